Background: an optimization exercise with open tools, aiming at small area. Do not read the settings as production practice.
In this exercise RTL edits were held to simulation tests only and were not proved equivalent to the original.
Order is by start time. A run may have started before the one above it ended, and the first run may already hold edits.
Not every run is shown, and edits may drop behaviour that the tests do not exercise.
No activity file was given, so power comes from the tool's default toggle rates.

==> design/flow/design.v <==
module apb_slave_mem #(
    parameter int DEPTH    = 16,
    parameter int ADDR_LSB = 2
) (
    input  logic        hclk,
    input  logic        hreset,
    input  logic [2:0]  pselx,
    input  logic        penable,
    input  logic        pwrite,
    input  logic [31:0] paddr,
    input  logic [31:0] pwdata,
    output logic [31:0] prdata,
    output logic        perr,
    output logic [15:0] wr_count,
    output logic [15:0] rd_count
);
    localparam int AW = $clog2(DEPTH);
    typedef enum logic [1:0] {
        ST_IDLE,
        ST_SETUP,
        ST_ACCESS
    } state_e;
    state_e        state_q, state_d;
    logic [31:0]   mem_q [3][DEPTH];
    logic [2:0]    lat_sel_q;
    logic [AW-1:0] lat_idx_q;
    logic          lat_wr_q;
    logic [31:0]   prdata_q;
    logic          perr_q;
    logic [15:0]   wr_count_q;
    logic [15:0]   rd_count_q;
    logic          sel;
    logic          multi;
    logic          lat_multi;
    logic [AW-1:0] idx;
    logic          mismatch;
    logic          err_set;
    logic          latch;
    logic          commit;
    logic          commit_ok;
    logic [31:0]   rd_word;
    logic          unused_paddr;
    assign sel       = |pselx;
    assign multi     = (pselx & (pselx - 3'd1)) != 3'd0;
    assign lat_multi = (lat_sel_q & (lat_sel_q - 3'd1)) != 3'd0;
    assign idx       = paddr[ADDR_LSB +: AW];
    assign mismatch  = (pselx != lat_sel_q) || (idx != lat_idx_q) || (pwrite != lat_wr_q);
    assign commit_ok = commit && !multi && !lat_multi;
    assign unused_paddr = ^paddr;
    always_comb begin
        rd_word = '0;
        for (int b = 0; b < 3; b++) begin
            if (pselx[b]) rd_word = rd_word | mem_q[b][idx];
        end
    end
    always_ff @(posedge hclk or posedge hreset) begin
        if (hreset) state_q <= ST_IDLE;
        else        state_q <= state_d;
    end
    always_comb begin
        state_d = state_q;
        err_set = multi;
        latch   = 1'b0;
        commit  = 1'b0;
        case (state_q)
            ST_IDLE: begin
                if (penable) begin
                    err_set = 1'b1;
                end else if (sel) begin
                    state_d = ST_SETUP;
                    latch   = 1'b1;
                end
            end
            ST_SETUP: begin
                if (!sel) begin
                    state_d = ST_IDLE;
                    err_set = 1'b1;
                end else if (penable) begin
                    state_d = ST_ACCESS;
                    commit  = 1'b1;
                    if (mismatch) err_set = 1'b1;
                end
            end
            ST_ACCESS: begin
                if (!sel) begin
                    state_d = ST_IDLE;
                end else if (penable) begin
                    err_set = 1'b1;
                end else begin
                    state_d = ST_SETUP;
                    latch   = 1'b1;
                end
            end
            default: state_d = ST_IDLE;
        endcase
    end
    always_ff @(posedge hclk or posedge hreset) begin
        if (hreset) begin
            for (int b = 0; b < 3; b++) begin
                for (int w = 0; w < DEPTH; w++) begin
                    mem_q[b][w] <= '0;
                end
            end
            lat_sel_q  <= '0;
            lat_idx_q  <= '0;
            lat_wr_q   <= 1'b0;
            prdata_q   <= '0;
            perr_q     <= 1'b0;
            wr_count_q <= '0;
            rd_count_q <= '0;
        end else begin
            if (latch) begin
                lat_sel_q <= pselx;
                lat_idx_q <= idx;
                lat_wr_q  <= pwrite;
                if (!pwrite && !multi) prdata_q <= rd_word;
            end
            if (commit_ok && lat_wr_q) begin
                for (int b = 0; b < 3; b++) begin
                    if (lat_sel_q[b]) mem_q[b][lat_idx_q] <= pwdata;
                end
                wr_count_q <= wr_count_q + 16'd1;
            end
            if (commit_ok && !lat_wr_q) rd_count_q <= rd_count_q + 16'd1;
            if (err_set) perr_q <= 1'b1;
        end
    end
    assign prdata   = prdata_q;
    assign perr     = perr_q;
    assign wr_count = wr_count_q;
    assign rd_count = rd_count_q;
endmodule
==> design/flow/run.sh <==
#!/bin/bash
# synth_recipe.tcl (not shown) runs the flow's synth.tcl, then flattens the netlist and writes it again
# the make line also repeats each setting of config.mk as NAME=value (left out here)
make -C /OpenROAD-flow-scripts/flow DESIGN_CONFIG=/design/flow/config.mk WORK_HOME=/design/flow/orfs CLKGATE_MAP_FILE= SYNTH_SCRIPT=/design/flow/synth_recipe.tcl finish
==> design/flow/config.mk <==
export PLATFORM = sky130hd
export DESIGN_NAME = apb_slave_mem
export DESIGN_NICKNAME = apb_slave_mem
export VERILOG_FILES = /design/flow/design.v
export SDC_FILE = /design/flow/constraint.sdc
export NUM_CORES = 4
export LEC_CHECK = 0
export CAP_MARGIN = 20
export CORE_MARGIN = 2
export CORE_UTILIZATION = 40
export SLEW_MARGIN = 20
==> design/flow/constraint.sdc <==
create_clock -name core_clock -period 5.0 [get_ports {hclk}]
set_input_delay 1.0000 -clock core_clock [delete_from_list [all_inputs] [get_ports {hclk}]]
set_output_delay 1.0000 -clock core_clock [all_outputs]
set_load 0.01 [all_outputs]
==> results of run 1 <==
routing by layer:
metal	share of wire, %	global-route usage, %	up-vias
li1	-	-	20470
met1	39	43.25	28660
met2	42	46.77	3420
met3	11	8.027	987
met4	7.6	21.30	8
met5	0.018	0	-
worst max-delay path, cell delays in order (launching register included):
cell	delay, ns
dfrtp_1	0.42
nand2b_1	0.18
a221o_1	0.31
nor4_2	0.56
and2_2	0.62
nand2_4	0.60
buf_4	0.44
mux2_4	0.32
flip-flops by register name (all words and copies together), names as in the netlist:
signal      cells
lat_idx_q       4
lat_sel_q       3
lat_wr_q        1
mem_q        1536
perr_q          1
prdata_q       32
rd_count_q     16
state_q         2
wr_count_q     16
metrics by stage:
step	hold WS [ns]	instances	util, %	setup slack [ns]	power [W]
floorplan	0.4592	5494	-	-18.32	0.01554
global placement	0.4581	7853	42.94	0.6522	0.01682
detailed placement	0.4565	7854	42.96	0.6909	0.01688
CTS	0.4682	8165	46.08	1.426	0.03002
global route	0.4788	8167	46.08	1.279	0.03075
finish	0.4628	8181	46.10	1.355	0.03002
power by group through the flow:
stage          clock [W]  sequential [W]  combinational [W]
2_1_floorplan          0          0.0141            0.00144
3_3_place_gp           0          0.0141            0.00269
3_5_place_dp           0          0.0142            0.00273
4_1_cts           0.0134          0.0139            0.00274
5_1_grt           0.0139          0.0140            0.00289
6_report          0.0133          0.0139            0.00281
kinds of logic (layout without fill, tap and decap cells):
logic type | after synthesis | after routing | synth area share [%]
AND/OR/NAND/NOR | 500 | 500 | 3.342
AO/OA/AOI/OAI | 963 | 963 | 9.574
buffers and inverters | 564 | 755 | 3.721
XOR/XNOR | 39 | 39 | 0.4575
adder cells (fa/ha/maj) | 3 | 3 | 0.04692
other | 0 | 16 | 0
multiplexers | 1814 | 1814 | 28.86
flip-flops | 1611 | 1611 | 54.00
cell type report:
class                           count  area, um2  area share (%)
Timing Repair Buffer              434       4232           4.950
Antenna cell                       16      40.04         0.04684
Tap cell                         2480       3103           3.630
Clock inverter                     47      633.1          0.7406
Sequential cell                  1611      40310           47.16
Inverter                           10      41.29         0.04830
Clock buffer                      264       5154           6.029
Multi-Input combinational cell   3319      31970           37.40
layout by cell type (no fill, tap or decap), types with 28 or more instances in the layout:
cell / n
mux2i_1: 176
o22ai_1: 88
dfrtp_1: 1611
nand3_1: 30
buf_2: 28
a22oi_1: 232
clkbuf_8: 44
o21ai_0: 101
clkdlybuf4s50_1: 75
nand2_1: 112
mux2_4: 300
a21oi_1: 90
clkbuf_16: 175
clkbuf_1: 45
buf_12: 66
a221oi_1: 78
buf_4: 261
o221ai_1: 35
nor2_1: 144
a22o_1: 81
mux2_2: 1319
final timing paths:
path / startpoint / endpoint / cells past startpoint / slack (ns)
worst max-delay path: state_q[1] / mem_q[26][1] / 7 / 1.35
worst min-delay path: wr_count_q[15] / wr_count_q[15] / 1 / 0.46
worst max register to register: state_q[1] / mem_q[26][1] / 7 / 1.35
worst min register to register: wr_count_q[15] / wr_count_q[15] / 1 / 0.46
max in group asynchronous: hreset / mem_q[43][4] / 4 / 2.90
min in group asynchronous: hreset / mem_q[5][15] / 2 / 0.72
==> summary.md, run 1 <==
| Metric | Value |
|---|---|
| GRT Util Overall | 32.42% |
| Routed vias | 53550 |
| Post-cts resize count | 0 |
| I/O Buffers | 107 |
| RSZ-0062 raised after global routing | false |
| Hold crit path type | register to register |
| Int Pwr | 0.02222 W |
| FF+latch count, synth | 1611 |
| Nets@finish | roughly 5600 |
| Period utilization | 72.91% |
| Vias in the first global route | between 50000 and 60000 |
| Final setup fails | 0 |
| Cell Area, Placed | around 0.080 mm2 |
| Status | timing/DRC/antenna clean |
| Clock latency (worst-skew pair) | 0.86 ns |
| WL per Instance | 38.23 um |
| Ys Warns | 2 |
| Endpoints failing hold | 0 |
| Biggest area consumer among synthesized cells | dfrtp_1 |
| Measured slew at the worst slew-check pin | approximately 1.3 ns |
| Die X | 436.0 um |
| Share of cells above drive strength 1 | between 40% and 50% |
| Die area | 0.1901 mm2 |
| WL final | 312.8 mm |
| Number of synthesized flops with an enable pin | 0 |
| Total CTS buffers | ~170 |
| Critical path class | register to register |
| I/O pin cnt | 136 |
| Pleak | around 42 nW |
| Combinational Power Share | 9.3% |
| CTS Sinks | 1611 |
| Setup TNS | 0 ns |
| First-pass GRT wire length | roughly 430 mm |
| Cells after Synth | 5494 |
| Starting Density | 40.26% |
| H-tree depth | 4 |
| Pin count of the biggest net entering global routing | around 130 |
| TritonRoute pass-1 iters | 6 |
| Area of the core | between 0.15 and 0.2 mm2 |
| # rows | 158 |
| Synth top area cells | dfrtp_1, mux2_2, mux2_4 |
| Drt drc | 0 |
| Number of fill cells | 16590 |
| Post-CTS setup buffers | 0 |
| Remaining Overflow, GRT | 0 |
| Vias per inst | 6.546 |
| Fmax | 274.3 MHz |
| Slew HR | 13.42% |
| Max Slew Vio Count | 0 |
| DRT iter0 DRCs | 7098 |
| Area delta synth->final | 14.50% |
| Die height | 436.0 um |
| Register area share after synthesis | 54.00% |
| Post-route cell area | 0.08548 mm2 |
| Worst VDD drop | 0.0003953 V |
| Avg Cell Area, Syn | 13.59 um2 |
| Synthesized area | roughly 0.075 mm2 |
| Worst Setup End Kind | register |
| Post-DP HPWL | about 190 mm |
| Clock-pin transition on the worst setup and hold timing paths | 0.06 ns |
| Clk buf depth | 3 |
| Sequential power share | 46.4% |
| Crit Path Max Fanout | 18 |
| Placer Congestion | roughly 0.9 |
| Cts-stage hold buffer count | 0 |
| MaxCap Viol Count | 0 |
| Final min period | 3.645 ns |
| Sw Share | 25.97% |
| Asr flop ratio synth | between 90% and 100% |
| PwrDens | between 300 and 400 mW/mm2 |
| Most used flip-flop cell after synthesis | dfrtp_1 |
| Clock Skews | between 0.04 and 0.05 ns |
| Cell with the most instances after synthesis | dfrtp_1 |
| Clock network power share | about 44% |
| CTS root buf | clkbuf_16 |
| Routed Antenna Nets | 0 |
| Syn nets | between 5000 and 6000 |
| Yosys top cell area share | 54.00% |
| CP required | 5.70 ns |
| CTS tree | done |
| Worst setup SP type | register |
| Antenna violations before repair | 23 |
| Commonest cells in the netlist | dfrtp_1, mux2_2, mux2_4 |
| WP data arrival | 4.34 ns |
| Switch Pwr | just under 0.008 W |
| Netlist cell types | 83 |
==> inputs of run 2 (changes only) <==
==> design/flow/design.v (replaced) <==
module apb_slave_mem (
    input  logic        hclk,
    input  logic        hreset,
    input  logic [2:0]  pselx,
    input  logic        penable,
    input  logic        pwrite,
    input  logic [31:0] paddr,
    input  logic [31:0] pwdata,
    output logic [31:0] prdata,
    output logic        perr,
    output logic [15:0] wr_count,
    output logic [15:0] rd_count
);
    localparam logic [1:0] ST_IDLE   = 2'd0;
    localparam logic [1:0] ST_SETUP  = 2'd1;
    localparam logic [1:0] ST_ACCESS = 2'd2;
    logic [1:0]  state_q, state_d;
    logic [31:0] mem_q [48];
    logic [47:0] vld_q;
    logic [2:0]  lat_sel_q;
    logic [3:0]  lat_idx_q;
    logic        lat_wr_q;
    logic [31:0] prdata_q;
    logic        perr_q;
    logic [15:0] wr_count_q;
    logic [15:0] rd_count_q;
    logic        sel, multi, lat_multi, mismatch;
    logic        err_set, latch, commit, commit_ok;
    logic [3:0]  idx;
    logic [31:0] rd_word;
    logic [47:0] rsel, wsel;
    assign sel       = |pselx;
    assign multi     = (pselx[0] & pselx[1]) | (pselx[0] & pselx[2]) | (pselx[1] & pselx[2]);
    assign lat_multi = (lat_sel_q[0] & lat_sel_q[1]) | (lat_sel_q[0] & lat_sel_q[2]) | (lat_sel_q[1] & lat_sel_q[2]);
    assign idx       = paddr[5:2];
    assign mismatch  = (pselx != lat_sel_q) || (idx != lat_idx_q) || (pwrite != lat_wr_q);
    assign commit_ok = commit && !multi && !lat_multi;
    always_comb begin
        for (int b = 0; b < 3; b++)
            for (int w = 0; w < 16; w++) begin
                rsel[b*16+w] = pselx[b] && (idx == w[3:0]) && vld_q[b*16+w];
                wsel[b*16+w] = commit_ok && lat_wr_q && lat_sel_q[b] && (lat_idx_q == w[3:0]);
            end
        rd_word = '0;
        for (int k = 0; k < 48; k++)
            rd_word = rd_word | (mem_q[k] & {32{rsel[k]}});
    end
    always_comb begin
        state_d = state_q;
        err_set = multi;
        latch   = 1'b0;
        commit  = 1'b0;
        case (state_q)
            ST_IDLE: begin
                if (penable) begin
                    err_set = 1'b1;
                end else if (sel) begin
                    state_d = ST_SETUP;
                    latch   = 1'b1;
                end
            end
            ST_SETUP: begin
                if (!sel) begin
                    state_d = ST_IDLE;
                    err_set = 1'b1;
                end else if (penable) begin
                    state_d = ST_ACCESS;
                    commit  = 1'b1;
                    if (mismatch) err_set = 1'b1;
                end
            end
            ST_ACCESS: begin
                if (!sel) begin
                    state_d = ST_IDLE;
                end else if (penable) begin
                    err_set = 1'b1;
                end else begin
                    state_d = ST_SETUP;
                    latch   = 1'b1;
                end
            end
            default: state_d = ST_IDLE;
        endcase
    end
    always_ff @(posedge hclk or posedge hreset) begin
        if (hreset) begin
            state_q    <= ST_IDLE;
            vld_q      <= '0;
            prdata_q   <= '0;
            perr_q     <= 1'b0;
            wr_count_q <= '0;
            rd_count_q <= '0;
        end else begin
            state_q <= state_d;
            vld_q   <= vld_q | wsel;
            if (latch && !pwrite && !multi) prdata_q <= rd_word;
            if (commit_ok && lat_wr_q)  wr_count_q <= wr_count_q + 16'd1;
            if (commit_ok && !lat_wr_q) rd_count_q <= rd_count_q + 16'd1;
            if (err_set) perr_q <= 1'b1;
        end
    end
    always_ff @(posedge hclk) begin
        if (latch) begin
            lat_sel_q <= pselx;
            lat_idx_q <= idx;
            lat_wr_q  <= pwrite;
        end
    end
    always_ff @(posedge hclk) begin
        for (int k = 0; k < 48; k++)
            if (wsel[k]) mem_q[k] <= pwdata;
    end
    assign prdata   = prdata_q;
    assign perr     = perr_q;
    assign wr_count = wr_count_q;
    assign rd_count = rd_count_q;
endmodule
--- a/design/flow/config.mk
+++ b/design/flow/config.mk
@@ -9,3 +9,3 @@
 export CORE_MARGIN = 2
-export CORE_UTILIZATION = 40
+export CORE_UTILIZATION = 70
 export SLEW_MARGIN = 20
==> run 2 against run 1 <==
Utilization up 36 points. Cell area down 18%. Non-clock buffer count down 71. Sequential power up 11%. Final cell count down 41%. Global-route usage up 16 points. Combinational power down 69%.
==> summary.md, run 2 <==
| Metric | Value |
|---|---|
| Vias per inst | around 8 |
| Die height | 298.0 um |
| Slew HR | 21.21% |
| First-pass GRT wire length | 290.4 mm |
| Endpoints failing hold | 0 |
| Clock latency (worst-skew pair) | 0.77 ns |
| Setup TNS | 0 ns |
| Ys Warns | 2 |
| PwrDens | 400.0 mW/mm2 |
| Commonest cells in the netlist | edfxtp_1, a221oi_1, a22oi_1 |
| Asr flop ratio synth | 6.932% |
| Worst-path cell chain | clkdlybuf4s50_1, buf_4, nor4b_1, and3_2, buf_4, a221oi_1, nand4_1, o32a_1 |
| Area of the core | 0.08541 mm2 |
| Top flop regs | mem_q x1536, vld_q x48, prdata_q x32 |
| Worst setup SP type | input pin |
| Worst Setup End Kind | register |
| GRT Util Overall | 48.44% |
| Share of cells above drive strength 1 | 16.77% |
| Area fraction in compound gates after synthesis | between 10% and 20% |
| Die area | about 0.09 mm2 |
| Clk buf depth | 3 |
| CTS root buf | clkbuf_16 |
| Syn nets | 3328 |
| Cts-stage hold buffer count | 0 |
| Measured slew at the worst slew-check pin | 1.182 ns |
| Number of fill cells | 4145 |
| Post-DP HPWL | 120.9 mm |
| Remaining Overflow, GRT | 0 |
| Mux contribution to synthesized area | 0.03723% |
| WL per Instance | 43.71 um |
| Starting Density | 70.82% |
| Synthesized area | 0.06049 mm2 |
| Buf/Inv on CP | 3 |
| Critical path class | input pin to register |
| Most used flip-flop cell after synthesis | edfxtp_1 |
| Yosys top cell area share | between 70% and 80% |
| Simple-Gate Fraction of Synth Area | under 10% |
| WL final | 212.7 mm |
| H-tree depth | 4 |
| CTS Sinks | 1659 |
| TritonRoute pass-1 iters | 13 |
| I/O pin cnt | 136 |
| Antenna violations before repair | 7 |
| Max Slew Vio Count | 0 |
| CTS tree | done |
| Slowest CP cell | and3_2 |
| Adder-Cell Fraction of Synth Area | 0.05791% |
| Post-CTS setup buffers | 0 |
| Fmax | 241.2 MHz |
| Routed Antenna Nets | 0 |
| Top Layer Used | met5 |
| CP required | about 5.7 ns |
| WP data arrival | 4.82 ns |
| Period utilization | 82.92% |
| Cells after Synth | 3255 |
| Most frequent cells in the layout | edfxtp_1, a221oi_1, a22oi_1, a22o_1, buf_4 |
| Xor and xnor area share after synthesis | less than 1% |
| Place WS | roughly 0.29 ns |
| CP max stage delay | a little under 1 ns |
| Final setup fails | 0 |
| Clock Skews | ~0.034 ns |
| Crit Path Max Fanout | 17 |
| Cell with the most instances after synthesis | edfxtp_1 |
| Die X | 298.0 um |
| Biggest area consumer among synthesized cells | edfxtp_1 |
| Post-cts resize count | 0 |
| M1 WL | 64.45 mm |
| Largest family of logic cells by synthesized area | compound AO/OA/AOI/OAI gates |
| Met3 WL | 36.81 mm |
| Total CTS buffers | 158 |
| Worst VDD drop | 0.0003757 V |
| RSZ-0062 raised after global routing | false |
| I/O Buffers | 107 |
| Vias in the first global route | 37620 |
| Largest register FFs | 1536 |
| Clock-pin transition on the worst setup and hold timing paths | 0.06 ns |
| Routed vias | 39060 |
| Top Family by Delay on Critical Path | simple AND/OR/NAND/NOR gates |
| Placer Congestion | 0.9505 |
| Crit-path most repeated cell | buf_4 |
| Final min period | 4.146 ns |
| Top reg by flops | mem_q |
| Netlist cell types | 65 |
| Register area share after synthesis | 81.40% |
| Number of synthesized flops with an enable pin | 1544 |
| Met2 Routed Length | 92.29 mm |
| Synth top area cells | edfxtp_1, dfrtp_1, a221oi_1 |
| Area delta synth->final | 16.00% |
| Pin count of the biggest net entering global routing | 86 |
| DRT iter0 DRCs | 7876 |
| Most common cell after layout, fill and taps aside | edfxtp_1 |
| FF+latch count, synth | between 1500 and 2000 |
| Avg Cell Area, Syn | 18.59 um2 |
| Drt drc | 0 |
| Hold Slack | 0.4593 ns |
| Pleak | 22.98 nW |
| Nets@finish | about 3700 |
| Setup WS post-layout | approximately 0.85 ns |
| Status | timing/DRC/antenna clean |
| Hold crit path type | register to register |
| # rows | 107 |
| MaxCap Viol Count | 0 |
==> run 2: changes by cell type after synthesis, moves of 155 or more <==
cell | previous run | this run
edfxtp_1 | 0 | 1544
mux2i_1 | 176 | 0
clkbuf_1 | 292 | 94
a22o_1 | 81 | 236
a221oi_1 | 78 | 238
mux2_2 | 1319 | 2
dfrtp_1 | 1611 | 115
mux2_4 | 300 | 0
==> run 2: power breakdown <==
part           internal, W  switching, W
Clock              0.00676       0.00504
Sequential          0.0153      0.000133
Combinational     0.000330      0.000531
==> run 2: stage by stage <==
| stage | power, W | area [um2] | instances | util (%) |
|---|---|---|---|---|
| finish | 0.02807 | 70170 | 4866 | 82.16 |
| global route | 0.02852 | 70160 | 4860 | 82.14 |
| detailed placement | 0.01653 | 65050 | 4566 | 76.16 |
| CTS | 0.02798 | 70140 | 4859 | 82.11 |
| floorplan | 0.01591 | 60490 | 3255 | - |
| global placement | 0.01650 | 65020 | 4565 | 76.12 |
==> run 2: cell families after synthesis <==
group	count (synthesis)
adders and majority gates	3
muxes	2
buffers and inverters	200
AOI/OAI and AO/OA	852
DFF	1659
xor gates and xnor gates	40
and+or+nand+nor	499
==> run 2: path summary, 6_finish.rpt <==
check	slack, ns	end	cells past startpoint	start
setup / recovery	0.85	prdata_q[30]	8	paddr[2]
hold / removal	0.46	vld_q[26]	1	vld_q[26]
setup reg to reg	1.89	prdata_q[15]	7	vld_q[15]
hold reg to reg	0.46	vld_q[26]	1	vld_q[26]
max in group asynchronous	3.32	prdata_q[30]	3	hreset
min in group asynchronous	0.85	rd_count_q[14]	2	hreset
==> run 2: cell type report <==
type	count	area [um2]	share of cell area, %
diodes	6	15.01	0.02140
clock buffers	218	4417	6.294
clock inverters	75	670.6	0.9557
inverters	5	23.77	0.03388
multi-input cells	1396	10790	15.38
flip-flops and latches	1659	49240	70.17
well taps	1144	1431	2.040
repair buffers	363	3583	5.107
==> run 2: worst register-to-register path: stages (launching register included) <==
cell,delay [ns]
dfrtp_1,0.39
and2_1,0.41
and2_1,0.68
buf_12,0.37
a22oi_1,0.14
nand4_1,0.12
or4_1,0.56
o32a_1,0.32
==> run 2: per-layer routing <==
| layer | GRT usage, % | vias up |
|---|---|---|
| met2 | 70.20 | 4414 |
| met1 | 62.44 | 19170 |
| met3 | 16.31 | 1097 |
| met5 | 0 | - |
| met4 | 34.15 | 8 |
| li1 | - | 14380 |
==> inputs of run 3 (changes only) <==
--- a/design/flow/config.mk
+++ b/design/flow/config.mk
@@ -10,2 +10,5 @@
 export CORE_UTILIZATION = 70
+export CTS_BUF_LIST = sky130_fd_sc_hd__clkbuf_8
+export CTS_CLUSTER_SIZE = 30
+export GPL_TIMING_DRIVEN = 0
 export SLEW_MARGIN = 20
==> run 3 against run 2 <==
Worst setup slack got worse by 1.1 ns. Wire length increased by 14%. First-iteration DRC count increased by 25%. Highest routed layer unchanged. Clock power decreased by 9%. Now fails the layout checks on setup timing. Die area unchanged. Sequential cell count unchanged. Largest power group unchanged. Critical path type unchanged.
==> summary.md, run 3 <==
| Metric | Value |
|---|---|
| Status | complete, but fails checks |
| Layout check faults | setup timing |
| Starting Density | 70.82% |
| GRT Util Overall | 54.97% |
| Avg Cell Area, Syn | 18.59 um2 |
| Fmax | 189.3 MHz |
| Die X | 298.0 um |
| Number of fill cells | 4131 |
| Ys Warns | 2 |
| Hold crit path type | input pin to register |
| Xor and xnor area share after synthesis | 0.5791% |
| Final min period | 5.281 ns |
| TritonRoute pass-1 iters | 7 |
| Netlist cell types | 65 |
| PwrDens | 380.4 mW/mm2 |
| Biggest area consumer among synthesized cells | edfxtp_1 |
| Number of synthesized flops with an enable pin | 1544 |
| Endpoints failing hold | 0 |
| Clock Skews | 0.06437 ns |
| Worst VDD drop | 0.0003654 V |
| Commonest cells in the netlist | edfxtp_1, a221oi_1, a22oi_1 |
| Area of the multi-input gates | 0.01070 mm2 |
| Routed Antenna Nets | 0 |
| Mux contribution to synthesized area | 0.03723% |
| Yosys top cell area share | about three quarters |
| RSZ-0062 raised after global routing | false |
| Nets@finish | 3803 |
| H-tree depth | 4 |
| Routed vias | approximately 42000 |
| Area fraction in compound gates after synthesis | 11.65% |
| Finished Layout Cells | 5112 |
| Die area | 0.08879 mm2 |
| Cells after Synth | 3255 |
| Syn nets | between 3000 and 4000 |
| Pleak | 23.74 nW |
| Placer Congestion | 0.9804 |
| Period utilization | 105.6% |
| Drt drc | 0 |
| Worst flop-to-flop path startpoint | state_q[0] |
| Clk buf depth | 3 |
| DRT iter0 DRCs | between 9000 and 10000 |
| Synthesized area | 0.06049 mm2 |
| Top reg by flops | mem_q |
| Post-DP HPWL | 155.4 mm |
| Remaining Overflow, GRT | 0 |
| Register area share after synthesis | 81.40% |
| Worst r2r path cells | 8 |
| Share of cells above drive strength 1 | approximately 18% |
| Largest register FFs | around 1500 |
| WL per Instance | around 47 um |
| Slew HR | 5.091% |
| Reg-to-Reg End | mem_q[39][12] |
| Clock latency (worst-skew pair) | 0.99 ns |
| FF+latch count, synth | 1659 |
| Vias per inst | just over 8 |
| WP data arrival | 6.15 ns |
| Crit Path Max Fanout | 10 |
| Reg area | 0.04924 mm2 |
| Final setup fails | 2 |
| Die height | between 200 and 300 um |
| Worst Setup End Kind | register |
| Top flop regs | mem_q x1536, vld_q x48, prdata_q x32 |
| Worst setup SP type | input pin |
| Measured slew at the worst slew-check pin | 1.424 ns |
| Worst Setup SP | pselx[0] |
| I/O Buffers | 107 |
| CTS Sinks | 1659 |
| Simple-Gate Fraction of Synth Area | 4.757% |
| Most frequent cells in the layout | edfxtp_1, clkbuf_8, a221oi_1, a22oi_1, a22o_1 |
| Most common cell after layout, fill and taps aside | edfxtp_1 |
| Area of the core | between 0.08 and 0.09 mm2 |
| Setup TNS | -0.3238 ns |
| # rows | 107 |
| Cell with the most instances after synthesis | edfxtp_1 |
| Clock-pin transition on the worst setup and hold timing paths | ~0.070 ns |
| Critical path class | input pin to register |
| Antenna violations before repair | 29 |
| R2R Setup Slk | ~0.91 ns |
| Area delta synth->final | 17.16% |
| Adder-Cell Fraction of Synth Area | less than 1% |
| Vias in the first global route | 38920 |
| MaxCap Viol Count | 0 |
| Synth top area cells | edfxtp_1, dfrtp_1, a221oi_1 |
| CP required | 5.86 ns |
| Dpl cells | 4631 |
| Total CTS buffers | 240 |
| Max Slew Vio Count | 0 |
| Largest family of logic cells by synthesized area | compound AO/OA/AOI/OAI gates |
| First-pass GRT wire length | 319.8 mm |
| Pin count of the biggest net entering global routing | 70 |
| Asr flop ratio synth | 6.932% |
| CTS root buf | clkbuf_8 |
| WL final | 242.8 mm |
| Crit path to | prdata_q[6] |
| I/O pin cnt | 136 |
| Most used flip-flop cell after synthesis | edfxtp_1 |
| Setup WS post-layout | -0.2813 ns |
| CTS tree | done |
-- run 3: how the worst min path moves through the flow --
stage,start,end,cells past startpoint
floorplan,vld_q[27],vld_q[27],1
detailed placement,vld_q[3],vld_q[3],1
global placement,vld_q[29],vld_q[29],1
global route,pwdata[31],mem_q[35][31],1
finish,pwdata[31],mem_q[3][31],1
CTS,pwdata[28],mem_q[30][28],1
-- run 3: stage by stage --
stage	hold slack, ns	area, um2	total power, W	setup WS, ns	util [%]
4_1_cts	0.2760	70790	0.02673	0.01745	82.88
3_5_place_dp	0.4443	66050	0.01653	-0.9590	77.33
5_1_grt	0.3070	70820	0.02738	0.1615	82.92
6_report	0.3015	70870	0.02696	-0.2813	82.98
3_3_place_gp	0.4401	63000	0.01647	-3.506	73.75
2_1_floorplan	0.4249	60490	0.01591	0.7930	-
-- run 3: per-layer routing --
layer	track usage [%]	wire (um)	vias up	share of wire, %
met3	30.77	50260	1611	21
met4	43.31	26110	32	11
met1	65.91	69680	20000	29
met5	3.409	525	-	0.22
met2	72.92	96210	5457	40
li1	-	-	14760	-
-- run 3: final cells by class --
cell class,count,area share (%)
Buffer,195,1.373
Multi-Input combinational cell,1396,15.10
Clock inverter,176,1.289
Inverter,5,0.03707
Timing Repair Buffer,233,5.210
Antenna cell,26,0.09180
Clock buffer,278,5.399
Tap cell,1144,2.020
Sequential cell,1659,69.48
-- run 3: what timing repair did --
action,4_1_cts,5_1_grt
hold endpoints to repair,0,0
gates cloned,0,0
setup buffers,1,0
hold buffers,0,0
gates resized for setup,0,1
setup endpoints to repair,11,4
pin swaps,1,0
-- run 3: logic make-up (layout without fill, tap and decap cells) --
logic type                 after synthesis  after routing
adders and majority gates                3              3
xor gates and xnor gates                40             40
and+or+nand+nor                        499            499
DFF                                   1659           1659
muxes                                    2              2
buffers and inverters                  200            887
other                                    0             26
AOI/OAI and AO/OA                      852            852
-- run 3: worst max-delay path, stage by stage --
cell and delay [ns]:
clkdlybuf4s50_1 0.63, buf_2 0.40, clkbuf_1 0.67, and3_1 0.68
buf_2 0.56, buf_1 1.09, a22oi_1 0.52, nand4_1 0.27
nor3_1 0.10, a31oi_1 0.18
-- run 3: report_power, final --
group	leakage (nW)	internal [W]	total, W	switching [W]
Clock	2.77	0.00537	0.0107	0.00530
Sequential	15.4	0.0153	0.0154	0.000129
Combinational	5.57	0.000323	0.000887	0.000564
==> inputs of run 4 (changes only) <==
--- a/design/flow/design.v
+++ b/design/flow/design.v
@@ -1 +1,44 @@
+module apb_mem_bit (
+    input  logic q,
+    input  logic wen,
+    input  logic hen,
+    input  logic wd,
+    output logic d
+);
+    assign d = ~((q | wen) & (wd | hen));
+endmodule
+module apb_rd_aoi222 (
+    input  logic [2:0] q,
+    input  logic [2:0] s,
+    output logic       y_n
+);
+    assign y_n = ~|(q & s);
+endmodule
+module apb_rd_nand4 (
+    input  logic [3:0] a,
+    output logic       y
+);
+    assign y = ~&a;
+endmodule
+module apb_rd_or4 (
+    input  logic [3:0] a,
+    output logic       y
+);
+    assign y = |a;
+endmodule
+module apb_mem_rdbit (
+    input  logic [47:0] q,
+    input  logic [47:0] rsel,
+    output logic        y
+);
+    logic [15:0] t_n;
+    logic [3:0]  u;
+    for (genvar j = 0; j < 16; j++) begin : g_t
+        apb_rd_aoi222 u_t (.q(q[j*3 +: 3]), .s(rsel[j*3 +: 3]), .y_n(t_n[j]));
+    end
+    for (genvar j = 0; j < 4; j++) begin : g_u
+        apb_rd_nand4 u_u (.a(t_n[j*4 +: 4]), .y(u[j]));
+    end
+    apb_rd_or4 u_y (.a(u), .y(y));
+endmodule
 module apb_slave_mem (
@@ -16,17 +59,19 @@
     localparam logic [1:0] ST_ACCESS = 2'd2;
-    logic [1:0]  state_q, state_d;
-    logic [31:0] mem_q [48];
-    logic [47:0] vld_q;
-    logic [2:0]  lat_sel_q;
-    logic [3:0]  lat_idx_q;
-    logic        lat_wr_q;
-    logic [31:0] prdata_q;
-    logic        perr_q;
-    logic [15:0] wr_count_q;
-    logic [15:0] rd_count_q;
-    logic        sel, multi, lat_multi, mismatch;
-    logic        err_set, latch, commit, commit_ok;
-    logic [3:0]  idx;
-    logic [31:0] rd_word;
-    logic [47:0] rsel, wsel;
+    logic [1:0]    state_q, state_d;
+    logic [1535:0] mem_q, mem_d;
+    logic [47:0]   vld_q;
+    logic          phase_q;
+    logic [2:0]    lat_sel_q;
+    logic [3:0]    lat_idx_q;
+    logic          lat_wr_q;
+    logic [31:0]   prdata_q;
+    logic          perr_q;
+    logic [15:0]   wr_count_q;
+    logic [15:0]   rd_count_q;
+    logic          sel, multi, lat_multi, mismatch;
+    logic          err_set, latch, commit, commit_ok;
+    logic [3:0]    idx;
+    logic [31:0]   mux_word, rd_word, wd;
+    logic [47:0]   rsel, wsel;
+    logic          hit;
     assign sel       = |pselx;
@@ -37,3 +82,3 @@
     assign commit_ok = commit && !multi && !lat_multi;
-    always_comb begin
+    always_comb
         for (int b = 0; b < 3; b++)
@@ -43,5 +88,16 @@
             end
-        rd_word = '0;
-        for (int k = 0; k < 48; k++)
-            rd_word = rd_word | (mem_q[k] & {32{rsel[k]}});
+    assign hit = |rsel;
+    for (genvar i = 0; i < 32; i++) begin : g_rd
+        logic [47:0] col;
+        for (genvar k = 0; k < 48; k++) begin : g_col
+            assign col[k] = mem_q[k*32+i];
+        end
+        apb_mem_rdbit u_rd (.q(col), .rsel(rsel), .y(mux_word[i]));
+    end
+    assign rd_word = mux_word ^ {32{phase_q & hit}};
+    assign wd = pwdata ^ {32{phase_q}};
+    for (genvar k = 0; k < 48; k++) begin : g_word
+        for (genvar i = 0; i < 32; i++) begin : g_bit
+            apb_mem_bit u_bit (.q(mem_q[k*32+i]), .wen(wsel[k]), .hen(~wsel[k]), .wd(wd[i]), .d(mem_d[k*32+i]));
+        end
     end
@@ -87,2 +143,3 @@
             state_q    <= ST_IDLE;
+            phase_q    <= 1'b0;
             vld_q      <= '0;
@@ -94,2 +151,3 @@
             state_q <= state_d;
+            phase_q <= ~phase_q;
             vld_q   <= vld_q | wsel;
@@ -108,6 +166,3 @@
     end
-    always_ff @(posedge hclk) begin
-        for (int k = 0; k < 48; k++)
-            if (wsel[k]) mem_q[k] <= pwdata;
-    end
+    always_ff @(posedge hclk) mem_q <= mem_d;
     assign prdata   = prdata_q;
--- a/design/flow/config.mk
+++ b/design/flow/config.mk
@@ -10,5 +10,3 @@
 export CORE_UTILIZATION = 70
-export CTS_BUF_LIST = sky130_fd_sc_hd__clkbuf_8
-export CTS_CLUSTER_SIZE = 30
-export GPL_TIMING_DRIVEN = 0
 export SLEW_MARGIN = 20
+export SYNTH_HIERARCHICAL = 1
==> run 4 against run 3 <==
Now clean on timing, DRC and antenna. Combinational power rose by 24%. Clock power rose by about 10%. Register-to-register slack improved by 0.67 ns. Sequential power fell by 9%. Utilization rose by 1.5 points. Critical path depth did not move. Sequential cell count rose by 1. Cell area fell by 9.3%.
==> summary.md, run 4 <==
| Metric | Value |
|---|---|
| Status | timing/DRC/antenna clean |
| WL final | roughly 210 mm |
| WL per Instance | 33.88 um |
| CP required | roughly 5.7 ns |
| Synthesized area | 0.05387 mm2 |
| Crit Path Max Fanout | 32 |
| Number of fill cells | 4188 |
| Yosys top cell area share | 57.08% |
| Total CTS buffers | 155 |
| Reg-to-Reg End | prdata_q[2] |
| Area delta synth->final | 19.34% |
| CTS tree | done |
| Period utilization | 88.53% |
| Clock Skews | 0.02553 ns |
| Ys Warns | 7 |
| Netlist cell types | 67 |
| Number of synthesized flops with an enable pin | 8 |
| Syn nets | ~4600 |
| Biggest area consumer among synthesized cells | dfxtp_1 |
| Clock latency (worst-skew pair) | 0.79 ns |
| Routed Antenna Nets | 0 |
| Register area share after synthesis | 62.92% |
| Worst Setup End Kind | register |
| Cell with the most instances after synthesis | o22ai_1 |
| Antenna violations before repair | 43 |
| Nets@finish | 5072 |
| CP max stage delay | 0.77 ns |
| Most common cell after layout, fill and taps aside | o22ai_1 |
| Endpoints failing hold | 0 |
| Die area | a little under 0.08 mm2 |
| Clk buf depth | 3 |
| Most used flip-flop cell after synthesis | dfxtp_1 |
| Top flop regs | mem_q x1536, vld_q x48, prdata_q x32 |
| DRT iter0 DRCs | ~11000 |
| I/O Buffers | 107 |
| Pin count of the biggest net entering global routing | 52 |
| CTS Sinks | 1660 |
| Vias per inst | 8.318 |
| Post-DP HPWL | 121.7 mm |
| Cts-stage hold buffer count | 0 |
| Top reg by flops | mem_q |
| Critical path class | input pin to register |
| CTS root buf | clkbuf_16 |
| Starting Density | 70.81% |
| Worst setup SP type | input pin |
| Max Slew Vio Count | 0 |
| Pleak | 24.75 nW |
| FF+latch count, synth | 1660 |
| Measured slew at the worst slew-check pin | 1.189 ns |
| Placer Congestion | 1.007 |
| GRT Util Overall | about half |
| # rows | 101 |
| Synth top area cells | dfxtp_1, o22ai_1, a222oi_1 |
| MaxCap Viol Count | 0 |
| WHS Endpoint | mem_q[1391] |
| Final setup fails | 0 |
| Fmax | 225.9 MHz |
| Post-CTS setup buffers | 0 |
| Routed vias | 51290 |
| H-tree depth | 4 |
| PwrDens | roughly 420 mW/mm2 |
| First-pass GRT wire length | between 300 and 400 mm |
| Asr flop ratio synth | 6.988% |
| Slew HR | between 20 and 25% |
| Vias in the first global route | 49800 |
| Share of cells above drive strength 1 | 11.05% |
| Most frequent cells in the layout | o22ai_1, dfxtp_1, a222oi_1, buf_4, clkbuf_16 |
| I/O pin cnt | around 140 |
| Commonest cells in the netlist | o22ai_1, dfxtp_1, a222oi_1 |
| Die X | 281.4 um |
| Remaining Overflow, GRT | 0 |
| Avg Cell Area, Syn | 11.89 um2 |
| Hold crit path type | register to register |
| Slowest CP cell | or4_1 |
| Die height | 281.4 um |
| R2R Setup Slk | about 1.6 ns |
| Worst flop-to-flop path startpoint | vld_q[0] |
| Post-cts resize count | 0 |
| Hold Startpoint | mem_q[1391] |
| Clock-pin transition on the worst setup and hold timing paths | about 0.060 ns |
| Dpl cells | 5869 |
| Worst-path cell chain | clkdlybuf4s50_1, and2_0, and3_1, buf_12, a222oi_1, nand4_1, or4_1, inv_1, o311ai_0, a211o_1 |
| Area of the core | 0.07608 mm2 |
| Worst VDD drop | ~0.00045 V |
| Hold Slack | around 0.44 ns |
| Worst r2r path cells | 8 |
| Largest register FFs | 1536 |
| Setup TNS | 0 ns |
| Final min period | 4.426 ns |
| TritonRoute pass-1 iters | 17 |
| Finished Layout Cells | between 6000 and 7000 |
| Cells after Synth | 4529 |
| WP data arrival | 5.08 ns |
| RSZ-0062 raised after global routing | false |
| Drt drc | 0 |
| Worst Hold Depth | 1 |
==> run 4: changes by cell type after synthesis, moves of 43 or more <==
cell      before   now
dfxtp_1        0  1536
edfxtp_1    1544     8
o22ai_1       23  1539
a222oi_1       2   512
a221oi_1     238     0
a22oi_1      237     1
a22o_1       236     1
inv_1          5    70
clkbuf_1      94    32
buf_2         61    10
nand4_1       92   138
nand2b_1       3    46
==> run 4: Yosys stat by module (local to each module, per instance), excerpt <==
module         times used  flops+latches  cells
apb_mem_bit          1536              0      1
apb_slave_mem           1           1660   2321
apb_rd_aoi222         512              0      1
apb_rd_nand4          128              0      1
apb_rd_or4             32              0      1
==> run 4: how the worst max path moves through the flow <==
stage,start,to,slack (ns),cells past startpoint
final,pselx[0],prdata_q[2],0.57,10
after global routing,paddr[4],prdata_q[8],0.57,10
after CTS,pselx[0],prdata_q[27],0.82,10
after detailed placement,pselx[0],prdata_q[27],0.05,10
after global placement,pselx[0],prdata_q[27],0.09,10
after floorplan,pselx[2],mem_q[1000],0.82,10
==> run 4: through the flow <==
| stage | instance area, um2 | utilization [%] | total power [W] | worst slack, ns |
|---|---|---|---|---|
| 3_3_place_gp | 59000 | 77.55 | 0.01527 | 0.08510 |
| 4_1_cts | 64150 | 84.32 | 0.02678 | 0.8237 |
| 6_report | 64290 | 84.51 | 0.02695 | 0.5735 |
| 3_5_place_dp | 59030 | 77.60 | 0.01534 | 0.05037 |
| 2_1_floorplan | 53870 | - | 0.01483 | 0.8159 |
| 5_1_grt | 64250 | 84.45 | 0.02747 | 0.5745 |
==> run 4: cell families (layout without fill, tap and decap cells) <==
family	count (synthesis)	after routing	synth area share, %
AO/OA/AOI/OAI	2193	2193	29.54
flip-flops	1660	1660	62.92
AND/OR/NAND/NOR	464	464	5.026
buffers and inverters	123	708	0.9988
XOR/XNOR	72	72	1.171
multiplexers	13	13	0.2648
adder cells (fa/ha/maj)	4	4	0.08361
other	0	22	0
==> run 4: power by group <==
part | internal, W | leakage, nW | total [W] | switching, W
Clock | 0.00670 | 2.53 | 0.0118 | 0.00511
Sequential | 0.0137 | 15.7 | 0.0140 | 0.000312
Combinational | 0.000469 | 6.55 | 0.00110 | 0.000634
==> run 4: layer usage <==
| layer | global-route usage [%] | routed length, um | vias up |
|---|---|---|---|
| met4 | 39.58 | 18160 | 34 |
| met3 | 21.07 | 35210 | 1142 |
| li1 | - | - | 20770 |
| met1 | 62.08 | 69110 | 24550 |
| met5 | 0.4884 | 276 | - |
| met2 | 72.75 | 86180 | 4795 |
==> run 4: cell type report <==
type / count / area (um2) / share of cell area [%]
Multi-Input combinational cell: 2746 / 20060 / 31.20
Sequential cell: 1660 / 33900 / 52.73
Tap cell: 1030 / 1289 / 2.005
Clock inverter: 37 / 430.4 / 0.6695
Inverter: 70 / 265.3 / 0.4126
Timing Repair Buffer: 366 / 3608 / 5.613
Antenna cell: 22 / 55.05 / 0.08563
Clock buffer: 235 / 4683 / 7.285
==> run 4: worst max-delay path, delay by kind of cell <==
family | cells | cell delay [ns]
AO/OA/AOI/OAI | 3 | 0.87
AND/OR/NAND/NOR | 4 | 2.24
buffers and inverters | 3 | 0.94
==> inputs of run 5 (changes only) <==
--- a/design/flow/config.mk
+++ b/design/flow/config.mk
@@ -9,3 +9,3 @@
 export CORE_MARGIN = 2
-export CORE_UTILIZATION = 70
+export CORE_UTILIZATION = 55
 export SLEW_MARGIN = 20
==> run 5 against run 4 <==
Wire length down 0.19%. Clock power up 8%. Critical path type unchanged. Register-to-register slack about the same. Synthesized area unchanged. Maximum frequency up 1.6%. Critical endpoint is now prdata_q[25].
==> summary.md, run 5 <==
| Metric | Value |
|---|---|
| Status | timing/DRC/antenna clean |
| Die area | 0.1005 mm2 |
| CP required | 5.64 ns |
| Period utilization | 87.12% |
| # rows | around 110 |
| Switch Pwr | 0.006154 W |
| Nets@finish | 5147 |
| Critical path class | input pin to register |
| Netlist cell types | 67 |
| Synthesized area | 0.05387 mm2 |
| Routing usage on met3 | between 10% and 20% |
| Post-CTS setup buffers | 0 |
| Routed vias | 48990 |
| Share of cells above drive strength 1 | 12.69% |
| Drt drc | 0 |
| Clock latency (worst-skew pair) | 0.78 ns |
| CP max stage delay | 0.76 ns |
| Dpl cells | between 6000 and 7000 |
| Endpoints failing hold | 0 |
| Worst Hold Depth | 1 |
| FF+latch count, synth | approximately 1700 |
| Area of the core | 0.09685 mm2 |
| WL per Instance | 32.14 um |
| Cell with the most instances after synthesis | o22ai_1 |
| Worst VDD drop | about 0.00033 V |
| GRT Util Overall | 40.28% |
| Fmax | 229.6 MHz |
| Adder-Cell Fraction of Synth Area | 0.08362% |
| Antenna violations before repair | 17 |
| Int Pwr | 0.02170 W |
| Register area share after synthesis | 62.92% |
| Slew HR | 22.36% |
| Remaining Overflow, GRT | 0 |
| Crit-path most repeated cell | buf_4 |
| Ys Warns | 7 |
| First-pass GRT wire length | slightly above 300 mm |
| Area fraction in compound gates after synthesis | about 30% |
| Asr flop ratio synth | about 7.0% |
| Starting Density | 55.62% |
| RSZ-0062 raised after global routing | false |
| TritonRoute pass-1 iters | 13 |
| Yosys top cell area share | 57.08% |
| Worst r2r path cells | 9 |
| Crit Path Max Fanout | 18 |
| Post-cts resize count | 0 |
| WL final | between 200 and 250 mm |
| Final setup fails | 0 |
| Max Slew Vio Count | 0 |
| Worst-path cell chain | clkdlybuf4s50_1, nor3b_1, buf_4, and3_1, buf_4, a222oi_1, nand4_1, or4_1, inv_1, o2111ai_1, o311ai_0, a211o_1 |
| Xor and xnor area share after synthesis | 1.171% |
| Number of fill cells | 7321 |
| Grt met2 use | 59.22% |
| Sequential power share | between 50% and 60% |
| Die height | 317.0 um |
| Area delta synth->final | 22.09% |
| GRT Max-Usage Layer | met2 |
| Clock network power share | between 40% and 50% |
| Most frequent cells in the layout | o22ai_1, dfxtp_1, a222oi_1, buf_4, clkbuf_16 |
| CTS Sinks | 1660 |
| Cts-stage hold buffer count | 0 |
| H-tree depth | 4 |
| PwrDens | 423.6 mW/mm2 |
| Slowest CP cell | nor3b_1 |
| Hold Slack | 0.4426 ns |
| Met1 usage | ~54% |
| Clock-pin transition on the worst setup and hold timing paths | roughly 0.06 ns |
| Largest register FFs | 1536 |
| Top reg by flops | mem_q |
| Total CTS buffers | 163 |
| Final min period | 4.356 ns |
| Avg Cell Area, Syn | 11.89 um2 |
| Mux contribution to synthesized area | 0.2648% |
| Hold crit path type | register to register |
| Biggest area consumer among synthesized cells | dfxtp_1 |
| Die X | 317.0 um |
| Final Util | 67.91% |
| Simple-Gate Fraction of Synth Area | 5.026% |
| Largest family of logic cells by synthesized area | compound AO/OA/AOI/OAI gates |
| MaxCap Viol Count | 0 |
| CTS tree | done |
| I/O Buffers | around 110 |
| Pleak | between 20 and 30 nW |
| Combinational Power Share | about 3.9% |
| Post-DP HPWL | 126.7 mm |
| Clock Skews | roughly 0.027 ns |
| Syn nets | 4602 |
| Sw Share | 22.09% |
| Measured slew at the worst slew-check pin | 1.163 ns |
| Finished Layout Cells | 6488 |
| Placer Congestion | between 0.9 and 1 |
| Most common cell after layout, fill and taps aside | o22ai_1 |
| Cells after Synth | 4529 |
| WP data arrival | 5.00 ns |
| DRT iter0 DRCs | just over 8000 |
| Number of synthesized flops with an enable pin | 8 |
| Worst Setup End Kind | register |
| Clk buf depth | 3 |
| I/O pin cnt | between 100 and 150 |
| CTS root buf | clkbuf_16 |
| Synth top area cells | dfxtp_1, o22ai_1, a222oi_1 |
| Vias per inst | roughly 7.6 |
| Commonest cells in the netlist | o22ai_1, dfxtp_1, a222oi_1 |
| Most used flip-flop cell after synthesis | dfxtp_1 |
| Vias in the first global route | approximately 46000 |
| Routed Antenna Nets | 0 |
| Worst setup SP type | input pin |
| Top flop regs | mem_q x1536, vld_q x48, prdata_q x32 |
| Pin count of the biggest net entering global routing | 63 |
[run 5: cell counts after synthesis]
No cell type changed its count.
[run 5: per-module statistics from Yosys (local to each module, per instance), a selection]
module	cells	cell area, um2	times used
apb_mem_bit	1	6.256	1536
apb_rd_nand4	1	6.256	128
apb_rd_aoi222	1	10.01	512
apb_slave_mem	2321	38090	1
apb_rd_or4	1	7.507	32
[run 5: path summary, 6_finish.rpt]
path | start | to | slack [ns]
worst max-delay path | paddr[4] | prdata_q[25] | 0.64
worst min-delay path | mem_q[1000] | mem_q[1000] | 0.44
worst max register to register | vld_q[0] | prdata_q[22] | 1.58
worst min register to register | mem_q[1000] | mem_q[1000] | 0.44
max in group asynchronous | hreset | phase_q | 3.33
min in group asynchronous | hreset | rd_count_q[4] | 0.70
[run 5: power groups by stage]
stage | combinational [W] | clock (W) | sequential (W)
3_5_place_dp | 0.00105 | 0 | 0.0143
3_3_place_gp | 0.00102 | 0 | 0.0143
5_1_grt | 0.00115 | 0.0134 | 0.0140
2_1_floorplan | 0.000602 | 0 | 0.0142
4_1_cts | 0.00105 | 0.0128 | 0.0140
6_report | 0.00108 | 0.0128 | 0.0140
[run 5: critical path: cells and delay by family]
kind | cells | cell delay (ns)
AO/OA/AOI/OAI | 4 | 0.73
AND/OR/NAND/NOR | 4 | 1.84
buffers and inverters | 4 | 1.40
[run 5: layer usage]
layer  vias to the layer above  share of wire [%]
met5                         -              0.047
met4                        16                5.8
met3                       565                 12
met2                      3155                 43
met1                     24380                 39
li1                      20870                  -
[run 5: logic make-up after synthesis]
family                   after synthesis
AO/OA/AOI/OAI                       2193
AND/OR/NAND/NOR                      464
multiplexers                          13
adder cells (fa/ha/maj)                4
flip-flops                          1660
buffers and inverters                123
XOR/XNOR                              72
[run 5: through the flow]
stage	instance area [um2]	worst slack (ns)	total power (W)	setup TNS (ns)
6_report	65770	0.6440	0.02786	0
5_1_grt	65760	0.5886	0.02856	0
4_1_cts	65680	0.7650	0.02787	0
3_5_place_dp	60040	-0.007421	0.01533	-0.007421
3_3_place_gp	60040	0.1299	0.01529	0
2_1_floorplan	53870	0.8159	0.01483	0
[run 5: area by class of cell]
type                       count  area [um2]  area share (%)
clock buffer                 239        4912           7.469
multi-input combinational   2746       20040           30.48
sequential                  1660       33900           51.54
tap                         1276        1597           2.427
clock inverter                60       726.9           1.105
inverter                      70       267.8          0.4071
timing repair buffer         433        4317           6.563
antenna                        4       10.01         0.01522
==> inputs of run 6 (changes only) <==
==> design/flow/flow/run.sh (new file) <==
#!/bin/bash
# Own layout flow: the standard flow (standard synthesis unchanged),
# with two layout settings changed:
#  - port buffers are the smallest buffer (buf_1) instead of the default pick;
#  - the clock tree uses clkbuf_8 with larger sink clusters and no dummy
#    loads, which keeps flip-flop clock-pin slew near 100 ps.
# Each tool's full output goes to the ORFS logs under orfs/logs/; make's own
# output goes to standard.log in the work folder.
set -euo pipefail
cd "$(dirname "$0")/.."
bash standard.sh \
  "BUFFER_PORTS_ARGS=-buffer_cell sky130_fd_sc_hd__buf_1" \
  "CTS_ARGS=-sink_clustering_enable -repair_clock_nets -dont_use_dummy_load -buf_list sky130_fd_sc_hd__clkbuf_8 -sink_clustering_size 14 -sink_clustering_max_diameter 50" \
  finish > standard.log 2>&1
==> design/flow/standard.sh (new file) <==
#!/bin/bash
# synth_recipe.tcl (not shown) runs the flow's synth.tcl, then flattens the netlist and writes it again
# the make line also repeats each setting of config.mk as NAME=value (left out here)
make -C /OpenROAD-flow-scripts/flow DESIGN_CONFIG=/design/flow/config.mk WORK_HOME=/design/flow/orfs CLKGATE_MAP_FILE= SYNTH_SCRIPT=/design/flow/synth_recipe.tcl "${@:-finish}"
--- a/design/flow/config.mk
+++ b/design/flow/config.mk
@@ -9,3 +9,3 @@
 export CORE_MARGIN = 2
-export CORE_UTILIZATION = 55
+export CORE_UTILIZATION = 60
 export SLEW_MARGIN = 20
removed: design/flow/run.sh
==> run 6 against run 5 <==
Wire length down 0.88%. Sequential power about the same. Critical path depth down 2. Synthesized cell count unchanged. Largest cell class unchanged. Highest routed layer unchanged.
==> summary.md, run 6 <==
| Metric | Value |
|---|---|
| First-pass GRT wire length | 300.4 mm |
| Top flop regs | mem_q x1536, vld_q x48, prdata_q x32 |
| FF+latch count, synth | 1660 |
| Pleak | around 23 nW |
| WL per Instance | 33.61 um |
| Clock-pin transition on the worst setup and hold timing paths | 0.09 ns |
| Setup WS post-layout | 0.7673 ns |
| RSZ-0062 raised after global routing | false |
| I/O pin cnt | 136 |
| Critical path class | input pin to register |
| Top Family by Delay on Critical Path | simple AND/OR/NAND/NOR gates |
| Number of fill cells | between 6000 and 7000 |
| Commonest cells in the netlist | o22ai_1, dfxtp_1, a222oi_1 |
| Most used flip-flop cell after synthesis | dfxtp_1 |
| Area delta synth->final | 11.73% |
| Period utilization | 84.65% |
| Setup TNS | 0 ns |
| Clock latency (worst-skew pair) | 0.85 ns |
| Hold crit path type | input pin to async pin |
| Reg area | 0.03390 mm2 |
| Total CTS buffers | 146 |
| Routed vias | 49010 |
| Area of the multi-input gates | 0.02005 mm2 |
| Final min period | about 4.2 ns |
| Post-cts resize count | 0 |
| Starting Density | 60.77% |
| Synth top area cells | dfxtp_1, o22ai_1, a222oi_1 |
| Largest register FFs | between 1500 and 2000 |
| Ys Warns | 7 |
| Drt drc | 0 |
| Buf/Inv on CP | 2 |
| Place WS | 0.1679 ns |
| Worst Setup End Kind | register |
| Measured slew at the worst slew-check pin | around 1.3 ns |
| Number of synthesized flops with an enable pin | 8 |
| Fmax | 236.3 MHz |
| Slew HR | about 13% |
| Synthesized area | 0.05387 mm2 |
| CP max stage delay | 0.79 ns |
| Cell with the most instances after synthesis | o22ai_1 |
| WP data arrival | 4.95 ns |
| Biggest area consumer among synthesized cells | dfxtp_1 |
| GRT Util Overall | 43.05% |
| Worst setup SP type | input pin |
| Endpoints failing hold | 0 |
| Share of cells above drive strength 1 | 9.008% |
| Pin count of the biggest net entering global routing | 49 |
| Yosys top cell area share | 57.08% |
| H-tree depth | 4 |
| Post-route cell area | 0.06019 mm2 |
| Cell Area, Placed | 0.05812 mm2 |
| Post-CTS setup buffers | 0 |
| Crit Path Max Fanout | 19 |
| Clk buf depth | 3 |
| Status | timing/DRC/antenna clean |
| Remaining Overflow, GRT | 0 |
| I/O Buffers | ~110 |
| CTS root buf | clkbuf_8 |
| Worst-path cell chain | buf_1, nor2b_1, and3_1, buf_4, a222oi_1, nand4_1, or4_1, a31oi_1, o31ai_1, a221o_1 |
| TritonRoute pass-1 iters | 13 |
| Syn nets | approximately 4600 |
| Placer Congestion | 1.000 |
| Avg Cell Area, Syn | 11.89 um2 |
| Die height | between 300 and 400 um |
| Post-DP HPWL | between 100 and 150 mm |
| Most frequent cells in the layout | o22ai_1, dfxtp_1, a222oi_1, buf_4, clkbuf_8 |
| Area of the core | approximately 0.09 mm2 |
| Netlist cell types | 67 |
| Top reg by flops | mem_q |
| WL final | between 200 and 250 mm |
| Final setup fails | 0 |
| DRT iter0 DRCs | 8746 |
| Max Slew Vio Count | 0 |
| Most common cell after layout, fill and taps aside | o22ai_1 |
| Slowest CP cell | or4_1 |
| Routed Antenna Nets | 0 |
| Cts-stage hold buffer count | 0 |
| Vias in the first global route | 46160 |
| CP required | ~5.7 ns |
| MaxCap Viol Count | 0 |
| PwrDens | 361.9 mW/mm2 |
| Register area share after synthesis | 62.92% |
| CTS tree | done |
| # rows | 109 |
| Die X | 303.6 um |
| Antenna violations before repair | 39 |
| Clock Skews | 0.04869 ns |
| Vias per inst | 7.970 |
| Hold Slack | 0.2014 ns |
| Asr flop ratio synth | roughly 7.0% |
| Cells after Synth | 4529 |
| Worst VDD drop | 0.0002774 V |
| Die area | a little over 0.09 mm2 |
| Nets@finish | just over 5000 |
| CTS Sinks | 1660 |
==> run 6: cell count changes in the layout (fill, tap and decap cells not counted), moves of 5 or more <==
| cell | delta |
|---|---|
| clkinv_2 | -27 |
| buf_12 | -35 |
| clkbuf_8 | +104 |
| clkbuf_16 | -169 |
| diode_2 | +18 |
| clkdlybuf4s50_1 | -107 |
| buf_4 | -55 |
| inv_6 | -7 |
| clkinvlp_4 | -7 |
| clkinv_8 | -5 |
| bufinv_16 | -13 |
| clkbuf_1 | -28 |
| buf_1 | +107 |
==> run 6: per-module statistics from Yosys, one instance, submodules excluded, a selection <==
module,flops+latches,times used
apb_rd_or4,0,32
apb_slave_mem,1660,1
apb_rd_nand4,0,128
apb_rd_aoi222,0,512
apb_mem_bit,0,1536
==> run 6: kinds of logic (layout without fill, tap and decap cells) <==
| group | count (synthesis) | after routing | synth area share, % |
|---|---|---|---|
| and+or+nand+nor | 464 | 464 | 5.026 |
| xor gates and xnor gates | 72 | 72 | 1.171 |
| AOI/OAI and AO/OA | 2193 | 2193 | 29.54 |
| DFF | 1660 | 1660 | 62.92 |
| muxes | 13 | 13 | 0.2648 |
| buffers and inverters | 123 | 556 | 0.9988 |
| adders and majority gates | 4 | 4 | 0.08361 |
| other | 0 | 22 | 0 |
==> run 6: where the power goes <==
part	internal, W	switching (W)
clock network	0.00261	0.00419
registers	0.0137	0.000293
logic	0.000378	0.000604
==> run 6: layout make-up <==
cell class                      instances  share of cell area, %
Sequential cell                      1660                  56.32
Multi-Input combinational cell       2746                  33.32
Timing Repair Buffer                  340                  4.072
Clock buffer                          146                  3.339
Tap cell                             1165                  2.422
Inverter                               70                 0.4407
Antenna cell                           22                0.09147
==> run 6: final timing paths <==
check,end,cells after the start,slack (ns),from
hold reg to reg,mem_q[158],1,0.45,mem_q[158]
min in group core_clock,mem_q[158],1,0.45,mem_q[158]
max in group asynchronous,vld_q[42],3,3.70,hreset
setup reg to reg,prdata_q[3],8,1.46,vld_q[0]
setup / recovery,prdata_q[3],10,0.77,paddr[2]
hold / removal,wr_count_q[3],2,0.20,hreset
==> run 6: metrics by stage <==
step                      cells  utilization [%]  power [W]
after floorplan            4529                -    0.01483
after global placement     5981            65.56    0.01520
after detailed placement   5981            65.56    0.01524
after CTS                  6127            67.83    0.02175
after global routing       6129            67.84    0.02239
final                      6149            67.90    0.02178
==> run 6: per-layer routing <==
| metal | share of wire (%) | routed length (um) | vias up | track usage (%) |
|---|---|---|---|---|
| li1 | - | - | 20550 | - |
| met1 | 37 | 77060 | 24010 | 56.39 |
| met2 | 42 | 86630 | 3703 | 62.11 |
| met3 | 14 | 29680 | 720 | 13.47 |
| met4 | 6.4 | 13150 | 26 | 26.78 |
| met5 | 0.082 | 169 | - | 0 |
==> run 6: worst reg2reg max path, stage by stage (launching register included) <==
cell      delay, ns
dfrtp_1        0.38
and3_1         0.42
buf_4          0.39
a222oi_1       0.37
nand4_1        0.51
or4_1          0.80
a31oi_1        0.22
o31ai_1        0.09
a221o_1        0.27
==> inputs of run 7 (changes only) <==
--- a/design/flow/design.v
+++ b/design/flow/design.v
@@ -8,2 +8,32 @@
     assign d = ~((q | wen) & (wd | hen));
+endmodule
+module apb_mem_en (
+    input  logic a,
+    input  logic d,
+    output logic en,
+    output logic en_n
+);
+    assign en   = a & d;
+    assign en_n = ~(a & d);
+endmodule
+module apb_mem_rsel (
+    input  logic s,
+    input  logic d,
+    input  logic v,
+    output logic y
+);
+    assign y = s & d & v;
+endmodule
+module apb_mem_wd_n (
+    input  logic [31:0] pwdata,
+    input  logic        phase,
+    output logic [31:0] wd_n
+);
+    assign wd_n = ~(pwdata ^ {32{phase}});
+endmodule
+module apb_mem_wd (
+    input  logic [31:0] wd_n,
+    output logic [31:0] wd
+);
+    assign wd = ~wd_n;
 endmodule
@@ -73,4 +103,8 @@
     logic [3:0]    idx;
-    logic [31:0]   mux_word, rd_word, wd;
-    logic [47:0]   rsel, wsel;
+    logic [31:0]   mux_word, rd_word;
+    logic [31:0]   wd [3];
+    logic [31:0]   wd_n;
+    logic [47:0]   rsel, rsel_hi, wsel, wen, hen, wen_hi, hen_hi;
+    logic [15:0]   rdec, wdec;
+    logic [2:0]    bw;
     logic          hit;
@@ -83,7 +117,18 @@
     always_comb
-        for (int b = 0; b < 3; b++)
-            for (int w = 0; w < 16; w++) begin
-                rsel[b*16+w] = pselx[b] && (idx == w[3:0]) && vld_q[b*16+w];
-                wsel[b*16+w] = commit_ok && lat_wr_q && lat_sel_q[b] && (lat_idx_q == w[3:0]);
-            end
+        for (int w = 0; w < 16; w++) begin
+            rdec[w] = idx == w[3:0];
+            wdec[w] = lat_idx_q == w[3:0];
+        end
+    assign bw = lat_sel_q & {3{commit_ok && lat_wr_q}};
+    for (genvar b = 0; b < 3; b++) begin : g_bank
+        for (genvar w = 0; w < 16; w++) begin : g_sel
+            apb_mem_rsel u_rs_lo (.s(pselx[b]), .d(rdec[w]), .v(vld_q[b*16+w]), .y(rsel[b*16+w]));
+            apb_mem_rsel u_rs_hi (.s(pselx[b]), .d(rdec[w]), .v(vld_q[b*16+w]), .y(rsel_hi[b*16+w]));
+            apb_mem_en u_en_lo (.a(bw[b]), .d(wdec[w]), .en(wen[b*16+w]), .en_n(hen[b*16+w]));
+            apb_mem_en u_en_hi (.a(bw[b]), .d(wdec[w]), .en(wen_hi[b*16+w]), .en_n(hen_hi[b*16+w]));
+        end
+        apb_mem_wd u_wd (.wd_n(wd_n), .wd(wd[b]));
+    end
+    assign wsel = wen;
+    apb_mem_wd_n u_wd_n (.pwdata(pwdata), .phase(phase_q), .wd_n(wd_n));
     assign hit = |rsel;
@@ -94,9 +139,23 @@
         end
-        apb_mem_rdbit u_rd (.q(col), .rsel(rsel), .y(mux_word[i]));
+        logic [47:0] rs;
+        if (i < 16) begin : g_lo
+            assign rs = rsel;
+        end else begin : g_hi
+            assign rs = rsel_hi;
+        end
+        apb_mem_rdbit u_rd (.q(col), .rsel(rs), .y(mux_word[i]));
     end
     assign rd_word = mux_word ^ {32{phase_q & hit}};
-    assign wd = pwdata ^ {32{phase_q}};
     for (genvar k = 0; k < 48; k++) begin : g_word
         for (genvar i = 0; i < 32; i++) begin : g_bit
-            apb_mem_bit u_bit (.q(mem_q[k*32+i]), .wen(wsel[k]), .hen(~wsel[k]), .wd(wd[i]), .d(mem_d[k*32+i]));
+            logic we, he;
+            if (i < 16) begin : g_lo
+                assign we = wen[k];
+                assign he = hen[k];
+            end else begin : g_hi
+                assign we = wen_hi[k];
+                assign he = hen_hi[k];
+            end
+            apb_mem_bit u_bit (.q(mem_q[k*32+i]), .wen(we), .hen(he),
+                               .wd(wd[k/16][i]), .d(mem_d[k*32+i]));
         end
==> run 7 against run 6 <==
Non-clock buffer count fell by 167. Sequential cell count did not move. Die area rose by 1.2%. Worst setup slack improved by 0.40 ns. Cell area fell by 2.3%. Critical path depth rose by 2. Synthesized cell count rose by 3.4%. First-iteration DRC count fell by 7.0%. Wire length fell by 12%. Largest cell class unchanged. Highest routed layer is now met4.
==> summary.md, run 7 <==
| Metric | Value |
|---|---|
| Ys Warns | 8 |
| H-tree depth | 4 |
| Synth top area cells | dfxtp_1, o22ai_1, a222oi_1 |
| TritonRoute pass-1 iters | 14 |
| PwrDens | about 370 mW/mm2 |
| Endpoints failing hold | 0 |
| Worst setup SP type | input pin |
| Clock latency (worst-skew pair) | ~0.86 ns |
| Reg-to-Reg End | prdata_q[7] |
| Buf/Inv on CP | 3 |
| Yosys top cell area share | 56.37% |
| Post-route cell area | 0.05878 mm2 |
| Remaining Overflow, GRT | 0 |
| Cells after Synth | 4685 |
| Largest register FFs | 1536 |
| Largest family of logic cells by synthesized area | compound AO/OA/AOI/OAI gates |
| Clock-pin transition on the worst setup and hold timing paths | 0.08 ns |
| Biggest area consumer among synthesized cells | dfxtp_1 |
| Vias in the first global route | 43800 |
| Area fraction in compound gates after synthesis | 27.98% |
| Int Pwr | 0.01659 W |
| Final min period | 3.836 ns |
| Slowest CP cell | or4_1 |
| Register area share after synthesis | 62.14% |
| Drt drc | 0 |
| Clock Skews | 0.05851 ns |
| Top Family by Delay on Critical Path | simple AND/OR/NAND/NOR gates |
| Die height | 305.5 um |
| DRT iter0 DRCs | 8135 |
| Tot Pwr | around 0.022 W |
| Mux contribution to synthesized area | 0.04129% |
| Worst r2r path cells | 8 |
| Share of cells above drive strength 1 | 5.961% |
| Routed vias | 47580 |
| Post-DP HPWL | 121.0 mm |
| Syn nets | 4758 |
| Cell Area, Placed | 0.05672 mm2 |
| Synthesized area | around 0.055 mm2 |
| Number of fill cells | 7372 |
| Slew HR | 24.69% |
| GRT Util Overall | 37.46% |
| Final setup fails | 0 |
| CP required | 5.68 ns |
| Crit Path Max Fanout | 14 |
| Vias per inst | 7.740 |
| Hold Slack | 0.2638 ns |
| Top flop regs | mem_q x1536, vld_q x48, prdata_q x32 |
| Hold crit path type | input pin to async pin |
| Placer Congestion | 0.9402 |
| FF+latch count, synth | 1660 |
| Starting Density | 60.60% |
| Simple-Gate Fraction of Synth Area | approximately 7.4% |
| Combinational Power Share | 4.0% |
| Total CTS buffers | 148 |
| First-pass GRT wire length | 272.5 mm |
| Commonest cells in the netlist | dfxtp_1, o22ai_1, a222oi_1 |
| Most used flip-flop cell after synthesis | dfxtp_1 |
| Area of the core | 0.09001 mm2 |
| Antenna violations before repair | 4 |
| Status | timing/DRC/antenna clean |
| Setup TNS | 0 ns |
| Die area | 0.09334 mm2 |
| MaxCap Viol Count | 0 |
| I/O Buffers | 107 |
| WL final | 181.9 mm |
| WP data arrival | 4.52 ns |
| Max Slew Vio Count | 0 |
| CTS root buf | clkbuf_8 |
| Sequential power share | 64.5% |
| Pleak | 21.92 nW |
| Clk buf depth | 3 |
| Critical path class | input pin to register |
| Routed Antenna Nets | 0 |
| Adder-Cell Fraction of Synth Area | less than 1% |
| Cts-stage hold buffer count | 0 |
| # rows | 110 |
| Most frequent cells in the layout | o22ai_1, dfxtp_1, a222oi_1, clkbuf_8, nand4_1 |
| Sw Share | 22.99% |
| Xor and xnor area share after synthesis | between 1 and 1.5% |
| I/O pin cnt | 136 |
| Post-CTS setup buffers | 0 |
| Measured slew at the worst slew-check pin | 1.119 ns |
| Fmax | between 200 and 300 MHz |
| Avg Cell Area, Syn | 11.64 um2 |
| Asr flop ratio synth | 6.988% |
| Top reg by flops | mem_q |
| Reg area | 0.03389 mm2 |
| WL per Instance | between 20 and 30 um |
| Die X | 305.5 um |
| Nets@finish | 5041 |
| CP max stage delay | 0.64 ns |
| Worst VDD drop | 0.0002681 V |
| Pin count of the biggest net entering global routing | 70 |
| Final Util | roughly two thirds |
| R2R Setup Slk | 1.77 ns |
| CTS tree | done |
| Worst flop-to-flop path startpoint | vld_q[36] |
| Period utilization | 76.72% |
| Netlist cell types | 49 |
| Area of the multi-input gates | between 0.02 and 0.025 mm2 |
| Post-cts resize count | 0 |
| Number of synthesized flops with an enable pin | 8 |
| Area delta synth->final | 7.769% |
| RSZ-0062 raised after global routing | false |
| CTS Sinks | 1660 |
| Switch Pwr | 0.004951 W |
| Clock network power share | 31.5% |
| Worst-path cell chain | buf_1, nand2b_1, nor3_1, buf_4, and3_1, buf_4, a222oi_1, nand4_1, or4_1, and3_1, a21oi_1, o311ai_1 |
| Worst Setup End Kind | register |
## run 7: changes by cell type in the layout (fill, tap and decap cells not counted), sizes merged, moves of 20 or more
| cell | before | now |
|---|---|---|
| inv | 70 | 100 |
| a21oi | 2 | 33 |
| nand2b | 46 | 8 |
| nand3 | 13 | 47 |
| xor2 | 57 | 4 |
| nor2 | 45 | 21 |
| nand2 | 75 | 111 |
| and2 | 9 | 99 |
| a21boi | 20 | 0 |
| o311ai | 12 | 32 |
| and3 | 52 | 133 |
| xnor2 | 15 | 68 |
| or2 | 8 | 49 |
| buf | 340 | 170 |
## run 7: area by class of cell
class / instances / share of cell area [%]
Inverter: 100 / 0.6428
Antenna cell: 6 / 0.02554
Clock buffer: 148 / 3.465
Sequential cell: 1660 / 57.66
Timing Repair Buffer: 173 / 1.611
Tap cell: 1176 / 2.503
Multi-Input combinational cell: 2885 / 34.09
## run 7: worst max path at each step
stage,from,end,cells after the start
final,paddr[5],prdata_q[7],12
after global routing,paddr[5],prdata_q[7],12
after CTS,paddr[5],prdata_q[7],12
after detailed placement,paddr[5],prdata_q[7],12
after global placement,paddr[5],prdata_q[7],12
after floorplan,hreset,perr_q,1
## run 7: layer usage
layer  vias up  track usage, %  wire length, um
li1      20640               -                -
met2      2846           53.85            78140
met5         -               0                0
met4         0           22.83            11830
met3       458           5.692            17960
met1     23640           53.31            73960
## run 7: metrics by stage
step	worst slack (ns)	std cells
6_report	1.164	6148
5_1_grt	1.107	6146
4_1_cts	1.347	6141
3_5_place_dp	0.4395	5993
3_3_place_gp	0.4738	5993
2_1_floorplan	0.9276	4685
## run 7: power by group through the flow
stage / combinational (W) / sequential (W) / clock (W)
after detailed placement: 0.000850 / 0.0142 / 0
final: 0.000868 / 0.0139 / 0.00678
after global routing: 0.000926 / 0.0139 / 0.00734
after global placement: 0.000826 / 0.0142 / 0
after floorplan: 0.000547 / 0.0141 / 0
after CTS: 0.000848 / 0.0139 / 0.00686
## run 7: per-module statistics from Yosys, one instance, submodules excluded, excerpt
module,copies in the design,flops+latches,cells
apb_mem_bit,1536,0,1
apb_mem_en,96,0,2
apb_mem_rsel,96,0,1
apb_mem_wd,3,0,32
apb_mem_wd_n,1,0,36
apb_rd_aoi222,512,0,1
apb_rd_nand4,128,0,1
apb_rd_or4,32,0,1
apb_slave_mem,1,1660,2057
## run 7: cells by family after synthesis
group                    after synthesis
AO/OA/AOI/OAI                       2122
XOR/XNOR                              72
adder cells (fa/ha/maj)                3
buffers and inverters                140
flip-flops                          1660
multiplexers                           2
AND/OR/NAND/NOR                      686
==> inputs of run 8 (changes only) <==
==> design/flow/flow/run.sh (replaced) <==
#!/bin/bash
# Own layout flow: the standard flow (standard synthesis unchanged),
# with two layout settings changed:
#  - port buffers are the smallest buffer (buf_1) instead of the default pick;
#  - the clock tree uses clkbuf_8 with larger sink clusters and no dummy
#    loads, which keeps flip-flop clock-pin slew under about 120 ps.
# Each tool's full output goes to the ORFS logs under orfs/logs/; make's own
# output goes to standard.log in the work folder.
set -euo pipefail
cd "$(dirname "$0")/.."
bash standard.sh \
  "BUFFER_PORTS_ARGS=-buffer_cell sky130_fd_sc_hd__buf_1" \
  "CTS_ARGS=-sink_clustering_enable -repair_clock_nets -dont_use_dummy_load -buf_list sky130_fd_sc_hd__clkbuf_8 -sink_clustering_size 16 -sink_clustering_max_diameter 60" \
  finish > standard.log 2>&1
==> run 8 against run 7 <==
Utilization is 0.47 points lower. Count of clock-buffer cells in the layout decreased by 30. Hold slack improved by 0.0090 ns. Clock skew is 0.0036 ns higher. Wire length is 0.25% lower. Critical path type unchanged.
==> summary.md, run 8 <==
| Metric | Value |
|---|---|
| Status | timing/DRC/antenna clean |
| Top reg by flops | mem_q |
| Top Layer Used | met4 |
| Synth top area cells | dfxtp_1, o22ai_1, a222oi_1 |
| CP max stage delay | about 0.66 ns |
| Max Slew Vio Count | 0 |
| Remaining Overflow, GRT | 0 |
| I/O pin cnt | 136 |
| Clock-pin transition on the worst setup and hold timing paths | roughly 0.10 ns |
| Finished Layout Cells | 6117 |
| Top Family by Delay on Critical Path | simple AND/OR/NAND/NOR gates |
| Nets@finish | 5011 |
| Worst Setup End Kind | register |
| Clk buf depth | 3 |
| Met3 WL | 17.39 mm |
| Met2 Routed Length | 77.28 mm |
| Routed vias | 47470 |
| Commonest cells in the netlist | dfxtp_1, o22ai_1, a222oi_1 |
| Slowest CP cell | or4_1 |
| Die height | slightly above 300 um |
| Syn nets | around 4800 |
| Asr flop ratio synth | 6.988% |
| Die area | a little over 0.09 mm2 |
| MaxCap Viol Count | 0 |
| Final setup fails | 0 |
| First-pass GRT wire length | 271.9 mm |
| Worst setup SP type | input pin |
| WL final | 181.4 mm |
| Sw Share | a little under a quarter |
| Fmax | 258.3 MHz |
| CTS tree | done |
| Most used flip-flop cell after synthesis | dfxtp_1 |
| Yosys top cell area share | between 50% and 60% |
| H-tree depth | 3 |
| Clock network power share | 29.3% |
| Placer Congestion | 0.9402 |
| Cts-stage hold buffer count | 0 |
| Number of synthesized flops with an enable pin | 8 |
| Worst VDD drop | 0.0002669 V |
| Antenna violations before repair | 5 |
| WP data arrival | 4.56 ns |
| Vias per inst | 7.760 |
| Endpoints failing hold | 0 |
| Crit Path Max Fanout | 14 |
| Die X | 305.5 um |
| Biggest area consumer among synthesized cells | dfxtp_1 |
| M1 WL | between 70 and 80 mm |
| Dpl cells | 5993 |
| Combinational Power Share | 4.1% |
| Avg Cell Area, Syn | around 12 um2 |
| Starting Density | between 60% and 70% |
| Area of the core | 0.09001 mm2 |
| Share of cells above drive strength 1 | 5.369% |
| Vias in the first global route | 43540 |
| Final Util | 64.84% |
| CTS root buf | clkbuf_8 |
| Final min period | 3.872 ns |
| FF+latch count, synth | 1660 |
| Setup TNS | 0 ns |
| RSZ-0062 raised after global routing | false |
| DRT iter0 DRCs | 8289 |
| Int Pwr | around 0.016 W |
| Critical path class | input pin to register |
| Area delta synth->final | 6.999% |
| WL per Instance | 29.66 um |
| I/O Buffers | 107 |
| Drt drc | 0 |
| CP required | 5.69 ns |
| Ys Warns | 8 |
| Slew HR | 28.51% |
| Routed Antenna Nets | 0 |
| PwrDens | 357.8 mW/mm2 |
| Clock Skews | 0.06214 ns |
| Cells after Synth | between 4000 and 5000 |
| GRT Util Overall | between 30% and 40% |
| Top flop regs | mem_q x1536, vld_q x48, prdata_q x32 |
| Post-DP HPWL | 121.0 mm |
| CTS Sinks | around 1700 |
| Sequential power share | 66.5% |
| Netlist cell types | 49 |
| Hold crit path type | input pin to async pin |
| Period utilization | about 77% |
| Synthesized area | approximately 0.055 mm2 |
| Switch Pwr | just under 0.005 W |
| Pleak | roughly 22 nW |
| TritonRoute pass-1 iters | 12 |
| # rows | 110 |
| Register area share after synthesis | a little over 60% |
| Clock latency (worst-skew pair) | 0.82 ns |
| Pin count of the biggest net entering global routing | 70 |
| Post-CTS setup buffers | 0 |
| Worst-path cell chain | buf_1, nand2b_1, nor3_1, buf_4, and3_1, buf_4, a222oi_1, nand4_1, or4_1, and3_1, a21oi_1, o311ai_1 |
| Buf/Inv on CP | 3 |
| Total CTS buffers | roughly 120 |
| Measured slew at the worst slew-check pin | 1.063 ns |
| Largest register FFs | 1536 |
| Most frequent cells in the layout | o22ai_1, dfxtp_1, a222oi_1, nand4_1, and3_1 |
| Post-cts resize count | 0 |
## run 8: cell types whose count changed in the layout (fill, tap and decap cells not counted)
cell,change
clkbuf_8,-30
nor3_1,+1
diode_2,-1
nor3_2,-1
## run 8: layout make-up
| class | count | area, um2 |
|---|---|---|
| multi-input combinational | 2885 | 20040 |
| inverter | 100 | 377.9 |
| antenna | 5 | 12.51 |
| clock buffer | 118 | 1624 |
| tap | 1176 | 1471 |
| sequential | 1660 | 33890 |
| timing repair buffer | 173 | 947.2 |
| fill | 7398 | 31650 |
## run 8: power groups by stage
stage          clock, W  sequential [W]  combinational [W]
6_report        0.00613          0.0139           0.000865
5_1_grt         0.00667          0.0139           0.000925
4_1_cts         0.00620          0.0139           0.000848
3_5_place_dp          0          0.0142           0.000850
3_3_place_gp          0          0.0142           0.000826
2_1_floorplan         0          0.0141           0.000547
## run 8: through the flow
step,worst slack [ns],power [W],hold slack (ns),cell area (um2)
2_1_floorplan,0.9276,0.01467,0.4213,54540
3_3_place_gp,0.4738,0.01500,0.4283,56720
3_5_place_dp,0.4395,0.01503,0.4363,56720
4_1_cts,1.343,0.02093,0.2444,58340
5_1_grt,1.124,0.02153,0.2786,58360
6_report,1.128,0.02088,0.2729,58360
## run 8: logic make-up (layout without fill, tap and decap cells)
| group | after synthesis | in the layout | synth area share [%] |
|---|---|---|---|
| AO/OA/AOI/OAI | 2122 | 2122 | 27.98 |
| XOR/XNOR | 72 | 72 | 1.184 |
| adder cells (fa/ha/maj) | 3 | 3 | 0.06422 |
| buffers and inverters | 140 | 391 | 1.204 |
| flip-flops | 1660 | 1660 | 62.14 |
| multiplexers | 2 | 2 | 0.04129 |
| other | 0 | 5 | 0 |
| AND/OR/NAND/NOR | 686 | 686 | 7.386 |
## run 8: worst reg2reg max path, cell delays in order (launching register included)
cell and delay [ns]:
dfrtp_1 0.40, and3_1 0.44, buf_4 0.28, a222oi_1 0.50, nand4_1 0.42, or4_1 0.66, and3_1 0.20, a21oi_1 0.11
o311ai_1 0.11
## run 8: Yosys stat by module, one instance, submodules excluded, excerpt
module	cells	flops+latches	cell area [um2]	times used
apb_rd_nand4	1	0	6.256	128
apb_mem_en	2	0	10.01	96
apb_mem_bit	1	0	6.256	1536
apb_mem_wd	32	0	120.1	3
apb_mem_wd_n	36	0	356.6	1
apb_slave_mem	2057	1660	36490	1
## run 8: worst paths after layout
kind / startpoint / slack [ns] / to / depth (start not counted)
max: paddr[5] / 1.13 / prdata_q[7] / 12
min: hreset / 0.27 / wr_count_q[9] / 2
max reg2reg: vld_q[36] / 1.75 / prdata_q[7] / 8
min reg2reg: mem_q[1290] / 0.45 / mem_q[1290] / 1
max in group asynchronous: hreset / 3.81 / vld_q[33] / 3
min in group core_clock: mem_q[1290] / 0.45 / mem_q[1290] / 1
## run 8: metal layers
| layer | track usage (%) | vias up |
|---|---|---|
| li1 | - | 20590 |
| met1 | 53.38 | 23610 |
| met2 | 53.57 | 2776 |
| met3 | 5.331 | 492 |
| met4 | 22.82 | 0 |
| met5 | 0 | - |
==> inputs of run 9 (changes only) <==
--- a/design/flow/design.v
+++ b/design/flow/design.v
@@ -2,8 +2,7 @@
     input  logic q,
-    input  logic wen,
-    input  logic hen,
-    input  logic wd,
+    input  logic w_n,
+    input  logic x,
     output logic d
 );
-    assign d = ~((q | wen) & (wd | hen));
+    assign d = ~((x | w_n) & q);
 endmodule
@@ -12,6 +11,4 @@
     input  logic d,
-    output logic en,
     output logic en_n
 );
-    assign en   = a & d;
     assign en_n = ~(a & d);
@@ -26,14 +23,15 @@
 endmodule
-module apb_mem_wd_n (
-    input  logic [31:0] pwdata,
+module apb_mem_xd (
+    input  logic [31:0] wdata_n,
     input  logic        phase,
-    output logic [31:0] wd_n
-);
-    assign wd_n = ~(pwdata ^ {32{phase}});
-endmodule
-module apb_mem_wd (
-    input  logic [31:0] wd_n,
-    output logic [31:0] wd
-);
-    assign wd = ~wd_n;
+    output logic [31:0] y
+);
+    assign y = ~(wdata_n ^ {32{phase}});
+endmodule
+module apb_mem_x (
+    input  logic y,
+    input  logic pend,
+    output logic x
+);
+    assign x = y & pend;
 endmodule
@@ -93,2 +91,4 @@
     logic          phase_q;
+    logic          pend_q;
+    logic [31:0]   wdata_n_q;
     logic [2:0]    lat_sel_q;
@@ -101,11 +101,10 @@
     logic          sel, multi, lat_multi, mismatch;
-    logic          err_set, latch, commit, commit_ok;
+    logic          err_set, latch, commit, commit_ok, wr_commit;
     logic [3:0]    idx;
-    logic [31:0]   mux_word, rd_word;
-    logic [31:0]   wd [3];
-    logic [31:0]   wd_n;
-    logic [47:0]   rsel, rsel_hi, wsel, wen, hen, wen_hi, hen_hi;
+    logic [31:0]   mux_word, rd_word, xd, rd_fix;
+    logic [31:0]   x [3];
+    logic [47:0]   rsel, rsel_hi, wen_n, wen_hi_n;
     logic [15:0]   rdec, wdec;
     logic [2:0]    bw;
-    logic          hit;
+    logic          hit, byp;
     assign sel       = |pselx;
@@ -116,2 +115,3 @@
     assign commit_ok = commit && !multi && !lat_multi;
+    assign wr_commit = commit_ok && lat_wr_q;
     always_comb
@@ -121,3 +121,3 @@
         end
-    assign bw = lat_sel_q & {3{commit_ok && lat_wr_q}};
+    assign bw = lat_sel_q & {3{wr_commit | pend_q}};
     for (genvar b = 0; b < 3; b++) begin : g_bank
@@ -126,9 +126,21 @@
             apb_mem_rsel u_rs_hi (.s(pselx[b]), .d(rdec[w]), .v(vld_q[b*16+w]), .y(rsel_hi[b*16+w]));
-            apb_mem_en u_en_lo (.a(bw[b]), .d(wdec[w]), .en(wen[b*16+w]), .en_n(hen[b*16+w]));
-            apb_mem_en u_en_hi (.a(bw[b]), .d(wdec[w]), .en(wen_hi[b*16+w]), .en_n(hen_hi[b*16+w]));
-        end
-        apb_mem_wd u_wd (.wd_n(wd_n), .wd(wd[b]));
-    end
-    assign wsel = wen;
-    apb_mem_wd_n u_wd_n (.pwdata(pwdata), .phase(phase_q), .wd_n(wd_n));
+            apb_mem_en u_en_lo (.a(bw[b]), .d(wdec[w]), .en_n(wen_n[b*16+w]));
+            apb_mem_en u_en_hi (.a(bw[b]), .d(wdec[w]), .en_n(wen_hi_n[b*16+w]));
+        end
+        for (genvar i = 0; i < 32; i++) begin : g_x
+            apb_mem_x u_x (.y(xd[i]), .pend(pend_q), .x(x[b][i]));
+        end
+    end
+    apb_mem_xd u_xd (.wdata_n(wdata_n_q), .phase(phase_q), .y(xd));
+    for (genvar k = 0; k < 48; k++) begin : g_word
+        for (genvar i = 0; i < 32; i++) begin : g_bit
+            logic we_n;
+            if (i < 16) begin : g_lo
+                assign we_n = wen_n[k];
+            end else begin : g_hi
+                assign we_n = wen_hi_n[k];
+            end
+            apb_mem_bit u_bit (.q(mem_q[k*32+i]), .w_n(we_n), .x(x[k/16][i]), .d(mem_d[k*32+i]));
+        end
+    end
     assign hit = |rsel;
@@ -147,17 +159,5 @@
     end
-    assign rd_word = mux_word ^ {32{phase_q & hit}};
-    for (genvar k = 0; k < 48; k++) begin : g_word
-        for (genvar i = 0; i < 32; i++) begin : g_bit
-            logic we, he;
-            if (i < 16) begin : g_lo
-                assign we = wen[k];
-                assign he = hen[k];
-            end else begin : g_hi
-                assign we = wen_hi[k];
-                assign he = hen_hi[k];
-            end
-            apb_mem_bit u_bit (.q(mem_q[k*32+i]), .wen(we), .hen(he),
-                               .wd(wd[k/16][i]), .d(mem_d[k*32+i]));
-        end
-    end
+    assign byp = pend_q && ((pselx & lat_sel_q) != 3'd0) && (idx == lat_idx_q);
+    assign rd_fix  = byp ? wdata_n_q : {32{phase_q & hit}};
+    assign rd_word = mux_word ^ rd_fix;
     always_comb begin
@@ -203,2 +203,3 @@
             phase_q    <= 1'b0;
+            pend_q     <= 1'b0;
             vld_q      <= '0;
@@ -211,5 +212,6 @@
             phase_q <= ~phase_q;
-            vld_q   <= vld_q | wsel;
+            pend_q  <= wr_commit;
+            vld_q   <= vld_q | ~wen_n;
             if (latch && !pwrite && !multi) prdata_q <= rd_word;
-            if (commit_ok && lat_wr_q)  wr_count_q <= wr_count_q + 16'd1;
+            if (wr_commit)              wr_count_q <= wr_count_q + 16'd1;
             if (commit_ok && !lat_wr_q) rd_count_q <= rd_count_q + 16'd1;
@@ -218,2 +220,3 @@
     end
+    always_ff @(posedge hclk) wdata_n_q <= ~pwdata;
     always_ff @(posedge hclk) begin
==> design/flow/flow/run.sh (replaced) <==
#!/bin/bash
# Own layout flow: the standard flow (standard synthesis unchanged),
# with two layout settings changed:
#  - port buffers are the smallest buffer (buf_1) instead of the default pick;
#  - the clock tree uses clkbuf_8 with larger sink clusters and no dummy
#    loads, which keeps flip-flop clock-pin slew near 100 ps.
# Each tool's full output goes to the ORFS logs under orfs/logs/; make's own
# output goes to standard.log in the work folder.
set -euo pipefail
cd "$(dirname "$0")/.."
bash standard.sh \
  "BUFFER_PORTS_ARGS=-buffer_cell sky130_fd_sc_hd__buf_1" \
  "CTS_ARGS=-sink_clustering_enable -repair_clock_nets -dont_use_dummy_load -buf_list sky130_fd_sc_hd__clkbuf_8 -sink_clustering_size 14 -sink_clustering_max_diameter 50" \
  finish > standard.log 2>&1
==> run 9 against run 8 <==
First-iteration DRC count is 9.7% lower. Global-route usage shrank 2.3 points. Synthesized area fell by 2.0%. Worst setup slack improved by 0.10 ns. Hold slack lost 0.019 ns. Synthesized cell count up 1.0%. Clock skew shrank 0.022 ns. Largest cell class unchanged. Largest power group unchanged.
==> summary.md, run 9 <==
| Metric | Value |
|---|---|
| Post-cts resize count | 0 |
| Slew HR | 19.31% |
| Pleak | 21.61 nW |
| Die X | 302.5 um |
| Die area | 0.09149 mm2 |
| Nets@finish | 5092 |
| WP data arrival | 4.47 ns |
| Register area share after synthesis | between 60% and 70% |
| Worst flop-to-flop path startpoint | lat_idx_q[0] |
| Die height | ~300 um |
| Antenna violations before repair | 4 |
| WL per Instance | 26.65 um |
| Pin count of the biggest net entering global routing | roughly 80 |
| Top reg by flops | mem_q |
| Critical path class | input pin to register |
| Largest register FFs | approximately 1500 |
| Avg Cell Area, Syn | between 10 and 15 um2 |
| Sequential power share | 65.9% |
| Cell with the most instances after synthesis | dfxtp_1 |
| Clock network power share | a little under a third |
| Synth top area cells | dfxtp_1, o21ai_1, a222oi_1 |
| Most frequent cells in the layout | dfxtp_1, o21ai_1, a222oi_1, clkbuf_8, nand4_1 |
| Post-CTS setup buffers | 0 |
| Final setup fails | 0 |
| Area of the multi-input gates | 0.01850 mm2 |
| DRT iter0 DRCs | 7489 |
| I/O Buffers | 107 |
| Fmax | 265.4 MHz |
| Endpoints failing hold | 0 |
| Drt drc | 0 |
| Asr flop ratio synth | around 6.9% |
| Combinational Power Share | 3.1% |
| Top flop regs | mem_q x1536, vld_q x48 |
| Placer Congestion | 0.9181 |
| Crit Path Max Fanout | 32 |
| Worst VDD drop | 0.0003044 V |
| Worst Setup End Kind | register |
| Worst r2r path cells | 4 |
| Vias per inst | 6.955 |
| Commonest cells in the netlist | dfxtp_1, o21ai_1, a222oi_1 |
| Reg area | 0.03456 mm2 |
| Most common cell after layout, fill and taps aside | dfxtp_1 |
| Max Slew Vio Count | 0 |
| R2R Setup Slk | 1.89 ns |
| Routed vias | 43020 |
| Remaining Overflow, GRT | 0 |
| MaxCap Viol Count | 0 |
| CTS root buf | clkbuf_8 |
| Post-DP HPWL | 106.7 mm |
| CP required | between 5 and 6 ns |
| Syn nets | around 4800 |
| Clock latency (worst-skew pair) | 0.85 ns |
| Sw Share | around 23% |
| CTS tree | done |
| Biggest area consumer among synthesized cells | dfxtp_1 |
| Setup TNS | 0 ns |
| Switch Pwr | 0.004929 W |
| Clock-pin transition on the worst setup and hold timing paths | 0.09 ns |
| Tot Pwr | roughly 0.022 W |
| Routed Antenna Nets | 0 |
| Area delta synth->final | 8.010% |
| Measured slew at the worst slew-check pin | 1.206 ns |
| GRT Util Overall | about a third |
| First-pass GRT wire length | about 250 mm |
| Clk buf depth | 3 |
| Synthesized area | ~0.053 mm2 |
| WL final | about 160 mm |
| Clock Skews | 0.04060 ns |
| Cells after Synth | approximately 4700 |
| Ys Warns | 8 |
| Hold crit path type | input pin to async pin |
| Yosys top cell area share | around three fifths |
| Area of the core | approximately 0.09 mm2 |
| RSZ-0062 raised after global routing | false |
| # rows | 109 |
| Worst setup SP type | input pin |
| Netlist cell types | 50 |
| Vias in the first global route | 40010 |
| Total CTS buffers | 148 |
| Most used flip-flop cell after synthesis | dfxtp_1 |
| Cts-stage hold buffer count | 0 |
| Period utilization | 75.35% |
| TritonRoute pass-1 iters | 13 |
| Starting Density | 60.48% |
| Share of cells above drive strength 1 | under 10% |
| Final min period | 3.767 ns |
| Status | timing/DRC/antenna clean |
| Int Pwr | 0.01697 W |
| PwrDens | roughly 380 mW/mm2 |
| Number of fill cells | roughly 7000 |
| CTS Sinks | 1693 |
| FF+latch count, synth | ~1700 |
| I/O pin cnt | 136 |
| Reg-to-Reg End | mem_q[1224] |
| H-tree depth | 4 |
| Number of synthesized flops with an enable pin | 8 |
-- run 9: cell types whose count changed in the layout (fill, tap and decap cells not counted), sizes merged, moves of 28 or more --
cell	before	now
a32oi	0	32
inv	100	38
nand2b	8	57
or2	49	2
nor3	21	50
and3	133	105
nand3	47	105
o21ai	4	1536
dfxtp	1536	1568
a21oi	33	4
o2111ai	0	32
o22ai	1536	0
o311ai	32	0
-- run 9: how the worst max path moves through the flow --
| stage | startpoint | end |
|---|---|---|
| final | paddr[5] | prdata_q[19] |
| after CTS | paddr[2] | prdata_q[19] |
| after floorplan | hreset | pend_q |
| after global placement | paddr[2] | prdata_q[2] |
| after global routing | paddr[4] | prdata_q[25] |
| after detailed placement | paddr[2] | prdata_q[19] |
-- run 9: metrics by stage --
step           util [%]  hold slack, ns  setup WS, ns  cell area, um2  instances
3_5_place_dp      63.00          0.3863        0.4605           55680       6031
2_1_floorplan         -          0.3734        0.8992           53450       4732
5_1_grt           65.32          0.2634         1.080           57720       6181
4_1_cts           65.31          0.2157         1.342           57710       6179
3_3_place_gp      62.99          0.3794        0.4886           55670       6031
6_report          65.33          0.2534         1.233           57730       6185
-- run 9: power groups by stage --
stage,Sequential (W),Combinational (W),Clock [W]
6_report,0.0144,0.000686,0.00679
5_1_grt,0.0145,0.000756,0.00740
4_1_cts,0.0144,0.000670,0.00692
3_5_place_dp,0.0147,0.000673,0
3_3_place_gp,0.0147,0.000639,0
2_1_floorplan,0.0146,0.000414,0
-- run 9: final cells by class --
type / count / area share (%)
inverters: 38 / 0.2557
diodes: 6 / 0.02601
well taps: 1165 / 2.525
flip-flops and latches: 1693 / 59.86
clock buffers: 148 / 3.528
repair buffers: 186 / 1.766
multi-input cells: 2949 / 32.04
-- run 9: cells by family (layout without fill, tap and decap cells) --
kind of cell             Yosys count  count (layout)  synth area share, %
AND/OR/NAND/NOR                  748             748                8.017
other                              0               6                    0
buffers and inverters             90             372               0.8169
XOR/XNOR                          68              68                1.142
multiplexers                       2               2              0.04213
flip-flops                      1693            1693                64.65
AO/OA/AOI/OAI                   2124            2124                25.17
adder cells (fa/ha/maj)            7               7               0.1592
-- run 9: Yosys stat by module (local to each module, per instance), a selection --
module | times used | flip-flops and latches | area, um2
apb_mem_bit | 1536 | 0 | 5.005
apb_rd_aoi222 | 512 | 0 | 10.01
apb_mem_en | 96 | 0 | 3.754
apb_slave_mem | 1 | 1693 | 37680
apb_mem_x | 96 | 0 | 6.256
apb_rd_nand4 | 128 | 0 | 6.256
apb_mem_xd | 1 | 0 | 356.6
apb_rd_or4 | 32 | 0 | 7.507
apb_mem_rsel | 96 | 0 | 6.256
-- run 9: critical path: stages --
cell	delay, ns
buf_1	0.34
nand2b_1	0.17
nor2_1	0.78
and3_1	0.92
nor4_1	0.28
nand4_1	0.21
nor3_2	0.06
buf_4	0.28
o2111ai_1	0.28
nand3_1	0.10
-- run 9: routing by layer --
layer | track usage, % | up-vias | wire, um
met5 | 0 | - | 8
met4 | 19.87 | 2 | 9487
met3 | 6.387 | 391 | 15710
met2 | 51.45 | 2256 | 71700
met1 | 48.89 | 20960 | 67950
li1 | - | 19410 | -
==> inputs of run 10 (changes only) <==
==> design/flow/flow/run.sh (replaced) <==
#!/bin/bash
# Own layout flow: the standard flow (standard synthesis unchanged),
# with two layout settings changed:
#  - port buffers are the smallest buffer (buf_1) instead of the default pick;
#  - the clock tree uses clkbuf_8 with larger sink clusters and no dummy
#    loads, which keeps flip-flop clock-pin slew under about 120 ps.
# Each tool's full output goes to the ORFS logs under orfs/logs/; make's own
# output goes to standard.log in the work folder.
set -euo pipefail
cd "$(dirname "$0")/.."
bash standard.sh \
  "BUFFER_PORTS_ARGS=-buffer_cell sky130_fd_sc_hd__buf_1" \
  "CTS_ARGS=-sink_clustering_enable -repair_clock_nets -dont_use_dummy_load -buf_list sky130_fd_sc_hd__clkbuf_8 -sink_clustering_size 16 -sink_clustering_max_diameter 60" \
  finish > standard.log 2>&1
==> run 10 against run 9 <==
Still clean on timing, DRC and antenna. Utilization fell by 0.41 points. Final cell count fell by 0.40%. Sequential share of layout area rose by 0.38 points. Hold slack improved by 0.0016 ns. Maximum frequency fell by 0.28%. Count of clock-buffer cells in the layout fell by 27. Critical path type unchanged. Largest power group unchanged.
==> summary.md, run 10 <==
| Metric | Value |
|---|---|
| Cells after Synth | 4732 |
| Hold Slack | 0.2550 ns |
| Avg Cell Area, Syn | 11.30 um2 |
| First-pass GRT wire length | roughly 240 mm |
| Setup TNS | 0 ns |
| Post-DP HPWL | 106.7 mm |
| Dpl cells | 6031 |
| WP data arrival | 4.51 ns |
| Crit Path Max Fanout | 32 |
| PwrDens | 370.9 mW/mm2 |
| MaxCap Viol Count | 0 |
| Top reg by flops | mem_q |
| WL final | 163.9 mm |
| Post-CTS setup buffers | 0 |
| Total CTS buffers | 121 |
| Clk buf depth | 3 |
| Most common cell after layout, fill and taps aside | dfxtp_1 |
| Endpoints failing hold | 0 |
| GRT Max-Usage Layer | met2 |
| R2R Setup Slk | ~1.8 ns |
| Pleak | 21.43 nW |
| Fmax | 264.7 MHz |
| Buf/Inv on CP | 2 |
| Slew HR | 16.81% |
| Vias per inst | roughly 7.0 |
| Slowest CP cell | nor4_1 |
| Drt drc | 0 |
| Synthesized area | approximately 0.053 mm2 |
| Register area share after synthesis | roughly 65% |
| Yosys top cell area share | 58.73% |
| FF+latch count, synth | 1693 |
| Worst VDD drop | 0.0003252 V |
| Max Slew Vio Count | 0 |
| I/O Buffers | roughly 110 |
| Cell with the most instances after synthesis | dfxtp_1 |
| Place WS | 0.4605 ns |
| Most frequent cells in the layout | dfxtp_1, o21ai_1, a222oi_1, nand4_1, clkbuf_8 |
| Hold crit path type | input pin to async pin |
| Netlist cell types | 50 |
| Setup WS post-layout | 1.222 ns |
| Area of the multi-input gates | 0.01850 mm2 |
| Final min period | 3.778 ns |
| Share of cells above drive strength 1 | 4.471% |
| Number of fill cells | 7079 |
| Period utilization | around three quarters |
| Worst r2r path cells | 4 |
| Asr flop ratio synth | 6.911% |
| Tot Pwr | 0.02128 W |
| Die height | 302.5 um |
| Syn nets | 4808 |
| Top Family by Delay on Critical Path | simple AND/OR/NAND/NOR gates |
| Biggest area consumer among synthesized cells | dfxtp_1 |
| Routed Antenna Nets | 0 |
| # rows | 109 |
| Area delta synth->final | 7.334% |
| Clock latency (worst-skew pair) | 0.83 ns |
| Critical path class | input pin to register |
| WL per Instance | ~27 um |
| Finished Layout Cells | 6160 |
| Most used flip-flop cell after synthesis | dfxtp_1 |
| RSZ-0062 raised after global routing | false |
| CTS root buf | clkbuf_8 |
| GRT Util Overall | 34.75% |
| Worst Setup End Kind | register |
| Ys Warns | 8 |
| I/O pin cnt | 136 |
| Nets@finish | 5066 |
| CP required | 5.73 ns |
| Grt met2 use | about half |
| Cts-stage hold buffer count | 0 |
| Number of synthesized flops with an enable pin | 8 |
| Antenna violations before repair | 5 |
| CP Depth | 10 |
| Die X | 302.5 um |
| Clock Skews | 0.05258 ns |
| Starting Density | 60.48% |
| Area of the core | 0.08837 mm2 |
| CTS tree | done |
| Measured slew at the worst slew-check pin | 1.243 ns |
| Vias in the first global route | between 30000 and 40000 |
| CP max stage delay | 0.90 ns |
| Reg area | around 0.035 mm2 |
| Worst flop-to-flop path startpoint | lat_idx_q[0] |
| Placer Congestion | 0.9181 |
| Routed vias | around 43000 |
| DRT iter0 DRCs | 7449 |
| Worst-path cell chain | buf_1, nand2b_1, nor2_1, and3_1, nor4_1, nand4_1, nor3_2, buf_4, o2111ai_1, nand3_1 |
| Remaining Overflow, GRT | 0 |
| Largest register FFs | 1536 |
| Die area | 0.09149 mm2 |
| Commonest cells in the netlist | dfxtp_1, o21ai_1, a222oi_1 |
| Worst Setup SP | paddr[4] |
| Post-cts resize count | 0 |
| Status | timing/DRC/antenna clean |
| Worst setup SP type | input pin |
| CTS Sinks | between 1500 and 2000 |
| Final setup fails | 0 |
| Synth top area cells | dfxtp_1, o21ai_1, a222oi_1 |
| Met1 usage | 48.81% |
| Top flop regs | mem_q x1536, vld_q x48 |
| Clock-pin transition on the worst setup and hold timing paths | 0.10 ns |
| Routing usage on met3 | 6.316% |
| H-tree depth | 3 |
| TritonRoute pass-1 iters | 13 |
| Pin count of the biggest net entering global routing | 81 |
[run 10: Yosys stat by module, one instance, submodules excluded, a selection]
module / area, um2 / copies in the design
apb_mem_rsel: 6.256 / 96
apb_mem_xd: 356.6 / 1
apb_mem_x: 6.256 / 96
apb_rd_nand4: 6.256 / 128
apb_mem_en: 3.754 / 96
apb_rd_or4: 7.507 / 32
apb_mem_bit: 5.005 / 1536
apb_slave_mem: 37680 / 1
apb_rd_aoi222: 10.01 / 512
[run 10: area by class of cell]
cell class                 count  share of cell area (%)
antenna                        7                 0.03053
inverter                      38                  0.2573
timing repair buffer         187                   1.790
tap                         1165                   2.541
sequential                  1693                   60.24
multi-input combinational   2949                   32.24
clock buffer                 121                   2.903
[run 10: path summary, 6_finish.rpt]
path / end
worst max-delay path: prdata_q[25]
worst min-delay path: vld_q[3]
worst max register to register: mem_q[968]
worst min register to register: mem_q[1486]
max in group asynchronous: rd_count_q[8]
min in group core_clock: wdata_n_q[3]
[run 10: cells by family after synthesis]
kind of cell / Yosys count / synth area share (%)
xor+xnor: 68 / 1.142
mux: 2 / 0.04213
buf+inv: 90 / 0.8169
compound gates: 2124 / 25.17
flops: 1693 / 64.65
fa+ha+maj: 7 / 0.1592
simple gates: 748 / 8.017
[run 10: layer usage]
layer	part of all wire (%)	wire length, um	vias up
li1	-	-	19310
met1	42	68390	20880
met2	43	70790	2235
met3	9.1	14970	397
met4	5.9	9715	4
met5	0.013	22	-
[run 10: where the power goes]
part	internal (W)	switching, W	total [W]
clock	0.00215	0.00402	0.00617
combinational	0.000249	0.000435	0.000683
sequential	0.0141	0.000348	0.0144
total	0.0165	0.00480	0.0213
[run 10: metrics by stage]
step	area (um2)	util, %
final	57370	64.92
after global routing	57370	64.91
after CTS	57340	64.89
after detailed placement	55680	63.00
after global placement	55670	62.99
after floorplan	53450	-
==> inputs of run 11 (changes only) <==
--- a/design/flow/design.v
+++ b/design/flow/design.v
@@ -50,7 +50,7 @@
 endmodule
-module apb_rd_or4 (
+module apb_rd_nor4 (
     input  logic [3:0] a,
-    output logic       y
-);
-    assign y = |a;
+    output logic       y_n
+);
+    assign y_n = ~|a;
 endmodule
@@ -59,3 +59,3 @@
     input  logic [47:0] rsel,
-    output logic        y
+    output logic        y_n
 );
@@ -69,3 +69,3 @@
     end
-    apb_rd_or4 u_y (.a(u), .y(y));
+    apb_rd_nor4 u_y (.a(u), .y_n(y_n));
 endmodule
@@ -103,3 +103,3 @@
     logic [3:0]    idx;
-    logic [31:0]   mux_word, rd_word, xd, rd_fix;
+    logic [31:0]   mux_word_n, rd_word, xd, rd_fix;
     logic [31:0]   x [3];
@@ -157,3 +157,3 @@
         end
-        apb_mem_rdbit u_rd (.q(col), .rsel(rs), .y(mux_word[i]));
+        apb_mem_rdbit u_rd (.q(col), .rsel(rs), .y_n(mux_word_n[i]));
     end
@@ -161,3 +161,3 @@
     assign rd_fix  = byp ? wdata_n_q : {32{phase_q & hit}};
-    assign rd_word = mux_word ^ rd_fix;
+    assign rd_word = ~(mux_word_n ^ rd_fix);
     always_comb begin
==> run 11 against run 10 <==
Sequential power about the same. Via count down 2.9%. Critical path depth up 1. Combinational power down 2.9%. Power up 0.94%. Non-clock buffer count up 8. Clock skew up 0.0057 ns. Sequential cell count unchanged. Critical endpoint is now prdata_q[30]. Largest cell class unchanged. Largest power group unchanged. Highest routed layer unchanged.
==> summary.md, run 11 <==
| Metric | Value |
|---|---|
| Status | timing/DRC/antenna clean |
| Worst VDD drop | between 0.0003 and 0.0004 V |
| Netlist cell types | 41 |
| Die X | 301.4 um |
| Worst r2r path cells | 7 |
| WP data arrival | 4.43 ns |
| Slowest CP cell | and3_1 |
| Final Util | between 60% and 70% |
| Number of synthesized flops with an enable pin | 8 |
| Antenna violations before repair | 3 |
| R2R Setup Slk | 1.81 ns |
| Worst flop-to-flop path startpoint | lat_sel_q[2] |
| H-tree depth | 4 |
| CTS tree | done |
| Die height | 301.4 um |
| Finished Layout Cells | 6130 |
| Cells after Synth | around 4700 |
| Final setup fails | 0 |
| Drt drc | 0 |
| Reg-to-Reg End | mem_q[327] |
| Clock Skews | 0.05827 ns |
| GRT Util Overall | around 34% |
| CP max stage delay | 0.94 ns |
| Total CTS buffers | between 100 and 150 |
| Pleak | 21.27 nW |
| Clock latency (worst-skew pair) | 0.84 ns |
| # rows | approximately 110 |
| Most common cell after layout, fill and taps aside | o21ai_1 |
| TritonRoute pass-1 iters | 10 |
| Buf/Inv on CP | 2 |
| CTS Sinks | 1693 |
| Synthesized area | 0.05306 mm2 |
| Worst-path cell chain | buf_1, nand2b_1, nor2_1, and3_1, nor4_1, nand4_1, nor3_2, buf_4, o21ai_0, xor2_1, o21ai_0 |
| CP Depth | 11 |
| Most frequent cells in the layout | o21ai_1, dfxtp_1, a222oi_1, nand2_1, nand4_1 |
| FF+latch count, synth | 1693 |
| Cell with the most instances after synthesis | o21ai_1 |
| Synth top area cells | dfxtp_1, o21ai_1, a222oi_1 |
| I/O Buffers | 107 |
| Top Layer Used | met5 |
| Post-cts resize count | 0 |
| Top reg by flops | mem_q |
| Measured slew at the worst slew-check pin | around 1.2 ns |
| Share of cells above drive strength 1 | 5.483% |
| CTS root buf | clkbuf_8 |
| Area delta synth->final | 7.906% |
| RSZ-0062 raised after global routing | false |
| Final min period | 3.749 ns |
| Critical path class | input pin to register |
| Top Family by Delay on Critical Path | simple AND/OR/NAND/NOR gates |
| Post-CTS setup buffers | 0 |
| Starting Density | 60.32% |
| Hold crit path type | input pin to async pin |
| CP required | 5.68 ns |
| Routed Antenna Nets | 0 |
| Slew HR | between 15 and 20% |
| Setup TNS | 0 ns |
| Clock-pin transition on the worst setup and hold timing paths | 0.09 ns |
| Fmax | between 200 and 300 MHz |
| Crit path to | prdata_q[30] |
| Post-DP HPWL | 103.6 mm |
| WL per Instance | 25.99 um |
| M1 WL | 69.66 mm |
| Dpl cells | between 5000 and 6000 |
| PwrDens | 375.2 mW/mm2 |
| Routed vias | 41570 |
| Vias in the first global route | 39120 |
| Endpoints failing hold | 0 |
| Number of fill cells | 7118 |
| Area of the core | 0.08797 mm2 |
| Crit Path Max Fanout | 32 |
| Vias per inst | 6.781 |
| Most used flip-flop cell after synthesis | dfxtp_1 |
| Top flop regs | mem_q x1536, vld_q x48 |
| Remaining Overflow, GRT | 0 |
| Met2 Routed Length | 68.76 mm |
| Crit-path most repeated cell | o21ai_0 |
| Die area | slightly above 0.09 mm2 |
| Largest register FFs | about 1500 |
| Clk buf depth | 3 |
| Avg Cell Area, Syn | 11.36 um2 |
| Period utilization | 74.99% |
| Syn nets | approximately 4700 |
| Asr flop ratio synth | around 6.9% |
| Biggest area consumer among synthesized cells | dfxtp_1 |
| Commonest cells in the netlist | o21ai_1, dfxtp_1, a222oi_1 |
| First-pass GRT wire length | 238.9 mm |
| Placer Congestion | 0.8794 |
| Worst Setup SP | paddr[2] |
| Pin count of the biggest net entering global routing | 101 |
| DRT iter0 DRCs | 6713 |
| Max Slew Vio Count | 0 |
| Worst setup SP type | input pin |
| Ys Warns | 8 |
| Cts-stage hold buffer count | 0 |
| I/O pin cnt | 136 |
| MaxCap Viol Count | 0 |
| Yosys top cell area share | 59.16% |
| Met3 WL | approximately 17 mm |
| Worst Setup End Kind | register |
| WL final | 159.3 mm |
| Register area share after synthesis | 65.13% |
| Nets@finish | roughly 5000 |
run 11: cell count changes in the layout (fill, tap and decap cells not counted), sizes merged, moves of 4 or more:
cell / delta
clkbuf: +9
a32oi: -32
buf: +8
xor2: +30
o2111ai: -32
nor3: -34
inv: -4
o21ai: +65
nand3: -67
nor4: +31
nand2: +35
or4: -32
run 11: layout make-up:
class,count,area (um2),share of cell area [%]
tap,1165,1458,2.546
clock buffer,130,1789,3.125
antenna,4,10.01,0.01748
timing repair buffer,195,1080,1.886
sequential,1693,34560,60.36
inverter,34,132.6,0.2316
multi-input combinational,2909,18230,31.84
run 11: report_power, final:
group	internal, W	switching (W)	total [W]
logic	0.000250	0.000412	0.000663
clock network	0.00234	0.00407	0.00641
registers	0.0141	0.000331	0.0144
total	0.0167	0.00481	0.0215
run 11: Yosys stat by module, one instance, submodules excluded, excerpt:
| module | flip-flops and latches | cells inside |
|---|---|---|
| apb_mem_x | 0 | 1 |
| apb_mem_xd | 0 | 36 |
| apb_mem_bit | 0 | 1 |
| apb_rd_aoi222 | 0 | 1 |
| apb_slave_mem | 1693 | 2138 |
| apb_rd_nor4 | 0 | 1 |
| apb_rd_nand4 | 0 | 1 |
| apb_mem_en | 0 | 1 |
| apb_mem_rsel | 0 | 1 |
run 11: routing by layer:
layer  global-route usage [%]  vias to the layer above
li1                         -                    18990
met1                    49.14                    20430
met2                    51.03                     1875
met3                    8.674                      269
met4                    10.40                        6
met5                        0                        -
run 11: logic make-up (layout without fill, tap and decap cells):
logic type	count (synthesis)	count (layout)	synth area share (%)
mux	2	2	0.04244
fa+ha+maj	7	7	0.1603
simple gates	678	678	7.505
compound gates	2122	2122	24.89
xor+xnor	100	100	1.679
other cells	0	4	0
flops	1693	1693	65.13
buf+inv	68	359	0.6013
run 11: per-stage QoR:
stage	power, W	hold WS (ns)	cell area, um2	setup WS, ns
3_5_place_dp	0.01536	0.3863	55440	0.5969
5_1_grt	0.02222	0.2594	57250	1.163
4_1_cts	0.02158	0.2118	57230	1.502
3_3_place_gp	0.01531	0.3789	55410	0.6532
2_1_floorplan	0.01504	0.3734	53060	0.8992
6_report	0.02148	0.2384	57260	1.251
run 11: worst min-delay path by stage:
stage / endpoint / slack [ns] / cells after the start
2_1_floorplan: mem_q[1000] / 0.37 / 1
3_3_place_gp: mem_q[89] / 0.38 / 1
3_5_place_dp: mem_q[1288] / 0.39 / 1
4_1_cts: rd_count_q[4] / 0.21 / 2
5_1_grt: wdata_n_q[29] / 0.26 / 2
6_report: rd_count_q[11] / 0.24 / 2
==> inputs of run 12 (changes only) <==
--- a/design/flow/config.mk
+++ b/design/flow/config.mk
@@ -9,3 +9,3 @@
 export CORE_MARGIN = 2
-export CORE_UTILIZATION = 60
+export CORE_UTILIZATION = 75
 export SLEW_MARGIN = 20
==> run 12 against run 11 <==
Utilization rose by 16 points. Sequential share of layout area grew 0.72 points. Clock skew fell by 0.016 ns. Critical path type unchanged. Largest power group unchanged.
==> summary.md, run 12 <==
| Metric | Value |
|---|---|
| Crit Path Max Fanout | 17 |
| WL per Instance | around 26 um |
| DRT iter0 DRCs | a little over 8000 |
| Final setup fails | 0 |
| MaxCap Viol Count | 0 |
| PwrDens | approximately 370 mW/mm2 |
| RSZ-0062 raised after global routing | false |
| Worst flop-to-flop path startpoint | lat_sel_q[0] |
| Final min period | between 3 and 4 ns |
| Number of synthesized flops with an enable pin | 8 |
| Reg-to-Reg End | mem_q[221] |
| Fmax | 255.8 MHz |
| Area delta synth->final | 6.640% |
| Biggest area consumer among synthesized cells | dfxtp_1 |
| GRT Util Overall | between 40% and 50% |
| Syn nets | 4746 |
| R2R Setup Slk | 1.75 ns |
| Largest register FFs | 1536 |
| Status | timing/DRC/antenna clean |
| Measured slew at the worst slew-check pin | 1.269 ns |
| Area of the multi-input gates | 0.01821 mm2 |
| Worst VDD drop | roughly 0.00034 V |
| Worst setup SP type | input pin |
| TritonRoute pass-1 iters | 13 |
| Period utilization | 78.18% |
| Starting Density | 75.77% |
| Cts-stage hold buffer count | 0 |
| Post-CTS setup buffers | 0 |
| Worst r2r path cells | 7 |
| Top reg by flops | mem_q |
| Max Slew Vio Count | 0 |
| Avg Cell Area, Syn | about 11 um2 |
| Die height | between 200 and 300 um |
| Netlist cell types | slightly above 40 |
| Worst Setup End Kind | register |
| Asr flop ratio synth | slightly below 7% |
| Endpoints failing hold | 0 |
| Cell with the most instances after synthesis | o21ai_1 |
| Share of cells above drive strength 1 | 4.630% |
| I/O Buffers | between 100 and 150 |
| Synthesized area | 0.05306 mm2 |
| I/O pin cnt | 136 |
| Total CTS buffers | 116 |
| Commonest cells in the netlist | o21ai_1, dfxtp_1, a222oi_1 |
| Most common cell after layout, fill and taps aside | o21ai_1 |
| Ys Warns | 8 |
| First-pass GRT wire length | 230.4 mm |
| Post-cts resize count | 0 |
| Most used flip-flop cell after synthesis | dfxtp_1 |
| Number of fill cells | between 4000 and 5000 |
| Slew HR | 14.72% |
| Cells after Synth | 4670 |
| Remaining Overflow, GRT | 0 |
| Clock Skews | 0.04215 ns |
| Routed Antenna Nets | 0 |
| CTS tree | done |
| Vias per inst | between 7 and 8 |
| Die area | around 0.073 mm2 |
| CP required | 5.64 ns |
| Post-DP HPWL | roughly 100 mm |
| Pin count of the biggest net entering global routing | 101 |
| H-tree depth | 3 |
| Place WS | roughly 0.67 ns |
| Hold crit path type | input pin to async pin |
| Register area share after synthesis | 65.13% |
| Reg area | 0.03456 mm2 |
| Die X | between 200 and 300 um |
| Nets@finish | 5002 |
| Placer Congestion | 0.9677 |
| Pleak | 21.04 nW |
| Most frequent cells in the layout | o21ai_1, dfxtp_1, a222oi_1, nand2_1, nand4_1 |
| Critical path class | input pin to register |
| Vias in the first global route | approximately 40000 |
| Drt drc | 0 |
| Cell Area, Placed | 0.05497 mm2 |
| Top flop regs | mem_q x1536, vld_q x48 |
| CTS root buf | clkbuf_8 |
| Clock latency (worst-skew pair) | 0.77 ns |
| WL final | 152.7 mm |
| WP data arrival | between 4 and 5 ns |
| Setup TNS | 0 ns |
| FF+latch count, synth | around 1700 |
| Clk buf depth | 3 |
| # rows | 97 |
| Routed vias | about 43000 |
| Area of the core | 0.07003 mm2 |
| Synth top area cells | dfxtp_1, o21ai_1, a222oi_1 |
| Clock-pin transition on the worst setup and hold timing paths | 0.10 ns |
| Yosys top cell area share | 59.16% |
| Setup WS post-layout | 1.091 ns |
| Post-route cell area | roughly 0.057 mm2 |
| CTS Sinks | approximately 1700 |
| Antenna violations before repair | 3 |
==> run 12: cell counts after synthesis <==
No cell type changed its count.
==> run 12: how the worst max path moves through the flow <==
stage,from,to,slack (ns),cells past startpoint
global placement,paddr[3],prdata_q[15],0.75,11
global route,paddr[2],prdata_q[13],1.14,11
CTS,pselx[0],mem_q[1],1.44,10
finish,paddr[2],prdata_q[30],1.09,11
floorplan,hreset,pend_q,0.90,1
detailed placement,paddr[2],prdata_q[30],0.67,11
==> run 12: per-layer routing <==
metal / wire length, um / vias up / GRT usage, %
li1: - / 18910 / -
met1: 60580 / 20690 / 55.96
met2: 66750 / 2717 / 59.81
met3: 20200 / 432 / 11.56
met4: 5129 / 2 / 14.80
met5: 90 / - / 0.8553
==> run 12: modules after synthesis (local to each module, per instance), a selection <==
| module | cell area (um2) | times used | cells | flops+latches |
|---|---|---|---|---|
| apb_mem_x | 6.256 | 96 | 1 | 0 |
| apb_rd_nor4 | 12.51 | 32 | 1 | 0 |
| apb_mem_bit | 5.005 | 1536 | 1 | 0 |
| apb_mem_xd | 356.6 | 1 | 36 | 0 |
| apb_slave_mem | 37130 | 1 | 2138 | 1693 |
| apb_rd_aoi222 | 10.01 | 512 | 1 | 0 |
| apb_mem_rsel | 6.256 | 96 | 1 | 0 |
| apb_mem_en | 3.754 | 96 | 1 | 0 |
| apb_rd_nand4 | 6.256 | 128 | 1 | 0 |
==> run 12: power breakdown <==
| part | internal (W) | switching [W] | total [W] | leakage [nW] |
|---|---|---|---|---|
| registers | 0.0141 | 0.000339 | 0.0144 | 16.0 |
| clock network | 0.00207 | 0.00396 | 0.00603 | 0.834 |
| logic | 0.000254 | 0.000421 | 0.000675 | 4.26 |
| total | 0.0164 | 0.00472 | 0.0211 | 21.0 |
==> run 12: area by class of cell <==
class                   instances  share of cell area (%)
clock buffers                 116                   2.821
repair buffers                172                   1.594
inverters                      34                  0.2300
flip-flops and latches       1693                   61.08
diodes                          3                 0.01327
multi-input cells            2909                   32.19
well taps                     940                   2.078
==> run 12: stage by stage <==
step	power, W	hold WS [ns]	cells	util [%]
after floorplan	0.01504	0.3734	4670	-
after global placement	0.01529	0.3792	5748	78.50
after detailed placement	0.01536	0.3863	5748	78.50
after CTS	0.02106	0.3030	5864	80.78
after global routing	0.02172	0.3327	5866	80.80
final	0.02112	0.3010	5867	80.81
==> run 12: logic make-up after synthesis <==
kind of cell | count (synthesis) | share of synthesized area [%]
fa+ha+maj | 7 | 0.1603
flops | 1693 | 65.13
mux | 2 | 0.04244
xor+xnor | 100 | 1.679
buf+inv | 68 | 0.6013
compound gates | 2122 | 24.89
simple gates | 678 | 7.505
==> run 12: worst max-delay path: stages <==
cell and delay, ns:
buf_1 0.31, nand2b_1 0.19, nor3_1 0.99, and3_1 0.91, nor4_1 0.10, nand4_1 0.21
nor3_2 0.15, buf_4 0.21, o21ai_0 0.22, xor2_1 0.16, o21ai_0 0.10
==> inputs of run 13 (changes only) <==
--- a/design/flow/config.mk
+++ b/design/flow/config.mk
@@ -9,3 +9,3 @@
 export CORE_MARGIN = 2
-export CORE_UTILIZATION = 75
+export CORE_UTILIZATION = 85
 export SLEW_MARGIN = 20
==> run 13 against run 12 <==
Final cell count fell by 2.0%. Wire length rose by 9.8%. Sequential cell count did not move. Sequential share of layout area rose by 0.31 points. Sequential power barely moved. Highest routed layer unchanged.
==> summary.md, run 13 <==
| Metric | Value |
|---|---|
| Most common cell after layout, fill and taps aside | o21ai_1 |
| Die X | 253.9 um |
| Post-cts resize count | 0 |
| Die height | about 250 um |
| Register area share after synthesis | 65.13% |
| Synth top area cells | dfxtp_1, o21ai_1, a222oi_1 |
| Synthesized area | 0.05306 mm2 |
| RSZ-0062 raised after global routing | false |
| CP required | 5.64 ns |
| MaxCap Viol Count | 0 |
| Worst Setup End Kind | register |
| Vias in the first global route | 44500 |
| Post-CTS setup buffers | 0 |
| Worst setup SP type | input pin |
| Critical path class | input pin to register |
| Nets@finish | 4983 |
| TritonRoute pass-1 iters | 17 |
| Cell with the most instances after synthesis | o21ai_1 |
| Status | timing/DRC/antenna clean |
| Cts-stage hold buffer count | 0 |
| Most used flip-flop cell after synthesis | dfxtp_1 |
| Syn nets | around 4700 |
| Finished Layout Cells | 5750 |
| Yosys top cell area share | 59.16% |
| Final min period | 4.213 ns |
| Hold Slack | 0.3404 ns |
| Drt drc | 0 |
| Area of the core | 0.06171 mm2 |
| I/O pin cnt | between 100 and 150 |
| PwrDens | 376.9 mW/mm2 |
| First-pass GRT wire length | 249.2 mm |
| Clk buf depth | 3 |
| Total CTS buffers | 115 |
| Post-DP HPWL | 105.7 mm |
| Period utilization | between 80% and 90% |
| Setup TNS | 0 ns |
| Area delta synth->final | 6.098% |
| Die area | 0.06444 mm2 |
| Endpoints failing hold | 0 |
| WP data arrival | 4.85 ns |
| Antenna violations before repair | 8 |
| Pin count of the biggest net entering global routing | 101 |
| Place WS | 0.5317 ns |
| Netlist cell types | 41 |
| Pleak | 20.94 nW |
| Cells after Synth | 4670 |
| Hold crit path type | input pin to register |
| H-tree depth | 3 |
| CTS root buf | clkbuf_8 |
| Vias per inst | between 8 and 9 |
| Remaining Overflow, GRT | 0 |
| Biggest area consumer among synthesized cells | dfxtp_1 |
| Setup WS post-layout | 0.7871 ns |
| Starting Density | 85.99% |
| Worst r2r path cells | 7 |
| Avg Cell Area, Syn | around 11 um2 |
| Most frequent cells in the layout | o21ai_1, dfxtp_1, a222oi_1, nand2_1, nand4_1 |
| DRT iter0 DRCs | 10750 |
| Clock latency (worst-skew pair) | 0.81 ns |
| CTS Sinks | 1693 |
| Dpl cells | 5627 |
| Clock-pin transition on the worst setup and hold timing paths | 0.10 ns |
| Worst Hold Depth | 2 |
| Placer Congestion | 0.9591 |
| Max Slew Vio Count | 0 |
| Top flop regs | mem_q x1536, vld_q x48 |
| Final Util | between 90 and 100% |
| Top reg by flops | mem_q |
| WL final | ~170 mm |
| Routed Antenna Nets | 0 |
| Asr flop ratio synth | 6.911% |
| Measured slew at the worst slew-check pin | 1.301 ns |
| FF+latch count, synth | 1693 |
| Number of synthesized flops with an enable pin | 8 |
| WL per Instance | approximately 29 um |
| Crit Path Max Fanout | 32 |
| # rows | 91 |
| Fmax | about 240 MHz |
| CTS tree | done |
| Largest register FFs | 1536 |
| Ys Warns | 8 |
| Share of cells above drive strength 1 | under 10% |
| GRT Util Overall | 50.17% |
| Slew HR | 12.57% |
| Final setup fails | 0 |
| Reg area | 0.03456 mm2 |
| Area of the multi-input gates | ~0.018 mm2 |
| I/O Buffers | 107 |
| Routed vias | 46070 |
| Number of fill cells | 2623 |
| Clock Skews | approximately 0.069 ns |
| Worst VDD drop | 0.0003581 V |
| Commonest cells in the netlist | o21ai_1, dfxtp_1, a222oi_1 |
## run 13: cell counts after synthesis
No cell type changed its count.
## run 13: worst max-delay path, stage by stage
cell and delay (ns):
buf_1 0.33, nand2_1 0.20, nor2_1 0.93, and3_1 0.97, nor4_1 0.32, nand4_1 0.17, nor3_2 0.06, buf_4 0.25
o21ai_0 0.36, xor2_1 0.18, o21ai_1 0.07
## run 13: cell type report
cell class | count | area share, %
Tap cell | 837 | 1.860
Multi-Input combinational cell | 2909 | 32.33
Timing Repair Buffer | 154 | 1.340
Inverter | 34 | 0.2311
Clock buffer | 115 | 2.811
Antenna cell | 8 | 0.03556
Sequential cell | 1693 | 61.39
## run 13: worst paths after layout
kind	slack [ns]	end	start
setup / recovery	0.79	prdata_q[14]	paddr[2]
hold reg to reg	0.41	mem_q[1465]	mem_q[1465]
min in group asynchronous	0.40	wr_count_q[8]	hreset
max in group asynchronous	3.60	vld_q[16]	hreset
setup reg to reg	1.59	mem_q[10]	lat_sel_q[2]
hold / removal	0.34	wdata_n_q[18]	pwdata[18]
## run 13: where the power goes
part	leakage (nW)	total, W	internal [W]	switching (W)
logic	4.16	0.000696	0.000249	0.000447
registers	16.0	0.0145	0.0141	0.000385
clock network	0.827	0.00606	0.00205	0.00400
## run 13: logic make-up (layout without fill, tap and decap cells)
family	Yosys count	count (layout)	share of synthesized area [%]
flip-flops	1693	1693	65.13
other	0	8	0
AO/OA/AOI/OAI	2122	2122	24.89
buffers and inverters	68	303	0.6013
XOR/XNOR	100	100	1.679
AND/OR/NAND/NOR	678	678	7.505
adder cells (fa/ha/maj)	7	7	0.1603
multiplexers	2	2	0.04244
## run 13: Yosys stat by module (local to each module, per instance), excerpt
module         times used  cell area (um2)  flip-flops and latches
apb_rd_nand4          128            6.256                       0
apb_mem_rsel           96            6.256                       0
apb_slave_mem           1            37130                    1693
apb_rd_aoi222         512            10.01                       0
apb_rd_nor4            32            12.51                       0
apb_mem_x              96            6.256                       0
apb_mem_xd              1            356.6                       0
apb_mem_en             96            3.754                       0
apb_mem_bit          1536            5.005                       0
## run 13: per-stage QoR
stage                     area, um2  power (W)
after detailed placement      54690    0.01538
after floorplan               53060    0.01504
final                         56300    0.02122
after global placement        54690    0.01527
after CTS                     56270    0.02104
after global routing          56280    0.02168
## run 13: metal layers
metal	track usage [%]	up-vias	part of all wire, %
li1	-	18890	-
met1	62.14	21630	34
met2	76.76	4436	44
met3	17.69	1104	15
met4	28.40	10	6.2
met5	0	-	0.066
==> inputs of run 14 (changes only) <==
--- a/design/flow/config.mk
+++ b/design/flow/config.mk
@@ -9,3 +9,3 @@
 export CORE_MARGIN = 2
-export CORE_UTILIZATION = 85
+export CORE_UTILIZATION = 80
 export SLEW_MARGIN = 20
==> run 14 against run 13 <==
Still clean. Count of clock-buffer cells in the layout unchanged. Maximum frequency increased by 1.8%. Clock power decreased by 0.8%. Non-clock buffer count increased by 13. Critical path depth unchanged. Critical path type unchanged. Largest cell class unchanged.
==> summary.md, run 14 <==
| Metric | Value |
|---|---|
| Post-CTS setup buffers | 0 |
| H-tree depth | 3 |
| WL per Instance | approximately 27 um |
| Final setup fails | 0 |
| Netlist cell types | 41 |
| Measured slew at the worst slew-check pin | 1.309 ns |
| Hold Slack | 0.2164 ns |
| R2R Setup Slk | about 1.7 ns |
| Worst-path cell chain | buf_1, nand2b_1, nor3_1, and3_1, nor4_1, nand4_1, nor3_2, buf_4, o21ai_0, xor2_1, o21ai_1 |
| # rows | 94 |
| Asr flop ratio synth | under 10% |
| Area delta synth->final | 6.350% |
| Yosys top cell area share | roughly three fifths |
| Period utilization | 82.80% |
| CTS root buf | clkbuf_8 |
| MaxCap Viol Count | 0 |
| Cell with the most instances after synthesis | o21ai_1 |
| Most common cell after layout, fill and taps aside | o21ai_1 |
| Routed vias | 43720 |
| Cts-stage hold buffer count | 0 |
| Worst VDD drop | 0.0003572 V |
| First-pass GRT wire length | 232.3 mm |
| FF+latch count, synth | 1693 |
| CP required | approximately 5.6 ns |
| Post-cts resize count | 0 |
| Most frequent cells in the layout | o21ai_1, dfxtp_1, a222oi_1, nand2_1, nand4_1 |
| Nets@finish | between 4000 and 5000 |
| Worst flop-to-flop path startpoint | lat_sel_q[2] |
| Cells after Synth | between 4000 and 5000 |
| Drt drc | 0 |
| Register area share after synthesis | 65.13% |
| Post-DP HPWL | 101.1 mm |
| Status | timing/DRC/antenna clean |
| WL final | 156.3 mm |
| Die area | 0.06841 mm2 |
| Hold crit path type | input pin to async pin |
| Area of the core | ~0.066 mm2 |
| Max Slew Vio Count | 0 |
| Ys Warns | 8 |
| Syn nets | 4746 |
| Avg Cell Area, Syn | 11.36 um2 |
| TritonRoute pass-1 iters | 14 |
| Pleak | around 21 nW |
| Clk buf depth | 3 |
| Reg-to-Reg End | mem_q[7] |
| Crit Path Max Fanout | 32 |
| Worst Setup End Kind | register |
| Total CTS buffers | 115 |
| Synthesized area | 0.05306 mm2 |
| Met2 Routed Length | 69.36 mm |
| Top flop regs | mem_q x1536, vld_q x48 |
| Endpoints failing hold | 0 |
| Clock-pin transition on the worst setup and hold timing paths | 0.10 ns |
| Die X | 261.5 um |
| Worst r2r path cells | 7 |
| Pin count of the biggest net entering global routing | 101 |
| DRT iter0 DRCs | roughly 8700 |
| Vias in the first global route | between 40000 and 50000 |
| Vias per inst | roughly 7.6 |
| Starting Density | roughly 81% |
| M1 WL | 57.70 mm |
| Most used flip-flop cell after synthesis | dfxtp_1 |
| CTS tree | done |
| I/O pin cnt | between 100 and 150 |
| Final min period | 4.140 ns |
| Share of cells above drive strength 1 | between 4 and 5% |
| Antenna violations before repair | 5 |
| Slowest CP cell | nor3_1 |
| Critical path class | input pin to register |
| Remaining Overflow, GRT | 0 |
| Worst setup SP type | input pin |
| CP max stage delay | ~1.0 ns |
| Slew HR | ~12% |
| CTS Sinks | around 1700 |
| Top Layer Used | met5 |
| Worst Setup SP | paddr[2] |
| Routed Antenna Nets | 0 |
| Synth top area cells | dfxtp_1, o21ai_1, a222oi_1 |
| Number of synthesized flops with an enable pin | 8 |
| Clock Skews | 0.04297 ns |
| Fmax | 241.5 MHz |
| Biggest area consumer among synthesized cells | dfxtp_1 |
| Die height | 261.5 um |
| Met3 WL | 22.52 mm |
| GRT Util Overall | 43.96% |
| Top reg by flops | mem_q |
| RSZ-0062 raised after global routing | false |
| Largest register FFs | ~1500 |
| PwrDens | 374.2 mW/mm2 |
| Clock latency (worst-skew pair) | around 0.8 ns |
| Placer Congestion | ~0.95 |
| I/O Buffers | 107 |
| Commonest cells in the netlist | o21ai_1, dfxtp_1, a222oi_1 |
| WP data arrival | 4.75 ns |
| Setup TNS | 0 ns |
==> run 14: modules after synthesis (local to each module, per instance), a selection <==
module | area [um2] | cells
apb_mem_bit | 5.005 | 1
apb_rd_nor4 | 12.51 | 1
apb_rd_aoi222 | 10.01 | 1
apb_slave_mem | 37130 | 2138
apb_mem_rsel | 6.256 | 1
apb_mem_xd | 356.6 | 36
apb_mem_x | 6.256 | 1
apb_rd_nand4 | 6.256 | 1
apb_mem_en | 3.754 | 1
==> run 14: how the worst max path moves through the flow <==
stage | cells past startpoint | to | slack (ns)
floorplan | 1 | pend_q | 0.90
global route | 11 | prdata_q[16] | 1.07
finish | 11 | prdata_q[16] | 0.86
detailed placement | 11 | prdata_q[9] | 0.47
global placement | 11 | prdata_q[30] | 0.60
CTS | 11 | prdata_q[16] | 1.26
==> run 14: critical path: cells and delay by family <==
family	cells	cell delay, ns
XOR/XNOR	1	0.18
AND/OR/NAND/NOR	6	2.66
buffers and inverters	2	0.54
AO/OA/AOI/OAI	2	0.37
==> run 14: per-stage QoR <==
step	power, W	cell area (um2)	cells	utilization [%]	setup slack (ns)
6_report	0.02112	56430	5784	85.84	0.8600
3_5_place_dp	0.01537	54850	5667	83.42	0.4740
4_1_cts	0.02104	56430	5782	85.83	1.257
2_1_floorplan	0.01504	53060	4670	-	0.8992
3_3_place_gp	0.01528	54840	5666	83.41	0.5968
5_1_grt	0.02166	56430	5783	85.83	1.075
==> run 14: logic make-up after synthesis <==
family	share of synthesized area, %
flops	65.13
fa+ha+maj	0.1603
buf+inv	0.6013
simple gates	7.505
compound gates	24.89
xor+xnor	1.679
mux	0.04244
==> run 14: report_power, final <==
group          switching [W]  internal, W
logic               0.000426     0.000252
clock network        0.00395      0.00205
registers           0.000355       0.0141
total                0.00473       0.0164
==> run 14: final cells by class <==
type	count	area [um2]
tap	864	1081
timing repair buffer	167	874.6
inverter	34	130.1
multi-input combinational	2909	18200
clock buffer	115	1583
sequential	1693	34560
antenna	2	5.005
fill	3622	9313
==> run 14: routing by layer <==
metal | up-vias | global-route usage, %
met5 | - | 0.7639
met4 | 14 | 19.19
met3 | 629 | 14.54
met2 | 3151 | 67.28
met1 | 21000 | 57.42
li1 | 18920 | -
==> inputs of run 15 (changes only) <==
--- a/design/flow/design.v
+++ b/design/flow/design.v
@@ -104,3 +104,3 @@
     logic [31:0]   mux_word_n, rd_word, xd, rd_fix;
-    logic [31:0]   x [3];
+    logic [31:0]   x [2];
     logic [47:0]   rsel, rsel_hi, wen_n, wen_hi_n;
@@ -129,4 +129,6 @@
         end
+    end
+    for (genvar c = 0; c < 2; c++) begin : g_xc
         for (genvar i = 0; i < 32; i++) begin : g_x
-            apb_mem_x u_x (.y(xd[i]), .pend(pend_q), .x(x[b][i]));
+            apb_mem_x u_x (.y(xd[i]), .pend(pend_q), .x(x[c][i]));
         end
@@ -142,3 +144,3 @@
             end
-            apb_mem_bit u_bit (.q(mem_q[k*32+i]), .w_n(we_n), .x(x[k/16][i]), .d(mem_d[k*32+i]));
+            apb_mem_bit u_bit (.q(mem_q[k*32+i]), .w_n(we_n), .x(x[k%2][i]), .d(mem_d[k*32+i]));
         end
--- a/design/flow/config.mk
+++ b/design/flow/config.mk
@@ -9,3 +9,3 @@
 export CORE_MARGIN = 2
-export CORE_UTILIZATION = 80
+export CORE_UTILIZATION = 85
 export SLEW_MARGIN = 20
==> run 15 against run 14 <==
Power rose by 0.65%. Sequential power hardly changed. Hold slack better by 0.12 ns. Register-to-register slack better by 0.07 ns. Combinational power increased by 3.7%. Synthesized area is 0.38% lower. Clock power grew 1%. Critical endpoint is now prdata_q[14]. Largest cell class unchanged. Largest power group unchanged. Highest routed layer unchanged.
==> summary.md, run 15 <==
| Metric | Value |
|---|---|
| Period utilization | 78.63% |
| Area of the core | 0.06160 mm2 |
| Max Slew Vio Count | 0 |
| Hold crit path type | input pin to register |
| Clock latency (worst-skew pair) | 0.80 ns |
| Number of fill cells | 2547 |
| I/O pin cnt | 136 |
| Netlist cell types | 41 |
| Die height | 253.4 um |
| RSZ-0062 raised after global routing | false |
| Worst Setup SP | paddr[2] |
| Clock Skews | approximately 0.054 ns |
| Nets@finish | 4966 |
| Post-CTS setup buffers | 0 |
| Vias in the first global route | between 40000 and 50000 |
| TritonRoute pass-1 iters | 17 |
| Setup WS post-layout | 1.069 ns |
| Final setup fails | 0 |
| Setup TNS | 0 ns |
| Die area | between 0.06 and 0.07 mm2 |
| DRT iter0 DRCs | 11730 |
| WP data arrival | 4.58 ns |
| Cell with the most instances after synthesis | o21ai_1 |
| Register area share after synthesis | around two thirds |
| H-tree depth | 3 |
| Switch Pwr | 0.004870 W |
| Int Pwr | 0.01639 W |
| Clock-pin transition on the worst setup and hold timing paths | 0.10 ns |
| Clk buf depth | 3 |
| Number of synthesized flops with an enable pin | 8 |
| Sequential power share | 68.1% |
| CP max stage delay | 0.89 ns |
| Asr flop ratio synth | 6.911% |
| Most frequent cells in the layout | o21ai_1, dfxtp_1, a222oi_1, nand2_1, nand4_1 |
| Worst Setup End Kind | register |
| Vias per inst | a little over 8 |
| Slew HR | 16.78% |
| Slowest CP cell | and3_1 |
| GRT Util Overall | 52.31% |
| Hold Startpoint | pwdata[13] |
| Crit Path Max Fanout | 32 |
| Post-cts resize count | 0 |
| Drt drc | 0 |
| Cts-stage hold buffer count | 0 |
| Pin count of the biggest net entering global routing | 91 |
| Routed Antenna Nets | 0 |
| Finished Layout Cells | 5730 |
| Worst VDD drop | 0.0003482 V |
| Die X | 253.4 um |
| WL per Instance | around 31 um |
| Total CTS buffers | approximately 120 |
| Post-DP HPWL | 109.0 mm |
| Top reg by flops | mem_q |
| Worst flop-to-flop path startpoint | lat_sel_q[1] |
| First-pass GRT wire length | 258.4 mm |
| Place WS | 0.7128 ns |
| FF+latch count, synth | 1693 |
| Biggest area consumer among synthesized cells | dfxtp_1 |
| Sw Share | 22.91% |
| Remaining Overflow, GRT | 0 |
| Cells after Synth | 4638 |
| Fmax | between 200 and 300 MHz |
| Most used flip-flop cell after synthesis | dfxtp_1 |
| Combinational Power Share | 3.3% |
| Worst setup SP type | input pin |
| Commonest cells in the netlist | o21ai_1, dfxtp_1, a222oi_1 |
| Clock network power share | 28.6% |
| Top flop regs | mem_q x1536, vld_q x48 |
| Synth top area cells | dfxtp_1, o21ai_1, a222oi_1 |
| Critical path class | input pin to register |
| I/O Buffers | around 110 |
| Endpoints failing hold | 0 |
| # rows | between 90 and 100 |
| Pleak | roughly 21 nW |
| Ys Warns | 8 |
| Most common cell after layout, fill and taps aside | o21ai_1 |
| CTS root buf | clkbuf_8 |
| Largest register FFs | 1536 |
| Status | timing/DRC/antenna clean |
| PwrDens | 377.6 mW/mm2 |
| Placer Congestion | 0.9751 |
| Starting Density | between 80 and 90% |
| Synthesized area | 0.05286 mm2 |
| CP required | about 5.7 ns |
| Dpl cells | 5608 |
| WL final | 175.7 mm |
| Syn nets | around 4700 |
| CTS tree | done |
| Area delta synth->final | 6.495% |
| Routed vias | 47060 |
| Measured slew at the worst slew-check pin | 1.248 ns |
| Final min period | 3.931 ns |
| Share of cells above drive strength 1 | 5.606% |
| Worst-path cell chain | buf_1, nand2_1, nor2_1, and3_1, nor4_1, nand4_1, nor3_2, buf_4, o21ai_0, xor2_1, o21ai_1 |
| Avg Cell Area, Syn | 11.40 um2 |
| MaxCap Viol Count | 0 |
| CTS Sinks | 1693 |
| Antenna violations before repair | 8 |
| Yosys top cell area share | 59.38% |
-- run 15: cell count changes in the layout (fill, tap and decap cells not counted), moves of 2 or more --
cell,delta
buf_12,-2
and2_2,+44
diode_2,+3
nor3_2,+3
buf_1,-2
and2_1,-76
buf_8,+2
buf_4,+3
nor3_1,-3
clkbuf_2,+2
-- run 15: Yosys stat by module (local to each module, per instance), excerpt --
| module | area, um2 | cells inside | copies in the design | flip-flops and latches |
|---|---|---|---|---|
| apb_rd_aoi222 | 10.01 | 1 | 512 | 0 |
| apb_rd_nand4 | 6.256 | 1 | 128 | 0 |
| apb_slave_mem | 37130 | 2138 | 1 | 1693 |
| apb_mem_en | 3.754 | 1 | 96 | 0 |
| apb_rd_nor4 | 12.51 | 1 | 32 | 0 |
| apb_mem_xd | 356.6 | 36 | 1 | 0 |
| apb_mem_x | 6.256 | 1 | 64 | 0 |
| apb_mem_rsel | 6.256 | 1 | 96 | 0 |
| apb_mem_bit | 5.005 | 1 | 1536 | 0 |
-- run 15: path summary, 6_finish.rpt --
path | endpoint | slack (ns) | depth (start not counted)
worst max register to register | mem_q[458] | 1.78 | 8
max in group asynchronous | vld_q[2] | 3.57 | 3
worst min register to register | mem_q[1171] | 0.41 | 1
min in group asynchronous | rd_count_q[7] | 0.38 | 2
worst min-delay path | wdata_n_q[13] | 0.34 | 2
worst max-delay path | prdata_q[14] | 1.07 | 11
-- run 15: area by class of cell --
type	count	area (um2)	share of cell area [%]
antenna	5	12.51	0.02223
clock buffer	115	1583	2.811
inverter	34	132.6	0.2356
multi-input combinational	2877	18080	32.11
sequential	1693	34560	61.39
tap	837	1047	1.860
timing repair buffer	169	884.6	1.571
-- run 15: power groups by stage --
stage / combinational [W] / clock (W) / sequential, W
finish: 0.000704 / 0.00608 / 0.0145
global route: 0.000746 / 0.00641 / 0.0145
CTS: 0.000664 / 0.00594 / 0.0144
detailed placement: 0.000653 / 0 / 0.0147
global placement: 0.000594 / 0 / 0.0147
floorplan: 0.000409 / 0 / 0.0146
-- run 15: kinds of logic (layout without fill, tap and decap cells) --
group	count (synthesis)	count (layout)	synth area share, %
flip-flops	1693	1693	65.37
buffers and inverters	68	318	0.6035
other	0	5	0
AO/OA/AOI/OAI	2122	2122	24.98
XOR/XNOR	100	100	1.685
multiplexers	2	2	0.04260
adder cells (fa/ha/maj)	7	7	0.1609
AND/OR/NAND/NOR	646	646	7.155
-- run 15: worst max-delay path: cells and delay by family --
family                 cells  cell delay, ns
AO/OA/AOI/OAI              2            0.39
AND/OR/NAND/NOR            6            2.36
buffers and inverters      2            0.63
XOR/XNOR                   1            0.19
-- run 15: per-layer routing --
metal / share of wire (%) / wire [um] / up-vias / global-route usage [%]
met5: 0.023 / 41 / - / 0
met4: 6.2 / 10850 / 6 / 29.25
met3: 17 / 30550 / 1226 / 19.29
met2: 43 / 75710 / 5008 / 78.26
met1: 33 / 58530 / 22010 / 65.88
li1: - / - / 18810 / -
-- run 15: stage by stage --
stage | cell area (um2) | hold WS, ns | total power, W | utilization [%]
CTS | 56180 | 0.3183 | 0.02104 | 91.21
floorplan | 52860 | 0.3734 | 0.01504 | -
global route | 56290 | 0.3383 | 0.02167 | 91.38
detailed placement | 54600 | 0.3863 | 0.01538 | 88.64
finish | 56300 | 0.3383 | 0.02126 | 91.39
global placement | 54590 | 0.3794 | 0.01527 | 88.63

-- port drivers added, routing unchanged --
Ports are ideal in the flow. The routed layouts listed here were re-timed in OpenROAD.
Step 1: set_driving_cell puts a clkbuf_16 on hclk and a buf_2 on each other input, an assumption about the parent block.
Step 2 adds t to the input delays and takes it off the output delays; t is the mean of the earliest and latest rising clock arrival at the registers after step 1. Input paths then give back, and output paths get back, about the clock's delay inside the block.
Slacks: ideal / step 1 / step 2; pairs: ideal / step 1.
run	shift t [ns]	setup slack, ns	worst hold slack (ns)
run 1	0.920	1.355 / 1.336 / 0.416	0.463 / 0.463 / 0.463
run 2	0.826	0.854 / 0.888 / 0.063	0.459 / 0.459 / 0.459
run 3	1.028	-0.281 / -0.246 / -1.274	0.301 / 0.252 / 0.459
run 4	0.845	0.574 / 0.491 / -0.355	0.443 / 0.443 / 0.443
run 5	0.841	0.644 / 0.502 / -0.339	0.443 / 0.443 / 0.443
run 6	0.896	0.767 / 0.726 / -0.170	0.201 / 0.153 / 0.446
run 7	0.901	1.164 / 1.149 / 0.248	0.264 / 0.213 / 0.443
run 8	0.875	1.128 / 1.115 / 0.241	0.273 / 0.220 / 0.445
run 9	0.900	1.233 / 1.235 / 0.335	0.253 / 0.201 / 0.399
run 10	0.866	1.222 / 1.225 / 0.359	0.255 / 0.212 / 0.401
run 11	0.879	1.251 / 1.219 / 0.340	0.238 / 0.193 / 0.399
run 12	0.825	1.091 / 1.077 / 0.253	0.301 / 0.258 / 0.401
run 13	0.842	0.787 / 0.768 / -0.074	0.340 / 0.302 / 0.406
run 14	0.827	0.860 / 0.834 / 0.007	0.216 / 0.170 / 0.406
run 15	0.844	1.069 / 1.048 / 0.204	0.338 / 0.288 / 0.409
Met with ideal ports but missed after step 2: setup timing in run 4, run 5, run 6 and run 13. The setup slack of run 3, which loses most, moves by +0.035 ns with the drivers and by -0.993 ns with both steps.
